From an optimization exercise on the open Yosys and OpenROAD flow, aimed at small area, a short achievable clock period and few clock cycles per item; shortcuts taken in it are not production practice. RTL that was checked went through simulation tests only; none was proved equivalent to the original. Runs are listed by start time; runs that overlapped did not see each other's results, and the first one shown may already differ from the original design. The series may have gaps, and a smaller design here may also do less where the tests do not look. Only the layout flow was run in runs 3, 4 and 13; the RTL was not checked for function there. Power figures rest on the tool's default switching activity, not on a simulated workload.

--- flow/constraint.sdc ---
create_clock -name core_clock -period 10.0 [get_ports {clk}]
set_input_delay 2.0000 -clock core_clock [delete_from_list [all_inputs] [get_ports {clk}]]
set_output_delay 2.0000 -clock core_clock [all_outputs]
set_load 0.01 [all_outputs]
--- flow/design.v ---
`default_nettype none
package sa_pkg;
  typedef enum logic [2:0] {
    IDLE  = 3'd0,
    CLEAR = 3'd1,
    LOAD  = 3'd2,
    FLUSH = 3'd3,
    DRAIN = 3'd4
  } sa_state_e;
  function automatic integer flush_len(input integer rows, input integer cols);
    flush_len = rows + cols - 1;
  endfunction
  function automatic integer row_w(input integer rows);
    row_w = (rows > 1) ? $clog2(rows) : 1;
  endfunction
endpackage
`default_nettype wire
`default_nettype none
module sa_pe
#(
  parameter int DATA_W = 8,
  parameter int ACC_W  = 32
) (
  input  logic              clk,
  input  logic              rst_n,
  input  logic              clr,
  input  logic              step,
  input  logic              signed_en,
  input  logic [DATA_W-1:0] a_in,
  input  logic [DATA_W-1:0] b_in,
  output logic [DATA_W-1:0] a_out,
  output logic [DATA_W-1:0] b_out,
  output logic [ACC_W-1:0]  acc
);
  logic [DATA_W-1:0] r_a;
  logic [DATA_W-1:0] r_b;
  logic [ACC_W-1:0]  r_acc;
  logic [ACC_W-1:0]  w_a_ext;
  logic [ACC_W-1:0]  w_b_ext;
  logic [ACC_W-1:0]  w_prod;
  assign w_a_ext = {{(ACC_W-DATA_W){signed_en & a_in[DATA_W-1]}}, a_in};
  assign w_b_ext = {{(ACC_W-DATA_W){signed_en & b_in[DATA_W-1]}}, b_in};
  assign w_prod  = w_a_ext * w_b_ext;
  always_ff @(posedge clk or negedge rst_n) begin
    if (!rst_n) begin
      r_a   <= '0;
      r_b   <= '0;
      r_acc <= '0;
    end else if (clr) begin
      r_a   <= '0;
      r_b   <= '0;
      r_acc <= '0;
    end else if (step) begin
      r_a   <= a_in;
      r_b   <= b_in;
      r_acc <= r_acc + w_prod;
    end
  end
  assign a_out = r_a;
  assign b_out = r_b;
  assign acc   = r_acc;
endmodule
`default_nettype wire
`default_nettype none
module systolic_array_os_ctrl
#(
  parameter int ROWS   = 4,
  parameter int COLS   = 4,
  parameter int DATA_W = 8,
  parameter int ACC_W  = 32,
  parameter int KLEN_W = 16,
  localparam int OROW_W = (ROWS > 1) ? $clog2(ROWS) : 1
) (
  input  logic                     clk,
  input  logic                     rst_n,
  input  logic                     start,
  input  logic [KLEN_W-1:0]        k_len,
  input  logic                     signed_en,
  output logic                     busy,
  input  logic                     in_valid,
  output logic                     in_ready,
  input  logic [ROWS*DATA_W-1:0]   a_data,
  input  logic [COLS*DATA_W-1:0]   b_data,
  output logic                     out_valid,
  input  logic                     out_ready,
  output logic [OROW_W-1:0]        out_row,
  output logic [COLS*ACC_W-1:0]    out_data,
  output logic                     done
);
  localparam int c_flush_len = sa_pkg::flush_len(ROWS, COLS);
  localparam int c_fcnt_w    = $clog2(c_flush_len + 1);
  localparam int c_row_w     = sa_pkg::row_w(ROWS);
  sa_pkg::sa_state_e             r_state;
  sa_pkg::sa_state_e             w_next;
  logic [KLEN_W-1:0]     r_k_len;
  logic                  r_signed;
  logic [KLEN_W-1:0]     r_cnt;
  logic [c_fcnt_w-1:0]   r_fcnt;
  logic [c_row_w-1:0]    r_row;
  logic                  r_done;
  logic                  w_clr;
  logic                  w_step;
  logic                  w_last_row;
  logic [ROWS*DATA_W-1:0] w_a_feed;
  logic [COLS*DATA_W-1:0] w_b_feed;
  logic [DATA_W-1:0] w_a_pass [ROWS][COLS+1];
  logic [DATA_W-1:0] w_b_pass [ROWS+1][COLS];
  logic [ACC_W-1:0]  w_acc    [ROWS][COLS];
  assign w_last_row = (r_row == c_row_w'(ROWS - 1));
  always_comb begin
    w_next = r_state;
    w_clr  = 1'b0;
    w_step = 1'b0;
    case (r_state)
      sa_pkg::IDLE:  if (start) w_next = sa_pkg::CLEAR;
      sa_pkg::CLEAR: begin
        w_clr  = 1'b1;
        w_next = (r_k_len != '0) ? sa_pkg::LOAD : sa_pkg::DRAIN;
      end
      sa_pkg::LOAD: if (in_valid) begin
        w_step = 1'b1;
        if (r_cnt == r_k_len - 1'b1) w_next = sa_pkg::FLUSH;
      end
      sa_pkg::FLUSH: begin
        w_step = 1'b1;
        if (r_fcnt == c_fcnt_w'(c_flush_len - 1)) w_next = sa_pkg::DRAIN;
      end
      sa_pkg::DRAIN: if (out_ready && w_last_row) w_next = sa_pkg::IDLE;
      default: w_next = sa_pkg::IDLE;
    endcase
  end
  always_ff @(posedge clk or negedge rst_n) begin
    if (!rst_n) begin
      r_state  <= sa_pkg::IDLE;
      r_k_len  <= '0;
      r_signed <= 1'b0;
      r_cnt    <= '0;
      r_fcnt   <= '0;
      r_row    <= '0;
      r_done   <= 1'b0;
    end else begin
      r_state <= w_next;
      r_done  <= (r_state == sa_pkg::DRAIN) && out_ready && w_last_row;
      case (r_state)
        sa_pkg::IDLE: if (start) begin
          r_k_len  <= k_len;
          r_signed <= signed_en;
        end
        sa_pkg::CLEAR: begin
          r_cnt  <= '0;
          r_fcnt <= '0;
          r_row  <= '0;
        end
        sa_pkg::LOAD:  if (in_valid) r_cnt <= r_cnt + 1'b1;
        sa_pkg::FLUSH: r_fcnt <= r_fcnt + 1'b1;
        sa_pkg::DRAIN: if (out_ready) r_row <= w_last_row ? '0 : r_row + 1'b1;
        default: ;
      endcase
    end
  end
  assign w_a_feed = (r_state == sa_pkg::LOAD) ? a_data : '0;
  assign w_b_feed = (r_state == sa_pkg::LOAD) ? b_data : '0;
  for (genvar gi = 0; gi < ROWS; gi++) begin : g_a_skew
    if (gi == 0) begin : g_direct
      assign w_a_pass[gi][0] = w_a_feed[(gi)*(DATA_W) +: (DATA_W)];
    end else begin : g_delay
      logic [DATA_W-1:0] r_dly [gi];
      always_ff @(posedge clk or negedge rst_n) begin
        if (!rst_n) begin
          for (int d = 0; d < gi; d++) r_dly[d] <= '0;
        end else if (w_clr) begin
          for (int d = 0; d < gi; d++) r_dly[d] <= '0;
        end else if (w_step) begin
          r_dly[0] <= w_a_feed[(gi)*(DATA_W) +: (DATA_W)];
          for (int d = 1; d < gi; d++) r_dly[d] <= r_dly[d-1];
        end
      end
      assign w_a_pass[gi][0] = r_dly[gi-1];
    end
  end
  for (genvar gj = 0; gj < COLS; gj++) begin : g_b_skew
    if (gj == 0) begin : g_direct
      assign w_b_pass[0][gj] = w_b_feed[(gj)*(DATA_W) +: (DATA_W)];
    end else begin : g_delay
      logic [DATA_W-1:0] r_dly [gj];
      always_ff @(posedge clk or negedge rst_n) begin
        if (!rst_n) begin
          for (int d = 0; d < gj; d++) r_dly[d] <= '0;
        end else if (w_clr) begin
          for (int d = 0; d < gj; d++) r_dly[d] <= '0;
        end else if (w_step) begin
          r_dly[0] <= w_b_feed[(gj)*(DATA_W) +: (DATA_W)];
          for (int d = 1; d < gj; d++) r_dly[d] <= r_dly[d-1];
        end
      end
      assign w_b_pass[0][gj] = r_dly[gj-1];
    end
  end
  for (genvar gi = 0; gi < ROWS; gi++) begin : g_pe_row
    for (genvar gj = 0; gj < COLS; gj++) begin : g_pe_col
      sa_pe #(
        .DATA_W (DATA_W),
        .ACC_W  (ACC_W)
      ) u_pe (
        .clk       (clk),
        .rst_n     (rst_n),
        .clr       (w_clr),
        .step      (w_step),
        .signed_en (r_signed),
        .a_in      (w_a_pass[gi][gj]),
        .b_in      (w_b_pass[gi][gj]),
        .a_out     (w_a_pass[gi][gj+1]),
        .b_out     (w_b_pass[gi+1][gj]),
        .acc       (w_acc[gi][gj])
      );
    end
  end
  always_comb begin
    out_data = '0;
    if (r_state == sa_pkg::DRAIN) begin
      for (int j = 0; j < COLS; j++) out_data[(j)*(ACC_W) +: (ACC_W)] = w_acc[r_row][j];
    end
  end
  assign busy      = (r_state != sa_pkg::IDLE);
  assign in_ready  = (r_state == sa_pkg::LOAD);
  assign out_valid = (r_state == sa_pkg::DRAIN);
  assign out_row   = r_row;
  assign done      = r_done;
endmodule
`default_nettype wire
--- flow/run.sh ---
#!/bin/bash
# synth_recipe.tcl (not shown) runs the flow's synth.tcl, then flattens the netlist and writes it again
# the make line also repeats each setting of config.mk as NAME=value (left out here)
make -C /OpenROAD-flow-scripts/flow DESIGN_CONFIG=/design/flow/config.mk WORK_HOME=/design/flow/orfs CLKGATE_MAP_FILE= SYNTH_SCRIPT=/design/flow/synth_recipe.tcl finish
--- flow/config.mk ---
export PLATFORM = sky130hd
export DESIGN_NAME = systolic_array_os_ctrl
export DESIGN_NICKNAME = systolic_array_os_ctrl
export VERILOG_FILES = /design/flow/design.v
export SDC_FILE = /design/flow/constraint.sdc
export NUM_CORES = 4
export LEC_CHECK = 0
export CAP_MARGIN = 20
export CORE_MARGIN = 2
export CORE_UTILIZATION = 40
export PLACE_DENSITY = 0.6
export SLEW_MARGIN = 20
==> impl_metrics.py, run 1 <==
metrics = {
    "yosys": {
        "ys_ff_latch": 842,
        "syn_nets": 14400,
        "syn_area_um2": 106000,
        "syn_inst": 12000,
        "synth_edf_count": 0,
        "ys_types": 85,
        "yosys_warnings": 19,
        "synth_seq_area_share": 0.199,
        "syn_avg_cell_area_um2": 8.81,
        "async_reset_ff_frac": 1.00,
        "synth_top_flop_cell": "dfrtp_1",
    },
    "clocking": {
        "cts_root_buf": "clkbuf_16",
        "clk_pin_slew_ns": 0.06,
        "holdBufCountCts": 0,
        "cts_max_level": 3,
        "cts_setup_buffers": 0,
        "cts.repair.resized": 0,
        "cts_sinks": 842,
        "clock_latency_ns": 0.79,
        "cts_tree": "built",
        "clockBufferDepth": 3,
        "numCtsBuffers": 113,
    },
    "finish": {
        "final_nets": 14200,
        "drive_gt1_frac": 0.0351,
        "fill_cells": 25500,
        "finalInstanceArea_um2": 116000,
        "area_growth_pct": 9.43,
        "fin_util": 0.441,
    },
    "worst_setup_path": {
        "cp_common_cell": "fa_1",
        "worst_ep_required_time_ns": 10.62,
        "r2r_cells": 29,
        "cp.arrival_ns": 9.99,
        "start_kind": "register",
        "path_class": "register to register",
        "startpoint": "r_signed",
        "regToRegStartpoint": "r_signed",
        "crit_slowest_cell": "dfrtp_4",
        "crit_buf_inv": 3,
        "regToRegSetupSlack_ns": 0.64,
        "path_depth": 29,
        "cpPeakStageDelay_ns": 0.76,
        "critical-path-top-delay-family": "adder cells",
        "cp-end-kind": "register",
        "cp_max_fo": 32,
    },
    "floorplan": {
        "die_h_um": 519,
        "start_util": 0.403,
        "rows": 188,
        "die_area_um2": 269000,
        "pin_count": 220,
        "coreArea_um2": 263000,
        "fp.dieW_um": 519,
    },
    "power": {
        "p_per_area_nw_per_um2": 263,
        "p_leak_nw": 56.9,
        "ir_drop_v": 0.000271,
    },
    "timing": {
        "fin_crit_ns": 9.36,
        "timing.final.ws_setup_ns": 0.638,
        "worst_pin_slew_ns": 1.21,
        "hold_violations": 0,
        "setup_viol": 0,
        "relSlewSlack": 0.188,
        "fin_setup_tns_ns": 0,
        "max_freq_mhz": 107,
        "slew_viol_final": 0,
        "finClkSkew_ns": 0.0552,
        "min_period_over_period": 0.936,
        "rsz0062_at_grt": "false",
    },
    "route": {
        "vias": 86200,
        "viasPerCell": 5.55,
        "drt_iter0_drc": 6419,
        "final_antenna_net_count": 0,
        "wl_um": 329000,
        "firstDrtPassIters": 10,
        "wl_per_cell_um": 21.2,
        "drc": 0,
    },
    "hold_path": {
        "hold_depth": 2,
        "hold_path_class": "register to register",
        "hold_start": "g_a_skew[3].g_delay.r_dly[0][5]",
    },
    "placement": {
        "postPlaceCellArea_um2": 112000,
        "place_ws_ns": 0.0350,
        "hpwl_um": 256000,
        "gp_congestion": 0.938,
        "port_buffers": 219,
    },
    "global_routing": {
        "antenna_found_initial": 12,
        "grt_pass1_vias": 88800,
        "grt_pass1_wl_um": 514000,
        "grt.overflow.total": 0,
        "grt_usage": 0.242,
        "grt_max_degree": 214,
    },
    "run": {
        "max_cap_violations": 0,
    },
    "run_status": {
        "status": "finished clean",
    },
}
-- routing by layer --
metal / routed length, um / track usage / vias to the layer above
met2: 155000 / 0.401 / 2476
li1: - / - / 39900
met5: 0 / 0 / -
met1: 137000 / 0.314 / 43300
met4: 18400 / 0.120 / 0
met3: 17700 / 0.0252 / 542
-- metrics by stage --
stage | power (mW) | hold slack, ns | std cells
detailed placement | 25.6 | 0.461 | 15300
global placement | 25.1 | 0.454 | 15300
global route | 32.9 | 0.495 | 15500
CTS | 30.5 | 0.473 | 15500
finish | 30.4 | 0.468 | 15500
floorplan | 19.5 | 0.439 | 12000
-- synth_stat cells, types with 164 or more instances --
cell type / count / area, um2
nand2_1: 1419 / 5330
xor2_1: 277 / 2430
o21ai_0: 740 / 3700
a21o_1: 270 / 2030
inv_1: 1662 / 6240
nand3_1: 237 / 1190
nand2b_1: 164 / 1030
a21oi_1: 533 / 2670
nor2_1: 406 / 1520
ha_1: 1114 / 13900
a22oi_1: 198 / 1490
fa_1: 1136 / 22700
and2_1: 474 / 2970
xnor2_1: 440 / 3850
a22o_1: 260 / 2280
clkbuf_1: 563 / 2110
dfrtp_1: 842 / 21100
-- power breakdown --
group	internal [mW]	switching [mW]	total, mW
clock	2.89	1.83	4.71
sequential	4.65	2.72	7.37
combinational	6.99	11.4	18.4
total	14.5	15.9	30.4
-- worst paths after layout --
check / end
setup / recovery: g_pe_row[0].g_pe_col[1].u_pe.r_acc[30]
hold / removal: g_a_skew[3].g_delay.r_dly[0][5]
setup reg to reg: g_pe_row[0].g_pe_col[1].u_pe.r_acc[30]
hold reg to reg: g_a_skew[3].g_delay.r_dly[0][5]
max in group asynchronous: g_pe_row[3].g_pe_col[2].u_pe.r_acc[24]
min in group asynchronous: g_a_skew[1].g_delay.r_dly[0][3]
-- cell usage in the layout, fill, tap and decap left out, types with 50 or more instances in the layout --
master and count:
xor2_1 277, clkbuf_16 115, a21o_1 270, a211oi_1 50, a22oi_1 198, nand3_1 237
buf_4 99, inv_1 1661, nor2_1 402, nand2b_1 164, and2_1 474, a22o_1 260
o21bai_1 67, a21oi_1 533, nor2b_1 98, nor3_1 90, a31oi_1 144, nand2_1 1419
o21a_1 74, ha_1 1110, clkdlybuf4s50_1 218, and3_1 160, o21ai_0 715, dfrtp_1 841
xnor2_1 434, fa_1 1136
-- cells by family after synthesis --
group / Yosys count / synth area share
AO/OA/AOI/OAI: 2705 / 0.167
XOR/XNOR: 718 / 0.0594
adder cells (fa/ha/maj): 2250 / 0.346
buffers and inverters: 2232 / 0.0791
flip-flops: 842 / 0.199
multiplexers: 36 / 0.00367
AND/OR/NAND/NOR: 3243 / 0.146
-- sequential cells by signal, summed over array words and instances (netlist names) --
name and count:
g_pe_row.g_pe_col.u_pe.r_acc 512, g_pe_row.g_pe_col.u_pe.r_a 96, g_pe_row.g_pe_col.u_pe.r_b 96, g_a_skew.g_delay.r_dly 48, g_b_skew.g_delay.r_dly 48, r_cnt 16, r_k_len 16, r_fcnt 3
r_state 3, r_row 2, r_done 1, r_signed 1
-- layout make-up --
cell class              instances  area [um2]  share of cell area
repair buffers                335        3280              0.0283
clock buffers                 139        3120              0.0269
well taps                    3515        4400              0.0379
multi-input cells            8952       76600               0.661
clock inverters                72        1160             0.00999
diodes                          9        22.5            0.000194
flip-flops and latches        842       21100               0.182
inverters                    1662        6240              0.0538
-- worst min-delay path, stage by stage, from the launching register on --
cell and delay, ns:
dfrtp_1 0.34, nand2_1 0.05, nand2_1 0.04
Testbench counts, summed over its fixed seeds: cycles 14,458, jobs 320.
==> run 2, diff against run 1 <==
==> flow/design.v (replaced) <==
`default_nettype none
package sa_pkg;
  function automatic integer row_w(input integer rows);
    row_w = (rows > 1) ? $clog2(rows) : 1;
  endfunction
endpackage
`default_nettype wire
`default_nettype none
module sa_pe
#(
  parameter int DATA_W = 8,
  parameter int ACC_W  = 32
) (
  input  logic              clk,
  input  logic              signed_en,
  input  logic              shift,
  input  logic [DATA_W-1:0] a_in,
  input  logic [DATA_W-1:0] b_in,
  input  logic [ACC_W-1:0]  acc_in,
  output logic [ACC_W-1:0]  acc
);
  localparam int P_W = 2 * DATA_W;
  logic signed [DATA_W:0] w_a;
  logic signed [DATA_W:0] w_b;
  logic signed [P_W-1:0]  w_prod;
  logic        [P_W-1:0]  r_p;
  logic        [ACC_W-1:0] r_acc;
  assign w_a = {signed_en & a_in[DATA_W-1], a_in};
  assign w_b = {signed_en & b_in[DATA_W-1], b_in};
  assign w_prod = w_a * w_b;
  always_ff @(posedge clk) begin
    r_p <= w_prod;
    if (shift) r_acc <= acc_in;
    else       r_acc <= r_acc + {{(ACC_W-P_W){signed_en & r_p[P_W-1]}}, r_p};
  end
  assign acc = r_acc;
endmodule
`default_nettype wire
`default_nettype none
module systolic_array_os_ctrl
#(
  parameter int ROWS   = 4,
  parameter int COLS   = 4,
  parameter int DATA_W = 8,
  parameter int ACC_W  = 32,
  parameter int KLEN_W = 16,
  localparam int OROW_W = (ROWS > 1) ? $clog2(ROWS) : 1
) (
  input  logic                     clk,
  input  logic                     rst_n,
  input  logic                     start,
  input  logic [KLEN_W-1:0]        k_len,
  input  logic                     signed_en,
  output logic                     busy,
  input  logic                     in_valid,
  output logic                     in_ready,
  input  logic [ROWS*DATA_W-1:0]   a_data,
  input  logic [COLS*DATA_W-1:0]   b_data,
  output logic                     out_valid,
  input  logic                     out_ready,
  output logic [OROW_W-1:0]        out_row,
  output logic [COLS*ACC_W-1:0]    out_data,
  output logic                     done
);
  localparam int c_row_w = sa_pkg::row_w(ROWS);
  logic                  r_busy;
  logic                  r_load;
  logic                  r_out;
  logic                  r_done;
  logic                  r_signed;
  logic                  r_dirty;
  logic                  r_wait;
  logic [1:0]            r_zcnt;
  logic [KLEN_W-1:0]     r_rem;
  logic [c_row_w-1:0]    r_row;
  logic                  r_l1;
  logic                  r_l2;
  logic                  w_beat;
  logic                  w_last;
  logic                  w_take;
  logic                  w_shift;
  logic [ROWS*DATA_W-1:0] r_a;
  logic [COLS*DATA_W-1:0] r_b;
  logic [ACC_W-1:0]       w_acc [ROWS+1][COLS];
  assign w_beat  = r_load & in_valid;
  assign w_last  = (r_rem == KLEN_W'(1));
  assign w_take  = r_out & out_ready;
  assign w_shift = w_take | r_dirty;
  always_ff @(posedge clk or negedge rst_n) begin
    if (!rst_n) begin
      r_busy   <= 1'b0;
      r_load   <= 1'b0;
      r_out    <= 1'b0;
      r_done   <= 1'b0;
      r_signed <= 1'b0;
      r_dirty  <= 1'b1;
      r_wait   <= 1'b0;
      r_zcnt   <= '0;
      r_rem    <= '0;
      r_row    <= '0;
      r_l1     <= 1'b0;
      r_l2     <= 1'b0;
    end else begin
      r_done <= 1'b0;
      r_l1   <= w_beat & w_last;
      r_l2   <= r_l1;
      if (r_dirty) begin
        r_zcnt <= r_zcnt + 1'b1;
        if (r_zcnt == 2'd3) r_dirty <= 1'b0;
      end
      if (!r_busy) begin
        if (start) begin
          r_busy   <= 1'b1;
          r_signed <= signed_en;
          r_rem    <= k_len;
          if (r_dirty)             r_wait <= 1'b1;
          else if (k_len != '0)    r_load <= 1'b1;
          else                     r_out  <= 1'b1;
        end
      end
      if (r_wait && !r_dirty) begin
        r_wait <= 1'b0;
        if (r_rem != '0) r_load <= 1'b1;
        else             r_out  <= 1'b1;
      end
      if (w_beat) begin
        r_rem <= r_rem - 1'b1;
        if (w_last) r_load <= 1'b0;
      end
      if (r_l2) r_out <= 1'b1;
      if (w_take) begin
        r_row <= r_row + 1'b1;
        if (r_row == c_row_w'(ROWS - 1)) begin
          r_out  <= 1'b0;
          r_busy <= 1'b0;
          r_done <= 1'b1;
        end
      end
    end
  end
  always_ff @(posedge clk) begin
    r_a <= w_beat ? a_data : '0;
    r_b <= w_beat ? b_data : '0;
  end
  for (genvar gj = 0; gj < COLS; gj++) begin : g_zero
    assign w_acc[ROWS][gj] = '0;
  end
  for (genvar gi = 0; gi < ROWS; gi++) begin : g_pe_row
    for (genvar gj = 0; gj < COLS; gj++) begin : g_pe_col
      sa_pe #(
        .DATA_W (DATA_W),
        .ACC_W  (ACC_W)
      ) u_pe (
        .clk       (clk),
        .signed_en (r_signed),
        .shift     (w_shift),
        .a_in      (r_a[gi*DATA_W +: DATA_W]),
        .b_in      (r_b[gj*DATA_W +: DATA_W]),
        .acc_in    (w_acc[gi+1][gj]),
        .acc       (w_acc[gi][gj])
      );
    end
  end
  for (genvar gj = 0; gj < COLS; gj++) begin : g_out
    assign out_data[gj*ACC_W +: ACC_W] = w_acc[0][gj];
  end
  assign busy      = r_busy;
  assign in_ready  = r_load;
  assign out_valid = r_out;
  assign out_row   = r_row;
  assign done      = r_done;
endmodule
`default_nettype wire
==> impl_metrics.py, run 2 <==
metrics = {
    "run_status": {
        "status": "finished clean",
    },
    "power": {
        "power.total_mw": 22.4,
        "p_sw_mw": 9.61,
        "p_leak_nw": 49.8,
        "p_sw_frac": 0.429,
        "ir_drop_v": 0.000171,
        "p_per_area_nw_per_um2": 223,
        "p_seq_frac": 0.275,
        "p_clk_frac": 0.188,
        "power.internal_mw": 12.8,
        "combinationalPowerShare": 0.537,
    },
    "floorplan": {
        "rows": 175,
        "start_util": 0.402,
        "pin_count": 220,
        "die_h_um": 482,
        "fp.dieW_um": 482,
        "die_area_um2": 232000,
        "coreArea_um2": 227000,
    },
    "timing": {
        "worst_pin_slew_ns": 1.00,
        "hold_violations": 0,
        "fin_crit_ns": 6.66,
        "rsz0062_at_grt": "false",
        "fin_setup_tns_ns": 0,
        "slew_viol_final": 0,
        "relSlewSlack": 0.333,
        "setup_viol": 0,
        "max_freq_mhz": 150,
        "min_period_over_period": 0.666,
        "finClkSkew_ns": 0.0676,
    },
    "yosys": {
        "ys_types": 107,
        "yosysMostFrequentCell": "inv_1",
        "syn_area_um2": 91400,
        "synth_seq_area_share": 0.190,
        "synth_top_area_frac": 0.224,
        "async_reset_ff_frac": 0.0337,
        "ys_ff_latch": 861,
        "synth_edf_count": 0,
        "synth_top_cell_by_area": "fa_1",
        "syn_inst": 10500,
        "yosys_warnings": 4,
        "syn_nets": 12600,
        "synth_top_flop_cell": "dfxtp_1",
        "synth_area_leaders": "fa_1, dfxtp_1, ha_1, inv_1, nand2_1",
        "synth_commonest_cells": "inv_1, nand2_1, ha_1",
        "syn_avg_cell_area_um2": 8.70,
    },
    "clocking": {
        "cts.repair.resized": 0,
        "clk_pin_slew_ns": 0.06,
        "cts_tree": "built",
        "holdBufCountCts": 0,
        "cts_root_buf": "clkbuf_16",
        "clockBufferDepth": 3,
        "clock_latency_ns": 0.80,
        "numCtsBuffers": 107,
        "cts_setup_buffers": 0,
        "cts_max_level": 3,
        "cts_sinks": 861,
    },
    "route": {
        "drc": 0,
        "wl_per_cell_um": 18.6,
        "viasPerCell": 5.26,
        "vias": 71500,
        "final_antenna_net_count": 0,
        "wl_um": 252000,
        "firstDrtPassIters": 5,
        "drt_iter0_drc": 4236,
    },
    "placement": {
        "gp_congestion": 0.878,
        "place_inst": 13400,
        "postPlaceCellArea_um2": 96500,
        "port_buffers": 219,
        "hpwl_um": 189000,
    },
    "finish": {
        "final_nets": 12600,
        "largest_register_ffs": 512,
        "regMostFlops": "g_pe_row.g_pe_col.u_pe.r_acc",
        "drive_gt1_frac": 0.0394,
        "final_common_cell": "inv_1",
        "largestRegisters": "g_pe_row.g_pe_col.u_pe.r_acc (512), g_pe_row.g_pe_col.u_pe.r_p (256)",
        "area_growth_pct": 9.74,
        "layout_common_cells": "inv_1, nand2_1, ha_1",
        "instances_no_fill": 13600,
        "finalInstanceArea_um2": 100000,
    },
    "hold_path": {
        "hold_depth": 0,
        "hold_start": "r_l1",
        "hold_end": "r_l2",
        "hold_path_class": "register to register",
    },
    "run": {
        "max_cap_violations": 0,
    },
    "worst_setup_path": {
        "start_kind": "register",
        "cp-end-kind": "register",
        "worst_ep_required_time_ns": 10.65,
        "worstReg2RegEnd": "g_pe_row[1].g_pe_col[0].u_pe.r_p[15]",
        "r2r_cells": 21,
        "cp.arrival_ns": 7.30,
        "path_class": "register to register",
        "regToRegStartpoint": "r_signed",
        "regToRegSetupSlack_ns": 3.34,
        "cp_max_fo": 43,
    },
    "global_routing": {
        "grt_usage": 0.219,
        "grt_max_degree": 188,
        "grt_pass1_wl_um": 405000,
        "antenna_found_initial": 12,
        "grt.overflow.total": 0,
        "grt_pass1_vias": 74000,
    },
}
-- run 2: cell types whose count changed after synthesis, moves of 159 or more --
cell,before,now
a22o_1,260,3
a22oi_1,198,7
and2_1,474,633
clkbuf_1,563,380
dfrtp_1,842,28
dfxtp_1,0,832
inv_1,1662,1441
nand2_1,1419,1223
o21ai_0,740,529
-- run 2: through the flow --
step            util  hold slack, ns  setup WS (ns)
5_1_grt        0.441           0.374           3.03
2_1_floorplan      -           0.331           4.60
6_report       0.441           0.357           3.34
4_1_cts        0.441           0.369           3.33
3_3_place_gp   0.424           0.339           3.47
3_5_place_dp   0.424           0.353           3.34
-- run 2: cell type report --
cell class              count  area (um2)
flip-flops and latches    861       17400
repair buffers            306        2880
clock buffers             147        3090
multi-input cells        7781       67000
diodes                      5        12.5
inverters                1441        5410
well taps                3009        3760
clock inverters            47         698
fillers                 22100      127000
-- run 2: power by group through the flow --
stage | sequential, mW | clock, mW | combinational [mW]
after floorplan | 5.69 | 0 | 8.96
after global placement | 6.23 | 0 | 11.6
after detailed placement | 6.24 | 0 | 11.9
after CTS | 6.18 | 4.34 | 12.0
after global routing | 6.29 | 4.45 | 13.6
final | 6.15 | 4.21 | 12.0
-- run 2: per-layer routing --
| metal | GRT usage | part of all wire |
|---|---|---|
| met1 | 0.310 | 0.48 |
| met2 | 0.345 | 0.44 |
| met3 | 0.0383 | 0.062 |
| met4 | 0.0501 | 0.022 |
| met5 | 0.00368 | 0.00052 |
-- run 2: cell families (layout without fill, tap and decap cells) --
| logic type | count (synthesis) | count (layout) | share of synthesized area |
|---|---|---|---|
| AO/OA/AOI/OAI | 2013 | 2013 | 0.141 |
| flip-flops | 861 | 861 | 0.190 |
| multiplexers | 50 | 50 | 0.00564 |
| AND/OR/NAND/NOR | 3068 | 3068 | 0.164 |
| adder cells (fa/ha/maj) | 2052 | 2052 | 0.365 |
| other | 0 | 5 | 0 |
| buffers and inverters | 1859 | 1941 | 0.0765 |
| XOR/XNOR | 598 | 598 | 0.0573 |
-- run 2: worst max path at each step --
stage / start / end / slack, ns / cells past startpoint
3_3_place_gp: r_signed / g_pe_row[1].g_pe_col[0].u_pe.r_p[15] / 3.47 / 21
3_5_place_dp: r_signed / g_pe_row[2].g_pe_col[0].u_pe.r_p[15] / 3.34 / 21
4_1_cts: r_signed / g_pe_row[2].g_pe_col[0].u_pe.r_p[15] / 3.33 / 21
5_1_grt: r_signed / g_pe_row[2].g_pe_col[0].u_pe.r_p[15] / 3.03 / 21
2_1_floorplan: r_signed / g_pe_row[3].g_pe_col[2].u_pe.r_p[15] / 4.60 / 22
6_report: r_signed / g_pe_row[1].g_pe_col[0].u_pe.r_p[15] / 3.34 / 21
-- run 2: critical path, cell delays in order (launching register included) --
cell	delay, ns
dfrtp_4	0.88
buf_4	0.48
nand2_1	0.32
buf_4	0.35
or2_2	0.33
fa_1	0.47
fa_1	0.49
inv_1	0.05
fa_1	0.46
fa_1	0.50
inv_1	0.06
fa_1	0.51
inv_1	0.04
ha_1	0.30
o21ai_0	0.13
a21boi_0	0.17
o21ai_0	0.21
nand2b_1	0.12
a21o_1	0.20
a21oi_1	0.20
o21ai_0	0.14
xnor2_1	0.13
Testbench counts for the RTL of run 2, summed over its fixed seeds: cycles 12,562, jobs 320.
==> run 3, diff against run 2 <==
--- a/flow/design.v
+++ b/flow/design.v
@@ -19,19 +19,386 @@
   input  logic [ACC_W-1:0]  acc_in,
   output logic [ACC_W-1:0]  acc
 );
-  localparam int P_W = 2 * DATA_W;
-  logic signed [DATA_W:0] w_a;
-  logic signed [DATA_W:0] w_b;
-  logic signed [P_W-1:0]  w_prod;
-  logic        [P_W-1:0]  r_p;
-  logic        [ACC_W-1:0] r_acc;
-  assign w_a = {signed_en & a_in[DATA_W-1], a_in};
-  assign w_b = {signed_en & b_in[DATA_W-1], b_in};
-  assign w_prod = w_a * w_b;
+  logic w_sa;
+  logic w_sb;
+  logic [ACC_W-1:0] r_acc;
+  logic [ACC_W-1:0] w_r0;
+  logic [ACC_W-1:0] w_r1;
+  logic [ACC_W-1:0] w_sum;
+  assign w_sa = signed_en & a_in[DATA_W-1];
+  assign w_sb = signed_en & b_in[DATA_W-1];
+  logic w_p0;
+  logic w_p1;
+  logic w_p2;
+  logic w_p3;
+  logic w_p4;
+  logic w_p5;
+  logic w_p6;
+  logic w_p7;
+  logic w_p8;
+  logic w_p9;
+  logic w_p10;
+  logic w_p11;
+  logic w_p12;
+  logic w_p13;
+  logic w_p14;
+  logic w_p15;
+  logic w_p16;
+  logic w_p17;
+  logic w_p18;
+  logic w_p19;
+  logic w_p20;
+  logic w_p21;
+  logic w_p22;
+  logic w_p23;
+  logic w_p24;
+  logic w_p25;
+  logic w_p26;
+  logic w_p27;
+  logic w_p28;
+  logic w_p29;
+  logic w_p30;
+  logic w_p31;
+  logic w_p32;
+  logic w_p33;
+  logic w_p34;
+  logic w_p35;
+  logic w_p36;
+  logic w_p37;
+  logic w_p38;
+  logic w_p39;
+  logic w_p40;
+  logic w_p41;
+  logic w_p42;
+  logic w_p43;
+  logic w_p44;
+  logic w_p45;
+  logic w_p46;
+  logic w_p47;
+  logic w_p48;
+  logic w_p49;
+  logic w_p50;
+  logic w_p51;
+  logic w_p52;
+  logic w_p53;
+  logic w_p54;
+  logic w_p55;
+  logic w_p56;
+  logic w_p57;
+  logic w_p58;
+  logic w_p59;
+  logic w_p60;
+  logic w_p61;
+  logic w_p62;
+  logic w_p63;
+  logic w_p64;
+  logic w_p65;
+  logic w_p66;
+  logic w_p67;
+  logic w_p68;
+  logic w_p69;
+  logic w_p70;
+  logic w_p71;
+  logic w_p72;
+  logic w_p73;
+  logic w_p74;
+  logic w_p75;
+  logic w_p76;
+  logic w_p77;
+  logic w_p78;
+  logic w_p79;
+  logic w_p80;
+  logic w_p81;
+  logic w_p82;
+  logic w_p83;
+  logic w_p84;
+  logic w_p85;
+  logic w_p86;
+  logic w_p87;
+  logic w_p88;
+  logic w_p89;
+  logic w_p90;
+  logic w_p91;
+  logic w_p92;
+  logic w_p93;
+  logic w_p94;
+  logic w_p95;
+  logic w_p96;
+  logic w_p97;
+  logic w_p98;
+  logic w_p99;
+  logic w_p100;
+  logic w_p101;
+  logic w_p102;
+  logic w_p103;
+  logic w_p104;
+  logic w_p105;
+  logic w_p106;
+  logic w_p107;
+  logic w_p108;
+  logic w_p109;
+  logic w_p110;
+  logic w_p111;
+  logic [17:0] w_s;
+  logic [17:0] w_c;
+  logic [17:0] r_s;
+  logic [17:0] r_c;
+  assign w_p0 = (a_in[0] & b_in[6]) ^ (a_in[1] & b_in[5]);
+  assign w_p1 = (a_in[0] & b_in[6]) & (a_in[1] & b_in[5]);
+  assign w_p2 = (a_in[0] & b_in[7]) ^ (a_in[1] & b_in[6]) ^ (a_in[2] & b_in[5]);
+  assign w_p3 = ((a_in[0] & b_in[7]) & (a_in[1] & b_in[6])) | ((a_in[2] & b_in[5]) & ((a_in[0] & b_in[7]) ^ (a_in[1] & b_in[6])));
+  assign w_p4 = (a_in[3] & b_in[4]) ^ (a_in[4] & b_in[3]);
+  assign w_p5 = (a_in[3] & b_in[4]) & (a_in[4] & b_in[3]);
+  assign w_p6 = (a_in[1] & b_in[7]) ^ (a_in[2] & b_in[6]) ^ (a_in[3] & b_in[5]);
+  assign w_p7 = ((a_in[1] & b_in[7]) & (a_in[2] & b_in[6])) | ((a_in[3] & b_in[5]) & ((a_in[1] & b_in[7]) ^ (a_in[2] & b_in[6])));
+  assign w_p8 = (a_in[4] & b_in[4]) ^ (a_in[5] & b_in[3]) ^ (a_in[6] & b_in[2]);
+  assign w_p9 = ((a_in[4] & b_in[4]) & (a_in[5] & b_in[3])) | ((a_in[6] & b_in[2]) & ((a_in[4] & b_in[4]) ^ (a_in[5] & b_in[3])));
+  assign w_p10 = (a_in[7] & b_in[1]) ^ ~(w_sa & b_in[0]);
+  assign w_p11 = (a_in[7] & b_in[1]) & ~(w_sa & b_in[0]);
+  assign w_p12 = (a_in[2] & b_in[7]) ^ (a_in[3] & b_in[6]) ^ (a_in[4] & b_in[5]);
+  assign w_p13 = ((a_in[2] & b_in[7]) & (a_in[3] & b_in[6])) | ((a_in[4] & b_in[5]) & ((a_in[2] & b_in[7]) ^ (a_in[3] & b_in[6])));
+  assign w_p14 = (a_in[5] & b_in[4]) ^ (a_in[6] & b_in[3]) ^ (a_in[7] & b_in[2]);
+  assign w_p15 = ((a_in[5] & b_in[4]) & (a_in[6] & b_in[3])) | ((a_in[7] & b_in[2]) & ((a_in[5] & b_in[4]) ^ (a_in[6] & b_in[3])));
+  assign w_p16 = ~(w_sa & b_in[1]) ^ ~(w_sb & a_in[1]) ^ 1'b1;
+  assign w_p17 = (~(w_sa & b_in[1]) & ~(w_sb & a_in[1])) | (1'b1 & (~(w_sa & b_in[1]) ^ ~(w_sb & a_in[1])));
+  assign w_p18 = (a_in[3] & b_in[7]) ^ (a_in[4] & b_in[6]) ^ (a_in[5] & b_in[5]);
+  assign w_p19 = ((a_in[3] & b_in[7]) & (a_in[4] & b_in[6])) | ((a_in[5] & b_in[5]) & ((a_in[3] & b_in[7]) ^ (a_in[4] & b_in[6])));
+  assign w_p20 = (a_in[6] & b_in[4]) ^ (a_in[7] & b_in[3]) ^ ~(w_sa & b_in[2]);
+  assign w_p21 = ((a_in[6] & b_in[4]) & (a_in[7] & b_in[3])) | (~(w_sa & b_in[2]) & ((a_in[6] & b_in[4]) ^ (a_in[7] & b_in[3])));
+  assign w_p22 = (a_in[4] & b_in[7]) ^ (a_in[5] & b_in[6]) ^ (a_in[6] & b_in[5]);
+  assign w_p23 = ((a_in[4] & b_in[7]) & (a_in[5] & b_in[6])) | ((a_in[6] & b_in[5]) & ((a_in[4] & b_in[7]) ^ (a_in[5] & b_in[6])));
+  assign w_p24 = (a_in[0] & b_in[4]) ^ (a_in[1] & b_in[3]);
+  assign w_p25 = (a_in[0] & b_in[4]) & (a_in[1] & b_in[3]);
+  assign w_p26 = (a_in[0] & b_in[5]) ^ (a_in[1] & b_in[4]) ^ (a_in[2] & b_in[3]);
+  assign w_p27 = ((a_in[0] & b_in[5]) & (a_in[1] & b_in[4])) | ((a_in[2] & b_in[3]) & ((a_in[0] & b_in[5]) ^ (a_in[1] & b_in[4])));
+  assign w_p28 = (a_in[3] & b_in[2]) ^ (a_in[4] & b_in[1]);
+  assign w_p29 = (a_in[3] & b_in[2]) & (a_in[4] & b_in[1]);
+  assign w_p30 = w_p0 ^ (a_in[2] & b_in[4]) ^ (a_in[3] & b_in[3]);
+  assign w_p31 = (w_p0 & (a_in[2] & b_in[4])) | ((a_in[3] & b_in[3]) & (w_p0 ^ (a_in[2] & b_in[4])));
+  assign w_p32 = (a_in[4] & b_in[2]) ^ (a_in[5] & b_in[1]) ^ (a_in[6] & b_in[0]);
+  assign w_p33 = ((a_in[4] & b_in[2]) & (a_in[5] & b_in[1])) | ((a_in[6] & b_in[0]) & ((a_in[4] & b_in[2]) ^ (a_in[5] & b_in[1])));
+  assign w_p34 = w_p1 ^ w_p2 ^ w_p4;
+  assign w_p35 = (w_p1 & w_p2) | (w_p4 & (w_p1 ^ w_p2));
+  assign w_p36 = (a_in[5] & b_in[2]) ^ (a_in[6] & b_in[1]) ^ (a_in[7] & b_in[0]);
+  assign w_p37 = ((a_in[5] & b_in[2]) & (a_in[6] & b_in[1])) | ((a_in[7] & b_in[0]) & ((a_in[5] & b_in[2]) ^ (a_in[6] & b_in[1])));
+  assign w_p38 = w_p3 ^ w_p5 ^ w_p6;
+  assign w_p39 = (w_p3 & w_p5) | (w_p6 & (w_p3 ^ w_p5));
+  assign w_p40 = w_p8 ^ w_p10 ^ ~(w_sb & a_in[0]);
+  assign w_p41 = (w_p8 & w_p10) | (~(w_sb & a_in[0]) & (w_p8 ^ w_p10));
+  assign w_p42 = w_p7 ^ w_p9 ^ w_p11;
+  assign w_p43 = (w_p7 & w_p9) | (w_p11 & (w_p7 ^ w_p9));
+  assign w_p44 = w_p12 ^ w_p14 ^ w_p16;
+  assign w_p45 = (w_p12 & w_p14) | (w_p16 & (w_p12 ^ w_p14));
+  assign w_p46 = w_p13 ^ w_p15 ^ w_p17;
+  assign w_p47 = (w_p13 & w_p15) | (w_p17 & (w_p13 ^ w_p15));
+  assign w_p48 = w_p18 ^ w_p20 ^ ~(w_sb & a_in[2]);
+  assign w_p49 = (w_p18 & w_p20) | (~(w_sb & a_in[2]) & (w_p18 ^ w_p20));
+  assign w_p50 = w_p19 ^ w_p21 ^ w_p22;
+  assign w_p51 = (w_p19 & w_p21) | (w_p22 & (w_p19 ^ w_p21));
+  assign w_p52 = (a_in[7] & b_in[4]) ^ ~(w_sa & b_in[3]) ^ ~(w_sb & a_in[3]);
+  assign w_p53 = ((a_in[7] & b_in[4]) & ~(w_sa & b_in[3])) | (~(w_sb & a_in[3]) & ((a_in[7] & b_in[4]) ^ ~(w_sa & b_in[3])));
+  assign w_p54 = w_p23 ^ (a_in[5] & b_in[7]) ^ (a_in[6] & b_in[6]);
+  assign w_p55 = (w_p23 & (a_in[5] & b_in[7])) | ((a_in[6] & b_in[6]) & (w_p23 ^ (a_in[5] & b_in[7])));
+  assign w_p56 = (a_in[7] & b_in[5]) ^ ~(w_sa & b_in[4]) ^ ~(w_sb & a_in[4]);
+  assign w_p57 = ((a_in[7] & b_in[5]) & ~(w_sa & b_in[4])) | (~(w_sb & a_in[4]) & ((a_in[7] & b_in[5]) ^ ~(w_sa & b_in[4])));
+  assign w_p58 = (a_in[6] & b_in[7]) ^ (a_in[7] & b_in[6]) ^ ~(w_sa & b_in[5]);
+  assign w_p59 = ((a_in[6] & b_in[7]) & (a_in[7] & b_in[6])) | (~(w_sa & b_in[5]) & ((a_in[6] & b_in[7]) ^ (a_in[7] & b_in[6])));
+  assign w_p60 = (a_in[0] & b_in[3]) ^ (a_in[1] & b_in[2]);
+  assign w_p61 = (a_in[0] & b_in[3]) & (a_in[1] & b_in[2]);
+  assign w_p62 = w_p24 ^ (a_in[2] & b_in[2]) ^ (a_in[3] & b_in[1]);
+  assign w_p63 = (w_p24 & (a_in[2] & b_in[2])) | ((a_in[3] & b_in[1]) & (w_p24 ^ (a_in[2] & b_in[2])));
+  assign w_p64 = w_p25 ^ w_p26 ^ w_p28;
+  assign w_p65 = (w_p25 & w_p26) | (w_p28 & (w_p25 ^ w_p26));
+  assign w_p66 = w_p27 ^ w_p29 ^ w_p30;
+  assign w_p67 = (w_p27 & w_p29) | (w_p30 & (w_p27 ^ w_p29));
+  assign w_p68 = w_p31 ^ w_p33 ^ w_p34;
+  assign w_p69 = (w_p31 & w_p33) | (w_p34 & (w_p31 ^ w_p33));
+  assign w_p70 = w_p35 ^ w_p37 ^ w_p38;
+  assign w_p71 = (w_p35 & w_p37) | (w_p38 & (w_p35 ^ w_p37));
+  assign w_p72 = w_p39 ^ w_p41 ^ w_p42;
+  assign w_p73 = (w_p39 & w_p41) | (w_p42 & (w_p39 ^ w_p41));
+  assign w_p74 = w_p43 ^ w_p45 ^ w_p46;
+  assign w_p75 = (w_p43 & w_p45) | (w_p46 & (w_p43 ^ w_p45));
+  assign w_p76 = w_p47 ^ w_p49 ^ w_p50;
+  assign w_p77 = (w_p47 & w_p49) | (w_p50 & (w_p47 ^ w_p49));
+  assign w_p78 = w_p51 ^ w_p53 ^ w_p54;
+  assign w_p79 = (w_p51 & w_p53) | (w_p54 & (w_p51 ^ w_p53));
+  assign w_p80 = w_p55 ^ w_p57 ^ w_p58;
+  assign w_p81 = (w_p55 & w_p57) | (w_p58 & (w_p55 ^ w_p57));
+  assign w_p82 = w_p59 ^ (a_in[7] & b_in[7]) ^ ~(w_sa & b_in[6]);
+  assign w_p83 = (w_p59 & (a_in[7] & b_in[7])) | (~(w_sa & b_in[6]) & (w_p59 ^ (a_in[7] & b_in[7])));
+  assign w_p84 = (a_in[0] & b_in[2]) ^ (a_in[1] & b_in[1]);
+  assign w_p85 = (a_in[0] & b_in[2]) & (a_in[1] & b_in[1]);
+  assign w_p86 = w_p60 ^ (a_in[2] & b_in[1]) ^ (a_in[3] & b_in[0]);
+  assign w_p87 = (w_p60 & (a_in[2] & b_in[1])) | ((a_in[3] & b_in[0]) & (w_p60 ^ (a_in[2] & b_in[1])));
+  assign w_p88 = w_p61 ^ w_p62 ^ (a_in[4] & b_in[0]);
+  assign w_p89 = (w_p61 & w_p62) | ((a_in[4] & b_in[0]) & (w_p61 ^ w_p62));
+  assign w_p90 = w_p63 ^ w_p64 ^ (a_in[5] & b_in[0]);
+  assign w_p91 = (w_p63 & w_p64) | ((a_in[5] & b_in[0]) & (w_p63 ^ w_p64));
+  assign w_p92 = w_p65 ^ w_p66 ^ w_p32;
+  assign w_p93 = (w_p65 & w_p66) | (w_p32 & (w_p65 ^ w_p66));
+  assign w_p94 = w_p67 ^ w_p68 ^ w_p36;
+  assign w_p95 = (w_p67 & w_p68) | (w_p36 & (w_p67 ^ w_p68));
+  assign w_p96 = w_p69 ^ w_p70 ^ w_p40;
+  assign w_p97 = (w_p69 & w_p70) | (w_p40 & (w_p69 ^ w_p70));
+  assign w_p98 = w_p71 ^ w_p72 ^ w_p44;
+  assign w_p99 = (w_p71 & w_p72) | (w_p44 & (w_p71 ^ w_p72));
+  assign w_p100 = w_p73 ^ w_p74 ^ w_p48;
+  assign w_p101 = (w_p73 & w_p74) | (w_p48 & (w_p73 ^ w_p74));
+  assign w_p102 = w_p75 ^ w_p76 ^ w_p52;
+  assign w_p103 = (w_p75 & w_p76) | (w_p52 & (w_p75 ^ w_p76));
+  assign w_p104 = w_p77 ^ w_p78 ^ w_p56;
+  assign w_p105 = (w_p77 & w_p78) | (w_p56 & (w_p77 ^ w_p78));
+  assign w_p106 = w_p79 ^ w_p80 ^ ~(w_sb & a_in[5]);
+  assign w_p107 = (w_p79 & w_p80) | (~(w_sb & a_in[5]) & (w_p79 ^ w_p80));
+  assign w_p108 = w_p81 ^ w_p82 ^ ~(w_sb & a_in[6]);
+  assign w_p109 = (w_p81 & w_p82) | (~(w_sb & a_in[6]) & (w_p81 ^ w_p82));
+  assign w_p110 = w_p83 ^ ~(w_sa & b_in[7]) ^ ~(w_sb & a_in[7]);
+  assign w_p111 = (w_p83 & ~(w_sa & b_in[7])) | (~(w_sb & a_in[7]) & (w_p83 ^ ~(w_sa & b_in[7])));
+  assign w_s = {1'b0, w_p111, w_p109, w_p107, w_p105, w_p103, w_p101, w_p99, w_p97, w_p95, w_p93, w_p91, w_p89, w_p87, w_p85, w_p84, (a_in[0] & b_in[1]), (a_in[0] & b_in[0])};
+  assign w_c = {1'b0, (w_sa & w_sb), w_p110, w_p108, w_p106, w_p104, w_p102, w_p100, w_p98, w_p96, w_p94, w_p92, w_p90, w_p88, w_p86, (a_in[2] & b_in[0]), (a_in[1] & b_in[0]), 1'b0};
+  always_ff @(posedge clk) begin
+    r_s <= w_s;
+    r_c <= w_c;
+  end
+  logic w_q0;
+  logic w_q1;
+  logic w_q2;
+  logic w_q3;
+  logic w_q4;
+  logic w_q5;
+  logic w_q6;
+  logic w_q7;
+  logic w_q8;
+  logic w_q9;
+  logic w_q10;
+  logic w_q11;
+  logic w_q12;
+  logic w_q13;
+  logic w_q14;
+  logic w_q15;
+  logic w_q16;
+  logic w_q17;
+  logic w_q18;
+  logic w_q19;
+  logic w_q20;
+  logic w_q21;
+  logic w_q22;
+  logic w_q23;
+  logic w_q24;
+  logic w_q25;
+  logic w_q26;
+  logic w_q27;
+  logic w_q28;
+  logic w_q29;
+  logic w_q30;
+  logic w_q31;
+  logic w_q32;
+  logic w_q33;
+  logic w_q34;
+  logic w_q35;
+  logic w_q36;
+  logic w_q37;
+  logic w_q38;
+  logic w_q39;
+  logic w_q40;
+  logic w_q41;
+  logic w_q42;
+  logic w_q43;
+  logic w_q44;
+  logic w_q45;
+  logic w_q46;
+  logic w_q47;
+  logic w_q48;
+  logic w_q49;
+  logic w_q50;
+  logic w_q51;
+  logic w_q52;
+  logic w_q53;
+  logic w_q54;
+  logic w_q55;
+  logic w_q56;
+  logic w_q57;
+  logic w_q58;
+  logic w_q59;
+  logic w_q60;
+  logic w_q61;
+  logic w_q62;
+  logic w_q63;
+  logic w_q64;
+  logic w_q65;
+  assign w_q0 = r_acc[17] ^ r_s[17];
+  assign w_q1 = r_acc[17] & r_s[17];
+  assign w_q2 = r_acc[0] ^ r_s[0];
+  assign w_q3 = r_acc[0] & r_s[0];
+  assign w_q4 = r_acc[1] ^ r_s[1] ^ r_c[1];
+  assign w_q5 = (r_acc[1] & r_s[1]) | (r_c[1] & (r_acc[1] ^ r_s[1]));
+  assign w_q6 = r_acc[2] ^ r_s[2] ^ r_c[2];
+  assign w_q7 = (r_acc[2] & r_s[2]) | (r_c[2] & (r_acc[2] ^ r_s[2]));
+  assign w_q8 = r_acc[3] ^ r_s[3] ^ r_c[3];
+  assign w_q9 = (r_acc[3] & r_s[3]) | (r_c[3] & (r_acc[3] ^ r_s[3]));
+  assign w_q10 = r_acc[4] ^ r_s[4] ^ r_c[4];
+  assign w_q11 = (r_acc[4] & r_s[4]) | (r_c[4] & (r_acc[4] ^ r_s[4]));
+  assign w_q12 = r_acc[5] ^ r_s[5] ^ r_c[5];
+  assign w_q13 = (r_acc[5] & r_s[5]) | (r_c[5] & (r_acc[5] ^ r_s[5]));
+  assign w_q14 = r_acc[6] ^ r_s[6] ^ r_c[6];
+  assign w_q15 = (r_acc[6] & r_s[6]) | (r_c[6] & (r_acc[6] ^ r_s[6]));
+  assign w_q16 = r_acc[7] ^ r_s[7] ^ r_c[7];
+  assign w_q17 = (r_acc[7] & r_s[7]) | (r_c[7] & (r_acc[7] ^ r_s[7]));
+  assign w_q18 = r_acc[8] ^ r_s[8] ^ r_c[8];
+  assign w_q19 = (r_acc[8] & r_s[8]) | (r_c[8] & (r_acc[8] ^ r_s[8]));
+  assign w_q20 = r_acc[9] ^ r_s[9] ^ r_c[9];
+  assign w_q21 = (r_acc[9] & r_s[9]) | (r_c[9] & (r_acc[9] ^ r_s[9]));
+  assign w_q22 = r_acc[10] ^ r_s[10] ^ r_c[10];
+  assign w_q23 = (r_acc[10] & r_s[10]) | (r_c[10] & (r_acc[10] ^ r_s[10]));
+  assign w_q24 = r_acc[11] ^ r_s[11] ^ r_c[11];
+  assign w_q25 = (r_acc[11] & r_s[11]) | (r_c[11] & (r_acc[11] ^ r_s[11]));
+  assign w_q26 = r_acc[12] ^ r_s[12] ^ r_c[12];
+  assign w_q27 = (r_acc[12] & r_s[12]) | (r_c[12] & (r_acc[12] ^ r_s[12]));
+  assign w_q28 = r_acc[13] ^ r_s[13] ^ r_c[13];
+  assign w_q29 = (r_acc[13] & r_s[13]) | (r_c[13] & (r_acc[13] ^ r_s[13]));
+  assign w_q30 = r_acc[14] ^ r_s[14] ^ r_c[14];
+  assign w_q31 = (r_acc[14] & r_s[14]) | (r_c[14] & (r_acc[14] ^ r_s[14]));
+  assign w_q32 = r_acc[15] ^ r_s[15] ^ r_c[15];
+  assign w_q33 = (r_acc[15] & r_s[15]) | (r_c[15] & (r_acc[15] ^ r_s[15]));
+  assign w_q34 = r_acc[16] ^ r_s[16] ^ r_c[16];
+  assign w_q35 = (r_acc[16] & r_s[16]) | (r_c[16] & (r_acc[16] ^ r_s[16]));
+  assign w_q36 = w_q0 ^ r_c[17] ^ 1'b1;
+  assign w_q37 = (w_q0 & r_c[17]) | (1'b1 & (w_q0 ^ r_c[17]));
+  assign w_q38 = w_q1 ^ r_acc[18] ^ 1'b1;
+  assign w_q39 = (w_q1 & r_acc[18]) | (1'b1 & (w_q1 ^ r_acc[18]));
+  assign w_q40 = r_acc[19] ^ 1'b1;
+  assign w_q41 = r_acc[19] & 1'b1;
+  assign w_q42 = r_acc[20] ^ 1'b1;
+  assign w_q43 = r_acc[20] & 1'b1;
+  assign w_q44 = r_acc[21] ^ 1'b1;
+  assign w_q45 = r_acc[21] & 1'b1;
+  assign w_q46 = r_acc[22] ^ 1'b1;
+  assign w_q47 = r_acc[22] & 1'b1;
+  assign w_q48 = r_acc[23] ^ 1'b1;
+  assign w_q49 = r_acc[23] & 1'b1;
+  assign w_q50 = r_acc[24] ^ 1'b1;
+  assign w_q51 = r_acc[24] & 1'b1;
+  assign w_q52 = r_acc[25] ^ 1'b1;
+  assign w_q53 = r_acc[25] & 1'b1;
+  assign w_q54 = r_acc[26] ^ 1'b1;
+  assign w_q55 = r_acc[26] & 1'b1;
+  assign w_q56 = r_acc[27] ^ 1'b1;
+  assign w_q57 = r_acc[27] & 1'b1;
+  assign w_q58 = r_acc[28] ^ 1'b1;
+  assign w_q59 = r_acc[28] & 1'b1;
+  assign w_q60 = r_acc[29] ^ 1'b1;
+  assign w_q61 = r_acc[29] & 1'b1;
+  assign w_q62 = r_acc[30] ^ 1'b1;
+  assign w_q63 = r_acc[30] & 1'b1;
+  assign w_q64 = r_acc[31] ^ 1'b1;
+  assign w_q65 = r_acc[31] & 1'b1;
+  assign w_r0 = {w_q63, w_q61, w_q59, w_q57, w_q55, w_q53, w_q51, w_q49, w_q47, w_q45, w_q43, w_q41, w_q39, w_q37, w_q35, w_q33, w_q31, w_q29, w_q27, w_q25, w_q23, w_q21, w_q19, w_q17, w_q15, w_q13, w_q11, w_q9, w_q7, w_q5, w_q3, w_q2};
+  assign w_r1 = {w_q64, w_q62, w_q60, w_q58, w_q56, w_q54, w_q52, w_q50, w_q48, w_q46, w_q44, w_q42, w_q40, w_q38, w_q36, w_q34, w_q32, w_q30, w_q28, w_q26, w_q24, w_q22, w_q20, w_q18, w_q16, w_q14, w_q12, w_q10, w_q8, w_q6, w_q4, r_c[0]};
+  assign w_sum = w_r0 + w_r1;
   always_ff @(posedge clk) begin
-    r_p <= w_prod;
     if (shift) r_acc <= acc_in;
-    else       r_acc <= r_acc + {{(ACC_W-P_W){signed_en & r_p[P_W-1]}}, r_p};
+    else       r_acc <= w_sum;
   end
   assign acc = r_acc;
 endmodule
==> impl_metrics.py, run 3 <==
metrics = {
    "clocking": {
        "holdBufCountCts": 0,
        "cts_sinks": 1133,
        "cts_tree": "built",
        "cts.repair.resized": 0,
        "numCtsBuffers": 141,
        "cts_root_buf": "clkbuf_16",
        "cts_setup_buffers": 0,
        "clock_latency_ns": 0.80,
        "cts_max_level": 4,
        "clk_pin_slew_ns": 0.06,
        "clockBufferDepth": 3,
    },
    "hold_path": {
        "hold_path_class": "register to register",
        "hold_end": "r_l2",
        "hold_depth": 0,
        "hold_start": "r_l1",
    },
    "power": {
        "p_sw_frac": 0.450,
        "p_seq_frac": 0.234,
        "p_clk_frac": 0.163,
        "p_sw_mw": 14.7,
        "combinationalPowerShare": 0.603,
        "ir_drop_v": 0.000180,
        "power.total_mw": 32.6,
        "power.internal_mw": 17.9,
        "p_leak_nw": 45.3,
        "p_per_area_nw_per_um2": 337,
    },
    "floorplan": {
        "fp.dieW_um": 472,
        "rows": 171,
        "pin_count": 220,
        "die_area_um2": 223000,
        "coreArea_um2": 218000,
        "start_util": 0.403,
        "die_h_um": 472,
    },
    "worst_setup_path": {
        "r2r_cells": 13,
        "crit_buf_inv": 3,
        "worst_ep_required_time_ns": 10.68,
        "regToRegStartpoint": "g_pe_row[0].g_pe_col[2].u_pe.r_acc[1]",
        "cp_max_fo": 79,
        "path_class": "input pin to register",
        "crit_slowest_cell": "buf_4",
        "start_kind": "input pin",
        "cp_common_cell": "buf_4",
        "critical-path-top-delay-family": "buffers and inverters",
        "cpPeakStageDelay_ns": 0.63,
        "regToRegSetupSlack_ns": 5.70,
        "cp-end-kind": "register",
        "worstReg2RegEnd": "g_pe_row[0].g_pe_col[2].u_pe.r_acc[31]",
        "cp.arrival_ns": 5.06,
        "path_cells": "clkdlybuf4s50_1 -> nand2_1 -> nand2b_4 -> buf_4 -> buf_4 -> o31ai_1 -> a21oi_1 -> o211ai_1",
    },
    "timing": {
        "worst_pin_slew_ns": 0.967,
        "fin_crit_ns": 4.38,
        "fin_setup_tns_ns": 0,
        "whs_ns": 0.348,
        "min_period_over_period": 0.438,
        "slew_viol_final": 0,
        "max_freq_mhz": 228,
        "rsz0062_at_grt": "false",
        "relSlewSlack": 0.355,
        "finClkSkew_ns": 0.0276,
        "hold_violations": 0,
        "setup_viol": 0,
    },
    "finish": {
        "layout_common_cells": "nand2_1, inv_1, dfxtp_1",
        "final_common_cell": "nand2_1",
        "fill_cells": 20700,
        "fin_util": 0.445,
        "drive_gt1_frac": 0.0413,
        "regMostFlops": "g_pe_row.g_pe_col.u_pe.r_acc",
        "largest_register_ffs": 512,
        "final_nets": 11400,
        "area_growth_pct": 10.3,
        "largestRegisters": "g_pe_row.g_pe_col.u_pe.r_acc (512), g_pe_row.g_pe_col.u_pe.r_s (272), g_pe_row.g_pe_col.u_pe.r_c (256)",
    },
    "yosys": {
        "syn_avg_cell_area_um2": 8.96,
        "syn_area_um2": 87700,
        "synth_top_area_frac": 0.252,
        "ys_ff_latch": 1133,
        "synth_commonest_cells": "nand2_1, inv_1, dfxtp_1",
        "synth_top_flop_cell": "dfxtp_1",
        "yosysMostFrequentCell": "nand2_1",
        "synth_edf_count": 0,
        "ys_types": 102,
        "async_reset_ff_frac": 0.0256,
        "synth_area_leaders": "dfxtp_1, fa_1, ha_1, nand2_1, inv_1",
        "yosys_warnings": 4,
        "synth_top_cell_by_area": "dfxtp_1",
        "synth_seq_area_share": 0.260,
        "syn_inst": 9788,
        "syn_nets": 11500,
    },
    "route": {
        "wl_um": 238000,
        "firstDrtPassIters": 5,
        "wl_per_cell_um": 18.8,
        "drt_iter0_drc": 4133,
        "viasPerCell": 5.23,
        "drc": 0,
        "final_antenna_net_count": 0,
        "vias": 66200,
    },
    "global_routing": {
        "grt_pass1_wl_um": 384000,
        "antenna_found_initial": 10,
        "grt_pass1_vias": 69000,
        "grt.overflow.total": 0,
        "grt_usage": 0.216,
        "grt_max_degree": 201,
    },
    "placement": {
        "port_buffers": 219,
        "hpwl_um": 173000,
        "gp_congestion": 0.914,
    },
    "run_status": {
        "status": "finished clean",
    },
    "run": {
        "max_cap_violations": 0,
    },
}
run 3: changes by cell type in the layout (fill, tap and decap cells not counted), moves of 78 or more:
cell     before   now
dfxtp_1     827  1081
ha_1       1028   628
nand2_1    1222  1302
inv_1      1441  1289
a21oi_1     515   437
xnor2_1     416   207
run 3: stage by stage:
step           instances  setup slack (ns)  cell area, um2
2_1_floorplan       9788              6.53           87700
3_3_place_gp       12400              4.90           91900
3_5_place_dp       12400              4.81           91900
4_1_cts            12700              5.68           96800
5_1_grt            12700              5.41           96800
6_report           12700              5.62           96800
run 3: layout make-up:
cell class,count,area (um2),share of cell area
Multi-Input combinational cell,6821,57800,0.597
Sequential cell,1133,22900,0.236
Inverter,1289,4840,0.0500
Clock buffer,201,4130,0.0426
Tap cell,2854,3570,0.0369
Timing Repair Buffer,306,2850,0.0295
Clock inverter,51,698,0.00722
Antenna cell,3,7.51,0.0000776
run 3: power by group through the flow:
stage	clock network, mW	registers, mW	logic [mW]
after floorplan	0	7.17	15.1
after global placement	0	7.79	19.0
after detailed placement	0	7.76	19.4
after CTS	5.46	7.68	19.6
after global routing	5.64	7.82	22.2
final	5.32	7.62	19.7
run 3: cell families after synthesis:
group,count (synthesis),share of synthesized area
AO/OA/AOI/OAI,1790,0.128
XOR/XNOR,413,0.0412
adder cells (fa/ha/maj),1668,0.327
buffers and inverters,1834,0.0811
flip-flops,1133,0.260
multiplexers,15,0.00185
AND/OR/NAND/NOR,2935,0.161
run 3: worst max-delay path by stage:
| stage | cells past startpoint | startpoint | end |
|---|---|---|---|
| floorplan | 7 | out_ready | g_pe_row[3].g_pe_col[0].u_pe.r_acc[10] |
| global placement | 8 | out_ready | g_pe_row[0].g_pe_col[0].u_pe.r_acc[29] |
| detailed placement | 8 | out_ready | g_pe_row[1].g_pe_col[0].u_pe.r_acc[24] |
| CTS | 8 | out_ready | g_pe_row[1].g_pe_col[0].u_pe.r_acc[24] |
| global route | 8 | out_ready | g_pe_row[1].g_pe_col[0].u_pe.r_acc[24] |
| finish | 8 | out_ready | g_pe_row[1].g_pe_col[0].u_pe.r_acc[24] |
run 3: layer usage:
layer	wire length [um]	up-vias	GRT usage
met5	30	-	0
met3	12500	421	0.0317
met1	105000	32800	0.283
met4	10100	4	0.0847
li1	-	31400	-
met2	111000	1639	0.359
==> run 4, diff against run 3 <==
--- a/flow/design.v
+++ b/flow/design.v
@@ -395,7 +395,187 @@
   assign w_q65 = r_acc[31] & 1'b1;
   assign w_r0 = {w_q63, w_q61, w_q59, w_q57, w_q55, w_q53, w_q51, w_q49, w_q47, w_q45, w_q43, w_q41, w_q39, w_q37, w_q35, w_q33, w_q31, w_q29, w_q27, w_q25, w_q23, w_q21, w_q19, w_q17, w_q15, w_q13, w_q11, w_q9, w_q7, w_q5, w_q3, w_q2};
   assign w_r1 = {w_q64, w_q62, w_q60, w_q58, w_q56, w_q54, w_q52, w_q50, w_q48, w_q46, w_q44, w_q42, w_q40, w_q38, w_q36, w_q34, w_q32, w_q30, w_q28, w_q26, w_q24, w_q22, w_q20, w_q18, w_q16, w_q14, w_q12, w_q10, w_q8, w_q6, w_q4, r_c[0]};
-  assign w_sum = w_r0 + w_r1;
+  logic [ACC_W-1:0] w_g;
+  logic [ACC_W-1:0] w_pp;
+  assign w_g  = w_r0 & w_r1;
+  assign w_pp = w_r0 ^ w_r1;
+  logic w_bg0;
+  assign w_bg0 = w_g[1] | (w_pp[1] & w_g[0]);
+  logic w_bp0;
+  assign w_bp0 = w_pp[1] & w_pp[0];
+  logic w_bg1;
+  assign w_bg1 = w_g[3] | (w_pp[3] & w_g[2]);
+  logic w_bp1;
+  assign w_bp1 = w_pp[3] & w_pp[2];
+  logic w_bg2;
+  assign w_bg2 = w_g[5] | (w_pp[5] & w_g[4]);
+  logic w_bp2;
+  assign w_bp2 = w_pp[5] & w_pp[4];
+  logic w_bg3;
+  assign w_bg3 = w_g[7] | (w_pp[7] & w_g[6]);
+  logic w_bp3;
+  assign w_bp3 = w_pp[7] & w_pp[6];
+  logic w_bg4;
+  assign w_bg4 = w_g[9] | (w_pp[9] & w_g[8]);
+  logic w_bp4;
+  assign w_bp4 = w_pp[9] & w_pp[8];
+  logic w_bg5;
+  assign w_bg5 = w_g[11] | (w_pp[11] & w_g[10]);
+  logic w_bp5;
+  assign w_bp5 = w_pp[11] & w_pp[10];
+  logic w_bg6;
+  assign w_bg6 = w_g[13] | (w_pp[13] & w_g[12]);
+  logic w_bp6;
+  assign w_bp6 = w_pp[13] & w_pp[12];
+  logic w_bg7;
+  assign w_bg7 = w_g[15] | (w_pp[15] & w_g[14]);
+  logic w_bp7;
+  assign w_bp7 = w_pp[15] & w_pp[14];
+  logic w_bg8;
+  assign w_bg8 = w_g[17] | (w_pp[17] & w_g[16]);
+  logic w_bp8;
+  assign w_bp8 = w_pp[17] & w_pp[16];
+  logic w_bg9;
+  assign w_bg9 = w_g[19] | (w_pp[19] & w_g[18]);
+  logic w_bp9;
+  assign w_bp9 = w_pp[19] & w_pp[18];
+  logic w_bg10;
+  assign w_bg10 = w_g[21] | (w_pp[21] & w_g[20]);
+  logic w_bp10;
+  assign w_bp10 = w_pp[21] & w_pp[20];
+  logic w_bg11;
+  assign w_bg11 = w_g[23] | (w_pp[23] & w_g[22]);
+  logic w_bp11;
+  assign w_bp11 = w_pp[23] & w_pp[22];
+  logic w_bg12;
+  assign w_bg12 = w_g[25] | (w_pp[25] & w_g[24]);
+  logic w_bp12;
+  assign w_bp12 = w_pp[25] & w_pp[24];
+  logic w_bg13;
+  assign w_bg13 = w_g[27] | (w_pp[27] & w_g[26]);
+  logic w_bp13;
+  assign w_bp13 = w_pp[27] & w_pp[26];
+  logic w_bg14;
+  assign w_bg14 = w_g[29] | (w_pp[29] & w_g[28]);
+  logic w_bp14;
+  assign w_bp14 = w_pp[29] & w_pp[28];
+  logic w_bg15;
+  assign w_bg15 = w_g[31] | (w_pp[31] & w_g[30]);
+  logic w_bp15;
+  assign w_bp15 = w_pp[31] & w_pp[30];
+  logic w_bg16;
+  assign w_bg16 = w_bg1 | (w_bp1 & w_bg0);
+  logic w_bp16;
+  assign w_bp16 = w_bp1 & w_bp0;
+  logic w_bg17;
+  assign w_bg17 = w_bg3 | (w_bp3 & w_bg2);
+  logic w_bp17;
+  assign w_bp17 = w_bp3 & w_bp2;
+  logic w_bg18;
+  assign w_bg18 = w_bg5 | (w_bp5 & w_bg4);
+  logic w_bp18;
+  assign w_bp18 = w_bp5 & w_bp4;
+  logic w_bg19;
+  assign w_bg19 = w_bg7 | (w_bp7 & w_bg6);
+  logic w_bp19;
+  assign w_bp19 = w_bp7 & w_bp6;
+  logic w_bg20;
+  assign w_bg20 = w_bg9 | (w_bp9 & w_bg8);
+  logic w_bp20;
+  assign w_bp20 = w_bp9 & w_bp8;
+  logic w_bg21;
+  assign w_bg21 = w_bg11 | (w_bp11 & w_bg10);
+  logic w_bp21;
+  assign w_bp21 = w_bp11 & w_bp10;
+  logic w_bg22;
+  assign w_bg22 = w_bg13 | (w_bp13 & w_bg12);
+  logic w_bp22;
+  assign w_bp22 = w_bp13 & w_bp12;
+  logic w_bg23;
+  assign w_bg23 = w_bg15 | (w_bp15 & w_bg14);
+  logic w_bp23;
+  assign w_bp23 = w_bp15 & w_bp14;
+  logic w_bg24;
+  assign w_bg24 = w_bg17 | (w_bp17 & w_bg16);
+  logic w_bp24;
+  assign w_bp24 = w_bp17 & w_bp16;
+  logic w_bg25;
+  assign w_bg25 = w_bg19 | (w_bp19 & w_bg18);
+  logic w_bp25;
+  assign w_bp25 = w_bp19 & w_bp18;
+  logic w_bg26;
+  assign w_bg26 = w_bg21 | (w_bp21 & w_bg20);
+  logic w_bp26;
+  assign w_bp26 = w_bp21 & w_bp20;
+  logic w_bg27;
+  assign w_bg27 = w_bg23 | (w_bp23 & w_bg22);
+  logic w_bp27;
+  assign w_bp27 = w_bp23 & w_bp22;
+  logic w_bg28;
+  assign w_bg28 = w_bg25 | (w_bp25 & w_bg24);
+  logic w_bp28;
+  assign w_bp28 = w_bp25 & w_bp24;
+  logic w_bg29;
+  assign w_bg29 = w_bg27 | (w_bp27 & w_bg26);
+  logic w_bp29;
+  assign w_bp29 = w_bp27 & w_bp26;
+  logic w_bg30;
+  assign w_bg30 = w_bg29 | (w_bp29 & w_bg28);
+  logic w_bp30;
+  assign w_bp30 = w_bp29 & w_bp28;
+  logic w_bg31;
+  assign w_bg31 = w_bg26 | (w_bp26 & w_bg28);
+  logic w_bg32;
+  assign w_bg32 = w_bg18 | (w_bp18 & w_bg24);
+  logic w_bg33;
+  assign w_bg33 = w_bg20 | (w_bp20 & w_bg28);
+  logic w_bg34;
+  assign w_bg34 = w_bg22 | (w_bp22 & w_bg31);
+  logic w_bg35;
+  assign w_bg35 = w_bg2 | (w_bp2 & w_bg16);
+  logic w_bg36;
+  assign w_bg36 = w_bg4 | (w_bp4 & w_bg24);
+  logic w_bg37;
+  assign w_bg37 = w_bg6 | (w_bp6 & w_bg32);
+  logic w_bg38;
+  assign w_bg38 = w_bg8 | (w_bp8 & w_bg28);
+  logic w_bg39;
+  assign w_bg39 = w_bg10 | (w_bp10 & w_bg33);
+  logic w_bg40;
+  assign w_bg40 = w_bg12 | (w_bp12 & w_bg31);
+  logic w_bg41;
+  assign w_bg41 = w_bg14 | (w_bp14 & w_bg34);
+  logic w_bg42;
+  assign w_bg42 = w_g[2] | (w_pp[2] & w_bg0);
+  logic w_bg43;
+  assign w_bg43 = w_g[4] | (w_pp[4] & w_bg16);
+  logic w_bg44;
+  assign w_bg44 = w_g[6] | (w_pp[6] & w_bg35);
+  logic w_bg45;
+  assign w_bg45 = w_g[8] | (w_pp[8] & w_bg24);
+  logic w_bg46;
+  assign w_bg46 = w_g[10] | (w_pp[10] & w_bg36);
+  logic w_bg47;
+  assign w_bg47 = w_g[12] | (w_pp[12] & w_bg32);
+  logic w_bg48;
+  assign w_bg48 = w_g[14] | (w_pp[14] & w_bg37);
+  logic w_bg49;
+  assign w_bg49 = w_g[16] | (w_pp[16] & w_bg28);
+  logic w_bg50;
+  assign w_bg50 = w_g[18] | (w_pp[18] & w_bg38);
+  logic w_bg51;
+  assign w_bg51 = w_g[20] | (w_pp[20] & w_bg33);
+  logic w_bg52;
+  assign w_bg52 = w_g[22] | (w_pp[22] & w_bg39);
+  logic w_bg53;
+  assign w_bg53 = w_g[24] | (w_pp[24] & w_bg31);
+  logic w_bg54;
+  assign w_bg54 = w_g[26] | (w_pp[26] & w_bg40);
+  logic w_bg55;
+  assign w_bg55 = w_g[28] | (w_pp[28] & w_bg34);
+  logic w_bg56;
+  assign w_bg56 = w_g[30] | (w_pp[30] & w_bg41);
+  assign w_sum = {(w_pp[31] ^ w_bg56), (w_pp[30] ^ w_bg41), (w_pp[29] ^ w_bg55), (w_pp[28] ^ w_bg34), (w_pp[27] ^ w_bg54), (w_pp[26] ^ w_bg40), (w_pp[25] ^ w_bg53), (w_pp[24] ^ w_bg31), (w_pp[23] ^ w_bg52), (w_pp[22] ^ w_bg39), (w_pp[21] ^ w_bg51), (w_pp[20] ^ w_bg33), (w_pp[19] ^ w_bg50), (w_pp[18] ^ w_bg38), (w_pp[17] ^ w_bg49), (w_pp[16] ^ w_bg28), (w_pp[15] ^ w_bg48), (w_pp[14] ^ w_bg37), (w_pp[13] ^ w_bg47), (w_pp[12] ^ w_bg32), (w_pp[11] ^ w_bg46), (w_pp[10] ^ w_bg36), (w_pp[9] ^ w_bg45), (w_pp[8] ^ w_bg24), (w_pp[7] ^ w_bg44), (w_pp[6] ^ w_bg35), (w_pp[5] ^ w_bg43), (w_pp[4] ^ w_bg16), (w_pp[3] ^ w_bg42), (w_pp[2] ^ w_bg0), (w_pp[1] ^ w_g[0]), w_pp[0]};
   always_ff @(posedge clk) begin
     if (shift) r_acc <= acc_in;
     else       r_acc <= w_sum;
--- a/flow/config.mk
+++ b/flow/config.mk
@@ -7,6 +7,6 @@
 export LEC_CHECK = 0
 export CAP_MARGIN = 20
 export CORE_MARGIN = 2
-export CORE_UTILIZATION = 40
-export PLACE_DENSITY = 0.6
+export CORE_UTILIZATION = 60
+export PLACE_DENSITY = 0.7
 export SLEW_MARGIN = 20
==> impl_metrics.py, run 4 <==
metrics = {
    "yosys": {
        "ys_ff_latch": 1133,
        "synth_edf_count": 0,
        "synth_top_cell_by_area": "fa_1",
        "synth_seq_area_share": 0.277,
        "synth_top_flop_cell": "dfxtp_1",
        "syn_area_um2": 82300,
        "yosysMostFrequentCell": "fa_1",
        "async_reset_ff_frac": 0.0256,
        "syn_inst": 8222,
        "yosys_warnings": 4,
        "synth_commonest_cells": "fa_1, inv_1, dfxtp_1",
        "syn_nets": 10200,
        "syn_avg_cell_area_um2": 10.0,
        "ys_types": 77,
        "synth_top_area_frac": 0.308,
        "synth_area_leaders": "fa_1, dfxtp_1, ha_1, and2_1, inv_1",
    },
    "floorplan": {
        "die_h_um": 374,
        "fp.dieW_um": 374,
        "coreArea_um2": 136000,
        "rows": 135,
        "die_area_um2": 140000,
        "pin_count": 220,
        "start_util": 0.606,
    },
    "clocking": {
        "cts_max_level": 4,
        "cts_tree": "built",
        "cts_root_buf": "clkbuf_16",
        "numCtsBuffers": 136,
        "cts_sinks": 1133,
        "clock_latency_ns": 0.78,
        "clockBufferDepth": 3,
        "cts.repair.resized": 0,
        "holdBufCountCts": 0,
        "cts_setup_buffers": 0,
        "clk_pin_slew_ns": 0.06,
    },
    "timing": {
        "setup_viol": 0,
        "min_period_over_period": 0.439,
        "max_freq_mhz": 228,
        "hold_violations": 0,
        "fin_crit_ns": 4.39,
        "worst_pin_slew_ns": 1.27,
        "rsz0062_at_grt": "false",
        "timing.final.ws_setup_ns": 5.61,
        "fin_setup_tns_ns": 0,
        "finClkSkew_ns": 0.0249,
        "relSlewSlack": 0.151,
        "slew_viol_final": 0,
        "whs_ns": 0.353,
    },
    "global_routing": {
        "grt_max_degree": 206,
        "antenna_found_initial": 14,
        "grt_pass1_vias": 59800,
        "grt.overflow.total": 0,
        "grt_pass1_wl_um": 320000,
        "grt_usage": 0.289,
    },
    "power": {
        "combinationalPowerShare": 0.566,
        "p_clk_frac": 0.170,
        "p_leak_nw": 42.9,
        "power.internal_mw": 17.1,
        "p_sw_mw": 12.7,
        "ir_drop_v": 0.000181,
        "p_sw_frac": 0.426,
        "p_per_area_nw_per_um2": 331,
        "p_seq_frac": 0.264,
    },
    "worst_setup_path": {
        "cp-end-kind": "register",
        "path_class": "register to register",
        "crit_buf_inv": 4,
        "startpoint": "r_signed",
        "cp.arrival_ns": 5.04,
        "crit_slowest_cell": "and2_1",
        "path_cells": "buf_4 -> and2_1 -> buf_4 -> nand2_1 -> ha_1 -> inv_1 -> fa_1 -> inv_1 -> fa_1 -> fa_1",
        "critical-path-top-delay-family": "adder cells",
        "cp_common_cell": "fa_1",
        "regToRegStartpoint": "r_signed",
        "cpPeakStageDelay_ns": 0.87,
        "start_kind": "register",
        "cp_max_fo": 43,
        "worst_ep_required_time_ns": 10.65,
    },
    "placement": {
        "place_ws_ns": 5.22,
        "hpwl_um": 138000,
        "postPlaceCellArea_um2": 85500,
        "port_buffers": 219,
        "gp_congestion": 0.869,
    },
    "run_status": {
        "status": "finished clean",
    },
    "route": {
        "vias": 55800,
        "drc": 0,
        "wl_per_cell_um": 19.3,
        "firstDrtPassIters": 7,
        "drt_iter0_drc": 3460,
        "viasPerCell": 5.51,
        "wl_um": 195000,
        "final_antenna_net_count": 0,
    },
    "finish": {
        "regMostFlops": "g_pe_row.g_pe_col.u_pe.r_acc",
        "drive_gt1_frac": 0.0417,
        "final_common_cell": "fa_1",
        "final_nets": 10200,
        "fill_cells": 10800,
        "fin_util": 0.663,
        "area_growth_pct": 9.48,
        "largestRegisters": "g_pe_row.g_pe_col.u_pe.r_acc (512), g_pe_row.g_pe_col.u_pe.r_s (272), g_pe_row.g_pe_col.u_pe.r_c (256)",
        "layout_common_cells": "fa_1, inv_1, dfxtp_1",
        "finalInstanceArea_um2": 90100,
        "largest_register_ffs": 512,
    },
    "hold_path": {
        "hold_start": "r_l1",
        "hold_path_class": "register to register",
    },
    "run": {
        "max_cap_violations": 0,
    },
}
run 4: final timing paths:
| check | endpoint | cells past startpoint | slack [ns] |
|---|---|---|---|
| hold / removal | r_l2 | 0 | 0.35 |
| setup reg to reg | g_pe_row[1].g_pe_col[0].u_pe.r_c[9] | 10 | 5.61 |
| setup / recovery | g_pe_row[1].g_pe_col[0].u_pe.r_c[9] | 10 | 5.61 |
| hold reg to reg | r_l2 | 0 | 0.35 |
| max in group asynchronous | r_dirty | 2 | 8.05 |
| min in group asynchronous | r_rem[9] | 2 | 1.63 |
run 4: layer usage:
metal	wire, um	track usage
met1	86000	0.405
met2	88000	0.452
met3	16000	0.0655
met4	5060	0.0818
met5	64	0
run 4: kinds of logic after synthesis:
group,count (synthesis),share of synthesized area
AND/OR/NAND/NOR,2395,0.146
adder cells (fa/ha/maj),1876,0.401
buffers and inverters,1588,0.0759
flip-flops,1133,0.277
AO/OA/AOI/OAI,970,0.0724
XOR/XNOR,258,0.0275
multiplexers,2,0.000274
run 4: area by class of cell:
cell class | count | area (um2) | area share
clock inverters | 48 | 531 | 0.00589
inverters | 1179 | 4430 | 0.0491
well taps | 1781 | 2230 | 0.0247
repair buffers | 287 | 2750 | 0.0305
flip-flops and latches | 1133 | 22800 | 0.254
clock buffers | 199 | 4070 | 0.0452
diodes | 1 | 2.50 | 0.0000278
multi-input cells | 5501 | 53200 | 0.591
run 4: per-stage QoR:
step | power [mW] | cells
4_1_cts | 30.1 | 10100
5_1_grt | 33.0 | 10100
6_report | 29.8 | 10100
2_1_floorplan | 20.4 | 8222
3_3_place_gp | 24.0 | 9881
3_5_place_dp | 24.7 | 9881
run 4: power by group through the flow:
| stage | clock (mW) | sequential (mW) | combinational (mW) |
|---|---|---|---|
| floorplan | 0 | 7.48 | 12.9 |
| global placement | 0 | 7.97 | 16.0 |
| detailed placement | 0 | 7.97 | 16.8 |
| CTS | 5.18 | 7.90 | 17.0 |
| global route | 5.36 | 8.12 | 19.5 |
| finish | 5.07 | 7.88 | 16.9 |
==> run 5, diff against run 4 <==
--- a/flow/design.v
+++ b/flow/design.v
@@ -12,7 +12,8 @@
   parameter int ACC_W  = 32
 ) (
   input  logic              clk,
-  input  logic              signed_en,
+  input  logic              a_neg,
+  input  logic              b_neg,
   input  logic              shift,
   input  logic [DATA_W-1:0] a_in,
   input  logic [DATA_W-1:0] b_in,
@@ -25,8 +26,8 @@
   logic [ACC_W-1:0] w_r0;
   logic [ACC_W-1:0] w_r1;
   logic [ACC_W-1:0] w_sum;
-  assign w_sa = signed_en & a_in[DATA_W-1];
-  assign w_sb = signed_en & b_in[DATA_W-1];
+  assign w_sa = a_neg;
+  assign w_sb = b_neg;
   logic w_p0;
   logic w_p1;
   logic w_p2;
@@ -628,6 +629,8 @@
   logic                  w_shift;
   logic [ROWS*DATA_W-1:0] r_a;
   logic [COLS*DATA_W-1:0] r_b;
+  logic [ROWS-1:0]        r_as;
+  logic [COLS-1:0]        r_bs;
   logic [ACC_W-1:0]       w_acc [ROWS+1][COLS];
   assign w_beat  = r_load & in_valid;
   assign w_last  = (r_rem == KLEN_W'(1));
@@ -688,6 +691,8 @@
   always_ff @(posedge clk) begin
     r_a <= w_beat ? a_data : '0;
     r_b <= w_beat ? b_data : '0;
+    for (int i = 0; i < ROWS; i++) r_as[i] <= w_beat & r_signed & a_data[i*DATA_W + DATA_W-1];
+    for (int j = 0; j < COLS; j++) r_bs[j] <= w_beat & r_signed & b_data[j*DATA_W + DATA_W-1];
   end
   for (genvar gj = 0; gj < COLS; gj++) begin : g_zero
     assign w_acc[ROWS][gj] = '0;
@@ -699,7 +704,8 @@
         .ACC_W  (ACC_W)
       ) u_pe (
         .clk       (clk),
-        .signed_en (r_signed),
+        .a_neg     (r_as[gi]),
+        .b_neg     (r_bs[gj]),
         .shift     (w_shift),
         .a_in      (r_a[gi*DATA_W +: DATA_W]),
         .b_in      (r_b[gj*DATA_W +: DATA_W]),
--- a/flow/config.mk
+++ b/flow/config.mk
@@ -9,4 +9,5 @@
 export CORE_MARGIN = 2
 export CORE_UTILIZATION = 60
 export PLACE_DENSITY = 0.7
+export SETUP_SLACK_MARGIN = 5
 export SLEW_MARGIN = 20
==> impl_metrics.py, run 5 <==
metrics = {
    "run_status": {
        "status": "finished clean",
    },
    "finish": {
        "final_nets": 10200,
        "instances_no_fill": 10200,
        "largestRegisters": "g_pe_row.g_pe_col.u_pe.r_acc (512), g_pe_row.g_pe_col.u_pe.r_s (272), g_pe_row.g_pe_col.u_pe.r_c (256)",
        "seqCellArea_um2": 23000,
        "fin_util": 0.659,
        "finalInstanceArea_um2": 90200,
        "regMostFlops": "g_pe_row.g_pe_col.u_pe.r_acc",
        "multi_input_area_um2": 53400,
        "layout_common_cells": "fa_1, inv_1, dfxtp_1",
        "final_common_cell": "fa_1",
        "fill_cells": 10800,
        "drive_gt1_frac": 0.0406,
        "largest_register_ffs": 512,
        "area_growth_pct": 9.47,
    },
    "timing": {
        "slew_viol_final": 0,
        "relSlewSlack": 0.205,
        "min_period_over_period": 0.431,
        "hold_violations": 0,
        "setup_viol": 0,
        "max_freq_mhz": 232,
        "fin_crit_ns": 4.31,
        "whs_ns": 0.371,
        "finClkSkew_ns": 0.0227,
        "fin_setup_tns_ns": 0,
        "rsz0062_at_grt": "false",
        "timing.final.ws_setup_ns": 5.69,
        "worst_pin_slew_ns": 1.19,
    },
    "clocking": {
        "cts_root_buf": "clkbuf_16",
        "clk_pin_slew_ns": 0.06,
        "clockBufferDepth": 3,
        "holdBufCountCts": 0,
        "cts_sinks": 1141,
        "cts_tree": "built",
        "cts.repair.resized": 0,
        "clock_latency_ns": 0.79,
        "numCtsBuffers": 131,
        "cts_max_level": 4,
        "cts_setup_buffers": 0,
    },
    "floorplan": {
        "rows": 136,
        "start_util": 0.602,
        "die_h_um": 375,
        "pin_count": 220,
        "die_area_um2": 140000,
        "fp.dieW_um": 375,
        "coreArea_um2": 137000,
    },
    "power": {
        "power.internal_mw": 17.0,
        "combinationalPowerShare": 0.567,
        "p_sw_mw": 12.8,
        "p_clk_frac": 0.167,
        "p_seq_frac": 0.266,
        "p_leak_nw": 42.5,
        "power.total_mw": 29.9,
        "p_per_area_nw_per_um2": 331,
        "p_sw_frac": 0.429,
        "ir_drop_v": 0.000160,
    },
    "global_routing": {
        "grt_pass1_wl_um": 320000,
        "grt.overflow.total": 0,
        "grt_pass1_vias": 59000,
        "grt_max_degree": 189,
        "grt_usage": 0.291,
        "antenna_found_initial": 13,
    },
    "yosys": {
        "async_reset_ff_frac": 0.0254,
        "synth_top_flop_cell": "dfxtp_1",
        "synth_area_leaders": "fa_1, dfxtp_1, ha_1, and2_1, inv_1",
        "ys_types": 73,
        "yosysMostFrequentCell": "fa_1",
        "ys_ff_latch": 1141,
        "syn_inst": 8224,
        "synth_edf_count": 0,
        "yosys_warnings": 4,
        "syn_nets": 10200,
        "synth_seq_area_share": 0.279,
        "syn_area_um2": 82400,
        "syn_avg_cell_area_um2": 10.0,
        "synth_top_cell_by_area": "fa_1",
        "synth_commonest_cells": "fa_1, inv_1, dfxtp_1",
        "synth_top_area_frac": 0.307,
    },
    "worst_setup_path": {
        "cp.arrival_ns": 4.93,
        "regToRegStartpoint": "g_pe_row[3].g_pe_col[2].u_pe.r_acc[2]",
        "r2r_cells": 14,
        "cp_max_fo": 5,
        "regToRegSetupSlack_ns": 5.69,
        "worst_ep_required_time_ns": 10.62,
        "crit_slowest_cell": "o41ai_1",
        "crit_buf_inv": 2,
        "start_kind": "register",
        "cp-end-kind": "register",
        "cpPeakStageDelay_ns": 0.59,
        "path_cells": "inv_1 -> fa_1 -> inv_1 -> ha_1 -> a211oi_1 -> o21ai_1 -> o2111ai_1 -> a32o_2 -> nor4_2 -> o41ai_1 -> fa_1 -> xor2_1 -> xnor2_1 -> nor2_1",
        "worstReg2RegEnd": "g_pe_row[3].g_pe_col[2].u_pe.r_acc[31]",
        "path_class": "register to register",
        "critical-path-top-delay-family": "compound AO/OA/AOI/OAI gates",
    },
    "route": {
        "wl_um": 197000,
        "viasPerCell": 5.50,
        "final_antenna_net_count": 0,
        "vias": 55900,
        "drc": 0,
        "firstDrtPassIters": 6,
        "drt_iter0_drc": 3706,
        "wl_per_cell_um": 19.4,
    },
    "placement": {
        "gp_congestion": 0.871,
        "place_inst": 9910,
        "postPlaceCellArea_um2": 85700,
        "port_buffers": 219,
        "hpwl_um": 141000,
        "place_ws_ns": 5.30,
    },
    "run": {
        "max_cap_violations": 0,
    },
    "hold_path": {
        "hold_end": "r_l2",
        "hold_path_class": "register to register",
        "hold_depth": 0,
        "hold_start": "r_l1",
    },
}
run 5: power groups by stage:
| stage | registers, mW | clock network (mW) | logic [mW] |
|---|---|---|---|
| after global placement | 8.04 | 0 | 16.1 |
| after CTS | 7.97 | 5.07 | 17.0 |
| after detailed placement | 8.05 | 0 | 16.8 |
| after global routing | 8.18 | 5.24 | 19.6 |
| final | 7.94 | 4.98 | 16.9 |
| after floorplan | 7.51 | 0 | 12.8 |
run 5: layer usage:
metal,global-route usage,wire [um]
met5,0,21
met4,0.0803,5340
met3,0.0639,15800
met2,0.454,88500
met1,0.411,87500
run 5: cell families after synthesis:
| family | Yosys count | synth area share |
|---|---|---|
| and+or+nand+nor | 2416 | 0.148 |
| adders and majority gates | 1876 | 0.400 |
| buffers and inverters | 1558 | 0.0740 |
| DFF | 1141 | 0.279 |
| AOI/OAI and AO/OA | 973 | 0.0719 |
| xor gates and xnor gates | 258 | 0.0274 |
| muxes | 2 | 0.000273 |
run 5: how the worst max path moves through the flow:
stage                                                      from  cells past startpoint                                endpoint  slack (ns)
final                     g_pe_row[3].g_pe_col[2].u_pe.r_acc[2]                     14  g_pe_row[3].g_pe_col[2].u_pe.r_acc[31]        5.69
after global routing      g_pe_row[2].g_pe_col[2].u_pe.r_acc[5]                     12  g_pe_row[2].g_pe_col[2].u_pe.r_acc[31]        5.53
after CTS                 g_pe_row[0].g_pe_col[3].u_pe.r_acc[2]                     12  g_pe_row[0].g_pe_col[3].u_pe.r_acc[31]        5.68
after detailed placement                              out_ready                      6   g_pe_row[2].g_pe_col[0].u_pe.r_acc[9]        5.30
after global placement                                out_ready                      6   g_pe_row[0].g_pe_col[0].u_pe.r_acc[3]        5.33
after floorplan           g_pe_row[3].g_pe_col[0].u_pe.r_acc[2]                     14  g_pe_row[3].g_pe_col[0].u_pe.r_acc[31]        6.64
run 5: layout make-up:
class | count | area share
antenna | 9 | 0.000250
multi-input combinational | 5525 | 0.591
clock inverter | 53 | 0.00814
clock buffer | 180 | 0.0414
timing repair buffer | 294 | 0.0309
tap | 1794 | 0.0249
inverter | 1156 | 0.0481
sequential | 1141 | 0.255
Testbench counts for the RTL of run 5, summed over its fixed seeds: cycles 12,562, jobs 320.
==> run 6, diff against run 5 <==
==> flow/flow/run.sh (new file) <==
#!/bin/bash
# The standard synthesis and layout, with ORFS's timing repair told to aim
# for setup slack beyond the clock period's (the SDC is unchanged). Each
# step's full output goes to a log file in the folder this runs in.
set -euo pipefail
MARGIN=6.6
export SETUP_SLACK_MARGIN=$MARGIN
bash standard.sh synth > synth.log 2>&1
bash standard.sh SETUP_SLACK_MARGIN=$MARGIN finish > layout.log 2>&1
==> flow/standard.sh (new file) <==
#!/bin/bash
# synth_recipe.tcl (not shown) runs the flow's synth.tcl, then flattens the netlist and writes it again
# the make line also repeats each setting of config.mk as NAME=value (left out here)
make -C /OpenROAD-flow-scripts/flow DESIGN_CONFIG=/design/flow/config.mk WORK_HOME=/design/flow/orfs CLKGATE_MAP_FILE= SYNTH_SCRIPT=/design/flow/synth_recipe.tcl "${@:-finish}"
--- a/flow/config.mk
+++ b/flow/config.mk
@@ -9,5 +9,4 @@
 export CORE_MARGIN = 2
 export CORE_UTILIZATION = 60
 export PLACE_DENSITY = 0.7
-export SETUP_SLACK_MARGIN = 5
 export SLEW_MARGIN = 20
removed: flow/run.sh
==> impl_metrics.py, run 6 <==
metrics = {
    "worst_setup_path": {
        "cp_max_fo": 2,
        "crit_slowest_cell": "fa_1",
        "worst_ep_required_time_ns": 10.64,
        "cp.arrival_ns": 4.18,
        "path_class": "register to register",
        "cpPeakStageDelay_ns": 0.56,
        "regToRegSetupSlack_ns": 6.46,
        "cp-end-kind": "register",
        "start_kind": "register",
        "path_cells": "fa_1 -> ha_4 -> and3_1 -> a41oi_2 -> a31o_4 -> o31a_4 -> buf_12 -> nor4_4 -> o41ai_2 -> fa_2 -> xor2_2 -> xnor2_1 -> o21ai_1",
    },
    "yosys": {
        "yosys_warnings": 4,
        "synth_commonest_cells": "fa_1, inv_1, dfxtp_1",
        "ys_types": 73,
        "synth_seq_area_share": 0.279,
        "synth_top_flop_cell": "dfxtp_1",
        "yosysMostFrequentCell": "fa_1",
        "syn_avg_cell_area_um2": 10.0,
        "synth_top_cell_by_area": "fa_1",
        "syn_area_um2": 82400,
        "syn_nets": 10200,
        "synth_edf_count": 0,
        "syn_inst": 8224,
        "synth_top_area_frac": 0.307,
        "synth_area_leaders": "fa_1, dfxtp_1, ha_1, and2_1, inv_1",
        "ys_ff_latch": 1141,
        "async_reset_ff_frac": 0.0254,
    },
    "global_routing": {
        "grt_pass1_wl_um": 327000,
        "grt_pass1_vias": 60200,
        "grt.overflow.total": 0,
        "grt_usage": 0.297,
        "grt_max_degree": 167,
        "antenna_found_initial": 9,
    },
    "finish": {
        "area_growth_pct": 13.5,
        "largestRegisters": "g_pe_row.g_pe_col.u_pe.r_acc (512), g_pe_row.g_pe_col.u_pe.r_s (272), g_pe_row.g_pe_col.u_pe.r_c (256)",
        "drive_gt1_frac": 0.127,
        "fill_cells": 10400,
        "fin_util": 0.683,
        "final_nets": 10300,
        "layout_common_cells": "fa_1, inv_1, and2_1",
        "largest_register_ffs": 512,
        "final_common_cell": "fa_1",
        "instances_no_fill": 10300,
        "regMostFlops": "g_pe_row.g_pe_col.u_pe.r_acc",
    },
    "clocking": {
        "cts_tree": "built",
        "clk_pin_slew_ns": 0.06,
        "cts_root_buf": "clkbuf_16",
        "clock_latency_ns": 0.79,
        "cts_sinks": 1141,
        "holdBufCountCts": 0,
        "cts_max_level": 4,
        "clockBufferDepth": 3,
        "numCtsBuffers": 131,
    },
    "power": {
        "combinationalPowerShare": 0.596,
        "p_leak_nw": 43.5,
        "power.total_mw": 32.3,
        "p_per_area_nw_per_um2": 345,
        "p_clk_frac": 0.155,
        "ir_drop_v": 0.000172,
        "p_sw_mw": 13.9,
        "power.internal_mw": 18.4,
        "p_sw_frac": 0.430,
        "p_seq_frac": 0.249,
    },
    "floorplan": {
        "die_h_um": 375,
        "die_area_um2": 140000,
        "pin_count": 220,
        "start_util": 0.602,
        "fp.dieW_um": 375,
        "coreArea_um2": 137000,
        "rows": 136,
    },
    "timing": {
        "whs_ns": 0.370,
        "finClkSkew_ns": 0.0257,
        "worst_pin_slew_ns": 0.932,
        "fin_setup_tns_ns": 0,
        "rsz0062_at_grt": "true",
        "setup_viol": 0,
        "slew_viol_final": 0,
        "hold_violations": 0,
        "min_period_over_period": 0.354,
        "fin_crit_ns": 3.54,
        "max_freq_mhz": 283,
        "relSlewSlack": 0.379,
    },
    "run_status": {
        "status": "finished clean",
    },
    "placement": {
        "port_buffers": 219,
        "place_inst": 9910,
        "gp_congestion": 0.871,
        "hpwl_um": 141000,
    },
    "route": {
        "drt_iter0_drc": 3899,
        "vias": 57100,
        "viasPerCell": 5.55,
        "wl_um": 207000,
        "final_antenna_net_count": 0,
        "wl_per_cell_um": 20.2,
        "drc": 0,
        "firstDrtPassIters": 5,
    },
    "run": {
        "max_cap_violations": 0,
    },
    "hold_path": {
        "hold_path_class": "register to register",
    },
}
run 6: cell counts after synthesis:
Identical to the previous run, type by type.
run 6: logic make-up (layout without fill, tap and decap cells):
| logic type | after synthesis | in the layout | share of synthesized area |
|---|---|---|---|
| simple gates | 2416 | 2417 | 0.148 |
| fa+ha+maj | 1876 | 1876 | 0.400 |
| buf+inv | 1558 | 1812 | 0.0740 |
| flops | 1141 | 1141 | 0.279 |
| compound gates | 973 | 973 | 0.0719 |
| xor+xnor | 258 | 258 | 0.0274 |
| mux | 2 | 2 | 0.000273 |
| other cells | 0 | 2 | 0 |
run 6: metrics by stage:
stage / cell area (um2) / setup WS (ns)
2_1_floorplan: 82400 / 6.64
3_3_place_gp: 85700 / 5.33
3_5_place_dp: 85700 / 5.30
4_1_cts: 91800 / 6.52
5_1_grt: 93600 / 6.30
6_report: 93600 / 6.46
run 6: layout make-up:
type	count	area, um2	area share
antenna	2	5.00	0.0000535
clock buffer	180	3730	0.0399
clock inverter	53	734	0.00785
inverter	1156	4340	0.0464
multi-input combinational	5526	55500	0.593
sequential	1141	23400	0.250
tap	1794	2240	0.0240
timing repair buffer	423	3660	0.0391
run 6: repair_timing:
| action | 4_1_cts | 5_1_grt |
|---|---|---|
| pin swaps | 110 | 164 |
| setup buffers | 67 | 58 |
| endpoints found under the setup margin | 486 | 367 |
| resized for setup | 850 | 317 |
| gates cloned | 2 | 3 |
run 6: power groups by stage:
stage                     clock network, mW  registers, mW  logic [mW]
after global routing                   5.25           8.25        21.9
after global placement                    0           8.04        16.1
after CTS                              5.07           8.03        17.9
after detailed placement                  0           8.05        16.8
after floorplan                           0           7.51        12.8
final                                  4.99           8.03        19.2
run 6: final timing paths:
path                                                      from                                endpoint  depth (start not counted)
max                        g_pe_row[0].g_pe_col[1].u_pe.r_s[4]  g_pe_row[0].g_pe_col[1].u_pe.r_acc[31]                         13
min                                                       r_l1                                    r_l2                          0
max reg2reg                g_pe_row[0].g_pe_col[1].u_pe.r_s[4]  g_pe_row[0].g_pe_col[1].u_pe.r_acc[31]                         13
min reg2reg                                               r_l1                                    r_l2                          0
max in group asynchronous                                rst_n                                 r_dirty                          2
min in group asynchronous                                rst_n                                r_rem[9]                          2
run 6: layer usage:
layer	wire length [um]	track usage	vias up
met4	6180	0.0853	2
met3	17000	0.0581	351
li1	-	-	25800
met1	90300	0.422	29000
met2	93700	0.465	1907
met5	8	0	-
run 6: critical path, delay by kind of cell, from the launching register on:
| family | cells | cell delay, ns |
|---|---|---|
| adders and majority gates | 3 | 1.24 |
| AOI/OAI and AO/OA | 5 | 0.91 |
| and+or+nand+nor | 2 | 0.42 |
| xor gates and xnor gates | 2 | 0.35 |
| DFF | 1 | 0.32 |
| buffers and inverters | 1 | 0.14 |
==> run 7, diff against run 6 <==
--- a/flow/flow/run.sh
+++ b/flow/flow/run.sh
@@ -3,7 +3,7 @@
 # for setup slack beyond the clock period's (the SDC is unchanged). Each
 # step's full output goes to a log file in the folder this runs in.
 set -euo pipefail
-MARGIN=6.6
+MARGIN=6.7
 export SETUP_SLACK_MARGIN=$MARGIN
 bash standard.sh synth > synth.log 2>&1
 bash standard.sh SETUP_SLACK_MARGIN=$MARGIN finish > layout.log 2>&1
--- a/flow/config.mk
+++ b/flow/config.mk
@@ -7,6 +7,8 @@
 export LEC_CHECK = 0
 export CAP_MARGIN = 20
 export CORE_MARGIN = 2
-export CORE_UTILIZATION = 60
-export PLACE_DENSITY = 0.7
+export CORE_UTILIZATION = 70
+export CTS_CLUSTER_DIAMETER = 60
+export CTS_CLUSTER_SIZE = 30
+export PLACE_DENSITY = 0.75
 export SLEW_MARGIN = 20
==> impl_metrics.py, run 7 <==
metrics = {
    "yosys": {
        "synth_top_cell_by_area": "fa_1",
        "syn_avg_cell_area_um2": 10.0,
        "syn_area_um2": 82400,
        "synth_seq_area_share": 0.279,
        "synth_top_flop_cell": "dfxtp_1",
        "synth_edf_count": 0,
        "yosysMostFrequentCell": "fa_1",
        "synth_commonest_cells": "fa_1, inv_1, dfxtp_1",
        "yosys_warnings": 4,
        "async_reset_ff_frac": 0.0254,
        "synth_area_leaders": "fa_1, dfxtp_1, ha_1, and2_1, inv_1",
        "synth_top_area_frac": 0.307,
        "syn_inst": 8224,
        "ys_types": 73,
        "syn_nets": 10200,
        "ys_ff_latch": 1141,
    },
    "clocking": {
        "cts_max_level": 3,
        "holdBufCountCts": 0,
        "cts_sinks": 1141,
        "clk_pin_slew_ns": 0.08,
        "clock_latency_ns": 0.77,
        "cts_root_buf": "clkbuf_16",
        "numCtsBuffers": 116,
        "clockBufferDepth": 3,
        "cts_tree": "built",
    },
    "power": {
        "p_per_area_nw_per_um2": 356,
        "ir_drop_v": 0.000222,
        "p_leak_nw": 43.8,
    },
    "route": {
        "drt_iter0_drc": 4246,
        "firstDrtPassIters": 6,
        "final_antenna_net_count": 0,
        "wl_per_cell_um": 21.3,
        "viasPerCell": 5.82,
        "drc": 0,
        "vias": 58600,
        "wl_um": 215000,
    },
    "global_routing": {
        "grt_usage": 0.357,
        "grt.overflow.total": 0,
        "grt_pass1_wl_um": 336000,
        "antenna_found_initial": 7,
        "grt_max_degree": 119,
        "grt_pass1_vias": 62500,
    },
    "worst_setup_path": {
        "worst_ep_required_time_ns": 10.61,
        "cp-end-kind": "register",
        "start_kind": "register",
        "cp.arrival_ns": 4.12,
        "cp_max_fo": 5,
        "path_class": "register to register",
    },
    "timing": {
        "whs_ns": 0.356,
        "relSlewSlack": 0.369,
        "min_period_over_period": 0.351,
        "slew_viol_final": 0,
        "max_freq_mhz": 285,
        "fin_setup_tns_ns": 0,
        "finClkSkew_ns": 0.0580,
        "worst_pin_slew_ns": 0.946,
        "rsz0062_at_grt": "true",
        "fin_crit_ns": 3.51,
        "setup_viol": 0,
        "hold_violations": 0,
    },
    "placement": {
        "port_buffers": 219,
        "hpwl_um": 139000,
        "gp_congestion": 0.881,
        "place_inst": 9638,
    },
    "run_status": {
        "status": "finished clean",
    },
    "floorplan": {
        "fp.dieW_um": 347,
        "die_area_um2": 121000,
        "coreArea_um2": 117000,
        "die_h_um": 347,
        "rows": 125,
        "start_util": 0.708,
        "pin_count": 220,
    },
    "finish": {
        "fill_cells": 7174,
        "regMostFlops": "g_pe_row.g_pe_col.u_pe.r_acc",
        "final_nets": 10400,
        "largestRegisters": "g_pe_row.g_pe_col.u_pe.r_acc (512), g_pe_row.g_pe_col.u_pe.r_s (272), g_pe_row.g_pe_col.u_pe.r_c (256)",
        "area_growth_pct": 14.3,
        "layout_common_cells": "fa_1, inv_1, and2_1",
        "largest_register_ffs": 512,
        "drive_gt1_frac": 0.152,
        "final_common_cell": "fa_1",
        "seqCellArea_um2": 23500,
        "instances_no_fill": 10100,
        "multi_input_area_um2": 56200,
    },
    "run": {
        "max_cap_violations": 0,
    },
    "hold_path": {
        "hold_path_class": "register to register",
    },
}
run 7: logic make-up (layout without fill, tap and decap cells):
| family | count (synthesis) | count (layout) | share of synthesized area |
|---|---|---|---|
| other cells | 0 | 1 | 0 |
| fa+ha+maj | 1876 | 1876 | 0.400 |
| xor+xnor | 258 | 258 | 0.0274 |
| mux | 2 | 2 | 0.000273 |
| compound gates | 973 | 973 | 0.0719 |
| simple gates | 2416 | 2418 | 0.148 |
| buf+inv | 1558 | 1865 | 0.0740 |
| flops | 1141 | 1141 | 0.279 |
run 7: worst paths after layout:
path / start / end / slack, ns / cells past startpoint
worst max-delay path: g_pe_row[3].g_pe_col[2].u_pe.r_s[14] / g_pe_row[3].g_pe_col[2].u_pe.r_acc[31] / 6.49 / 14
worst min-delay path: r_l1 / r_l2 / 0.36 / 0
worst max register to register: g_pe_row[3].g_pe_col[2].u_pe.r_s[14] / g_pe_row[3].g_pe_col[2].u_pe.r_acc[31] / 6.49 / 14
worst min register to register: r_l1 / r_l2 / 0.36 / 0
max in group asynchronous: rst_n / r_dirty / 8.04 / 2
min in group asynchronous: rst_n / r_rem[4] / 1.65 / 2
run 7: per-layer routing:
layer	wire, um	GRT usage	vias up	share of wire
met3	21100	0.0827	449	0.098
met5	13	0	-	0.000061
met2	101000	0.580	2379	0.47
met4	7570	0.114	2	0.035
li1	-	-	26000	-
met1	85200	0.477	29800	0.40
run 7: per-stage QoR:
stage	utilization	power [mW]	cell area, um2	setup WS [ns]
detailed placement	0.733	24.9	85400	5.19
global route	0.809	36.4	94300	6.38
global placement	0.733	24.0	85400	5.29
floorplan	-	20.4	82400	6.66
CTS	0.791	31.4	92100	6.47
finish	0.809	33.5	94300	6.49
run 7: worst max-delay path: stages, from the launching register on:
cell and delay (ns):
dfxtp_1 0.31, inv_1 0.05, fa_1 0.55, inv_2 0.06, ha_4 0.27, and4_4 0.24, nor2b_4 0.16, o2111ai_4 0.16
a32o_2 0.41, nor4_4 0.25, o41ai_4 0.14, fa_2 0.43, xor2_2 0.16, xnor2_1 0.13, nor2_1 0.05
run 7: what timing repair did:
item | in CTS | in global routing
setup endpoints to repair | 656 | 421
gates resized for setup | 1096 | 370
setup buffers | 115 | 74
gates cloned | 7 | 3
pin swaps | 184 | 263
run 7: report_power, final:
group,leakage [nW],internal [mW],switching [mW]
Clock,2.00,2.46,2.25
Sequential,9.66,6.54,1.47
Combinational,32.2,9.65,11.1
Total,43.8,18.7,14.9
run 7: cell type report:
class                   count  share of cell area
multi-input cells        5527               0.596
flip-flops and latches   1141               0.249
inverters                1156              0.0461
repair buffers            489              0.0439
clock buffers             136              0.0329
well taps                1524              0.0202
clock inverters            84              0.0117
diodes                      1           0.0000265
==> run 8, diff against run 7 <==
--- a/flow/design.v
+++ b/flow/design.v
@@ -23,8 +23,6 @@
   logic w_sa;
   logic w_sb;
   logic [ACC_W-1:0] r_acc;
-  logic [ACC_W-1:0] w_r0;
-  logic [ACC_W-1:0] w_r1;
   logic [ACC_W-1:0] w_sum;
   assign w_sa = a_neg;
   assign w_sb = b_neg;
@@ -262,6 +260,12 @@
     r_s <= w_s;
     r_c <= w_c;
   end
+  logic [19:0] w_l0;
+  logic [19:0] w_l1;
+  logic [19:0] w_lo;
+  logic [13:0] w_hi_m;
+  logic [13:0] w_hi_p;
+  logic [13:0] w_hi;
   logic w_q0;
   logic w_q1;
   logic w_q2;
@@ -300,34 +304,6 @@
   logic w_q35;
   logic w_q36;
   logic w_q37;
-  logic w_q38;
-  logic w_q39;
-  logic w_q40;
-  logic w_q41;
-  logic w_q42;
-  logic w_q43;
-  logic w_q44;
-  logic w_q45;
-  logic w_q46;
-  logic w_q47;
-  logic w_q48;
-  logic w_q49;
-  logic w_q50;
-  logic w_q51;
-  logic w_q52;
-  logic w_q53;
-  logic w_q54;
-  logic w_q55;
-  logic w_q56;
-  logic w_q57;
-  logic w_q58;
-  logic w_q59;
-  logic w_q60;
-  logic w_q61;
-  logic w_q62;
-  logic w_q63;
-  logic w_q64;
-  logic w_q65;
   assign w_q0 = r_acc[17] ^ r_s[17];
   assign w_q1 = r_acc[17] & r_s[17];
   assign w_q2 = r_acc[0] ^ r_s[0];
@@ -366,217 +342,203 @@
   assign w_q35 = (r_acc[16] & r_s[16]) | (r_c[16] & (r_acc[16] ^ r_s[16]));
   assign w_q36 = w_q0 ^ r_c[17] ^ 1'b1;
   assign w_q37 = (w_q0 & r_c[17]) | (1'b1 & (w_q0 ^ r_c[17]));
-  assign w_q38 = w_q1 ^ r_acc[18] ^ 1'b1;
-  assign w_q39 = (w_q1 & r_acc[18]) | (1'b1 & (w_q1 ^ r_acc[18]));
-  assign w_q40 = r_acc[19] ^ 1'b1;
-  assign w_q41 = r_acc[19] & 1'b1;
-  assign w_q42 = r_acc[20] ^ 1'b1;
-  assign w_q43 = r_acc[20] & 1'b1;
-  assign w_q44 = r_acc[21] ^ 1'b1;
-  assign w_q45 = r_acc[21] & 1'b1;
-  assign w_q46 = r_acc[22] ^ 1'b1;
-  assign w_q47 = r_acc[22] & 1'b1;
-  assign w_q48 = r_acc[23] ^ 1'b1;
-  assign w_q49 = r_acc[23] & 1'b1;
-  assign w_q50 = r_acc[24] ^ 1'b1;
-  assign w_q51 = r_acc[24] & 1'b1;
-  assign w_q52 = r_acc[25] ^ 1'b1;
-  assign w_q53 = r_acc[25] & 1'b1;
-  assign w_q54 = r_acc[26] ^ 1'b1;
-  assign w_q55 = r_acc[26] & 1'b1;
-  assign w_q56 = r_acc[27] ^ 1'b1;
-  assign w_q57 = r_acc[27] & 1'b1;
-  assign w_q58 = r_acc[28] ^ 1'b1;
-  assign w_q59 = r_acc[28] & 1'b1;
-  assign w_q60 = r_acc[29] ^ 1'b1;
-  assign w_q61 = r_acc[29] & 1'b1;
-  assign w_q62 = r_acc[30] ^ 1'b1;
-  assign w_q63 = r_acc[30] & 1'b1;
-  assign w_q64 = r_acc[31] ^ 1'b1;
-  assign w_q65 = r_acc[31] & 1'b1;
-  assign w_r0 = {w_q63, w_q61, w_q59, w_q57, w_q55, w_q53, w_q51, w_q49, w_q47, w_q45, w_q43, w_q41, w_q39, w_q37, w_q35, w_q33, w_q31, w_q29, w_q27, w_q25, w_q23, w_q21, w_q19, w_q17, w_q15, w_q13, w_q11, w_q9, w_q7, w_q5, w_q3, w_q2};
-  assign w_r1 = {w_q64, w_q62, w_q60, w_q58, w_q56, w_q54, w_q52, w_q50, w_q48, w_q46, w_q44, w_q42, w_q40, w_q38, w_q36, w_q34, w_q32, w_q30, w_q28, w_q26, w_q24, w_q22, w_q20, w_q18, w_q16, w_q14, w_q12, w_q10, w_q8, w_q6, w_q4, r_c[0]};
-  logic [ACC_W-1:0] w_g;
-  logic [ACC_W-1:0] w_pp;
-  assign w_g  = w_r0 & w_r1;
-  assign w_pp = w_r0 ^ w_r1;
-  logic w_bg0;
-  assign w_bg0 = w_g[1] | (w_pp[1] & w_g[0]);
-  logic w_bp0;
-  assign w_bp0 = w_pp[1] & w_pp[0];
-  logic w_bg1;
-  assign w_bg1 = w_g[3] | (w_pp[3] & w_g[2]);
-  logic w_bp1;
-  assign w_bp1 = w_pp[3] & w_pp[2];
-  logic w_bg2;
-  assign w_bg2 = w_g[5] | (w_pp[5] & w_g[4]);
-  logic w_bp2;
-  assign w_bp2 = w_pp[5] & w_pp[4];
-  logic w_bg3;
-  assign w_bg3 = w_g[7] | (w_pp[7] & w_g[6]);
-  logic w_bp3;
-  assign w_bp3 = w_pp[7] & w_pp[6];
-  logic w_bg4;
-  assign w_bg4 = w_g[9] | (w_pp[9] & w_g[8]);
-  logic w_bp4;
-  assign w_bp4 = w_pp[9] & w_pp[8];
-  logic w_bg5;
-  assign w_bg5 = w_g[11] | (w_pp[11] & w_g[10]);
-  logic w_bp5;
-  assign w_bp5 = w_pp[11] & w_pp[10];
-  logic w_bg6;
-  assign w_bg6 = w_g[13] | (w_pp[13] & w_g[12]);
-  logic w_bp6;
-  assign w_bp6 = w_pp[13] & w_pp[12];
-  logic w_bg7;
-  assign w_bg7 = w_g[15] | (w_pp[15] & w_g[14]);
-  logic w_bp7;
-  assign w_bp7 = w_pp[15] & w_pp[14];
-  logic w_bg8;
-  assign w_bg8 = w_g[17] | (w_pp[17] & w_g[16]);
-  logic w_bp8;
-  assign w_bp8 = w_pp[17] & w_pp[16];
-  logic w_bg9;
-  assign w_bg9 = w_g[19] | (w_pp[19] & w_g[18]);
-  logic w_bp9;
-  assign w_bp9 = w_pp[19] & w_pp[18];
-  logic w_bg10;
-  assign w_bg10 = w_g[21] | (w_pp[21] & w_g[20]);
-  logic w_bp10;
-  assign w_bp10 = w_pp[21] & w_pp[20];
-  logic w_bg11;
-  assign w_bg11 = w_g[23] | (w_pp[23] & w_g[22]);
-  logic w_bp11;
-  assign w_bp11 = w_pp[23] & w_pp[22];
-  logic w_bg12;
-  assign w_bg12 = w_g[25] | (w_pp[25] & w_g[24]);
-  logic w_bp12;
-  assign w_bp12 = w_pp[25] & w_pp[24];
-  logic w_bg13;
-  assign w_bg13 = w_g[27] | (w_pp[27] & w_g[26]);
-  logic w_bp13;
-  assign w_bp13 = w_pp[27] & w_pp[26];
-  logic w_bg14;
-  assign w_bg14 = w_g[29] | (w_pp[29] & w_g[28]);
-  logic w_bp14;
-  assign w_bp14 = w_pp[29] & w_pp[28];
-  logic w_bg15;
-  assign w_bg15 = w_g[31] | (w_pp[31] & w_g[30]);
-  logic w_bp15;
-  assign w_bp15 = w_pp[31] & w_pp[30];
-  logic w_bg16;
-  assign w_bg16 = w_bg1 | (w_bp1 & w_bg0);
-  logic w_bp16;
-  assign w_bp16 = w_bp1 & w_bp0;
-  logic w_bg17;
-  assign w_bg17 = w_bg3 | (w_bp3 & w_bg2);
-  logic w_bp17;
-  assign w_bp17 = w_bp3 & w_bp2;
-  logic w_bg18;
-  assign w_bg18 = w_bg5 | (w_bp5 & w_bg4);
-  logic w_bp18;
-  assign w_bp18 = w_bp5 & w_bp4;
-  logic w_bg19;
-  assign w_bg19 = w_bg7 | (w_bp7 & w_bg6);
-  logic w_bp19;
-  assign w_bp19 = w_bp7 & w_bp6;
-  logic w_bg20;
-  assign w_bg20 = w_bg9 | (w_bp9 & w_bg8);
-  logic w_bp20;
-  assign w_bp20 = w_bp9 & w_bp8;
-  logic w_bg21;
-  assign w_bg21 = w_bg11 | (w_bp11 & w_bg10);
-  logic w_bp21;
-  assign w_bp21 = w_bp11 & w_bp10;
-  logic w_bg22;
-  assign w_bg22 = w_bg13 | (w_bp13 & w_bg12);
-  logic w_bp22;
-  assign w_bp22 = w_bp13 & w_bp12;
-  logic w_bg23;
-  assign w_bg23 = w_bg15 | (w_bp15 & w_bg14);
-  logic w_bp23;
-  assign w_bp23 = w_bp15 & w_bp14;
-  logic w_bg24;
-  assign w_bg24 = w_bg17 | (w_bp17 & w_bg16);
-  logic w_bp24;
-  assign w_bp24 = w_bp17 & w_bp16;
-  logic w_bg25;
-  assign w_bg25 = w_bg19 | (w_bp19 & w_bg18);
-  logic w_bp25;
-  assign w_bp25 = w_bp19 & w_bp18;
-  logic w_bg26;
-  assign w_bg26 = w_bg21 | (w_bp21 & w_bg20);
-  logic w_bp26;
-  assign w_bp26 = w_bp21 & w_bp20;
-  logic w_bg27;
-  assign w_bg27 = w_bg23 | (w_bp23 & w_bg22);
-  logic w_bp27;
-  assign w_bp27 = w_bp23 & w_bp22;
-  logic w_bg28;
-  assign w_bg28 = w_bg25 | (w_bp25 & w_bg24);
-  logic w_bp28;
-  assign w_bp28 = w_bp25 & w_bp24;
-  logic w_bg29;
-  assign w_bg29 = w_bg27 | (w_bp27 & w_bg26);
-  logic w_bp29;
-  assign w_bp29 = w_bp27 & w_bp26;
-  logic w_bg30;
-  assign w_bg30 = w_bg29 | (w_bp29 & w_bg28);
-  logic w_bp30;
-  assign w_bp30 = w_bp29 & w_bp28;
-  logic w_bg31;
-  assign w_bg31 = w_bg26 | (w_bp26 & w_bg28);
-  logic w_bg32;
-  assign w_bg32 = w_bg18 | (w_bp18 & w_bg24);
-  logic w_bg33;
-  assign w_bg33 = w_bg20 | (w_bp20 & w_bg28);
-  logic w_bg34;
-  assign w_bg34 = w_bg22 | (w_bp22 & w_bg31);
-  logic w_bg35;
-  assign w_bg35 = w_bg2 | (w_bp2 & w_bg16);
-  logic w_bg36;
-  assign w_bg36 = w_bg4 | (w_bp4 & w_bg24);
-  logic w_bg37;
-  assign w_bg37 = w_bg6 | (w_bp6 & w_bg32);
-  logic w_bg38;
-  assign w_bg38 = w_bg8 | (w_bp8 & w_bg28);
-  logic w_bg39;
-  assign w_bg39 = w_bg10 | (w_bp10 & w_bg33);
-  logic w_bg40;
-  assign w_bg40 = w_bg12 | (w_bp12 & w_bg31);
-  logic w_bg41;
-  assign w_bg41 = w_bg14 | (w_bp14 & w_bg34);
-  logic w_bg42;
-  assign w_bg42 = w_g[2] | (w_pp[2] & w_bg0);
-  logic w_bg43;
-  assign w_bg43 = w_g[4] | (w_pp[4] & w_bg16);
-  logic w_bg44;
-  assign w_bg44 = w_g[6] | (w_pp[6] & w_bg35);
-  logic w_bg45;
-  assign w_bg45 = w_g[8] | (w_pp[8] & w_bg24);
-  logic w_bg46;
-  assign w_bg46 = w_g[10] | (w_pp[10] & w_bg36);
-  logic w_bg47;
-  assign w_bg47 = w_g[12] | (w_pp[12] & w_bg32);
-  logic w_bg48;
-  assign w_bg48 = w_g[14] | (w_pp[14] & w_bg37);
-  logic w_bg49;
-  assign w_bg49 = w_g[16] | (w_pp[16] & w_bg28);
-  logic w_bg50;
-  assign w_bg50 = w_g[18] | (w_pp[18] & w_bg38);
-  logic w_bg51;
-  assign w_bg51 = w_g[20] | (w_pp[20] & w_bg33);
-  logic w_bg52;
-  assign w_bg52 = w_g[22] | (w_pp[22] & w_bg39);
-  logic w_bg53;
-  assign w_bg53 = w_g[24] | (w_pp[24] & w_bg31);
-  logic w_bg54;
-  assign w_bg54 = w_g[26] | (w_pp[26] & w_bg40);
-  logic w_bg55;
-  assign w_bg55 = w_g[28] | (w_pp[28] & w_bg34);
-  logic w_bg56;
-  assign w_bg56 = w_g[30] | (w_pp[30] & w_bg41);
-  assign w_sum = {(w_pp[31] ^ w_bg56), (w_pp[30] ^ w_bg41), (w_pp[29] ^ w_bg55), (w_pp[28] ^ w_bg34), (w_pp[27] ^ w_bg54), (w_pp[26] ^ w_bg40), (w_pp[25] ^ w_bg53), (w_pp[24] ^ w_bg31), (w_pp[23] ^ w_bg52), (w_pp[22] ^ w_bg39), (w_pp[21] ^ w_bg51), (w_pp[20] ^ w_bg33), (w_pp[19] ^ w_bg50), (w_pp[18] ^ w_bg38), (w_pp[17] ^ w_bg49), (w_pp[16] ^ w_bg28), (w_pp[15] ^ w_bg48), (w_pp[14] ^ w_bg37), (w_pp[13] ^ w_bg47), (w_pp[12] ^ w_bg32), (w_pp[11] ^ w_bg46), (w_pp[10] ^ w_bg36), (w_pp[9] ^ w_bg45), (w_pp[8] ^ w_bg24), (w_pp[7] ^ w_bg44), (w_pp[6] ^ w_bg35), (w_pp[5] ^ w_bg43), (w_pp[4] ^ w_bg16), (w_pp[3] ^ w_bg42), (w_pp[2] ^ w_bg0), (w_pp[1] ^ w_g[0]), w_pp[0]};
+  assign w_l0 = {1'b0, w_q37, w_q35, w_q33, w_q31, w_q29, w_q27, w_q25, w_q23, w_q21, w_q19, w_q17, w_q15, w_q13, w_q11, w_q9, w_q7, w_q5, w_q3, w_q2};
+  assign w_l1 = {1'b0, w_q1, w_q36, w_q34, w_q32, w_q30, w_q28, w_q26, w_q24, w_q22, w_q20, w_q18, w_q16, w_q14, w_q12, w_q10, w_q8, w_q6, w_q4, r_c[0]};
+  logic [19:0] w_ag;
+  logic [19:0] w_ap;
+  assign w_ag = w_l0[19:0] & w_l1[19:0];
+  assign w_ap = w_l0[19:0] ^ w_l1[19:0];
+  logic w_an0g;
+  assign w_an0g = w_ag[1] | (w_ap[1] & w_ag[0]);
+  logic w_an0p;
+  assign w_an0p = w_ap[1] & w_ap[0];
+  logic w_an1g;
+  assign w_an1g = w_ag[3] | (w_ap[3] & w_ag[2]);
+  logic w_an1p;
+  assign w_an1p = w_ap[3] & w_ap[2];
+  logic w_an2g;
+  assign w_an2g = w_ag[5] | (w_ap[5] & w_ag[4]);
+  logic w_an2p;
+  assign w_an2p = w_ap[5] & w_ap[4];
+  logic w_an3g;
+  assign w_an3g = w_ag[7] | (w_ap[7] & w_ag[6]);
+  logic w_an3p;
+  assign w_an3p = w_ap[7] & w_ap[6];
+  logic w_an4g;
+  assign w_an4g = w_ag[9] | (w_ap[9] & w_ag[8]);
+  logic w_an4p;
+  assign w_an4p = w_ap[9] & w_ap[8];
+  logic w_an5g;
+  assign w_an5g = w_ag[11] | (w_ap[11] & w_ag[10]);
+  logic w_an5p;
+  assign w_an5p = w_ap[11] & w_ap[10];
+  logic w_an6g;
+  assign w_an6g = w_ag[13] | (w_ap[13] & w_ag[12]);
+  logic w_an6p;
+  assign w_an6p = w_ap[13] & w_ap[12];
+  logic w_an7g;
+  assign w_an7g = w_ag[15] | (w_ap[15] & w_ag[14]);
+  logic w_an7p;
+  assign w_an7p = w_ap[15] & w_ap[14];
+  logic w_an8g;
+  assign w_an8g = w_ag[17] | (w_ap[17] & w_ag[16]);
+  logic w_an8p;
+  assign w_an8p = w_ap[17] & w_ap[16];
+  logic w_an9g;
+  assign w_an9g = w_ag[19] | (w_ap[19] & w_ag[18]);
+  logic w_an9p;
+  assign w_an9p = w_ap[19] & w_ap[18];
+  logic w_an10g;
+  assign w_an10g = w_ag[2] | (w_ap[2] & w_an0g);
+  logic w_an10p;
+  assign w_an10p = w_ap[2] & w_an0p;
+  logic w_an11g;
+  assign w_an11g = w_an1g | (w_an1p & w_an0g);
+  logic w_an11p;
+  assign w_an11p = w_an1p & w_an0p;
+  logic w_an12g;
+  assign w_an12g = w_ag[6] | (w_ap[6] & w_an2g);
+  logic w_an12p;
+  assign w_an12p = w_ap[6] & w_an2p;
+  logic w_an13g;
+  assign w_an13g = w_an3g | (w_an3p & w_an2g);
+  logic w_an13p;
+  assign w_an13p = w_an3p & w_an2p;
+  logic w_an14g;
+  assign w_an14g = w_ag[10] | (w_ap[10] & w_an4g);
+  logic w_an14p;
+  assign w_an14p = w_ap[10] & w_an4p;
+  logic w_an15g;
+  assign w_an15g = w_an5g | (w_an5p & w_an4g);
+  logic w_an15p;
+  assign w_an15p = w_an5p & w_an4p;
+  logic w_an16g;
+  assign w_an16g = w_ag[14] | (w_ap[14] & w_an6g);
+  logic w_an16p;
+  assign w_an16p = w_ap[14] & w_an6p;
+  logic w_an17g;
+  assign w_an17g = w_an7g | (w_an7p & w_an6g);
+  logic w_an17p;
+  assign w_an17p = w_an7p & w_an6p;
+  logic w_an18g;
+  assign w_an18g = w_ag[18] | (w_ap[18] & w_an8g);
+  logic w_an18p;
+  assign w_an18p = w_ap[18] & w_an8p;
+  logic w_an19g;
+  assign w_an19g = w_an9g | (w_an9p & w_an8g);
+  logic w_an19p;
+  assign w_an19p = w_an9p & w_an8p;
+  logic w_an20g;
+  assign w_an20g = w_ag[4] | (w_ap[4] & w_an11g);
+  logic w_an20p;
+  assign w_an20p = w_ap[4] & w_an11p;
+  logic w_an21g;
+  assign w_an21g = w_an2g | (w_an2p & w_an11g);
+  logic w_an21p;
+  assign w_an21p = w_an2p & w_an11p;
+  logic w_an22g;
+  assign w_an22g = w_an12g | (w_an12p & w_an11g);
+  logic w_an22p;
+  assign w_an22p = w_an12p & w_an11p;
+  logic w_an23g;
+  assign w_an23g = w_an13g | (w_an13p & w_an11g);
+  logic w_an23p;
+  assign w_an23p = w_an13p & w_an11p;
+  logic w_an24g;
+  assign w_an24g = w_ag[12] | (w_ap[12] & w_an15g);
+  logic w_an24p;
+  assign w_an24p = w_ap[12] & w_an15p;
+  logic w_an25g;
+  assign w_an25g = w_an6g | (w_an6p & w_an15g);
+  logic w_an25p;
+  assign w_an25p = w_an6p & w_an15p;
+  logic w_an26g;
+  assign w_an26g = w_an16g | (w_an16p & w_an15g);
+  logic w_an26p;
+  assign w_an26p = w_an16p & w_an15p;
+  logic w_an27g;
+  assign w_an27g = w_an17g | (w_an17p & w_an15g);
+  logic w_an27p;
+  assign w_an27p = w_an17p & w_an15p;
+  logic w_an28g;
+  assign w_an28g = w_ag[8] | (w_ap[8] & w_an23g);
+  logic w_an28p;
+  assign w_an28p = w_ap[8] & w_an23p;
+  logic w_an29g;
+  assign w_an29g = w_an4g | (w_an4p & w_an23g);
+  logic w_an29p;
+  assign w_an29p = w_an4p & w_an23p;
+  logic w_an30g;
+  assign w_an30g = w_an14g | (w_an14p & w_an23g);
+  logic w_an30p;
+  assign w_an30p = w_an14p & w_an23p;
+  logic w_an31g;
+  assign w_an31g = w_an15g | (w_an15p & w_an23g);
+  logic w_an31p;
+  assign w_an31p = w_an15p & w_an23p;
+  logic w_an32g;
+  assign w_an32g = w_an24g | (w_an24p & w_an23g);
+  logic w_an32p;
+  assign w_an32p = w_an24p & w_an23p;
+  logic w_an33g;
+  assign w_an33g = w_an25g | (w_an25p & w_an23g);
+  logic w_an33p;
+  assign w_an33p = w_an25p & w_an23p;
+  logic w_an34g;
+  assign w_an34g = w_an26g | (w_an26p & w_an23g);
+  logic w_an34p;
+  assign w_an34p = w_an26p & w_an23p;
+  logic w_an35g;
+  assign w_an35g = w_an27g | (w_an27p & w_an23g);
+  logic w_an35p;
+  assign w_an35p = w_an27p & w_an23p;
+  logic w_an36g;
+  assign w_an36g = w_ag[16] | (w_ap[16] & w_an35g);
+  logic w_an36p;
+  assign w_an36p = w_ap[16] & w_an35p;
+  logic w_an37g;
+  assign w_an37g = w_an8g | (w_an8p & w_an35g);
+  logic w_an37p;
+  assign w_an37p = w_an8p & w_an35p;
+  logic w_an38g;
+  assign w_an38g = w_an18g | (w_an18p & w_an35g);
+  logic w_an38p;
+  assign w_an38p = w_an18p & w_an35p;
+  logic w_an39g;
+  assign w_an39g = w_an19g | (w_an19p & w_an35g);
+  logic w_an39p;
+  assign w_an39p = w_an19p & w_an35p;
+  assign w_lo = {(w_ap[19] ^ w_an38g), (w_ap[18] ^ w_an37g), (w_ap[17] ^ w_an36g), (w_ap[16] ^ w_an35g), (w_ap[15] ^ w_an34g), (w_ap[14] ^ w_an33g), (w_ap[13] ^ w_an32g), (w_ap[12] ^ w_an31g), (w_ap[11] ^ w_an30g), (w_ap[10] ^ w_an29g), (w_ap[9] ^ w_an28g), (w_ap[8] ^ w_an23g), (w_ap[7] ^ w_an22g), (w_ap[6] ^ w_an21g), (w_ap[5] ^ w_an20g), (w_ap[4] ^ w_an11g), (w_ap[3] ^ w_an10g), (w_ap[2] ^ w_an0g), (w_ap[1] ^ w_ag[0]), w_ap[0]};
+  assign w_hi_p[0] = 1'b1;
+  assign w_hi_m[0] = 1'b1;
+  assign w_hi_p[1] = &r_acc[18:18];
+  assign w_hi_m[1] = ~|r_acc[18:18];
+  assign w_hi_p[2] = &r_acc[19:18];
+  assign w_hi_m[2] = ~|r_acc[19:18];
+  assign w_hi_p[3] = &r_acc[20:18];
+  assign w_hi_m[3] = ~|r_acc[20:18];
+  assign w_hi_p[4] = &r_acc[21:18];
+  assign w_hi_m[4] = ~|r_acc[21:18];
+  assign w_hi_p[5] = &r_acc[22:18];
+  assign w_hi_m[5] = ~|r_acc[22:18];
+  assign w_hi_p[6] = &r_acc[23:18];
+  assign w_hi_m[6] = ~|r_acc[23:18];
+  assign w_hi_p[7] = &r_acc[24:18];
+  assign w_hi_m[7] = ~|r_acc[24:18];
+  assign w_hi_p[8] = &r_acc[25:18];
+  assign w_hi_m[8] = ~|r_acc[25:18];
+  assign w_hi_p[9] = &r_acc[26:18];
+  assign w_hi_m[9] = ~|r_acc[26:18];
+  assign w_hi_p[10] = &r_acc[27:18];
+  assign w_hi_m[10] = ~|r_acc[27:18];
+  assign w_hi_p[11] = &r_acc[28:18];
+  assign w_hi_m[11] = ~|r_acc[28:18];
+  assign w_hi_p[12] = &r_acc[29:18];
+  assign w_hi_m[12] = ~|r_acc[29:18];
+  assign w_hi_p[13] = &r_acc[30:18];
+  assign w_hi_m[13] = ~|r_acc[30:18];
+  assign w_hi = r_acc[ACC_W-1:18] ^ (w_lo[19] ? w_hi_p : (w_hi_m & {14{~w_lo[18]}}));
+  assign w_sum = {w_hi, w_lo[17:0]};
   always_ff @(posedge clk) begin
     if (shift) r_acc <= acc_in;
     else       r_acc <= w_sum;
==> flow/flow/run.sh (replaced) <==
#!/bin/bash
# The standard synthesis and layout, with two changes:
#  - Yosys's synth skips its early ABC pass (-noabc), so the full adders it
#    extracts keep the polarity the RTL writes them in; everything else in the
#    synthesis script is the standard flow's own (synth_recipe.tcl, first line amended).
#  - ORFS's timing repair aims for setup slack beyond the clock period's
#    (SETUP_SLACK_MARGIN); the SDC is unchanged.
# Each step's full output goes to a log file in the folder this runs in.
set -euo pipefail
MARGIN=6.6
sed '1s/-noshare/-noshare -noabc/' synth_recipe.tcl > synth_noabc.tcl
export SETUP_SLACK_MARGIN=$MARGIN
bash standard.sh SYNTH_SCRIPT="$PWD/synth_noabc.tcl" synth > synth.log 2>&1
bash standard.sh SYNTH_SCRIPT="$PWD/synth_noabc.tcl" SETUP_SLACK_MARGIN=$MARGIN finish > layout.log 2>&1
--- a/flow/config.mk
+++ b/flow/config.mk
@@ -7,8 +7,6 @@
 export LEC_CHECK = 0
 export CAP_MARGIN = 20
 export CORE_MARGIN = 2
-export CORE_UTILIZATION = 70
-export CTS_CLUSTER_DIAMETER = 60
-export CTS_CLUSTER_SIZE = 30
-export PLACE_DENSITY = 0.75
+export CORE_UTILIZATION = 60
+export PLACE_DENSITY = 0.7
 export SLEW_MARGIN = 20
==> impl_metrics.py, run 8 <==
metrics = {
    "power": {
        "p_per_area_nw_per_um2": 300,
        "p_leak_nw": 39.1,
        "ir_drop_v": 0.000174,
    },
    "clocking": {
        "clockBufferDepth": 3,
        "numCtsBuffers": 133,
        "cts_max_level": 4,
        "cts_sinks": 1141,
        "clk_pin_slew_ns": 0.06,
        "cts_root_buf": "clkbuf_16",
        "clock_latency_ns": 0.77,
        "holdBufCountCts": 0,
        "cts_tree": "built",
    },
    "timing": {
        "finClkSkew_ns": 0.0269,
        "min_period_over_period": 0.355,
        "rsz0062_at_grt": "true",
        "max_freq_mhz": 281,
        "slew_viol_final": 0,
        "fin_crit_ns": 3.55,
        "hold_violations": 0,
        "setup_viol": 0,
        "relSlewSlack": 0.403,
        "worst_pin_slew_ns": 0.889,
        "fin_setup_tns_ns": 0,
    },
    "placement": {
        "hpwl_um": 127000,
        "gp_congestion": 0.869,
        "port_buffers": 219,
    },
    "route": {
        "vias": 54200,
        "wl_um": 203000,
        "wl_per_cell_um": 21.5,
        "drt_iter0_drc": 3565,
        "firstDrtPassIters": 5,
        "viasPerCell": 5.75,
        "drc": 0,
        "final_antenna_net_count": 0,
    },
    "floorplan": {
        "fp.dieW_um": 362,
        "start_util": 0.603,
        "rows": 131,
        "die_area_um2": 131000,
        "pin_count": 220,
        "die_h_um": 362,
        "coreArea_um2": 127000,
    },
    "finish": {
        "layout_common_cells": "and2_1, fa_1, dfxtp_1",
        "largestRegisters": "g_pe_row.g_pe_col.u_pe.r_acc (512), g_pe_row.g_pe_col.u_pe.r_s (272), g_pe_row.g_pe_col.u_pe.r_c (256)",
        "fin_util": 0.691,
        "largest_register_ffs": 512,
        "final_common_cell": "and2_1",
        "area_growth_pct": 14.6,
        "fill_cells": 9619,
        "drive_gt1_frac": 0.129,
        "final_nets": 9254,
        "regMostFlops": "g_pe_row.g_pe_col.u_pe.r_acc",
    },
    "global_routing": {
        "grt_max_degree": 120,
        "grt_pass1_wl_um": 315000,
        "grt_pass1_vias": 56600,
        "grt.overflow.total": 0,
        "grt_usage": 0.308,
        "antenna_found_initial": 5,
    },
    "yosys": {
        "ys_types": 78,
        "yosysMostFrequentCell": "and2_1",
        "synth_xor_area_frac": 0.0457,
        "synth_top_cell_by_area": "dfxtp_1",
        "syn_area_um2": 76800,
        "synthAdderAreaFrac": 0.352,
        "ys_ff_latch": 1141,
        "async_reset_ff_frac": 0.0254,
        "yosys.area_share.simple": 0.194,
        "synth_comb_area_leader": "adder cells",
        "synth_area_leaders": "dfxtp_1, fa_1, and2_1, ha_1, nand2_1",
        "synth_edf_count": 0,
        "muxShareOfSynthArea": 0.0103,
        "syn_avg_cell_area_um2": 10.3,
        "synth_seq_area_share": 0.299,
        "synth_compound_area_frac": 0.0662,
        "syn_inst": 7459,
        "yosys_warnings": 4,
        "synth_top_area_frac": 0.290,
        "synth_top_flop_cell": "dfxtp_1",
        "syn_nets": 9053,
        "synth_commonest_cells": "and2_1, dfxtp_1, fa_1",
    },
    "worst_setup_path": {
        "start_kind": "register",
        "path_class": "register to register",
        "cpPeakStageDelay_ns": 0.58,
        "cp_max_fo": 5,
        "cp-end-kind": "register",
        "crit_slowest_cell": "fa_1",
        "path_cells": "fa_1 -> ha_4 -> a2111o_1 -> a21o_1 -> a41o_1 -> a2111o_2 -> and2_4 -> buf_12 -> nor2b_4 -> mux2i_1 -> xor2_1 -> o21ai_1",
        "cp.arrival_ns": 4.19,
        "worst_ep_required_time_ns": 10.64,
    },
    "run": {
        "max_cap_violations": 0,
    },
    "run_status": {
        "status": "finished clean",
    },
    "hold_path": {
        "hold_path_class": "register to register",
    },
}
run 8: cell count changes after synthesis, moves of 58 or more:
| cell | delta |
|---|---|
| o21ai_0 | +62 |
| fa_1 | -176 |
| and2_1 | +212 |
| xnor2_1 | +121 |
| a21oi_1 | -144 |
| mux2i_1 | +68 |
| ha_1 | -192 |
| nor2_1 | -100 |
| inv_1 | -888 |
| nor3_1 | +58 |
run 8: path summary, 6_finish.rpt:
check                                                           start  slack, ns  cells past startpoint                                     end
worst max-delay path            g_pe_row[2].g_pe_col[3].u_pe.r_acc[5]       6.45                     12  g_pe_row[2].g_pe_col[3].u_pe.r_acc[20]
worst min-delay path                                             r_l1       0.38                      0                                    r_l2
worst max register to register  g_pe_row[2].g_pe_col[3].u_pe.r_acc[5]       6.45                     12  g_pe_row[2].g_pe_col[3].u_pe.r_acc[20]
worst min register to register                                   r_l1       0.38                      0                                    r_l2
max in group asynchronous                                       rst_n       8.05                      2                                 r_dirty
min in group asynchronous                                       rst_n       1.62                      2                                r_rem[2]
run 8: per-stage QoR:
| step | setup slack, ns | area [um2] | hold WS (ns) | std cells | power (mW) |
|---|---|---|---|---|---|
| floorplan | 6.60 | 76900 | 0.331 | 7459 | 16.0 |
| finish | 6.45 | 88100 | 0.385 | 9423 | 26.5 |
| detailed placement | 5.13 | 80300 | 0.363 | 9023 | 19.2 |
| CTS | 6.30 | 86300 | 0.384 | 9350 | 25.3 |
| global placement | 5.19 | 80300 | 0.369 | 9023 | 18.8 |
| global route | 6.36 | 88000 | 0.394 | 9418 | 28.5 |
run 8: power breakdown:
group          switching (mW)  total [mW]  internal [mW]
sequential               1.63        7.86           6.23
combinational            7.01        13.5           6.53
clock                    1.99        5.06           3.07
run 8: area by class of cell:
cell class,count,area (um2),area share
Multi-Input combinational cell,5662,52900,0.601
Sequential cell,1141,23300,0.265
Timing Repair Buffer,454,4200,0.0477
Clock buffer,188,3900,0.0443
Tap cell,1662,2080,0.0236
Inverter,268,1010,0.0114
Clock inverter,42,611,0.00693
Antenna cell,6,15.0,0.000171
run 8: routing by layer:
| layer | share of wire | track usage | up-vias |
|---|---|---|---|
| li1 | - | - | 24500 |
| met1 | 0.43 | 0.426 | 27600 |
| met2 | 0.46 | 0.494 | 1720 |
| met3 | 0.074 | 0.0583 | 342 |
| met4 | 0.031 | 0.0951 | 0 |
| met5 | 0 | 0 | - |
run 8: cell families after synthesis:
logic type,count (synthesis)
flip-flops,1141
adder cells (fa/ha/maj),1508
multiplexers,78
XOR/XNOR,401
buffers and inverters,660
AO/OA/AOI/OAI,843
AND/OR/NAND/NOR,2828
run 8: worst max-delay path, delay by kind of cell, from the launching register on:
| family | cells | cell delay [ns] |
|---|---|---|
| xor+xnor | 1 | 0.17 |
| fa+ha+maj | 2 | 0.79 |
| mux | 1 | 0.16 |
| simple gates | 2 | 0.35 |
| flops | 1 | 0.34 |
| buf+inv | 1 | 0.13 |
| compound gates | 5 | 1.48 |
run 8: what timing repair did:
| item | in CTS | in global routing |
|---|---|---|
| setup buffers | 89 | 55 |
| endpoints found under the setup margin | 512 | 357 |
| hold endpoints to repair | 0 | 0 |
| resized for setup | 797 | 247 |
| pin swaps | 62 | 152 |
| cloned | 8 | 12 |
Testbench counts for the RTL of run 8, summed over its fixed seeds: cycles 12,562, jobs 320.
==> run 9, diff against run 8 <==
==> flow/flow/run.sh (replaced) <==
#!/bin/bash
# The standard synthesis and layout, with ORFS's timing repair told to aim
# for setup slack beyond the clock period's (the SDC is unchanged). Each
# step's full output goes to a log file in the folder this runs in.
set -euo pipefail
MARGIN=6.6
export SETUP_SLACK_MARGIN=$MARGIN
bash standard.sh synth > synth.log 2>&1
bash standard.sh SETUP_SLACK_MARGIN=$MARGIN finish > layout.log 2>&1
--- a/flow/config.mk
+++ b/flow/config.mk
@@ -8,5 +8,7 @@
 export CAP_MARGIN = 20
 export CORE_MARGIN = 2
 export CORE_UTILIZATION = 60
+export CTS_BUF_LIST = sky130_fd_sc_hd__clkbuf_8
+export CTS_CLUSTER_SIZE = 20
 export PLACE_DENSITY = 0.7
 export SLEW_MARGIN = 20
==> impl_metrics.py, run 9 <==
metrics = {
    "run_status": {
        "status": "finished clean",
    },
    "finish": {
        "largest_register_ffs": 512,
        "area_growth_pct": 15.0,
        "largestRegisters": "g_pe_row.g_pe_col.u_pe.r_acc (512), g_pe_row.g_pe_col.u_pe.r_s (272), g_pe_row.g_pe_col.u_pe.r_c (256)",
        "final_common_cell": "fa_1",
        "fill_cells": 9920,
        "final_nets": 9967,
        "regMostFlops": "g_pe_row.g_pe_col.u_pe.r_acc",
        "layout_common_cells": "fa_1, nand2_1, and2_1",
        "drive_gt1_frac": 0.137,
        "multi_input_area_um2": 52400,
        "seqCellArea_um2": 23400,
    },
    "clocking": {
        "cts_root_buf": "clkbuf_8",
        "cts_tree": "built",
        "holdBufCountCts": 0,
        "numCtsBuffers": 195,
        "clk_pin_slew_ns": 0.06,
        "clockBufferDepth": 3,
        "cts_sinks": 1141,
        "cts_max_level": 4,
        "clock_latency_ns": 0.92,
    },
    "global_routing": {
        "grt_pass1_wl_um": 320000,
        "antenna_found_initial": 9,
        "grt_pass1_vias": 59800,
        "grt_usage": 0.306,
        "grt_max_degree": 200,
        "grt.overflow.total": 0,
    },
    "yosys": {
        "synth_commonest_cells": "dfxtp_1, fa_1, nand2_1",
        "yosys_warnings": 4,
        "synth_top_flop_cell": "dfxtp_1",
        "syn_avg_cell_area_um2": 9.73,
        "synth_edf_count": 0,
        "syn_area_um2": 78400,
        "synth_seq_area_share": 0.293,
        "synth_top_area_frac": 0.284,
        "yosysMostFrequentCell": "dfxtp_1",
        "syn_nets": 9648,
        "synth_top_cell_by_area": "dfxtp_1",
        "syn_inst": 8054,
        "synth_area_leaders": "dfxtp_1, fa_1, and2_1, ha_1, nand2_1",
        "ys_ff_latch": 1141,
        "ys_types": 85,
        "async_reset_ff_frac": 0.0254,
    },
    "worst_setup_path": {
        "cp-end-kind": "primary output",
        "cp_max_fo": 2,
        "start_kind": "register",
        "cp.arrival_ns": 1.56,
        "worst_ep_required_time_ns": 8.00,
        "path_class": "register to primary output",
    },
    "route": {
        "wl_um": 203000,
        "final_antenna_net_count": 0,
        "firstDrtPassIters": 7,
        "drt_iter0_drc": 3453,
        "drc": 0,
        "viasPerCell": 5.53,
        "vias": 56800,
        "wl_per_cell_um": 19.7,
    },
    "floorplan": {
        "coreArea_um2": 130000,
        "die_h_um": 365,
        "start_util": 0.605,
        "die_area_um2": 134000,
        "pin_count": 220,
        "fp.dieW_um": 365,
        "rows": 132,
    },
    "timing": {
        "setup_viol": 0,
        "worst_pin_slew_ns": 1.17,
        "hold_violations": 0,
        "whs_ns": 0.357,
        "relSlewSlack": 0.222,
        "finClkSkew_ns": 0.0356,
        "slew_viol_final": 0,
        "fin_setup_tns_ns": 0,
        "rsz0062_at_grt": "true",
        "max_freq_mhz": 281,
        "min_period_over_period": 0.356,
        "fin_crit_ns": 3.56,
    },
    "run": {
        "max_cap_violations": 0,
    },
    "placement": {
        "gp_congestion": 0.864,
        "port_buffers": 219,
        "hpwl_um": 131000,
    },
    "power": {
        "p_per_area_nw_per_um2": 272,
        "ir_drop_v": 0.000182,
        "p_leak_nw": 40.6,
        "power.total_mw": 24.5,
    },
    "hold_path": {
        "hold_path_class": "register to register",
    },
}
==> run 9: cell count changes after synthesis, moves of 12 or more <==
cell	previous run	this run
inv_1	268	879
nor3_1	71	98
and2_1	1192	955
a21o_1	94	80
a21oi_1	171	190
nand2_1	825	969
nor2_1	279	291
xor2_1	155	191
xnor2_1	246	204
o21ai_0	351	402
mux2i_1	68	52
==> run 9: worst paths after layout <==
check,startpoint,cells past startpoint,slack (ns),to
worst max register to register,g_pe_row[2].g_pe_col[1].u_pe.r_s[2],13,6.51,g_pe_row[2].g_pe_col[1].u_pe.r_acc[17]
max in group asynchronous,rst_n,2,8.20,r_dirty
worst min-delay path,r_l1,0,0.36,r_l2
worst min register to register,r_l1,0,0.36,r_l2
min in group asynchronous,rst_n,2,1.48,r_rem[15]
worst max-delay path,r_load,2,6.44,in_ready
==> run 9: power by group <==
part           internal [mW]  total [mW]  switching, mW
logic                   6.01        12.5           6.51
registers               6.16        7.68           1.53
clock network           2.34        4.34           2.00
==> run 9: cells by family after synthesis <==
group / share of synthesized area
xor gates and xnor gates: 0.0441
DFF: 0.293
AOI/OAI and AO/OA: 0.0709
buffers and inverters: 0.0615
muxes: 0.00707
and+or+nand+nor: 0.178
adders and majority gates: 0.345
==> run 9: layout make-up <==
class,count,area share
inverters,879,0.0366
diodes,6,0.000167
flip-flops and latches,1141,0.259
clock buffers,239,0.0365
well taps,1742,0.0242
clock inverters,105,0.00784
repair buffers,510,0.0543
multi-input cells,5646,0.581
==> run 9: repair_timing <==
action / 4_1_cts / 5_1_grt
setup endpoints to repair: 539 / 388
resized for setup: 1057 / 262
pin swaps: 59 / 116
gates cloned: 6 / 6
setup buffers: 134 / 71
==> run 9: critical path, cell delays in order (launching register included) <==
cell     delay (ns)
dfrtp_2        0.42
buf_12         0.14
buf_6          0.11
==> run 9: metrics by stage <==
stage	worst slack [ns]	util	std cells	cell area [um2]
finish	6.44	0.695	10300	90200
global route	6.37	0.695	10300	90200
CTS	6.33	0.682	10200	88400
detailed placement	4.74	0.632	9701	81900
global placement	4.84	0.632	9701	81900
floorplan	6.62	-	8054	78400
==> run 9: routing by layer <==
layer	GRT usage	routed length, um	vias to the layer above
met5	0	0	-
met1	0.401	84600	28600
met4	0.103	6600	0
met2	0.502	95500	1710
li1	-	-	26100
met3	0.0688	15800	393
==> run 10, diff against run 9 <==
--- a/flow/config.mk
+++ b/flow/config.mk
@@ -8,7 +8,5 @@
 export CAP_MARGIN = 20
 export CORE_MARGIN = 2
 export CORE_UTILIZATION = 60
-export CTS_BUF_LIST = sky130_fd_sc_hd__clkbuf_8
-export CTS_CLUSTER_SIZE = 20
 export PLACE_DENSITY = 0.7
 export SLEW_MARGIN = 20
==> impl_metrics.py, run 10 <==
metrics = {
    "placement": {
        "place_ws_ns": 4.74,
        "port_buffers": 219,
        "hpwl_um": 131000,
        "gp_congestion": 0.864,
    },
    "yosys": {
        "synth_comb_area_leader": "adder cells",
        "yosys_warnings": 4,
        "yosysMostFrequentCell": "dfxtp_1",
        "synth_edf_count": 0,
        "muxShareOfSynthArea": 0.00707,
        "ys_ff_latch": 1141,
        "ys_types": 85,
        "synth_commonest_cells": "dfxtp_1, fa_1, nand2_1",
        "synth_xor_area_frac": 0.0441,
        "async_reset_ff_frac": 0.0254,
        "syn_nets": 9648,
        "syn_area_um2": 78400,
        "yosys.area_share.simple": 0.178,
        "synth_top_flop_cell": "dfxtp_1",
        "syn_inst": 8054,
        "synthAdderAreaFrac": 0.345,
        "synth_seq_area_share": 0.293,
        "synth_compound_area_frac": 0.0709,
        "syn_avg_cell_area_um2": 9.73,
        "synth_area_leaders": "dfxtp_1, fa_1, and2_1, ha_1, nand2_1",
        "synth_top_cell_by_area": "dfxtp_1",
        "synth_top_area_frac": 0.284,
    },
    "finish": {
        "regMostFlops": "g_pe_row.g_pe_col.u_pe.r_acc",
        "final_common_cell": "fa_1",
        "final_nets": 9823,
        "layout_common_cells": "fa_1, nand2_1, dfxtp_1",
        "largest_register_ffs": 512,
        "seqCellArea_um2": 23300,
        "multi_input_area_um2": 52300,
        "fill_cells": 9861,
        "largestRegisters": "g_pe_row.g_pe_col.u_pe.r_acc (512), g_pe_row.g_pe_col.u_pe.r_s (272), g_pe_row.g_pe_col.u_pe.r_c (256)",
        "drive_gt1_frac": 0.115,
        "area_growth_pct": 14.1,
    },
    "run": {
        "max_cap_violations": 0,
    },
    "hold_path": {
        "hold_path_class": "register to register",
        "hold_depth": 0,
        "hold_end": "r_l2",
        "hold_start": "r_l1",
    },
    "floorplan": {
        "start_util": 0.605,
        "rows": 132,
        "die_h_um": 365,
        "die_area_um2": 134000,
        "fp.dieW_um": 365,
        "pin_count": 220,
        "coreArea_um2": 130000,
    },
    "timing": {
        "min_period_over_period": 0.344,
        "hold_violations": 0,
        "slew_viol_final": 0,
        "relSlewSlack": 0.311,
        "rsz0062_at_grt": "true",
        "timing.final.ws_setup_ns": 6.56,
        "fin_crit_ns": 3.44,
        "whs_ns": 0.359,
        "max_freq_mhz": 291,
        "finClkSkew_ns": 0.0206,
        "setup_viol": 0,
        "worst_pin_slew_ns": 1.03,
        "fin_setup_tns_ns": 0,
    },
    "worst_setup_path": {
        "worstReg2RegEnd": "g_pe_row[3].g_pe_col[3].u_pe.r_acc[31]",
        "cp-end-kind": "primary output",
        "regToRegSetupSlack_ns": 6.56,
        "start_kind": "register",
        "crit_slowest_cell": "dfrtp_2",
        "r2r_cells": 12,
        "cpPeakStageDelay_ns": 0.42,
        "worst_ep_required_time_ns": 8.00,
        "cp.arrival_ns": 1.44,
        "regToRegStartpoint": "g_pe_row[3].g_pe_col[3].u_pe.r_s[2]",
        "cp_max_fo": 2,
        "critical-path-top-delay-family": "flip-flops",
        "path_class": "register to primary output",
        "path_cells": "buf_12 -> buf_6",
        "crit_buf_inv": 2,
    },
    "clocking": {
        "cts_root_buf": "clkbuf_16",
        "cts_tree": "built",
        "cts_max_level": 4,
        "clockBufferDepth": 3,
        "clk_pin_slew_ns": 0.06,
        "cts_sinks": 1141,
        "clock_latency_ns": 0.78,
        "numCtsBuffers": 131,
    },
    "global_routing": {
        "grt_pass1_vias": 59000,
        "antenna_found_initial": 10,
        "grt_usage": 0.306,
        "grt.overflow.total": 0,
        "grt_pass1_wl_um": 319000,
        "grt_max_degree": 200,
    },
    "route": {
        "firstDrtPassIters": 5,
        "final_antenna_net_count": 0,
        "vias": 56500,
        "wl_um": 204000,
        "drt_iter0_drc": 3549,
        "wl_per_cell_um": 20.2,
        "viasPerCell": 5.61,
        "drc": 0,
    },
    "power": {
        "p_per_area_nw_per_um2": 275,
        "power.total_mw": 24.6,
        "ir_drop_v": 0.000164,
        "p_leak_nw": 40.0,
    },
    "run_status": {
        "status": "finished clean",
    },
}
## run 10: timing repair
item                       in CTS  in global routing
pin swaps                      54                 78
gates resized for setup       835                205
cloned                          8                  5
setup buffers                  76                 48
setup endpoints to repair     589                287
hold buffers                    0                  0
## run 10: power by group
part,total (mW),switching [mW],internal [mW]
Sequential,7.69,1.56,6.14
Combinational,11.9,6.35,5.56
Clock,4.99,1.97,3.02
## run 10: worst max path at each step
stage	startpoint	endpoint	slack [ns]	cells after the start
final	r_load	in_ready	6.56	2
after global routing	g_pe_row[3].g_pe_col[3].u_pe.r_s[2]	g_pe_row[3].g_pe_col[3].u_pe.r_acc[31]	6.42	12
after CTS	out_ready	g_pe_row[0].g_pe_col[1].u_pe.r_acc[6]	6.41	6
after detailed placement	out_ready	g_pe_row[2].g_pe_col[1].u_pe.r_acc[5]	4.74	6
after global placement	out_ready	g_pe_row[2].g_pe_col[1].u_pe.r_acc[11]	4.84	6
after floorplan	out_ready	g_pe_row[1].g_pe_col[3].u_pe.r_acc[24]	6.62	8
## run 10: worst reg2reg max path: stages, from the launching register on
cell and delay [ns]:
dfxtp_2 0.32, fa_1 0.60, ha_4 0.23, a211oi_4 0.27, o21ai_4 0.10, a31oi_4 0.23, o21bai_4 0.09, a221o_1 0.32
a31o_1 0.25, buf_12 0.15, or4b_4 0.50, a21o_1 0.17, a21oi_1 0.12
## run 10: final cells by class
cell class,count,share of cell area
clock buffer,195,0.0442
timing repair buffer,430,0.0432
multi-input combinational,5646,0.584
sequential,1141,0.261
clock inverter,36,0.00599
inverter,879,0.0369
antenna,7,0.000196
tap,1742,0.0244
## run 10: cell families after synthesis
group	after synthesis
simple gates	2754
flops	1141
fa+ha+maj	1508
buf+inv	1272
xor+xnor	395
compound gates	929
mux	55
## run 10: metrics by stage
stage               instance area (um2)   util  std cells
detailed placement                81900  0.632       9701
global route                      89400  0.690      10100
CTS                               88000  0.679      10000
floorplan                         78400      -       8054
global placement                  81900  0.632       9701
finish                            89400  0.690      10100
## run 10: per-layer routing
layer,vias up,routed length (um),track usage
met2,1716,95200,0.499
li1,25800,-,-
met5,-,15,0
met4,2,7290,0.109
met3,397,15200,0.0604
met1,28600,85900,0.409
==> run 11, diff against run 10 <==
--- a/flow/flow/run.sh
+++ b/flow/flow/run.sh
@@ -3,7 +3,7 @@
 # for setup slack beyond the clock period's (the SDC is unchanged). Each
 # step's full output goes to a log file in the folder this runs in.
 set -euo pipefail
-MARGIN=6.6
+MARGIN=6.75
 export SETUP_SLACK_MARGIN=$MARGIN
 bash standard.sh synth > synth.log 2>&1
 bash standard.sh SETUP_SLACK_MARGIN=$MARGIN finish > layout.log 2>&1
==> impl_metrics.py, run 11 <==
metrics = {
    "placement": {
        "port_buffers": 219,
        "place_inst": 9707,
        "hpwl_um": 130000,
        "gp_congestion": 0.839,
    },
    "route": {
        "final_antenna_net_count": 0,
        "vias": 57200,
        "wl_um": 206000,
        "viasPerCell": 5.62,
        "drc": 0,
        "wl_per_cell_um": 20.3,
        "drt_iter0_drc": 3677,
        "firstDrtPassIters": 6,
    },
    "worst_setup_path": {
        "r2r_cells": 13,
        "crit_slowest_cell": "fa_1",
        "regToRegStartpoint": "g_pe_row[0].g_pe_col[1].u_pe.r_acc[2]",
        "cp_common_cell": "a211oi_4",
        "cp_max_fo": 4,
        "start_kind": "register",
        "path_class": "register to register",
        "cp.arrival_ns": 4.06,
        "startpoint": "g_pe_row[0].g_pe_col[1].u_pe.r_acc[2]",
        "cp-end-kind": "register",
        "regToRegSetupSlack_ns": 6.57,
        "worstReg2RegEnd": "g_pe_row[0].g_pe_col[1].u_pe.r_acc[30]",
        "path_cells": "fa_1 -> ha_4 -> a211oi_4 -> o21bai_2 -> o41a_1 -> a211oi_4 -> buf_6 -> o211ai_1 -> buf_4 -> nor4_4 -> a21oi_2 -> xor2_1 -> o21ai_1",
        "cpPeakStageDelay_ns": 0.59,
        "worst_ep_required_time_ns": 10.63,
        "endpoint": "g_pe_row[0].g_pe_col[1].u_pe.r_acc[30]",
    },
    "power": {
        "ir_drop_v": 0.000173,
        "p_leak_nw": 40.9,
        "p_per_area_nw_per_um2": 282,
        "power.total_mw": 25.9,
    },
    "yosys": {
        "synth_top_flop_cell": "dfxtp_1",
        "synth_area_leaders": "dfxtp_1, fa_1, and2_1, ha_1, nand2_1",
        "ys_types": 85,
        "yosys_warnings": 4,
        "syn_inst": 8054,
        "synth_commonest_cells": "dfxtp_1, fa_1, nand2_1",
        "synth_seq_area_share": 0.293,
        "syn_nets": 9648,
        "syn_area_um2": 78400,
        "synth_top_area_frac": 0.284,
        "synth_edf_count": 0,
        "synth_top_cell_by_area": "dfxtp_1",
        "ys_ff_latch": 1141,
        "yosysMostFrequentCell": "dfxtp_1",
        "syn_avg_cell_area_um2": 9.73,
        "async_reset_ff_frac": 0.0254,
    },
    "finish": {
        "final_nets": 9931,
        "regMostFlops": "g_pe_row.g_pe_col.u_pe.r_acc",
        "final_common_cell": "fa_1",
        "area_growth_pct": 17.0,
        "largest_register_ffs": 512,
        "drive_gt1_frac": 0.147,
        "layout_common_cells": "fa_1, nand2_1, and2_1",
        "instances_no_fill": 10200,
        "largestRegisters": "g_pe_row.g_pe_col.u_pe.r_acc (512), g_pe_row.g_pe_col.u_pe.r_s (272), g_pe_row.g_pe_col.u_pe.r_c (256)",
    },
    "timing": {
        "whs_ns": 0.360,
        "min_period_over_period": 0.343,
        "relSlewSlack": 0.379,
        "slew_viol_final": 0,
        "fin_setup_tns_ns": 0,
        "finClkSkew_ns": 0.0227,
        "hold_violations": 0,
        "fin_crit_ns": 3.43,
        "setup_viol": 0,
        "max_freq_mhz": 292,
        "worst_pin_slew_ns": 0.922,
        "rsz0062_at_grt": "true",
    },
    "floorplan": {
        "pin_count": 220,
        "coreArea_um2": 130000,
        "rows": 132,
        "fp.dieW_um": 365,
        "start_util": 0.605,
        "die_h_um": 365,
        "die_area_um2": 134000,
    },
    "global_routing": {
        "grt.overflow.total": 0,
        "grt_usage": 0.311,
        "antenna_found_initial": 11,
        "grt_max_degree": 112,
        "grt_pass1_vias": 59900,
        "grt_pass1_wl_um": 324000,
    },
    "clocking": {
        "cts_root_buf": "clkbuf_16",
        "clock_latency_ns": 0.78,
        "numCtsBuffers": 132,
        "cts_sinks": 1141,
        "clk_pin_slew_ns": 0.06,
        "cts_tree": "built",
        "cts_max_level": 4,
        "clockBufferDepth": 3,
    },
    "hold_path": {
        "hold_depth": 0,
        "hold_path_class": "register to register",
    },
    "run_status": {
        "status": "finished clean",
    },
    "run": {
        "max_cap_violations": 0,
    },
}
-- run 11: cells by family (layout without fill, tap and decap cells) --
kind of cell	Yosys count	in the layout	synth area share
AOI/OAI and AO/OA	929	932	0.0709
muxes	55	55	0.00707
buffers and inverters	1272	1643	0.0615
xor gates and xnor gates	395	395	0.0441
DFF	1141	1141	0.293
adders and majority gates	1508	1508	0.345
and+or+nand+nor	2754	2758	0.178
other	0	1	0
-- run 11: routing by layer --
layer  GRT usage  share of wire
met4      0.0972          0.030
met5           0              0
met3      0.0696          0.079
met1       0.417           0.43
met2       0.504           0.47
-- run 11: repair_timing --
| item | 4_1_cts | 5_1_grt |
|---|---|---|
| setup buffers | 151 | 70 |
| pin swaps | 117 | 201 |
| hold endpoints to repair | 0 | 0 |
| resized for setup | 1192 | 391 |
| endpoints found under the setup margin | 647 | 401 |
| cloned | 12 | 5 |
| hold buffers | 0 | 0 |
-- run 11: layout make-up --
cell class | instances | area [um2]
Sequential cell | 1141 | 23400
Clock buffer | 180 | 3690
Timing Repair Buffer | 535 | 5170
Inverter | 879 | 3300
Tap cell | 1742 | 2180
Antenna cell | 1 | 2.50
Clock inverter | 49 | 663
Multi-Input combinational cell | 5648 | 53300
Fill cell | 9673 | 37900
-- run 11: report_power, final --
group | internal (mW) | switching (mW) | leakage, nW
sequential | 6.17 | 1.57 | 9.61
clock | 2.85 | 2.03 | 2.13
combinational | 6.44 | 6.85 | 29.2
-- run 11: how the worst min path moves through the flow --
stage,end,startpoint,slack [ns]
2_1_floorplan,r_l2,r_l1,0.33
3_5_place_dp,r_l2,r_l1,0.34
4_1_cts,r_l2,r_l1,0.37
5_1_grt,r_l2,r_l1,0.37
6_report,r_l2,r_l1,0.36
3_3_place_gp,r_l2,r_l1,0.35
-- run 11: critical path: cells and delay by family, from the launching register on --
kind | cells | cell delay [ns]
and+or+nand+nor | 1 | 0.27
DFF | 1 | 0.33
xor gates and xnor gates | 1 | 0.16
AOI/OAI and AO/OA | 7 | 1.33
buffers and inverters | 2 | 0.35
adders and majority gates | 2 | 0.82
-- run 11: per-stage QoR --
| stage | util | cell area (um2) | setup slack, ns |
|---|---|---|---|
| 2_1_floorplan | - | 78500 | 6.75 |
| 3_3_place_gp | 0.633 | 82000 | 5.20 |
| 3_5_place_dp | 0.633 | 82000 | 5.17 |
| 4_1_cts | 0.691 | 89600 | 6.50 |
| 5_1_grt | 0.708 | 91700 | 6.47 |
| 6_report | 0.708 | 91700 | 6.57 |
==> run 12, diff against run 11 <==
==> flow/flow/run.sh (replaced) <==
#!/bin/bash
# The standard synthesis and layout, with these changes to how the layout
# is made (the SDC is unchanged):
#  - ORFS's timing repair aims for setup slack beyond the clock period's
#    (SETUP_SLACK_MARGIN);
#  - clock tree synthesis adds no dummy loads;
#  - the port buffers are buf_2 cells (repair may resize them).
# Each step's full output goes to a log file in the folder this runs in.
set -euo pipefail
MARGIN=6.6
export SETUP_SLACK_MARGIN=$MARGIN
export CTS_ARGS="-sink_clustering_enable -repair_clock_nets -dont_use_dummy_load"
export BUFFER_PORTS_ARGS="-buffer_cell sky130_fd_sc_hd__buf_2"
bash standard.sh synth > synth.log 2>&1
bash standard.sh SETUP_SLACK_MARGIN=$MARGIN "CTS_ARGS=$CTS_ARGS" "BUFFER_PORTS_ARGS=$BUFFER_PORTS_ARGS" finish > layout.log 2>&1
==> impl_metrics.py, run 12 <==
metrics = {
    "yosys": {
        "synth_seq_area_share": 0.293,
        "synth_top_cell_by_area": "dfxtp_1",
        "async_reset_ff_frac": 0.0254,
        "ys_ff_latch": 1141,
        "yosysMostFrequentCell": "dfxtp_1",
        "syn_area_um2": 78400,
        "ys_types": 85,
        "synth_edf_count": 0,
        "yosys_warnings": 4,
        "synth_top_area_frac": 0.284,
        "synth_area_leaders": "dfxtp_1, fa_1, and2_1, ha_1, nand2_1",
        "synth_commonest_cells": "dfxtp_1, fa_1, nand2_1",
        "synth_top_flop_cell": "dfxtp_1",
        "syn_avg_cell_area_um2": 9.73,
        "syn_inst": 8054,
        "syn_nets": 9648,
    },
    "route": {
        "drc": 0,
        "wl_met3_um": 16000,
        "final_antenna_net_count": 0,
        "drt-met1-wl_um": 84100,
        "wl_per_cell_um": 20.1,
        "routed.top_layer": "met5",
        "viasPerCell": 5.63,
        "wl_um": 199000,
        "drt_iter0_drc": 3710,
        "wl_met2_um": 92500,
        "vias": 55800,
        "firstDrtPassIters": 5,
    },
    "worst_setup_path": {
        "worst_ep_required_time_ns": 10.68,
        "worstReg2RegEnd": "g_pe_row[3].g_pe_col[3].u_pe.r_acc[31]",
        "path_cells": "fa_2 -> ha_4 -> a211oi_4 -> o21ai_2 -> a31oi_4 -> o21bai_4 -> a221o_1 -> a31o_1 -> buf_12 -> or4b_4 -> a21o_1 -> a21oi_1",
        "regToRegStartpoint": "g_pe_row[3].g_pe_col[3].u_pe.r_s[2]",
        "cp_max_fo": 7,
        "start_kind": "register",
        "cp-end-kind": "register",
        "cp.arrival_ns": 4.13,
        "r2r_cells": 12,
        "regToRegSetupSlack_ns": 6.55,
        "crit_slowest_cell": "fa_2",
        "path_class": "register to register",
        "cpPeakStageDelay_ns": 0.60,
    },
    "global_routing": {
        "grt_max_degree": 124,
        "grt_usage": 0.303,
        "antenna_found_initial": 14,
        "grt_pass1_wl_um": 315000,
        "grt.overflow.total": 0,
        "grt_pass1_vias": 58300,
    },
    "clocking": {
        "clock_latency_ns": 0.78,
        "cts_tree": "built",
        "clockBufferDepth": 3,
        "cts_sinks": 1141,
        "clk_pin_slew_ns": 0.06,
        "cts_root_buf": "clkbuf_16",
        "cts_max_level": 4,
        "numCtsBuffers": 135,
    },
    "finish": {
        "fin_util": 0.668,
        "largest_register_ffs": 512,
        "regMostFlops": "g_pe_row.g_pe_col.u_pe.r_acc",
        "drive_gt1_frac": 0.104,
        "final_common_cell": "fa_1",
        "instances_no_fill": 9912,
        "largestRegisters": "g_pe_row.g_pe_col.u_pe.r_acc (512), g_pe_row.g_pe_col.u_pe.r_s (272), g_pe_row.g_pe_col.u_pe.r_c (256)",
        "final_nets": 9762,
        "layout_common_cells": "fa_1, dfxtp_1, nand2_1",
        "area_growth_pct": 10.5,
    },
    "run": {
        "max_cap_violations": 0,
    },
    "floorplan": {
        "coreArea_um2": 130000,
        "fp.dieW_um": 365,
        "die_h_um": 365,
        "die_area_um2": 134000,
        "pin_count": 220,
        "rows": 132,
        "start_util": 0.605,
    },
    "timing": {
        "fin_setup_tns_ns": 0,
        "relSlewSlack": 0.358,
        "slew_viol_final": 0,
        "rsz0062_at_grt": "true",
        "timing.final.ws_setup_ns": 6.55,
        "max_freq_mhz": 290,
        "setup_viol": 0,
        "fin_crit_ns": 3.45,
        "hold_violations": 0,
        "worst_pin_slew_ns": 0.962,
        "finClkSkew_ns": 0.0500,
        "min_period_over_period": 0.345,
    },
    "placement": {
        "port_buffers": 219,
        "place_ws_ns": 5.03,
        "hpwl_um": 131000,
        "gp_congestion": 0.849,
        "place_inst": 9697,
    },
    "hold_path": {
        "hold_start": "r_l1",
        "hold_end": "r_l2",
        "hold_path_class": "register to register",
        "hold_depth": 0,
    },
    "power": {
        "power.total_mw": 23.3,
        "p_leak_nw": 38.9,
        "ir_drop_v": 0.000173,
        "p_per_area_nw_per_um2": 269,
    },
    "run_status": {
        "status": "finished clean",
    },
}
## run 12: cell types whose count changed in the layout (fill, tap and decap cells not counted), moves of 28 or more
cell	before	now
buf_2	8	213
buf_6	171	16
buf_4	252	118
clkdlybuf4s50_1	83	0
dfxtp_1	940	1019
dfxtp_4	90	11
o21ai_0	289	357
o21ai_1	86	35
clkbuf_1	28	0
## run 12: per-layer routing
| layer | vias up | track usage |
|---|---|---|
| li1 | 25600 | - |
| met1 | 28100 | 0.405 |
| met2 | 1835 | 0.492 |
| met3 | 370 | 0.0642 |
| met4 | 2 | 0.0953 |
| met5 | - | 0.00763 |
## run 12: worst max-delay path by stage
stage | startpoint | to | slack (ns)
global placement | out_ready | g_pe_row[2].g_pe_col[0].u_pe.r_acc[25] | 5.13
finish | g_pe_row[3].g_pe_col[3].u_pe.r_s[2] | g_pe_row[3].g_pe_col[3].u_pe.r_acc[31] | 6.55
global route | g_pe_row[1].g_pe_col[0].u_pe.r_s[9] | g_pe_row[1].g_pe_col[0].u_pe.r_acc[27] | 6.44
detailed placement | out_ready | g_pe_row[0].g_pe_col[2].u_pe.r_acc[11] | 5.03
floorplan | out_ready | g_pe_row[1].g_pe_col[3].u_pe.r_acc[24] | 6.62
CTS | g_pe_row[3].g_pe_col[3].u_pe.r_s[2] | g_pe_row[3].g_pe_col[3].u_pe.r_acc[31] | 6.52
## run 12: report_power, final
| group | internal (mW) | switching, mW |
|---|---|---|
| logic | 5.30 | 6.20 |
| clock network | 2.36 | 1.81 |
| registers | 6.07 | 1.58 |
| total | 13.7 | 9.60 |
## run 12: timing repair
| item | in CTS | in global routing |
|---|---|---|
| gates cloned | 4 | 8 |
| pin swaps | 52 | 88 |
| gates resized for setup | 219 | 219 |
| hold buffers | 0 | 0 |
| setup buffers | 29 | 35 |
| endpoints found under the setup margin | 345 | 242 |
| endpoints found under the hold margin | 0 | 0 |
## run 12: worst max-delay path: cells and delay by family (launching register included)
kind                     cells  cell delay (ns)
AND/OR/NAND/NOR              1             0.49
buffers and inverters        1             0.16
AO/OA/AOI/OAI                8             1.57
adder cells (fa/ha/maj)      2             0.82
flip-flops                   1             0.32
## run 12: layout make-up
| cell class | count | area [um2] |
|---|---|---|
| flip-flops and latches | 1141 | 23100 |
| well taps | 1742 | 2180 |
| inverters | 879 | 3300 |
| diodes | 4 | 10.0 |
| repair buffers | 365 | 2530 |
| fillers | 10200 | 43000 |
| multi-input cells | 5646 | 52100 |
| clock buffers | 135 | 3380 |
## run 12: cells by family (layout without fill, tap and decap cells)
logic type,after synthesis,in the layout,share of synthesized area
compound gates,929,932,0.0709
simple gates,2754,2756,0.178
flops,1141,1141,0.293
other cells,0,4,0
mux,55,55,0.00707
xor+xnor,395,395,0.0441
fa+ha+maj,1508,1508,0.345
buf+inv,1272,1379,0.0615
## run 12: through the flow
step                hold WS (ns)  cell area [um2]
finish                     0.356            86700
global route               0.380            86600
CTS                        0.357            85400
detailed placement         0.341            80800
global placement           0.336            80800
floorplan                  0.331            78400
==> run 13, diff against run 12 <==
--- a/flow/design.v
+++ b/flow/design.v
@@ -262,9 +262,13 @@
   end
   logic [19:0] w_l0;
   logic [19:0] w_l1;
-  logic [19:0] w_lo;
+  logic [17:0] w_lo;
+  logic [1:0] w_e;
+  logic w_g;
   logic [13:0] w_hi_m;
   logic [13:0] w_hi_p;
+  logic [13:0] w_hi0;
+  logic [13:0] w_hi1;
   logic [13:0] w_hi;
   logic w_q0;
   logic w_q1;
@@ -344,10 +348,11 @@
   assign w_q37 = (w_q0 & r_c[17]) | (1'b1 & (w_q0 ^ r_c[17]));
   assign w_l0 = {1'b0, w_q37, w_q35, w_q33, w_q31, w_q29, w_q27, w_q25, w_q23, w_q21, w_q19, w_q17, w_q15, w_q13, w_q11, w_q9, w_q7, w_q5, w_q3, w_q2};
   assign w_l1 = {1'b0, w_q1, w_q36, w_q34, w_q32, w_q30, w_q28, w_q26, w_q24, w_q22, w_q20, w_q18, w_q16, w_q14, w_q12, w_q10, w_q8, w_q6, w_q4, r_c[0]};
-  logic [19:0] w_ag;
-  logic [19:0] w_ap;
-  assign w_ag = w_l0[19:0] & w_l1[19:0];
-  assign w_ap = w_l0[19:0] ^ w_l1[19:0];
+  assign w_e = w_l0[19:18] + w_l1[19:18];
+  logic [17:0] w_ag;
+  logic [17:0] w_ap;
+  assign w_ag = w_l0[17:0] & w_l1[17:0];
+  assign w_ap = w_l0[17:0] ^ w_l1[17:0];
   logic w_an0g;
   assign w_an0g = w_ag[1] | (w_ap[1] & w_ag[0]);
   logic w_an0p;
@@ -385,130 +390,111 @@
   logic w_an8p;
   assign w_an8p = w_ap[17] & w_ap[16];
   logic w_an9g;
-  assign w_an9g = w_ag[19] | (w_ap[19] & w_ag[18]);
+  assign w_an9g = w_ag[2] | (w_ap[2] & w_an0g);
   logic w_an9p;
-  assign w_an9p = w_ap[19] & w_ap[18];
+  assign w_an9p = w_ap[2] & w_an0p;
   logic w_an10g;
-  assign w_an10g = w_ag[2] | (w_ap[2] & w_an0g);
+  assign w_an10g = w_an1g | (w_an1p & w_an0g);
   logic w_an10p;
-  assign w_an10p = w_ap[2] & w_an0p;
+  assign w_an10p = w_an1p & w_an0p;
   logic w_an11g;
-  assign w_an11g = w_an1g | (w_an1p & w_an0g);
+  assign w_an11g = w_ag[6] | (w_ap[6] & w_an2g);
   logic w_an11p;
-  assign w_an11p = w_an1p & w_an0p;
+  assign w_an11p = w_ap[6] & w_an2p;
   logic w_an12g;
-  assign w_an12g = w_ag[6] | (w_ap[6] & w_an2g);
+  assign w_an12g = w_an3g | (w_an3p & w_an2g);
   logic w_an12p;
-  assign w_an12p = w_ap[6] & w_an2p;
+  assign w_an12p = w_an3p & w_an2p;
   logic w_an13g;
-  assign w_an13g = w_an3g | (w_an3p & w_an2g);
+  assign w_an13g = w_ag[10] | (w_ap[10] & w_an4g);
   logic w_an13p;
-  assign w_an13p = w_an3p & w_an2p;
+  assign w_an13p = w_ap[10] & w_an4p;
   logic w_an14g;
-  assign w_an14g = w_ag[10] | (w_ap[10] & w_an4g);
+  assign w_an14g = w_an5g | (w_an5p & w_an4g);
   logic w_an14p;
-  assign w_an14p = w_ap[10] & w_an4p;
+  assign w_an14p = w_an5p & w_an4p;
   logic w_an15g;
-  assign w_an15g = w_an5g | (w_an5p & w_an4g);
+  assign w_an15g = w_ag[14] | (w_ap[14] & w_an6g);
   logic w_an15p;
-  assign w_an15p = w_an5p & w_an4p;
+  assign w_an15p = w_ap[14] & w_an6p;
   logic w_an16g;
-  assign w_an16g = w_ag[14] | (w_ap[14] & w_an6g);
+  assign w_an16g = w_an7g | (w_an7p & w_an6g);
   logic w_an16p;
-  assign w_an16p = w_ap[14] & w_an6p;
+  assign w_an16p = w_an7p & w_an6p;
   logic w_an17g;
-  assign w_an17g = w_an7g | (w_an7p & w_an6g);
+  assign w_an17g = w_ag[4] | (w_ap[4] & w_an10g);
   logic w_an17p;
-  assign w_an17p = w_an7p & w_an6p;
+  assign w_an17p = w_ap[4] & w_an10p;
   logic w_an18g;
-  assign w_an18g = w_ag[18] | (w_ap[18] & w_an8g);
+  assign w_an18g = w_an2g | (w_an2p & w_an10g);
   logic w_an18p;
-  assign w_an18p = w_ap[18] & w_an8p;
+  assign w_an18p = w_an2p & w_an10p;
   logic w_an19g;
-  assign w_an19g = w_an9g | (w_an9p & w_an8g);
+  assign w_an19g = w_an11g | (w_an11p & w_an10g);
   logic w_an19p;
-  assign w_an19p = w_an9p & w_an8p;
+  assign w_an19p = w_an11p & w_an10p;
   logic w_an20g;
-  assign w_an20g = w_ag[4] | (w_ap[4] & w_an11g);
+  assign w_an20g = w_an12g | (w_an12p & w_an10g);
   logic w_an20p;
-  assign w_an20p = w_ap[4] & w_an11p;
+  assign w_an20p = w_an12p & w_an10p;
   logic w_an21g;
-  assign w_an21g = w_an2g | (w_an2p & w_an11g);
+  assign w_an21g = w_ag[12] | (w_ap[12] & w_an14g);
   logic w_an21p;
-  assign w_an21p = w_an2p & w_an11p;
+  assign w_an21p = w_ap[12] & w_an14p;
   logic w_an22g;
-  assign w_an22g = w_an12g | (w_an12p & w_an11g);
+  assign w_an22g = w_an6g | (w_an6p & w_an14g);
   logic w_an22p;
-  assign w_an22p = w_an12p & w_an11p;
+  assign w_an22p = w_an6p & w_an14p;
   logic w_an23g;
-  assign w_an23g = w_an13g | (w_an13p & w_an11g);
+  assign w_an23g = w_an15g | (w_an15p & w_an14g);
   logic w_an23p;
-  assign w_an23p = w_an13p & w_an11p;
+  assign w_an23p = w_an15p & w_an14p;
   logic w_an24g;
-  assign w_an24g = w_ag[12] | (w_ap[12] & w_an15g);
+  assign w_an24g = w_an16g | (w_an16p & w_an14g);
   logic w_an24p;
-  assign w_an24p = w_ap[12] & w_an15p;
+  assign w_an24p = w_an16p & w_an14p;
   logic w_an25g;
-  assign w_an25g = w_an6g | (w_an6p & w_an15g);
+  assign w_an25g = w_ag[8] | (w_ap[8] & w_an20g);
   logic w_an25p;
-  assign w_an25p = w_an6p & w_an15p;
+  assign w_an25p = w_ap[8] & w_an20p;
   logic w_an26g;
-  assign w_an26g = w_an16g | (w_an16p & w_an15g);
+  assign w_an26g = w_an4g | (w_an4p & w_an20g);
   logic w_an26p;
-  assign w_an26p = w_an16p & w_an15p;
+  assign w_an26p = w_an4p & w_an20p;
   logic w_an27g;
-  assign w_an27g = w_an17g | (w_an17p & w_an15g);
+  assign w_an27g = w_an13g | (w_an13p & w_an20g);
   logic w_an27p;
-  assign w_an27p = w_an17p & w_an15p;
+  assign w_an27p = w_an13p & w_an20p;
   logic w_an28g;
-  assign w_an28g = w_ag[8] | (w_ap[8] & w_an23g);
+  assign w_an28g = w_an14g | (w_an14p & w_an20g);
   logic w_an28p;
-  assign w_an28p = w_ap[8] & w_an23p;
+  assign w_an28p = w_an14p & w_an20p;
   logic w_an29g;
-  assign w_an29g = w_an4g | (w_an4p & w_an23g);
+  assign w_an29g = w_an21g | (w_an21p & w_an20g);
   logic w_an29p;
-  assign w_an29p = w_an4p & w_an23p;
+  assign w_an29p = w_an21p & w_an20p;
   logic w_an30g;
-  assign w_an30g = w_an14g | (w_an14p & w_an23g);
+  assign w_an30g = w_an22g | (w_an22p & w_an20g);
   logic w_an30p;
-  assign w_an30p = w_an14p & w_an23p;
+  assign w_an30p = w_an22p & w_an20p;
   logic w_an31g;
-  assign w_an31g = w_an15g | (w_an15p & w_an23g);
+  assign w_an31g = w_an23g | (w_an23p & w_an20g);
   logic w_an31p;
-  assign w_an31p = w_an15p & w_an23p;
+  assign w_an31p = w_an23p & w_an20p;
   logic w_an32g;
-  assign w_an32g = w_an24g | (w_an24p & w_an23g);
+  assign w_an32g = w_an24g | (w_an24p & w_an20g);
   logic w_an32p;
-  assign w_an32p = w_an24p & w_an23p;
+  assign w_an32p = w_an24p & w_an20p;
   logic w_an33g;
-  assign w_an33g = w_an25g | (w_an25p & w_an23g);
+  assign w_an33g = w_ag[16] | (w_ap[16] & w_an32g);
   logic w_an33p;
-  assign w_an33p = w_an25p & w_an23p;
+  assign w_an33p = w_ap[16] & w_an32p;
   logic w_an34g;
-  assign w_an34g = w_an26g | (w_an26p & w_an23g);
+  assign w_an34g = w_an8g | (w_an8p & w_an32g);
   logic w_an34p;
-  assign w_an34p = w_an26p & w_an23p;
-  logic w_an35g;
-  assign w_an35g = w_an27g | (w_an27p & w_an23g);
-  logic w_an35p;
-  assign w_an35p = w_an27p & w_an23p;
-  logic w_an36g;
-  assign w_an36g = w_ag[16] | (w_ap[16] & w_an35g);
-  logic w_an36p;
-  assign w_an36p = w_ap[16] & w_an35p;
-  logic w_an37g;
-  assign w_an37g = w_an8g | (w_an8p & w_an35g);
-  logic w_an37p;
-  assign w_an37p = w_an8p & w_an35p;
-  logic w_an38g;
-  assign w_an38g = w_an18g | (w_an18p & w_an35g);
-  logic w_an38p;
-  assign w_an38p = w_an18p & w_an35p;
-  logic w_an39g;
-  assign w_an39g = w_an19g | (w_an19p & w_an35g);
-  logic w_an39p;
-  assign w_an39p = w_an19p & w_an35p;
-  assign w_lo = {(w_ap[19] ^ w_an38g), (w_ap[18] ^ w_an37g), (w_ap[17] ^ w_an36g), (w_ap[16] ^ w_an35g), (w_ap[15] ^ w_an34g), (w_ap[14] ^ w_an33g), (w_ap[13] ^ w_an32g), (w_ap[12] ^ w_an31g), (w_ap[11] ^ w_an30g), (w_ap[10] ^ w_an29g), (w_ap[9] ^ w_an28g), (w_ap[8] ^ w_an23g), (w_ap[7] ^ w_an22g), (w_ap[6] ^ w_an21g), (w_ap[5] ^ w_an20g), (w_ap[4] ^ w_an11g), (w_ap[3] ^ w_an10g), (w_ap[2] ^ w_an0g), (w_ap[1] ^ w_ag[0]), w_ap[0]};
+  assign w_an34p = w_an8p & w_an32p;
+  assign w_lo = {(w_ap[17] ^ w_an33g), (w_ap[16] ^ w_an32g), (w_ap[15] ^ w_an31g), (w_ap[14] ^ w_an30g), (w_ap[13] ^ w_an29g), (w_ap[12] ^ w_an28g), (w_ap[11] ^ w_an27g), (w_ap[10] ^ w_an26g), (w_ap[9] ^ w_an25g), (w_ap[8] ^ w_an20g), (w_ap[7] ^ w_an19g), (w_ap[6] ^ w_an18g), (w_ap[5] ^ w_an17g), (w_ap[4] ^ w_an10g), (w_ap[3] ^ w_an9g), (w_ap[2] ^ w_an0g), (w_ap[1] ^ w_ag[0]), w_ap[0]};
+  assign w_g = w_an34g;
   assign w_hi_p[0] = 1'b1;
   assign w_hi_m[0] = 1'b1;
   assign w_hi_p[1] = &r_acc[18:18];
@@ -537,8 +523,10 @@
   assign w_hi_m[12] = ~|r_acc[29:18];
   assign w_hi_p[13] = &r_acc[30:18];
   assign w_hi_m[13] = ~|r_acc[30:18];
-  assign w_hi = r_acc[ACC_W-1:18] ^ (w_lo[19] ? w_hi_p : (w_hi_m & {14{~w_lo[18]}}));
-  assign w_sum = {w_hi, w_lo[17:0]};
+  assign w_hi0 = r_acc[ACC_W-1:18] ^ (w_e[1] ? w_hi_p : (w_hi_m & {14{~w_e[0]}}));
+  assign w_hi1 = r_acc[ACC_W-1:18] ^ (w_hi_p & {14{w_e[0]}});
+  assign w_hi = w_g ? w_hi1 : w_hi0;
+  assign w_sum = {w_hi, w_lo};
   always_ff @(posedge clk) begin
     if (shift) r_acc <= acc_in;
     else       r_acc <= w_sum;
@@ -575,6 +563,7 @@
   localparam int c_row_w = sa_pkg::row_w(ROWS);
   logic                  r_busy;
   logic                  r_load;
+  logic                  r_rdy;
   logic                  r_out;
   logic                  r_done;
   logic                  r_signed;
@@ -599,6 +588,12 @@
   assign w_take  = r_out & out_ready;
   assign w_shift = w_take | r_dirty;
   always_ff @(posedge clk or negedge rst_n) begin
+    if (!rst_n) r_rdy <= 1'b0;
+    else        r_rdy <= (!r_busy && start && !r_dirty && k_len != '0) ||
+                         (r_wait && !r_dirty && r_rem != '0) ||
+                         (r_load && !(in_valid && w_last));
+  end
+  always_ff @(posedge clk or negedge rst_n) begin
     if (!rst_n) begin
       r_busy   <= 1'b0;
       r_load   <= 1'b0;
@@ -652,9 +647,9 @@
   end
   always_ff @(posedge clk) begin
     r_a <= w_beat ? a_data : '0;
-    r_b <= w_beat ? b_data : '0;
+    r_b <= b_data;
     for (int i = 0; i < ROWS; i++) r_as[i] <= w_beat & r_signed & a_data[i*DATA_W + DATA_W-1];
-    for (int j = 0; j < COLS; j++) r_bs[j] <= w_beat & r_signed & b_data[j*DATA_W + DATA_W-1];
+    for (int j = 0; j < COLS; j++) r_bs[j] <= r_signed & b_data[j*DATA_W + DATA_W-1];
   end
   for (genvar gj = 0; gj < COLS; gj++) begin : g_zero
     assign w_acc[ROWS][gj] = '0;
@@ -680,7 +675,7 @@
     assign out_data[gj*ACC_W +: ACC_W] = w_acc[0][gj];
   end
   assign busy      = r_busy;
-  assign in_ready  = r_load;
+  assign in_ready  = r_rdy;
   assign out_valid = r_out;
   assign out_row   = r_row;
   assign done      = r_done;
==> impl_metrics.py, run 13 <==
metrics = {
    "run_status": {
        "status": "finished clean",
    },
    "placement": {
        "hpwl_um": 132000,
        "gp_congestion": 0.873,
        "postPlaceCellArea_um2": 82500,
        "port_buffers": 219,
        "place_inst": 10100,
    },
    "finish": {
        "fin_util": 0.662,
        "layout_common_cells": "nand2_1, inv_1, fa_1",
        "largestRegisters": "g_pe_row.g_pe_col.u_pe.r_acc (512), g_pe_row.g_pe_col.u_pe.r_s (272), g_pe_row.g_pe_col.u_pe.r_c (256)",
        "instances_no_fill": 10400,
        "area_growth_pct": 9.81,
        "final_common_cell": "nand2_1",
        "regMostFlops": "g_pe_row.g_pe_col.u_pe.r_acc",
        "final_nets": 10200,
        "drive_gt1_frac": 0.0924,
        "finalInstanceArea_um2": 88100,
        "largest_register_ffs": 512,
    },
    "worst_setup_path": {
        "cp_max_fo": 7,
        "worst_ep_required_time_ns": 10.67,
        "start_kind": "register",
        "path_cells": "fa_1 -> ha_4 -> a211oi_4 -> o21bai_2 -> o41a_1 -> a221o_1 -> a211oi_2 -> buf_6 -> nor2_4 -> buf_12 -> mux2i_2 -> mux2i_1",
        "r2r_cells": 12,
        "cp.arrival_ns": 4.17,
        "cp-end-kind": "register",
        "cpPeakStageDelay_ns": 0.61,
        "path_class": "register to register",
        "crit_slowest_cell": "fa_1",
    },
    "timing": {
        "setup_viol": 0,
        "slew_viol_final": 0,
        "worst_pin_slew_ns": 0.980,
        "hold_violations": 0,
        "finClkSkew_ns": 0.0641,
        "rsz0062_at_grt": "true",
        "max_freq_mhz": 286,
        "fin_crit_ns": 3.49,
        "relSlewSlack": 0.347,
        "fin_setup_tns_ns": 0,
        "min_period_over_period": 0.349,
    },
    "route": {
        "wl_um": 202000,
        "wl_per_cell_um": 19.5,
        "drc": 0,
        "viasPerCell": 5.64,
        "firstDrtPassIters": 5,
        "vias": 58500,
        "final_antenna_net_count": 0,
        "drt_iter0_drc": 4238,
    },
    "run": {
        "max_cap_violations": 0,
    },
    "floorplan": {
        "rows": 134,
        "coreArea_um2": 133000,
        "fp.dieW_um": 370,
        "die_area_um2": 137000,
        "die_h_um": 370,
        "pin_count": 220,
        "start_util": 0.602,
    },
    "clocking": {
        "cts_sinks": 1142,
        "cts_max_level": 4,
        "holdBufCountCts": 0,
        "clk_pin_slew_ns": 0.06,
        "clockBufferDepth": 3,
        "cts_root_buf": "clkbuf_16",
        "numCtsBuffers": 137,
        "cts_tree": "built",
        "clock_latency_ns": 0.78,
    },
    "yosys": {
        "synth_top_cell_by_area": "dfxtp_1",
        "synth_top_area_frac": 0.278,
        "synth_commonest_cells": "nand2_1, inv_1, dfxtp_1",
        "yosysMostFrequentCell": "nand2_1",
        "ys_ff_latch": 1142,
        "syn_avg_cell_area_um2": 9.43,
        "async_reset_ff_frac": 0.0263,
        "synth_top_flop_cell": "dfxtp_1",
        "yosys_warnings": 4,
        "ys_types": 87,
        "syn_area_um2": 80200,
        "synth_area_leaders": "dfxtp_1, fa_1, ha_1, nand2_1, and2_1",
        "syn_inst": 8503,
        "syn_nets": 10100,
        "synth_seq_area_share": 0.287,
        "synth_edf_count": 0,
    },
    "global_routing": {
        "grt_pass1_vias": 60300,
        "grt.overflow.total": 0,
        "grt_usage": 0.296,
        "antenna_found_initial": 6,
        "grt_pass1_wl_um": 321000,
        "grt_max_degree": 192,
    },
    "hold_path": {
        "hold_depth": 0,
        "hold_path_class": "register to register",
    },
    "power": {
        "p_per_area_nw_per_um2": 312,
        "ir_drop_v": 0.000164,
        "p_leak_nw": 40.4,
    },
}
-- run 13: cell count changes after synthesis, sizes merged, moves of 18 or more --
cell / change
nand2: +309
inv: +247
and2: -231
mux2i: +108
xor2: -73
o21ai: -65
clkbuf: +50
o311ai: +50
nand2b: +40
xnor2: -32
a21oi: +31
and4: +24
a21o: -18
-- run 13: worst max-delay path: cells and delay by family (launching register included) --
family / cells / cell delay [ns]
buffers and inverters: 2 / 0.33
DFF: 1 / 0.33
adders and majority gates: 2 / 0.85
and+or+nand+nor: 1 / 0.06
muxes: 2 / 0.38
AOI/OAI and AO/OA: 5 / 1.43
-- run 13: report_power, final --
group | total, mW | internal (mW) | leakage (nW) | switching [mW]
clock | 4.20 | 2.39 | 1.69 | 1.81
sequential | 7.91 | 6.33 | 9.66 | 1.57
combinational | 15.3 | 7.09 | 29.1 | 8.24
-- run 13: metal layers --
| metal | vias up | routed length, um | track usage |
|---|---|---|---|
| li1 | 26800 | - | - |
| met1 | 29300 | 87300 | 0.408 |
| met2 | 1908 | 93500 | 0.479 |
| met3 | 357 | 14700 | 0.0472 |
| met4 | 10 | 6840 | 0.100 |
| met5 | - | 75 | 0.00178 |
-- run 13: logic make-up after synthesis --
family / synth area share
multiplexers: 0.0207
adder cells (fa/ha/maj): 0.337
XOR/XNOR: 0.0317
AO/OA/AOI/OAI: 0.0723
AND/OR/NAND/NOR: 0.177
buffers and inverters: 0.0746
flip-flops: 0.287
-- run 13: final cells by class --
type / count / area (um2)
diodes: 5 / 12.5
clock buffers: 137 / 3430
fillers: 10700 / 45100
inverters: 1126 / 4230
multi-input cells: 5794 / 52300
flip-flops and latches: 1142 / 23100
well taps: 1768 / 2210
repair buffers: 398 / 2750
-- run 13: final timing paths --
check                      slack, ns                             startpoint                                      to
setup / recovery                6.51  g_pe_row[3].g_pe_col[2].u_pe.r_acc[2]  g_pe_row[3].g_pe_col[2].u_pe.r_acc[26]
hold / removal                  0.36                                   r_l1                                    r_l2
setup reg to reg                6.51  g_pe_row[3].g_pe_col[2].u_pe.r_acc[2]  g_pe_row[3].g_pe_col[2].u_pe.r_acc[26]
hold reg to reg                 0.36                                   r_l1                                    r_l2
max in group asynchronous       8.25                                  rst_n                                   r_out
min in group asynchronous       1.27                                  rst_n                                    r_l1
-- run 13: stage by stage --
| step | hold slack, ns | worst slack [ns] | total power, mW |
|---|---|---|---|
| after floorplan | 0.331 | 6.62 | 17.9 |
| after global placement | 0.335 | 5.26 | 20.9 |
| after detailed placement | 0.346 | 5.20 | 21.4 |
| after CTS | 0.359 | 6.44 | 26.4 |
| after global routing | 0.373 | 6.40 | 29.9 |
| final | 0.356 | 6.51 | 27.4 |
-- run 13: repair_timing --
item / 4_1_cts / 5_1_grt
setup buffers: 28 / 60
pin swaps: 29 / 88
endpoints found under the setup margin: 309 / 263
gates cloned: 6 / 10
gates resized for setup: 137 / 178
==> run 14, diff against run 13 <==
--- a/flow/design.v
+++ b/flow/design.v
@@ -262,13 +262,9 @@
   end
   logic [19:0] w_l0;
   logic [19:0] w_l1;
-  logic [17:0] w_lo;
-  logic [1:0] w_e;
-  logic w_g;
+  logic [19:0] w_lo;
   logic [13:0] w_hi_m;
   logic [13:0] w_hi_p;
-  logic [13:0] w_hi0;
-  logic [13:0] w_hi1;
   logic [13:0] w_hi;
   logic w_q0;
   logic w_q1;
@@ -348,11 +344,10 @@
   assign w_q37 = (w_q0 & r_c[17]) | (1'b1 & (w_q0 ^ r_c[17]));
   assign w_l0 = {1'b0, w_q37, w_q35, w_q33, w_q31, w_q29, w_q27, w_q25, w_q23, w_q21, w_q19, w_q17, w_q15, w_q13, w_q11, w_q9, w_q7, w_q5, w_q3, w_q2};
   assign w_l1 = {1'b0, w_q1, w_q36, w_q34, w_q32, w_q30, w_q28, w_q26, w_q24, w_q22, w_q20, w_q18, w_q16, w_q14, w_q12, w_q10, w_q8, w_q6, w_q4, r_c[0]};
-  assign w_e = w_l0[19:18] + w_l1[19:18];
-  logic [17:0] w_ag;
-  logic [17:0] w_ap;
-  assign w_ag = w_l0[17:0] & w_l1[17:0];
-  assign w_ap = w_l0[17:0] ^ w_l1[17:0];
+  logic [19:0] w_ag;
+  logic [19:0] w_ap;
+  assign w_ag = w_l0[19:0] & w_l1[19:0];
+  assign w_ap = w_l0[19:0] ^ w_l1[19:0];
   logic w_an0g;
   assign w_an0g = w_ag[1] | (w_ap[1] & w_ag[0]);
   logic w_an0p;
@@ -390,111 +385,130 @@
   logic w_an8p;
   assign w_an8p = w_ap[17] & w_ap[16];
   logic w_an9g;
-  assign w_an9g = w_ag[2] | (w_ap[2] & w_an0g);
+  assign w_an9g = w_ag[19] | (w_ap[19] & w_ag[18]);
   logic w_an9p;
-  assign w_an9p = w_ap[2] & w_an0p;
+  assign w_an9p = w_ap[19] & w_ap[18];
   logic w_an10g;
-  assign w_an10g = w_an1g | (w_an1p & w_an0g);
+  assign w_an10g = w_ag[2] | (w_ap[2] & w_an0g);
   logic w_an10p;
-  assign w_an10p = w_an1p & w_an0p;
+  assign w_an10p = w_ap[2] & w_an0p;
   logic w_an11g;
-  assign w_an11g = w_ag[6] | (w_ap[6] & w_an2g);
+  assign w_an11g = w_an1g | (w_an1p & w_an0g);
   logic w_an11p;
-  assign w_an11p = w_ap[6] & w_an2p;
+  assign w_an11p = w_an1p & w_an0p;
   logic w_an12g;
-  assign w_an12g = w_an3g | (w_an3p & w_an2g);
+  assign w_an12g = w_ag[6] | (w_ap[6] & w_an2g);
   logic w_an12p;
-  assign w_an12p = w_an3p & w_an2p;
+  assign w_an12p = w_ap[6] & w_an2p;
   logic w_an13g;
-  assign w_an13g = w_ag[10] | (w_ap[10] & w_an4g);
+  assign w_an13g = w_an3g | (w_an3p & w_an2g);
   logic w_an13p;
-  assign w_an13p = w_ap[10] & w_an4p;
+  assign w_an13p = w_an3p & w_an2p;
   logic w_an14g;
-  assign w_an14g = w_an5g | (w_an5p & w_an4g);
+  assign w_an14g = w_ag[10] | (w_ap[10] & w_an4g);
   logic w_an14p;
-  assign w_an14p = w_an5p & w_an4p;
+  assign w_an14p = w_ap[10] & w_an4p;
   logic w_an15g;
-  assign w_an15g = w_ag[14] | (w_ap[14] & w_an6g);
+  assign w_an15g = w_an5g | (w_an5p & w_an4g);
   logic w_an15p;
-  assign w_an15p = w_ap[14] & w_an6p;
+  assign w_an15p = w_an5p & w_an4p;
   logic w_an16g;
-  assign w_an16g = w_an7g | (w_an7p & w_an6g);
+  assign w_an16g = w_ag[14] | (w_ap[14] & w_an6g);
   logic w_an16p;
-  assign w_an16p = w_an7p & w_an6p;
+  assign w_an16p = w_ap[14] & w_an6p;
   logic w_an17g;
-  assign w_an17g = w_ag[4] | (w_ap[4] & w_an10g);
+  assign w_an17g = w_an7g | (w_an7p & w_an6g);
   logic w_an17p;
-  assign w_an17p = w_ap[4] & w_an10p;
+  assign w_an17p = w_an7p & w_an6p;
   logic w_an18g;
-  assign w_an18g = w_an2g | (w_an2p & w_an10g);
+  assign w_an18g = w_ag[18] | (w_ap[18] & w_an8g);
   logic w_an18p;
-  assign w_an18p = w_an2p & w_an10p;
+  assign w_an18p = w_ap[18] & w_an8p;
   logic w_an19g;
-  assign w_an19g = w_an11g | (w_an11p & w_an10g);
+  assign w_an19g = w_an9g | (w_an9p & w_an8g);
   logic w_an19p;
-  assign w_an19p = w_an11p & w_an10p;
+  assign w_an19p = w_an9p & w_an8p;
   logic w_an20g;
-  assign w_an20g = w_an12g | (w_an12p & w_an10g);
+  assign w_an20g = w_ag[4] | (w_ap[4] & w_an11g);
   logic w_an20p;
-  assign w_an20p = w_an12p & w_an10p;
+  assign w_an20p = w_ap[4] & w_an11p;
   logic w_an21g;
-  assign w_an21g = w_ag[12] | (w_ap[12] & w_an14g);
+  assign w_an21g = w_an2g | (w_an2p & w_an11g);
   logic w_an21p;
-  assign w_an21p = w_ap[12] & w_an14p;
+  assign w_an21p = w_an2p & w_an11p;
   logic w_an22g;
-  assign w_an22g = w_an6g | (w_an6p & w_an14g);
+  assign w_an22g = w_an12g | (w_an12p & w_an11g);
   logic w_an22p;
-  assign w_an22p = w_an6p & w_an14p;
+  assign w_an22p = w_an12p & w_an11p;
   logic w_an23g;
-  assign w_an23g = w_an15g | (w_an15p & w_an14g);
+  assign w_an23g = w_an13g | (w_an13p & w_an11g);
   logic w_an23p;
-  assign w_an23p = w_an15p & w_an14p;
+  assign w_an23p = w_an13p & w_an11p;
   logic w_an24g;
-  assign w_an24g = w_an16g | (w_an16p & w_an14g);
+  assign w_an24g = w_ag[12] | (w_ap[12] & w_an15g);
   logic w_an24p;
-  assign w_an24p = w_an16p & w_an14p;
+  assign w_an24p = w_ap[12] & w_an15p;
   logic w_an25g;
-  assign w_an25g = w_ag[8] | (w_ap[8] & w_an20g);
+  assign w_an25g = w_an6g | (w_an6p & w_an15g);
   logic w_an25p;
-  assign w_an25p = w_ap[8] & w_an20p;
+  assign w_an25p = w_an6p & w_an15p;
   logic w_an26g;
-  assign w_an26g = w_an4g | (w_an4p & w_an20g);
+  assign w_an26g = w_an16g | (w_an16p & w_an15g);
   logic w_an26p;
-  assign w_an26p = w_an4p & w_an20p;
+  assign w_an26p = w_an16p & w_an15p;
   logic w_an27g;
-  assign w_an27g = w_an13g | (w_an13p & w_an20g);
+  assign w_an27g = w_an17g | (w_an17p & w_an15g);
   logic w_an27p;
-  assign w_an27p = w_an13p & w_an20p;
+  assign w_an27p = w_an17p & w_an15p;
   logic w_an28g;
-  assign w_an28g = w_an14g | (w_an14p & w_an20g);
+  assign w_an28g = w_ag[8] | (w_ap[8] & w_an23g);
   logic w_an28p;
-  assign w_an28p = w_an14p & w_an20p;
+  assign w_an28p = w_ap[8] & w_an23p;
   logic w_an29g;
-  assign w_an29g = w_an21g | (w_an21p & w_an20g);
+  assign w_an29g = w_an4g | (w_an4p & w_an23g);
   logic w_an29p;
-  assign w_an29p = w_an21p & w_an20p;
+  assign w_an29p = w_an4p & w_an23p;
   logic w_an30g;
-  assign w_an30g = w_an22g | (w_an22p & w_an20g);
+  assign w_an30g = w_an14g | (w_an14p & w_an23g);
   logic w_an30p;
-  assign w_an30p = w_an22p & w_an20p;
+  assign w_an30p = w_an14p & w_an23p;
   logic w_an31g;
-  assign w_an31g = w_an23g | (w_an23p & w_an20g);
+  assign w_an31g = w_an15g | (w_an15p & w_an23g);
   logic w_an31p;
-  assign w_an31p = w_an23p & w_an20p;
+  assign w_an31p = w_an15p & w_an23p;
   logic w_an32g;
-  assign w_an32g = w_an24g | (w_an24p & w_an20g);
+  assign w_an32g = w_an24g | (w_an24p & w_an23g);
   logic w_an32p;
-  assign w_an32p = w_an24p & w_an20p;
+  assign w_an32p = w_an24p & w_an23p;
   logic w_an33g;
-  assign w_an33g = w_ag[16] | (w_ap[16] & w_an32g);
+  assign w_an33g = w_an25g | (w_an25p & w_an23g);
   logic w_an33p;
-  assign w_an33p = w_ap[16] & w_an32p;
+  assign w_an33p = w_an25p & w_an23p;
   logic w_an34g;
-  assign w_an34g = w_an8g | (w_an8p & w_an32g);
+  assign w_an34g = w_an26g | (w_an26p & w_an23g);
   logic w_an34p;
-  assign w_an34p = w_an8p & w_an32p;
-  assign w_lo = {(w_ap[17] ^ w_an33g), (w_ap[16] ^ w_an32g), (w_ap[15] ^ w_an31g), (w_ap[14] ^ w_an30g), (w_ap[13] ^ w_an29g), (w_ap[12] ^ w_an28g), (w_ap[11] ^ w_an27g), (w_ap[10] ^ w_an26g), (w_ap[9] ^ w_an25g), (w_ap[8] ^ w_an20g), (w_ap[7] ^ w_an19g), (w_ap[6] ^ w_an18g), (w_ap[5] ^ w_an17g), (w_ap[4] ^ w_an10g), (w_ap[3] ^ w_an9g), (w_ap[2] ^ w_an0g), (w_ap[1] ^ w_ag[0]), w_ap[0]};
-  assign w_g = w_an34g;
+  assign w_an34p = w_an26p & w_an23p;
+  logic w_an35g;
+  assign w_an35g = w_an27g | (w_an27p & w_an23g);
+  logic w_an35p;
+  assign w_an35p = w_an27p & w_an23p;
+  logic w_an36g;
+  assign w_an36g = w_ag[16] | (w_ap[16] & w_an35g);
+  logic w_an36p;
+  assign w_an36p = w_ap[16] & w_an35p;
+  logic w_an37g;
+  assign w_an37g = w_an8g | (w_an8p & w_an35g);
+  logic w_an37p;
+  assign w_an37p = w_an8p & w_an35p;
+  logic w_an38g;
+  assign w_an38g = w_an18g | (w_an18p & w_an35g);
+  logic w_an38p;
+  assign w_an38p = w_an18p & w_an35p;
+  logic w_an39g;
+  assign w_an39g = w_an19g | (w_an19p & w_an35g);
+  logic w_an39p;
+  assign w_an39p = w_an19p & w_an35p;
+  assign w_lo = {(w_ap[19] ^ w_an38g), (w_ap[18] ^ w_an37g), (w_ap[17] ^ w_an36g), (w_ap[16] ^ w_an35g), (w_ap[15] ^ w_an34g), (w_ap[14] ^ w_an33g), (w_ap[13] ^ w_an32g), (w_ap[12] ^ w_an31g), (w_ap[11] ^ w_an30g), (w_ap[10] ^ w_an29g), (w_ap[9] ^ w_an28g), (w_ap[8] ^ w_an23g), (w_ap[7] ^ w_an22g), (w_ap[6] ^ w_an21g), (w_ap[5] ^ w_an20g), (w_ap[4] ^ w_an11g), (w_ap[3] ^ w_an10g), (w_ap[2] ^ w_an0g), (w_ap[1] ^ w_ag[0]), w_ap[0]};
   assign w_hi_p[0] = 1'b1;
   assign w_hi_m[0] = 1'b1;
   assign w_hi_p[1] = &r_acc[18:18];
@@ -523,10 +537,8 @@
   assign w_hi_m[12] = ~|r_acc[29:18];
   assign w_hi_p[13] = &r_acc[30:18];
   assign w_hi_m[13] = ~|r_acc[30:18];
-  assign w_hi0 = r_acc[ACC_W-1:18] ^ (w_e[1] ? w_hi_p : (w_hi_m & {14{~w_e[0]}}));
-  assign w_hi1 = r_acc[ACC_W-1:18] ^ (w_hi_p & {14{w_e[0]}});
-  assign w_hi = w_g ? w_hi1 : w_hi0;
-  assign w_sum = {w_hi, w_lo};
+  assign w_hi = r_acc[ACC_W-1:18] ^ (w_lo[19] ? w_hi_p : (w_hi_m & {14{~w_lo[18]}}));
+  assign w_sum = {w_hi, w_lo[17:0]};
   always_ff @(posedge clk) begin
     if (shift) r_acc <= acc_in;
     else       r_acc <= w_sum;
==> impl_metrics.py, run 14 <==
metrics = {
    "floorplan": {
        "fp.dieW_um": 365,
        "rows": 132,
        "coreArea_um2": 129000,
        "start_util": 0.605,
        "die_h_um": 365,
        "die_area_um2": 133000,
        "pin_count": 220,
    },
    "finish": {
        "fill_cells": 10300,
        "regMostFlops": "g_pe_row.g_pe_col.u_pe.r_acc",
        "drive_gt1_frac": 0.103,
        "final_common_cell": "fa_1",
        "final_nets": 9751,
        "instances_no_fill": 9901,
        "largestRegisters": "g_pe_row.g_pe_col.u_pe.r_acc (512), g_pe_row.g_pe_col.u_pe.r_s (272), g_pe_row.g_pe_col.u_pe.r_c (256)",
        "layout_common_cells": "fa_1, dfxtp_1, nand2_1",
        "largest_register_ffs": 512,
        "area_growth_pct": 10.5,
    },
    "clocking": {
        "cts_max_level": 4,
        "clk_pin_slew_ns": 0.05,
        "clockBufferDepth": 3,
        "numCtsBuffers": 133,
        "cts_root_buf": "clkbuf_16",
        "cts_tree": "built",
        "cts_sinks": 1142,
        "clock_latency_ns": 0.78,
        "holdBufCountCts": 0,
    },
    "route": {
        "drt_iter0_drc": 3667,
        "wl_um": 202000,
        "firstDrtPassIters": 6,
        "drc": 0,
        "wl_per_cell_um": 20.4,
        "vias": 56000,
        "final_antenna_net_count": 0,
        "viasPerCell": 5.66,
    },
    "power": {
        "p_per_area_nw_per_um2": 317,
        "p_leak_nw": 38.8,
        "ir_drop_v": 0.000204,
    },
    "yosys": {
        "synth_top_cell_by_area": "dfxtp_1",
        "synth_area_leaders": "dfxtp_1, fa_1, and2_1, ha_1, nand2_1",
        "synth_top_flop_cell": "dfxtp_1",
        "yosys_warnings": 4,
        "synth_seq_area_share": 0.294,
        "async_reset_ff_frac": 0.0263,
        "ys_types": 81,
        "syn_inst": 8026,
        "ys_ff_latch": 1142,
        "synth_edf_count": 0,
        "syn_nets": 9620,
        "syn_area_um2": 78300,
        "synth_top_area_frac": 0.284,
        "syn_avg_cell_area_um2": 9.76,
        "synth_commonest_cells": "dfxtp_1, fa_1, nand2_1",
        "yosysMostFrequentCell": "dfxtp_1",
    },
    "timing": {
        "setup_viol": 0,
        "finClkSkew_ns": 0.0551,
        "worst_pin_slew_ns": 1.16,
        "fin_crit_ns": 3.42,
        "hold_violations": 0,
        "rsz0062_at_grt": "true",
        "max_freq_mhz": 293,
        "slew_viol_final": 0,
        "relSlewSlack": 0.216,
        "fin_setup_tns_ns": 0,
        "min_period_over_period": 0.342,
    },
    "worst_setup_path": {
        "cp_max_fo": 7,
        "path_class": "register to register",
        "start_kind": "register",
        "cp-end-kind": "register",
        "r2r_cells": 11,
        "worst_ep_required_time_ns": 10.62,
        "cp.arrival_ns": 4.03,
        "regToRegSetupSlack_ns": 6.58,
    },
    "placement": {
        "place_inst": 9674,
        "hpwl_um": 134000,
        "gp_congestion": 0.896,
        "port_buffers": 219,
    },
    "global_routing": {
        "antenna_found_initial": 17,
        "grt_usage": 0.307,
        "grt_pass1_vias": 58900,
        "grt.overflow.total": 0,
        "grt_max_degree": 179,
        "grt_pass1_wl_um": 318000,
    },
    "run_status": {
        "status": "finished clean",
    },
    "hold_path": {
        "hold_depth": 0,
        "hold_path_class": "register to register",
    },
    "run": {
        "max_cap_violations": 0,
    },
}
[run 14: layout make-up]
cell class,instances,area (um2),share of cell area
Sequential cell,1142,23100,0.267
Multi-Input combinational cell,5623,52100,0.602
Timing Repair Buffer,382,2540,0.0294
Inverter,875,3280,0.0380
Tap cell,1742,2180,0.0252
Clock buffer,133,3330,0.0385
Antenna cell,4,10.0,0.000116
[run 14: report_power, final]
group | total, mW | switching, mW | internal, mW
Combinational | 15.3 | 8.23 | 7.05
Sequential | 8.08 | 1.69 | 6.39
Clock | 4.11 | 1.78 | 2.32
[run 14: metal layers]
metal / wire (um) / global-route usage / vias up / share of wire
met4: 6530 / 0.107 / 8 / 0.032
met1: 85100 / 0.410 / 28500 / 0.42
li1: - / - / 25400 / -
met2: 94300 / 0.499 / 1750 / 0.47
met5: 87 / 0 / - / 0.00043
met3: 16200 / 0.0647 / 421 / 0.080
[run 14: final timing paths]
kind                                                  startpoint                                     end
setup / recovery           g_pe_row[1].g_pe_col[0].u_pe.r_acc[4]  g_pe_row[1].g_pe_col[0].u_pe.r_acc[26]
hold / removal                                              r_l1                                    r_l2
setup reg to reg           g_pe_row[1].g_pe_col[0].u_pe.r_acc[4]  g_pe_row[1].g_pe_col[0].u_pe.r_acc[26]
hold reg to reg                                             r_l1                                    r_l2
max in group asynchronous                                  rst_n                                   r_out
min in group asynchronous                                  rst_n                               r_rem[10]
[run 14: logic make-up after synthesis]
family	count (synthesis)	synth area share
and+or+nand+nor	2739	0.177
adders and majority gates	1508	0.345
DFF	1142	0.294
muxes	77	0.00993
buffers and inverters	1264	0.0609
xor gates and xnor gates	396	0.0443
AOI/OAI and AO/OA	900	0.0687
[run 14: metrics by stage]
step                      power (mW)  cell area (um2)  setup slack, ns   util  hold WS (ns)
final                           27.5            86500             6.58  0.668         0.350
after global routing            29.8            86500             6.48  0.668         0.382
after CTS                       26.3            85200             6.44  0.658         0.354
after detailed placement        21.4            80800             5.20  0.624         0.343
after global placement          20.9            80800             5.31  0.624         0.334
after floorplan                 17.8            78400             6.62      -         0.331
[run 14: critical path: stages (launching register included)]
cell and delay [ns]:
dfxtp_1 0.46, fa_1 0.46, ha_1 0.22, nor4_1 0.37
a2bb2oi_2 0.15, a221o_1 0.42, buf_6 0.15, a211o_4 0.40
nand2_8 0.14, mux2i_4 0.24, xor2_1 0.16, o21ai_0 0.08
[run 14: repair_timing]
action	4_1_cts	5_1_grt
setup buffers	28	53
gates resized for setup	199	199
endpoints found under the setup margin	379	197
pin swaps	40	121
endpoints found under the hold margin	0	0
gates cloned	5	4
Testbench counts for the RTL of run 14, summed over its fixed seeds: cycles 12,562, jobs 320.
==> run 15, diff against run 14 <==
==> flow/flow/run.sh (replaced) <==
#!/bin/bash
# The standard synthesis and layout, with these changes (the SDC is
# unchanged):
#  - Yosys's synth skips its early ABC pass (-noabc), so the full adders it
#    extracts keep the polarity the RTL writes them in; the rest of the
#    synthesis script is the standard flow's own (synth_recipe.tcl, first line amended);
#  - ORFS's timing repair aims for setup slack beyond the clock period's
#    (SETUP_SLACK_MARGIN);
#  - clock tree synthesis adds no dummy loads;
#  - the port buffers are buf_2 cells (repair may resize them).
# Each step's full output goes to a log file in the folder this runs in.
set -euo pipefail
MARGIN=6.6
sed '1s/-noshare/-noshare -noabc/' synth_recipe.tcl > synth_noabc.tcl
export SETUP_SLACK_MARGIN=$MARGIN
export CTS_ARGS="-sink_clustering_enable -repair_clock_nets -dont_use_dummy_load"
export BUFFER_PORTS_ARGS="-buffer_cell sky130_fd_sc_hd__buf_2"
bash standard.sh SYNTH_SCRIPT="$PWD/synth_noabc.tcl" synth > synth.log 2>&1
bash standard.sh SYNTH_SCRIPT="$PWD/synth_noabc.tcl" SETUP_SLACK_MARGIN=$MARGIN "CTS_ARGS=$CTS_ARGS" "BUFFER_PORTS_ARGS=$BUFFER_PORTS_ARGS" finish > layout.log 2>&1
==> impl_metrics.py, run 15 <==
metrics = {
    "global_routing": {
        "antenna_found_initial": 20,
        "grt_usage": 0.305,
        "grt_pass1_wl_um": 312000,
        "grt.overflow.total": 0,
        "grt_pass1_vias": 56300,
        "grt_max_degree": 221,
    },
    "floorplan": {
        "fp.dieW_um": 362,
        "die_h_um": 362,
        "die_area_um2": 131000,
        "rows": 131,
        "coreArea_um2": 128000,
        "pin_count": 220,
        "start_util": 0.604,
    },
    "route": {
        "drc": 0,
        "firstDrtPassIters": 5,
        "final_antenna_net_count": 0,
        "viasPerCell": 5.79,
        "drt_iter0_drc": 3596,
        "vias": 53700,
        "wl_um": 197000,
        "wl_per_cell_um": 21.3,
    },
    "finish": {
        "layout_common_cells": "and2_1, fa_1, dfxtp_1",
        "regMostFlops": "g_pe_row.g_pe_col.u_pe.r_acc",
        "finalInstanceArea_um2": 85200,
        "area_growth_pct": 10.6,
        "largestRegisters": "g_pe_row.g_pe_col.u_pe.r_acc (512), g_pe_row.g_pe_col.u_pe.r_s (272), g_pe_row.g_pe_col.u_pe.r_c (256)",
        "final_common_cell": "and2_1",
        "largest_register_ffs": 512,
        "drive_gt1_frac": 0.111,
        "final_nets": 9204,
    },
    "hold_path": {
        "hold_end": "r_l2",
        "hold_start": "r_l1",
        "hold_path_class": "register to register",
        "hold_depth": 0,
    },
    "yosys": {
        "syn_nets": 9049,
        "ys_ff_latch": 1142,
        "synth_seq_area_share": 0.299,
        "syn_avg_cell_area_um2": 10.3,
        "syn_inst": 7455,
        "ys_types": 85,
        "synth_top_area_frac": 0.289,
        "yosysMostFrequentCell": "and2_1",
        "yosys_warnings": 4,
        "async_reset_ff_frac": 0.0263,
        "synth_top_cell_by_area": "dfxtp_1",
        "syn_area_um2": 77000,
        "synth_commonest_cells": "and2_1, dfxtp_1, fa_1",
        "synth_edf_count": 0,
        "synth_top_flop_cell": "dfxtp_1",
        "synth_area_leaders": "dfxtp_1, fa_1, and2_1, ha_1, nand2_1",
    },
    "placement": {
        "postPlaceCellArea_um2": 79500,
        "port_buffers": 219,
        "gp_congestion": 0.855,
        "hpwl_um": 129000,
        "place_ws_ns": 5.31,
    },
    "worst_setup_path": {
        "crit_slowest_cell": "fa_2",
        "cp-end-kind": "register",
        "regToRegSetupSlack_ns": 6.45,
        "path_class": "register to register",
        "start_kind": "register",
        "worstReg2RegEnd": "g_pe_row[3].g_pe_col[0].u_pe.r_acc[16]",
        "cpPeakStageDelay_ns": 0.53,
        "worst_ep_required_time_ns": 10.71,
        "cp_max_fo": 7,
        "r2r_cells": 10,
        "cp.arrival_ns": 4.25,
        "cp_common_cell": "a21o_1",
        "path_cells": "fa_1 -> ha_1 -> a21o_1 -> a21o_1 -> a211o_1 -> a221o_1 -> o2111a_2 -> or2_4 -> fa_2 -> and2_1",
        "regToRegStartpoint": "g_pe_row[3].g_pe_col[0].u_pe.r_acc[2]",
    },
    "timing": {
        "relSlewSlack": 0.373,
        "fin_crit_ns": 3.55,
        "fin_setup_tns_ns": 0,
        "hold_violations": 0,
        "finClkSkew_ns": 0.0534,
        "rsz0062_at_grt": "true",
        "setup_viol": 0,
        "max_freq_mhz": 282,
        "worst_pin_slew_ns": 0.941,
        "slew_viol_final": 0,
        "min_period_over_period": 0.355,
        "timing.final.ws_setup_ns": 6.45,
    },
    "run": {
        "max_cap_violations": 0,
    },
    "clocking": {
        "cts_root_buf": "clkbuf_16",
        "holdBufCountCts": 0,
        "cts_sinks": 1142,
        "clockBufferDepth": 3,
        "cts_tree": "built",
        "clk_pin_slew_ns": 0.06,
        "clock_latency_ns": 0.78,
        "cts_max_level": 4,
        "numCtsBuffers": 132,
    },
    "power": {
        "ir_drop_v": 0.000201,
        "p_per_area_nw_per_um2": 320,
        "p_leak_nw": 37.8,
    },
    "run_status": {
        "status": "finished clean",
    },
}
## run 15: worst max-delay path: cells and delay by family, from the launching register on
family	cells	cell delay, ns
AO/OA/AOI/OAI	5	1.43
AND/OR/NAND/NOR	2	0.40
flip-flops	1	0.39
adder cells (fa/ha/maj)	3	1.30
## run 15: stage by stage
step / util / hold slack [ns] / std cells / total power [mW]
2_1_floorplan: - / 0.331 / 7455 / 17.9
3_3_place_gp: 0.623 / 0.333 / 9036 / 20.8
3_5_place_dp: 0.623 / 0.337 / 9036 / 21.3
4_1_cts: 0.659 / 0.349 / 9225 / 26.5
5_1_grt: 0.668 / 0.367 / 9271 / 29.6
6_report: 0.668 / 0.346 / 9273 / 27.3
## run 15: timing repair
action | 4_1_cts | 5_1_grt
pin swaps | 75 | 101
gates resized for setup | 185 | 170
setup endpoints to repair | 338 | 246
gates cloned | 6 | 4
setup buffers | 51 | 41
## run 15: cell families after synthesis
family,Yosys count,synth area share
xor+xnor,364,0.0414
mux,109,0.0143
simple gates,2803,0.193
compound gates,866,0.0688
flops,1142,0.299
buf+inv,663,0.0329
fa+ha+maj,1508,0.351
## run 15: where the power goes
group / internal (mW) / total (mW) / switching (mW)
logic: 7.13 / 15.2 / 8.07
registers: 6.34 / 7.98 / 1.63
clock network: 2.30 / 4.09 / 1.78
## run 15: cell type report
| cell class | instances | area (um2) |
|---|---|---|
| sequential | 1142 | 23100 |
| inverter | 280 | 1050 |
| multi-input combinational | 5656 | 52900 |
| tap | 1662 | 2080 |
| timing repair buffer | 398 | 2740 |
| fill | 9915 | 42400 |
| antenna | 3 | 7.51 |
| clock buffer | 132 | 3300 |
## run 15: how the worst max path moves through the flow
stage	cells past startpoint	startpoint	slack (ns)	endpoint
4_1_cts	10	g_pe_row[3].g_pe_col[0].u_pe.r_c[2]	6.46	g_pe_row[3].g_pe_col[0].u_pe.r_acc[16]
2_1_floorplan	11	g_pe_row[3].g_pe_col[0].u_pe.r_s[2]	6.60	g_pe_row[3].g_pe_col[0].u_pe.r_acc[31]
6_report	10	g_pe_row[3].g_pe_col[0].u_pe.r_acc[2]	6.45	g_pe_row[3].g_pe_col[0].u_pe.r_acc[16]
3_3_place_gp	7	out_ready	5.32	g_pe_row[0].g_pe_col[1].u_pe.r_acc[31]
3_5_place_dp	7	out_ready	5.31	g_pe_row[0].g_pe_col[1].u_pe.r_acc[31]
5_1_grt	12	g_pe_row[3].g_pe_col[0].u_pe.r_c[2]	6.35	g_pe_row[3].g_pe_col[0].u_pe.r_acc[25]
## run 15: per-layer routing
| metal | GRT usage | wire, um | up-vias | share of wire |
|---|---|---|---|---|
| met2 | 0.470 | 87800 | 1739 | 0.45 |
| met1 | 0.428 | 87000 | 27200 | 0.44 |
| met3 | 0.0822 | 17300 | 316 | 0.088 |
| met4 | 0.0849 | 5100 | 14 | 0.026 |
| met5 | 0 | 91 | - | 0.00046 |
| li1 | - | - | 24500 | - |
==> run 16, diff against run 15 <==
==> flow/flow/run.sh (replaced) <==
#!/bin/bash
# The standard synthesis and layout, with these changes to how the layout
# is made (the SDC is unchanged):
#  - ORFS's timing repair aims for setup slack beyond the clock period's
#    (SETUP_SLACK_MARGIN);
#  - clock tree synthesis adds no dummy loads;
#  - the port buffers are buf_2 cells (repair may resize them).
# Each step's full output goes to a log file in the folder this runs in.
set -euo pipefail
MARGIN=6.6
export SETUP_SLACK_MARGIN=$MARGIN
export CTS_ARGS="-sink_clustering_enable -repair_clock_nets -dont_use_dummy_load"
export BUFFER_PORTS_ARGS="-buffer_cell sky130_fd_sc_hd__buf_2"
bash standard.sh synth > synth.log 2>&1
bash standard.sh SETUP_SLACK_MARGIN=$MARGIN "CTS_ARGS=$CTS_ARGS" "BUFFER_PORTS_ARGS=$BUFFER_PORTS_ARGS" finish > layout.log 2>&1
--- a/flow/config.mk
+++ b/flow/config.mk
@@ -7,6 +7,6 @@
 export LEC_CHECK = 0
 export CAP_MARGIN = 20
 export CORE_MARGIN = 2
-export CORE_UTILIZATION = 60
-export PLACE_DENSITY = 0.7
+export CORE_UTILIZATION = 50
+export PLACE_DENSITY = 0.65
 export SLEW_MARGIN = 20
==> impl_metrics.py, run 16 <==
metrics = {
    "run_status": {
        "status": "finished clean",
    },
    "yosys": {
        "synth_edf_count": 0,
        "synth_top_area_frac": 0.284,
        "yosys_warnings": 4,
        "yosysMostFrequentCell": "dfxtp_1",
        "ys_ff_latch": 1142,
        "syn_avg_cell_area_um2": 9.76,
        "synth_seq_area_share": 0.294,
        "synth_top_cell_by_area": "dfxtp_1",
        "synth_top_flop_cell": "dfxtp_1",
        "synth_commonest_cells": "dfxtp_1, fa_1, nand2_1",
        "async_reset_ff_frac": 0.0263,
        "ys_types": 81,
        "syn_inst": 8026,
        "syn_nets": 9620,
        "synth_area_leaders": "dfxtp_1, fa_1, and2_1, ha_1, nand2_1",
        "syn_area_um2": 78300,
    },
    "floorplan": {
        "die_area_um2": 160000,
        "die_h_um": 400,
        "pin_count": 220,
        "fp.dieW_um": 400,
        "rows": 145,
        "coreArea_um2": 156000,
        "start_util": 0.503,
    },
    "clocking": {
        "cts_root_buf": "clkbuf_16",
        "clockBufferDepth": 3,
        "numCtsBuffers": 134,
        "cts_sinks": 1142,
        "holdBufCountCts": 0,
        "clock_latency_ns": 0.78,
        "cts_tree": "built",
        "cts_max_level": 4,
        "clk_pin_slew_ns": 0.06,
    },
    "worst_setup_path": {
        "crit_slowest_cell": "fa_1",
        "cpPeakStageDelay_ns": 0.59,
        "worstReg2RegEnd": "g_pe_row[3].g_pe_col[2].u_pe.r_acc[31]",
        "regToRegSetupSlack_ns": 6.53,
        "path_class": "register to register",
        "path_cells": "fa_1 -> ha_4 -> a21o_1 -> a21o_1 -> a21oi_4 -> o21ai_4 -> or4b_4 -> a211o_4 -> nor4_4 -> a21oi_2 -> mux2i_1",
        "cp_max_fo": 5,
        "r2r_cells": 11,
        "cp.arrival_ns": 4.09,
        "regToRegStartpoint": "g_pe_row[3].g_pe_col[2].u_pe.r_s[9]",
        "start_kind": "register",
        "cp_common_cell": "a21o_1",
        "worst_ep_required_time_ns": 10.62,
        "cp-end-kind": "register",
    },
    "route": {
        "drt_iter0_drc": 3250,
        "viasPerCell": 5.42,
        "final_antenna_net_count": 0,
        "wl_um": 205000,
        "firstDrtPassIters": 5,
        "wl_per_cell_um": 20.1,
        "drc": 0,
        "vias": 55300,
    },
    "hold_path": {
        "hold_path_class": "register to register",
        "hold_start": "r_l1",
        "hold_depth": 0,
        "hold_end": "r_l2",
    },
    "timing": {
        "rsz0062_at_grt": "true",
        "relSlewSlack": 0.281,
        "finClkSkew_ns": 0.0537,
        "setup_viol": 0,
        "fin_setup_tns_ns": 0,
        "worst_pin_slew_ns": 1.08,
        "fin_crit_ns": 3.47,
        "min_period_over_period": 0.347,
        "hold_violations": 0,
        "max_freq_mhz": 288,
        "slew_viol_final": 0,
    },
    "finish": {
        "layout_common_cells": "fa_1, dfxtp_1, nand2_1",
        "largest_register_ffs": 512,
        "largestRegisters": "g_pe_row.g_pe_col.u_pe.r_acc (512), g_pe_row.g_pe_col.u_pe.r_s (272), g_pe_row.g_pe_col.u_pe.r_c (256)",
        "drive_gt1_frac": 0.103,
        "final_nets": 9728,
        "final_common_cell": "fa_1",
        "regMostFlops": "g_pe_row.g_pe_col.u_pe.r_acc",
        "area_growth_pct": 10.7,
        "finalInstanceArea_um2": 86700,
    },
    "power": {
        "p_leak_nw": 38.7,
        "power.total_mw": 27.1,
        "ir_drop_v": 0.000248,
        "p_per_area_nw_per_um2": 313,
    },
    "global_routing": {
        "grt.overflow.total": 0,
        "grt_pass1_vias": 58000,
        "grt_usage": 0.262,
        "antenna_found_initial": 22,
        "grt_pass1_wl_um": 324000,
        "grt_max_degree": 145,
    },
    "run": {
        "max_cap_violations": 0,
    },
    "placement": {
        "postPlaceCellArea_um2": 81200,
        "port_buffers": 219,
        "gp_congestion": 0.865,
        "hpwl_um": 142000,
    },
}
## run 16: timing repair
action                                  4_1_cts  5_1_grt
setup buffers                                33       29
resized for setup                           232      191
endpoints found under the setup margin      480      349
gates cloned                                  5        1
pin swaps                                    54       86
## run 16: worst max-delay path by stage
stage / depth (start not counted) / slack, ns / from / endpoint
after floorplan: 16 / 6.62 / g_pe_row[0].g_pe_col[2].u_pe.r_acc[3] / g_pe_row[0].g_pe_col[2].u_pe.r_acc[17]
after global placement: 8 / 5.19 / out_ready / g_pe_row[0].g_pe_col[1].u_pe.r_acc[19]
after detailed placement: 8 / 5.12 / out_ready / g_pe_row[0].g_pe_col[1].u_pe.r_acc[19]
after CTS: 12 / 6.54 / g_pe_row[0].g_pe_col[0].u_pe.r_acc[9] / g_pe_row[0].g_pe_col[0].u_pe.r_acc[31]
after global routing: 11 / 6.46 / g_pe_row[1].g_pe_col[0].u_pe.r_acc[9] / g_pe_row[1].g_pe_col[0].u_pe.r_acc[26]
final: 11 / 6.53 / g_pe_row[3].g_pe_col[2].u_pe.r_s[9] / g_pe_row[3].g_pe_col[2].u_pe.r_acc[31]
## run 16: layout make-up
class,count,area (um2)
Timing Repair Buffer,358,2350
Fill cell,13500,69100
Clock buffer,134,3350
Antenna cell,4,10.0
Multi-Input combinational cell,5623,52000
Sequential cell,1142,23200
Inverter,875,3290
Tap cell,2058,2570
## run 16: worst max-delay path, delay by kind of cell (launching register included)
kind / cells / cell delay (ns)
AO/OA/AOI/OAI: 6 / 1.21
AND/OR/NAND/NOR: 2 / 0.86
adder cells (fa/ha/maj): 2 / 0.81
flip-flops: 1 / 0.32
multiplexers: 1 / 0.13
## run 16: stage by stage
step | hold slack [ns] | utilization | instances | setup WS, ns
2_1_floorplan | 0.331 | - | 8026 | 6.62
3_3_place_gp | 0.336 | 0.521 | 9988 | 5.19
3_5_place_dp | 0.343 | 0.521 | 9988 | 5.12
4_1_cts | 0.360 | 0.550 | 10200 | 6.54
5_1_grt | 0.373 | 0.556 | 10200 | 6.46
6_report | 0.353 | 0.556 | 10200 | 6.53
## run 16: kinds of logic (layout without fill, tap and decap cells)
kind of cell,Yosys count,count (layout),synth area share
XOR/XNOR,396,396,0.0443
AND/OR/NAND/NOR,2739,2742,0.177
buffers and inverters,1264,1367,0.0609
other,0,4,0
flip-flops,1142,1142,0.294
adder cells (fa/ha/maj),1508,1508,0.345
AO/OA/AOI/OAI,900,900,0.0687
multiplexers,77,77,0.00993
## run 16: metal layers
| layer | part of all wire | GRT usage | routed length [um] | up-vias |
|---|---|---|---|---|
| li1 | - | - | - | 25400 |
| met1 | 0.44 | 0.354 | 90000 | 27900 |
| met2 | 0.46 | 0.417 | 93600 | 1559 |
| met3 | 0.073 | 0.0592 | 15100 | 445 |
| met4 | 0.032 | 0.0845 | 6580 | 12 |
| met5 | 0.00031 | 0 | 63 | - |
## run 16: power by group
| group | internal (mW) | leakage (nW) | switching [mW] |
|---|---|---|---|
| clock | 2.34 | 1.65 | 1.81 |
| sequential | 6.40 | 9.66 | 1.77 |
| combinational | 6.78 | 27.4 | 8.04 |
==> run 17, diff against run 16 <==
--- a/flow/flow/run.sh
+++ b/flow/flow/run.sh
@@ -7,7 +7,7 @@
 #  - the port buffers are buf_2 cells (repair may resize them).
 # Each step's full output goes to a log file in the folder this runs in.
 set -euo pipefail
-MARGIN=6.6
+MARGIN=6.7
 export SETUP_SLACK_MARGIN=$MARGIN
 export CTS_ARGS="-sink_clustering_enable -repair_clock_nets -dont_use_dummy_load"
 export BUFFER_PORTS_ARGS="-buffer_cell sky130_fd_sc_hd__buf_2"
--- a/flow/config.mk
+++ b/flow/config.mk
@@ -7,6 +7,6 @@
 export LEC_CHECK = 0
 export CAP_MARGIN = 20
 export CORE_MARGIN = 2
-export CORE_UTILIZATION = 50
-export PLACE_DENSITY = 0.65
+export CORE_UTILIZATION = 60
+export PLACE_DENSITY = 0.7
 export SLEW_MARGIN = 20
==> impl_metrics.py, run 17 <==
metrics = {
    "run_status": {
        "status": "finished clean",
    },
    "clocking": {
        "cts_sinks": 1142,
        "cts_root_buf": "clkbuf_16",
        "clock_latency_ns": 0.76,
        "cts_max_level": 4,
        "cts_tree": "built",
        "numCtsBuffers": 135,
        "clk_pin_slew_ns": 0.06,
        "clockBufferDepth": 3,
    },
    "yosys": {
        "muxShareOfSynthArea": 0.00993,
        "synth_top_area_frac": 0.284,
        "yosys_warnings": 4,
        "synth_compound_area_frac": 0.0687,
        "synth_commonest_cells": "dfxtp_1, fa_1, nand2_1",
        "yosysMostFrequentCell": "dfxtp_1",
        "synth_area_leaders": "dfxtp_1, fa_1, and2_1, ha_1, nand2_1",
        "syn_area_um2": 78300,
        "synth_xor_area_frac": 0.0443,
        "syn_avg_cell_area_um2": 9.76,
        "synthAdderAreaFrac": 0.345,
        "synth_edf_count": 0,
        "syn_inst": 8026,
        "async_reset_ff_frac": 0.0263,
        "synth_comb_area_leader": "adder cells",
        "synth_seq_area_share": 0.294,
        "ys_types": 81,
        "synth_top_flop_cell": "dfxtp_1",
        "ys_ff_latch": 1142,
        "synth_top_cell_by_area": "dfxtp_1",
        "syn_nets": 9620,
        "yosys.area_share.simple": 0.177,
    },
    "finish": {
        "largestRegisters": "g_pe_row.g_pe_col.u_pe.r_acc (512), g_pe_row.g_pe_col.u_pe.r_s (272), g_pe_row.g_pe_col.u_pe.r_c (256)",
        "fill_cells": 10100,
        "layout_common_cells": "fa_1, nand2_1, and2_1",
        "drive_gt1_frac": 0.128,
        "final_common_cell": "fa_1",
        "largest_register_ffs": 512,
        "regMostFlops": "g_pe_row.g_pe_col.u_pe.r_acc",
        "area_growth_pct": 12.4,
        "final_nets": 9796,
    },
    "timing": {
        "rsz0062_at_grt": "true",
        "setup_viol": 0,
        "finClkSkew_ns": 0.0641,
        "fin_setup_tns_ns": 0,
        "hold_violations": 0,
        "max_freq_mhz": 295,
        "worst_pin_slew_ns": 1.24,
        "whs_ns": 0.351,
        "slew_viol_final": 0,
        "timing.final.ws_setup_ns": 6.61,
        "relSlewSlack": 0.170,
        "min_period_over_period": 0.339,
        "fin_crit_ns": 3.39,
    },
    "power": {
        "p_leak_nw": 39.2,
        "p_seq_frac": 0.289,
        "ir_drop_v": 0.000198,
        "p_per_area_nw_per_um2": 321,
        "p_clk_frac": 0.147,
        "p_sw_mw": 11.9,
        "power.internal_mw": 16.3,
        "p_sw_frac": 0.422,
        "combinationalPowerShare": 0.564,
    },
    "route": {
        "viasPerCell": 5.65,
        "vias": 56200,
        "wl_per_cell_um": 20.5,
        "drt_iter0_drc": 3546,
        "firstDrtPassIters": 6,
        "final_antenna_net_count": 0,
        "wl_um": 204000,
        "drc": 0,
    },
    "hold_path": {
        "hold_depth": 0,
        "hold_path_class": "register to register",
        "hold_start": "r_l1",
        "hold_end": "r_l2",
    },
    "floorplan": {
        "start_util": 0.605,
        "fp.dieW_um": 365,
        "coreArea_um2": 129000,
        "rows": 132,
        "die_h_um": 365,
        "die_area_um2": 133000,
        "pin_count": 220,
    },
    "worst_setup_path": {
        "cp.arrival_ns": 4.05,
        "cpPeakStageDelay_ns": 0.59,
        "regToRegStartpoint": "g_pe_row[1].g_pe_col[0].u_pe.r_s[2]",
        "path_cells": "fa_1 -> ha_4 -> a211o_1 -> o211ai_1 -> a2bb2oi_2 -> a221o_1 -> a21oi_2 -> o21bai_2 -> a21o_1 -> fa_2 -> xor2_2 -> nand2_1 -> o21ai_1",
        "worstReg2RegEnd": "g_pe_row[1].g_pe_col[0].u_pe.r_acc[17]",
        "cp_max_fo": 3,
        "regToRegSetupSlack_ns": 6.61,
        "worst_ep_required_time_ns": 10.66,
        "r2r_cells": 13,
        "start_kind": "register",
        "path_class": "register to register",
        "crit_slowest_cell": "fa_1",
        "cp-end-kind": "register",
        "startpoint": "g_pe_row[1].g_pe_col[0].u_pe.r_s[2]",
    },
    "global_routing": {
        "grt_pass1_vias": 59000,
        "grt_usage": 0.308,
        "antenna_found_initial": 15,
        "grt_max_degree": 163,
        "grt_pass1_wl_um": 319000,
        "grt.overflow.total": 0,
    },
    "placement": {
        "place_ws_ns": 5.03,
        "gp_congestion": 0.877,
        "hpwl_um": 135000,
        "port_buffers": 219,
    },
    "run": {
        "max_cap_violations": 0,
    },
}
[run 17: cell counts after synthesis]
Identical to the previous run, type by type.
[run 17: layout make-up]
class,count,area (um2),area share
multi-input cells,5623,52500,0.597
flip-flops and latches,1142,23400,0.265
clock buffers,135,3380,0.0384
inverters,875,3290,0.0373
repair buffers,425,3250,0.0370
well taps,1742,2180,0.0248
diodes,7,17.5,0.000199
[run 17: kinds of logic (layout without fill, tap and decap cells)]
family                     Yosys count  count (layout)
AOI/OAI and AO/OA                  900             900
xor gates and xnor gates           396             396
adders and majority gates         1508            1508
buffers and inverters             1264            1435
DFF                               1142            1142
muxes                               77              77
other                                0               7
and+or+nand+nor                   2739            2742
[run 17: worst max path at each step]
stage,endpoint,slack [ns],cells past startpoint
2_1_floorplan,g_pe_row[2].g_pe_col[3].u_pe.r_acc[30],6.72,9
3_3_place_gp,g_pe_row[1].g_pe_col[1].u_pe.r_acc[31],5.05,7
3_5_place_dp,g_pe_row[1].g_pe_col[1].u_pe.r_acc[31],5.03,7
4_1_cts,out_data[49],6.63,1
5_1_grt,g_pe_row[1].g_pe_col[0].u_pe.r_acc[17],6.49,13
6_report,g_pe_row[1].g_pe_col[0].u_pe.r_acc[17],6.61,13
[run 17: power groups by stage]
stage | clock network (mW) | logic (mW) | registers (mW)
floorplan | 0 | 10.2 | 7.56
global placement | 0 | 12.7 | 8.14
detailed placement | 0 | 13.3 | 8.13
CTS | 4.24 | 14.5 | 8.13
global route | 4.40 | 17.8 | 8.41
finish | 4.16 | 15.9 | 8.17
[run 17: critical path, delay by kind of cell, from the launching register on]
family | cells | cell delay (ns)
AOI/OAI and AO/OA | 8 | 1.53
xor gates and xnor gates | 1 | 0.20
adders and majority gates | 3 | 1.16
DFF | 1 | 0.32
and+or+nand+nor | 1 | 0.08
[run 17: timing repair]
action / 4_1_cts / 5_1_grt
gates resized for setup: 406 / 317
cloned: 4 / 6
hold buffers: 0 / 0
setup buffers: 70 / 56
pin swaps: 69 / 155
endpoints found under the setup margin: 482 / 286
[run 17: routing by layer]
metal | up-vias | routed length, um | global-route usage
met2 | 1850 | 94100 | 0.501
met1 | 28300 | 85600 | 0.416
met3 | 468 | 16700 | 0.0607
li1 | 25500 | - | -
met4 | 14 | 7200 | 0.104
met5 | - | 86 | 0
[run 17: through the flow]
step	util	area, um2	total power, mW	std cells
6_report	0.680	88000	28.3	9949
5_1_grt	0.680	88000	30.6	9942
4_1_cts	0.665	86100	26.9	9880
3_5_place_dp	0.624	80800	21.4	9671
3_3_place_gp	0.624	80800	20.9	9671
2_1_floorplan	-	78400	17.8	8026
==> run 18, diff against run 17 <==
--- a/flow/flow/run.sh
+++ b/flow/flow/run.sh
@@ -7,7 +7,7 @@
 #  - the port buffers are buf_2 cells (repair may resize them).
 # Each step's full output goes to a log file in the folder this runs in.
 set -euo pipefail
-MARGIN=6.7
+MARGIN=6.5
 export SETUP_SLACK_MARGIN=$MARGIN
 export CTS_ARGS="-sink_clustering_enable -repair_clock_nets -dont_use_dummy_load"
 export BUFFER_PORTS_ARGS="-buffer_cell sky130_fd_sc_hd__buf_2"
==> impl_metrics.py, run 18 <==
metrics = {
    "finish": {
        "final_nets": 9715,
        "drive_gt1_frac": 0.0847,
        "largestRegisters": "g_pe_row.g_pe_col.u_pe.r_acc (512), g_pe_row.g_pe_col.u_pe.r_s (272), g_pe_row.g_pe_col.u_pe.r_c (256)",
        "layout_common_cells": "fa_1, dfxtp_1, nand2_1",
        "area_growth_pct": 9.35,
        "largest_register_ffs": 512,
        "final_common_cell": "fa_1",
        "regMostFlops": "g_pe_row.g_pe_col.u_pe.r_acc",
    },
    "yosys": {
        "syn_nets": 9620,
        "async_reset_ff_frac": 0.0263,
        "ys_types": 81,
        "yosysMostFrequentCell": "dfxtp_1",
        "synth_top_flop_cell": "dfxtp_1",
        "synth_edf_count": 0,
        "syn_inst": 8026,
        "synth_seq_area_share": 0.294,
        "synth_top_cell_by_area": "dfxtp_1",
        "syn_area_um2": 78300,
        "ys_ff_latch": 1142,
        "yosys_warnings": 4,
        "synth_commonest_cells": "dfxtp_1, fa_1, nand2_1",
        "synth_top_area_frac": 0.284,
        "syn_avg_cell_area_um2": 9.76,
        "synth_area_leaders": "dfxtp_1, fa_1, and2_1, ha_1, nand2_1",
    },
    "global_routing": {
        "grt_pass1_vias": 58500,
        "antenna_found_initial": 8,
        "grt_max_degree": 265,
        "grt_pass1_wl_um": 314000,
        "grt.overflow.total": 0,
        "grt_usage": 0.303,
    },
    "clocking": {
        "clock_latency_ns": 0.77,
        "cts_sinks": 1142,
        "cts_max_level": 4,
        "numCtsBuffers": 135,
        "clk_pin_slew_ns": 0.06,
        "holdBufCountCts": 0,
        "cts_tree": "built",
        "clockBufferDepth": 3,
        "cts_root_buf": "clkbuf_16",
    },
    "timing": {
        "max_freq_mhz": 282,
        "fin_crit_ns": 3.54,
        "fin_setup_tns_ns": 0,
        "slew_viol_final": 0,
        "setup_viol": 0,
        "worst_pin_slew_ns": 1.21,
        "min_period_over_period": 0.354,
        "relSlewSlack": 0.189,
        "finClkSkew_ns": 0.0591,
        "hold_violations": 0,
        "rsz0062_at_grt": "true",
        "timing.final.ws_setup_ns": 6.46,
    },
    "worst_setup_path": {
        "cp-end-kind": "register",
        "worst_ep_required_time_ns": 10.63,
        "cp_max_fo": 7,
        "path_cells": "fa_1 -> ha_1 -> a211o_1 -> o211ai_1 -> a2bb2oi_2 -> a221o_1 -> buf_6 -> a211o_4 -> nand2_8 -> mux2i_1 -> xor2_1 -> o21ai_1",
        "crit_slowest_cell": "fa_1",
        "crit_buf_inv": 1,
        "startpoint": "g_pe_row[1].g_pe_col[0].u_pe.r_s[2]",
        "cp.arrival_ns": 4.17,
        "cpPeakStageDelay_ns": 0.50,
        "regToRegStartpoint": "g_pe_row[1].g_pe_col[0].u_pe.r_s[2]",
        "start_kind": "register",
        "critical-path-top-delay-family": "compound AO/OA/AOI/OAI gates",
        "path_class": "register to register",
    },
    "floorplan": {
        "start_util": 0.605,
        "rows": 132,
        "die_h_um": 365,
        "coreArea_um2": 129000,
        "die_area_um2": 133000,
        "pin_count": 220,
        "fp.dieW_um": 365,
    },
    "route": {
        "wl_per_cell_um": 20.2,
        "drt-met1-wl_um": 85800,
        "drt_iter0_drc": 3594,
        "final_antenna_net_count": 0,
        "wl_met2_um": 91900,
        "viasPerCell": 5.63,
        "vias": 55600,
        "drc": 0,
        "wl_met3_um": 15700,
        "wl_um": 200000,
        "firstDrtPassIters": 7,
        "routed.top_layer": "met5",
    },
    "power": {
        "combinationalPowerShare": 0.544,
        "p_sw_mw": 11.4,
        "power.internal_mw": 15.4,
        "p_sw_frac": 0.426,
        "p_seq_frac": 0.300,
        "p_clk_frac": 0.156,
        "p_leak_nw": 38.6,
        "p_per_area_nw_per_um2": 313,
        "ir_drop_v": 0.000191,
    },
    "placement": {
        "port_buffers": 219,
        "place_ws_ns": 5.52,
        "hpwl_um": 135000,
        "gp_congestion": 0.866,
    },
    "hold_path": {
        "hold_start": "r_l1",
        "hold_path_class": "register to register",
    },
    "run_status": {
        "status": "finished clean",
    },
    "run": {
        "max_cap_violations": 0,
    },
}
[run 18: cell counts after synthesis]
No cell type changed its count.
[run 18: through the flow]
stage | area [um2] | hold slack [ns] | util | power (mW) | cells
after global placement | 80800 | 0.340 | 0.624 | 20.8 | 9673
after CTS | 84700 | 0.360 | 0.654 | 26.1 | 9820
after floorplan | 78400 | 0.331 | - | 17.8 | 8026
after global routing | 85700 | 0.374 | 0.662 | 29.1 | 9861
after detailed placement | 80800 | 0.347 | 0.624 | 21.4 | 9673
final | 85700 | 0.362 | 0.662 | 26.8 | 9865
[run 18: path summary, 6_finish.rpt]
path,end,slack [ns],depth (start not counted)
max in group asynchronous,r_rem[8],8.29,1
setup reg to reg,g_pe_row[1].g_pe_col[0].u_pe.r_acc[19],6.46,12
hold reg to reg,r_l2,0.36,0
hold / removal,r_l2,0.36,0
min in group asynchronous,r_rem[14],1.26,1
setup / recovery,g_pe_row[1].g_pe_col[0].u_pe.r_acc[19],6.46,12
[run 18: layer usage]
layer	vias to the layer above	track usage
met5	-	0
li1	25300	-
met4	4	0.0999
met2	1723	0.493
met3	385	0.0598
met1	28100	0.410
[run 18: logic make-up (layout without fill, tap and decap cells)]
logic type	count (synthesis)	in the layout	synth area share
and+or+nand+nor	2739	2742	0.177
adders and majority gates	1508	1508	0.345
buffers and inverters	1264	1353	0.0609
DFF	1142	1142	0.294
AOI/OAI and AO/OA	900	901	0.0687
xor gates and xnor gates	396	396	0.0443
muxes	77	77	0.00993
other	0	4	0
[run 18: final cells by class]
type,instances,area (um2)
Sequential cell,1142,23100
Tap cell,1742,2180
Antenna cell,4,10.0
Timing Repair Buffer,343,2220
Multi-Input combinational cell,5624,51500
Fill cell,10400,43800
Clock buffer,135,3380
Inverter,875,3290
[run 18: power by group through the flow]
stage | Sequential [mW] | Clock [mW] | Combinational, mW
floorplan | 7.56 | 0 | 10.2
global placement | 8.08 | 0 | 12.8
detailed placement | 8.09 | 0 | 13.3
CTS | 8.04 | 4.25 | 13.8
global route | 8.27 | 4.41 | 16.5
finish | 8.04 | 4.17 | 14.6
[run 18: what timing repair did]
| item | CTS | global route |
|---|---|---|
| setup buffers | 11 | 34 |
| cloned | 1 | 6 |
| setup endpoints to repair | 204 | 229 |
| pin swaps | 14 | 64 |
| hold endpoints to repair | 0 | 0 |
| resized for setup | 102 | 128 |
==> run 19, diff against run 18 <==
--- a/flow/flow/run.sh
+++ b/flow/flow/run.sh
@@ -7,7 +7,7 @@
 #  - the port buffers are buf_2 cells (repair may resize them).
 # Each step's full output goes to a log file in the folder this runs in.
 set -euo pipefail
-MARGIN=6.5
+MARGIN=6.6
 export SETUP_SLACK_MARGIN=$MARGIN
 export CTS_ARGS="-sink_clustering_enable -repair_clock_nets -dont_use_dummy_load"
 export BUFFER_PORTS_ARGS="-buffer_cell sky130_fd_sc_hd__buf_2"
--- a/flow/config.mk
+++ b/flow/config.mk
@@ -5,6 +5,7 @@
 export SDC_FILE = /design/flow/constraint.sdc
 export NUM_CORES = 4
 export LEC_CHECK = 0
+export ABC_AREA = 1
 export CAP_MARGIN = 20
 export CORE_MARGIN = 2
 export CORE_UTILIZATION = 60
==> impl_metrics.py, run 19 <==
metrics = {
    "hold_path": {
        "hold_path_class": "register to register",
        "hold_depth": 0,
        "hold_start": "r_l1",
    },
    "yosys": {
        "syn_avg_cell_area_um2": 7.85,
        "syn_area_um2": 83500,
        "syn_nets": 12200,
        "synth_seq_area_share": 0.276,
        "synth_edf_count": 0,
        "syn_inst": 10600,
        "yosysMostFrequentCell": "nand2_1",
        "ys_ff_latch": 1142,
        "synth_area_leaders": "dfxtp_1, fa_1, nand2_1, inv_1, ha_1",
        "synth_top_area_frac": 0.267,
        "synth_commonest_cells": "nand2_1, inv_1, dfxtp_1",
        "ys_types": 53,
        "synth_top_flop_cell": "dfxtp_1",
        "yosys_warnings": 4,
        "async_reset_ff_frac": 0.0263,
        "synth_top_cell_by_area": "dfxtp_1",
    },
    "global_routing": {
        "grt.overflow.total": 0,
        "grt_max_degree": 140,
        "grt_usage": 0.307,
        "grt_pass1_vias": 66900,
        "grt_pass1_wl_um": 346000,
        "antenna_found_initial": 1,
    },
    "finish": {
        "drive_gt1_frac": 0.0628,
        "layout_common_cells": "nand2_1, inv_1, fa_1",
        "instances_no_fill": 12400,
        "area_growth_pct": 7.08,
        "final_nets": 12200,
        "regMostFlops": "g_pe_row.g_pe_col.u_pe.r_acc",
        "finalInstanceArea_um2": 89400,
        "largestRegisters": "g_pe_row.g_pe_col.u_pe.r_acc (512), g_pe_row.g_pe_col.u_pe.r_s (272), g_pe_row.g_pe_col.u_pe.r_c (256)",
        "fill_cells": 11700,
        "fin_util": 0.649,
        "final_common_cell": "nand2_1",
        "largest_register_ffs": 512,
    },
    "clocking": {
        "holdBufCountCts": 0,
        "cts_tree": "built",
        "clk_pin_slew_ns": 0.06,
        "cts_sinks": 1142,
        "cts_root_buf": "clkbuf_16",
        "numCtsBuffers": 137,
        "clockBufferDepth": 3,
        "clock_latency_ns": 0.76,
        "cts_max_level": 4,
    },
    "power": {
        "ir_drop_v": 0.000202,
        "p_per_area_nw_per_um2": 340,
        "p_leak_nw": 50.6,
    },
    "floorplan": {
        "pin_count": 220,
        "rows": 136,
        "fp.dieW_um": 377,
        "die_h_um": 377,
        "coreArea_um2": 138000,
        "die_area_um2": 142000,
        "start_util": 0.606,
    },
    "timing": {
        "hold_violations": 0,
        "finClkSkew_ns": 0.0622,
        "relSlewSlack": 0.361,
        "slew_viol_final": 0,
        "whs_ns": 0.367,
        "rsz0062_at_grt": "true",
        "setup_viol": 0,
        "fin_setup_tns_ns": 0,
        "max_freq_mhz": 297,
        "fin_crit_ns": 3.37,
        "worst_pin_slew_ns": 0.958,
        "min_period_over_period": 0.337,
    },
    "placement": {
        "hpwl_um": 147000,
        "port_buffers": 219,
        "gp_congestion": 0.886,
        "postPlaceCellArea_um2": 85700,
        "place_inst": 12300,
    },
    "worst_setup_path": {
        "path_cells": "buf_2 -> nand2_1 -> nand2_4 -> clkinv_16 -> buf_16 -> nand3_1 -> o21ai_0",
        "cp_max_fo": 140,
        "crit_slowest_cell": "clkinv_16",
        "cp.arrival_ns": 3.98,
        "startpoint": "out_ready",
        "regToRegStartpoint": "r_as[0]",
        "worst_ep_required_time_ns": 10.61,
        "r2r_cells": 8,
        "cpPeakStageDelay_ns": 0.39,
        "cp-end-kind": "register",
        "start_kind": "input pin",
        "path_class": "input pin to register",
    },
    "route": {
        "drt_iter0_drc": 4730,
        "final_antenna_net_count": 0,
        "viasPerCell": 5.24,
        "wl_per_cell_um": 17.0,
        "vias": 65200,
        "drc": 0,
        "firstDrtPassIters": 5,
        "wl_um": 211000,
    },
    "run_status": {
        "status": "finished clean",
    },
    "run": {
        "max_cap_violations": 0,
    },
}
==> run 19: final timing paths <==
check,to,slack [ns]
worst max-delay path,g_pe_row[1].g_pe_col[1].u_pe.r_acc[18],6.63
worst max register to register,g_pe_row[0].g_pe_col[0].u_pe.r_c[11],6.68
max in group asynchronous,r_load,8.26
worst min-delay path,r_l2,0.37
min in group asynchronous,r_rem[14],1.28
worst min register to register,r_l2,0.37
==> run 19: stage by stage <==
step	power, mW	setup WS (ns)
after floorplan	21.5	6.82
after global placement	25.2	5.29
after detailed placement	26.0	5.20
after CTS	30.4	6.49
after global routing	33.7	6.57
final	30.4	6.63
==> run 19: area by class of cell <==
| class | count | area [um2] | area share |
|---|---|---|---|
| Sequential cell | 1142 | 23100 | 0.259 |
| Clock buffer | 137 | 3430 | 0.0383 |
| Timing Repair Buffer | 301 | 1860 | 0.0208 |
| Inverter | 2370 | 8930 | 0.0998 |
| Multi-Input combinational cell | 6689 | 49800 | 0.557 |
| Tap cell | 1794 | 2240 | 0.0251 |
| Antenna cell | 1 | 2.50 | 0.0000280 |
==> run 19: kinds of logic (layout without fill, tap and decap cells) <==
| family | after synthesis | in the layout | synth area share |
|---|---|---|---|
| simple gates | 4537 | 4538 | 0.225 |
| buf+inv | 2801 | 2808 | 0.128 |
| fa+ha+maj | 1508 | 1508 | 0.324 |
| flops | 1142 | 1142 | 0.276 |
| compound gates | 520 | 520 | 0.0344 |
| xor+xnor | 122 | 122 | 0.0128 |
| mux | 1 | 1 | 0.000135 |
| other cells | 0 | 1 | 0 |
==> run 19: worst max-delay path, delay by kind of cell <==
| kind | cells | cell delay, ns |
|---|---|---|
| buf+inv | 3 | 0.84 |
| compound gates | 1 | 0.10 |
| simple gates | 3 | 0.67 |
==> run 19: routing by layer <==
metal,GRT usage,part of all wire
met1,0.391,0.41
met2,0.515,0.47
met3,0.0531,0.073
met4,0.132,0.045
met5,0,0
==> run 19: power breakdown <==
part,leakage [nW],switching [mW],internal (mW)
sequential,9.67,1.69,6.61
clock,1.69,1.82,2.39
combinational,39.2,11.0,6.93
total,50.6,14.5,15.9
==> run 19: what timing repair did <==
item | CTS | global route
pin swaps | 0 | 1
gates resized for setup | 45 | 36
setup buffers | 0 | 3
endpoints found under the hold margin | 0 | 0
gates cloned | 2 | 1
setup endpoints to repair | 281 | 302
==> run 20, diff against run 19 <==
--- a/flow/config.mk
+++ b/flow/config.mk
@@ -5,9 +5,8 @@
 export SDC_FILE = /design/flow/constraint.sdc
 export NUM_CORES = 4
 export LEC_CHECK = 0
-export ABC_AREA = 1
 export CAP_MARGIN = 20
 export CORE_MARGIN = 2
 export CORE_UTILIZATION = 60
-export PLACE_DENSITY = 0.7
+export PLACE_DENSITY = 0.8
 export SLEW_MARGIN = 20
==> impl_metrics.py, run 20 <==
metrics = {
    "global_routing": {
        "grt_pass1_vias": 60000,
        "grt.overflow.total": 0,
        "top_usage_layer": "met2",
        "gr-usage-met3": 0.0685,
        "grt_use_met2": 0.484,
        "grt_max_degree": 159,
        "antenna_found_initial": 18,
        "grt_pass1_wl_um": 316000,
        "grt_util_met1": 0.396,
        "grt_usage": 0.300,
    },
    "placement": {
        "gp_congestion": 0.896,
        "place_ws_ns": 5.39,
        "postPlaceCellArea_um2": 80800,
        "port_buffers": 219,
        "hpwl_um": 135000,
    },
    "timing": {
        "min_period_over_period": 0.348,
        "fin_crit_ns": 3.48,
        "max_freq_mhz": 287,
        "worst_pin_slew_ns": 1.17,
        "timing.final.ws_setup_ns": 6.52,
        "rsz0062_at_grt": "true",
        "slew_viol_final": 0,
        "fin_setup_tns_ns": 0,
        "hold_violations": 0,
        "setup_viol": 0,
        "relSlewSlack": 0.220,
        "finClkSkew_ns": 0.0945,
    },
    "worst_setup_path": {
        "crit_buf_inv": 0,
        "path_class": "register to register",
        "worst_ep_required_time_ns": 10.56,
        "regToRegStartpoint": "g_pe_row[3].g_pe_col[2].u_pe.r_acc[7]",
        "endpoint": "g_pe_row[3].g_pe_col[2].u_pe.r_acc[29]",
        "cpPeakStageDelay_ns": 0.52,
        "path_depth": 10,
        "crit_slowest_cell": "fa_1",
        "r2r_cells": 10,
        "critical-path-top-delay-family": "simple AND/OR/NAND/NOR gates",
        "cp_common_cell": "nor4_4",
        "cp-end-kind": "register",
        "start_kind": "register",
        "worstReg2RegEnd": "g_pe_row[3].g_pe_col[2].u_pe.r_acc[29]",
        "path_cells": "fa_1 -> ha_2 -> or4_4 -> a21oi_4 -> nor4_4 -> or4b_4 -> a211o_4 -> nor4_4 -> a31oi_1 -> mux2i_1",
        "cp.arrival_ns": 4.04,
        "startpoint": "g_pe_row[3].g_pe_col[2].u_pe.r_acc[7]",
        "cp_max_fo": 5,
        "regToRegSetupSlack_ns": 6.52,
    },
    "clocking": {
        "cts_tree": "built",
        "cts_root_buf": "clkbuf_16",
        "clk_pin_slew_ns": 0.06,
        "cts_max_level": 3,
        "cts_sinks": 1142,
        "numCtsBuffers": 120,
        "clock_latency_ns": 0.76,
        "clockBufferDepth": 3,
    },
    "floorplan": {
        "fp.dieW_um": 365,
        "coreArea_um2": 129000,
        "rows": 132,
        "start_util": 0.605,
        "die_h_um": 365,
        "pin_count": 220,
        "die_area_um2": 133000,
    },
    "yosys": {
        "syn_avg_cell_area_um2": 9.76,
        "ys_ff_latch": 1142,
        "synth_area_leaders": "dfxtp_1, fa_1, and2_1, ha_1, nand2_1",
        "synth_edf_count": 0,
        "ys_types": 81,
        "syn_nets": 9620,
        "syn_area_um2": 78300,
        "synth_seq_area_share": 0.294,
        "async_reset_ff_frac": 0.0263,
        "synth_top_area_frac": 0.284,
        "synth_top_cell_by_area": "dfxtp_1",
        "synth_commonest_cells": "dfxtp_1, fa_1, nand2_1",
        "yosysMostFrequentCell": "dfxtp_1",
        "syn_inst": 8026,
        "synth_top_flop_cell": "dfxtp_1",
        "yosys_warnings": 4,
    },
    "route": {
        "drt_iter0_drc": 3949,
        "firstDrtPassIters": 5,
        "wl_um": 199000,
        "viasPerCell": 5.72,
        "final_antenna_net_count": 0,
        "drc": 0,
        "vias": 56400,
        "wl_per_cell_um": 20.2,
    },
    "hold_path": {
        "hold_path_class": "register to register",
    },
    "finish": {
        "largest_register_ffs": 512,
        "layout_common_cells": "fa_1, dfxtp_1, nand2_1",
        "drive_gt1_frac": 0.0960,
        "finalInstanceArea_um2": 85800,
        "final_common_cell": "fa_1",
        "area_growth_pct": 9.51,
        "final_nets": 9707,
        "largestRegisters": "g_pe_row.g_pe_col.u_pe.r_acc (512), g_pe_row.g_pe_col.u_pe.r_s (272), g_pe_row.g_pe_col.u_pe.r_c (256)",
        "regMostFlops": "g_pe_row.g_pe_col.u_pe.r_acc",
    },
    "run_status": {
        "status": "finished clean",
    },
    "power": {
        "p_per_area_nw_per_um2": 313,
        "p_leak_nw": 38.5,
        "power.total_mw": 26.9,
        "ir_drop_v": 0.000205,
    },
    "run": {
        "max_cap_violations": 0,
    },
}
run 20: changes by cell type in the layout (fill, tap and decap cells not counted), moves of 127 or more:
cell	previous run	this run
inv_1	2347	869
nand3_1	573	77
and2_1	5	961
o21ai_0	222	349
nand2_1	3155	994
nor2_1	430	277
xnor2_1	60	230
run 20: stage by stage:
| step | utilization | hold WS (ns) | cells |
|---|---|---|---|
| 2_1_floorplan | - | 0.331 | 8026 |
| 3_3_place_gp | 0.624 | 0.337 | 9670 |
| 3_5_place_dp | 0.624 | 0.346 | 9670 |
| 4_1_cts | 0.654 | 0.368 | 9817 |
| 5_1_grt | 0.662 | 0.375 | 9855 |
| 6_report | 0.663 | 0.368 | 9860 |
run 20: logic make-up (layout without fill, tap and decap cells):
family,Yosys count,in the layout,synth area share
DFF,1142,1142,0.294
other,0,7,0
xor gates and xnor gates,396,396,0.0443
adders and majority gates,1508,1508,0.345
AOI/OAI and AO/OA,900,901,0.0687
buffers and inverters,1264,1346,0.0609
muxes,77,77,0.00993
and+or+nand+nor,2739,2741,0.177
run 20: how the worst min path moves through the flow:
| stage | startpoint | to | slack [ns] | depth (start not counted) |
|---|---|---|---|---|
| 2_1_floorplan | r_l1 | r_l2 | 0.33 | 0 |
| 3_3_place_gp | r_l1 | r_l2 | 0.34 | 0 |
| 3_5_place_dp | r_l1 | r_l2 | 0.35 | 0 |
| 4_1_cts | r_l1 | r_l2 | 0.37 | 0 |
| 5_1_grt | r_l1 | r_l2 | 0.38 | 0 |
| 6_report | r_l1 | r_l2 | 0.37 | 0 |
run 20: layout make-up:
type	count	area (um2)
diodes	7	17.5
clock buffers	120	3000
fillers	9580	43700
inverters	875	3280
multi-input cells	5623	51900
flip-flops and latches	1142	23100
well taps	1742	2180
repair buffers	351	2270
run 20: per-layer routing:
| layer | vias to the layer above | share of wire | wire length, um |
|---|---|---|---|
| met5 | - | 0.00045 | 89 |
| met4 | 14 | 0.038 | 7490 |
| met3 | 557 | 0.097 | 19300 |
| met2 | 2212 | 0.46 | 91700 |
| met1 | 28300 | 0.40 | 80200 |
| li1 | 25300 | - | - |
run 20: power by group:
group	switching (mW)	internal, mW	total (mW)
logic	8.12	6.87	15.0
clock network	1.73	2.08	3.81
registers	1.72	6.38	8.10
run 20: timing repair:
action	in CTS	in global routing
setup buffers	24	33
pin swaps	38	102
hold endpoints to repair	0	0
gates resized for setup	169	180
hold buffers	0	0
cloned	3	3
setup endpoints to repair	410	290
==> run 21, diff against run 20 <==
==> flow/flow/run.sh (replaced) <==
#!/bin/bash
# The standard synthesis and layout, with these changes to how the layout
# is made (the SDC is unchanged):
#  - ORFS's timing repair aims for setup slack beyond the clock period's
#    (SETUP_SLACK_MARGIN);
#  - clock tree synthesis adds no dummy loads and clusters up to 24 sinks;
#  - the port buffers are buf_2 cells (repair may resize them).
# Each step's full output goes to a log file in the folder this runs in.
set -euo pipefail
MARGIN=6.6
export SETUP_SLACK_MARGIN=$MARGIN
export CTS_ARGS="-sink_clustering_enable -repair_clock_nets -dont_use_dummy_load -sink_clustering_size 24 -sink_clustering_max_diameter 80"
export BUFFER_PORTS_ARGS="-buffer_cell sky130_fd_sc_hd__buf_2"
bash standard.sh synth > synth.log 2>&1
bash standard.sh SETUP_SLACK_MARGIN=$MARGIN "CTS_ARGS=$CTS_ARGS" "BUFFER_PORTS_ARGS=$BUFFER_PORTS_ARGS" finish > layout.log 2>&1
--- a/flow/config.mk
+++ b/flow/config.mk
@@ -8,5 +8,5 @@
 export CAP_MARGIN = 20
 export CORE_MARGIN = 2
 export CORE_UTILIZATION = 60
-export PLACE_DENSITY = 0.8
+export PLACE_DENSITY = 0.7
 export SLEW_MARGIN = 20
==> impl_metrics.py, run 21 <==
metrics = {
    "floorplan": {
        "fp.dieW_um": 365,
        "die_area_um2": 133000,
        "pin_count": 220,
        "die_h_um": 365,
        "coreArea_um2": 129000,
        "rows": 132,
        "start_util": 0.605,
    },
    "timing": {
        "finClkSkew_ns": 0.0608,
        "slew_viol_final": 0,
        "hold_violations": 0,
        "rsz0062_at_grt": "true",
        "min_period_over_period": 0.349,
        "fin_crit_ns": 3.49,
        "fin_setup_tns_ns": 0,
        "relSlewSlack": 0.369,
        "max_freq_mhz": 287,
        "worst_pin_slew_ns": 0.937,
        "setup_viol": 0,
    },
    "finish": {
        "final_common_cell": "fa_1",
        "largestRegisters": "g_pe_row.g_pe_col.u_pe.r_acc (512), g_pe_row.g_pe_col.u_pe.r_s (272), g_pe_row.g_pe_col.u_pe.r_c (256)",
        "fill_cells": 10500,
        "drive_gt1_frac": 0.0928,
        "area_growth_pct": 8.46,
        "regMostFlops": "g_pe_row.g_pe_col.u_pe.r_acc",
        "instances_no_fill": 9852,
        "layout_common_cells": "fa_1, dfxtp_1, nand2_1",
        "final_nets": 9691,
        "largest_register_ffs": 512,
    },
    "placement": {
        "hpwl_um": 134000,
        "gp_congestion": 0.896,
        "place_inst": 9674,
        "port_buffers": 219,
    },
    "yosys": {
        "synth_top_cell_by_area": "dfxtp_1",
        "yosys_warnings": 4,
        "yosysMostFrequentCell": "dfxtp_1",
        "syn_area_um2": 78300,
        "synth_commonest_cells": "dfxtp_1, fa_1, nand2_1",
        "synth_seq_area_share": 0.294,
        "ys_ff_latch": 1142,
        "synth_top_area_frac": 0.284,
        "syn_nets": 9620,
        "async_reset_ff_frac": 0.0263,
        "syn_avg_cell_area_um2": 9.76,
        "synth_top_flop_cell": "dfxtp_1",
        "synth_edf_count": 0,
        "syn_inst": 8026,
        "ys_types": 81,
        "synth_area_leaders": "dfxtp_1, fa_1, and2_1, ha_1, nand2_1",
    },
    "power": {
        "ir_drop_v": 0.000165,
        "p_sw_frac": 0.439,
        "combinationalPowerShare": 0.583,
        "p_per_area_nw_per_um2": 307,
        "p_seq_frac": 0.309,
        "p_clk_frac": 0.107,
        "power.internal_mw": 14.6,
        "p_leak_nw": 38.1,
        "p_sw_mw": 11.4,
    },
    "worst_setup_path": {
        "crit_slowest_cell": "fa_2",
        "r2r_cells": 13,
        "cp_common_cell": "buf_4",
        "start_kind": "register",
        "path_cells": "fa_2 -> ha_4 -> a211o_1 -> o211ai_1 -> a2bb2oi_2 -> a221o_1 -> buf_4 -> a211o_4 -> buf_4 -> a21oi_2 -> nand2b_4 -> xnor2_1 -> o21ai_0",
        "regToRegStartpoint": "g_pe_row[1].g_pe_col[0].u_pe.r_acc[2]",
        "cpPeakStageDelay_ns": 0.60,
        "worst_ep_required_time_ns": 10.57,
        "cp_max_fo": 5,
        "cp.arrival_ns": 4.05,
        "worstReg2RegEnd": "g_pe_row[1].g_pe_col[0].u_pe.r_acc[21]",
        "cp-end-kind": "register",
        "regToRegSetupSlack_ns": 6.51,
        "path_class": "register to register",
    },
    "route": {
        "wl_um": 200000,
        "final_antenna_net_count": 0,
        "drt_iter0_drc": 3447,
        "vias": 55600,
        "firstDrtPassIters": 7,
        "wl_per_cell_um": 20.3,
        "drc": 0,
        "viasPerCell": 5.64,
    },
    "hold_path": {
        "hold_end": "r_l2",
        "hold_start": "r_l1",
        "hold_path_class": "register to register",
        "hold_depth": 0,
    },
    "clocking": {
        "cts_max_level": 3,
        "numCtsBuffers": 70,
        "clockBufferDepth": 3,
        "cts_root_buf": "clkbuf_16",
        "clk_pin_slew_ns": 0.09,
        "holdBufCountCts": 0,
        "cts_sinks": 1142,
        "cts_tree": "built",
        "clock_latency_ns": 0.70,
    },
    "global_routing": {
        "grt_usage": 0.304,
        "grt_pass1_wl_um": 316000,
        "grt_max_degree": 195,
        "grt_pass1_vias": 58200,
        "grt.overflow.total": 0,
        "antenna_found_initial": 12,
    },
    "run": {
        "max_cap_violations": 0,
    },
    "run_status": {
        "status": "finished clean",
    },
}
-- run 21: how the worst max path moves through the flow --
stage	from	to	cells past startpoint
after floorplan	g_pe_row[0].g_pe_col[2].u_pe.r_acc[3]	g_pe_row[0].g_pe_col[2].u_pe.r_acc[17]	16
after global placement	out_ready	g_pe_row[1].g_pe_col[2].u_pe.r_acc[28]	6
after detailed placement	out_ready	g_pe_row[2].g_pe_col[2].u_pe.r_acc[13]	6
after CTS	g_pe_row[2].g_pe_col[0].u_pe.r_acc[11]	g_pe_row[2].g_pe_col[0].u_pe.r_acc[30]	12
after global routing	g_pe_row[1].g_pe_col[0].u_pe.r_acc[2]	g_pe_row[1].g_pe_col[0].u_pe.r_acc[28]	12
final	g_pe_row[1].g_pe_col[0].u_pe.r_acc[2]	g_pe_row[1].g_pe_col[0].u_pe.r_acc[21]	13
-- run 21: metal layers --
layer,vias to the layer above,GRT usage,routed length [um]
li1,25300,-,-
met1,28300,0.406,84700
met2,1603,0.499,94400
met3,354,0.0609,15300
met4,8,0.0992,5560
met5,-,0,60
-- run 21: through the flow --
stage	hold slack [ns]	worst slack [ns]	area, um2	utilization	total power [mW]
6_report	0.355	6.51	85000	0.656	26.1
5_1_grt	0.387	6.39	84900	0.656	28.4
4_1_cts	0.359	6.53	83600	0.646	25.1
3_5_place_dp	0.343	5.20	80800	0.624	21.4
3_3_place_gp	0.334	5.31	80800	0.624	20.9
2_1_floorplan	0.331	6.62	78400	-	17.8
-- run 21: repair_timing --
| action | in CTS | in global routing |
|---|---|---|
| pin swaps | 46 | 104 |
| setup endpoints to repair | 351 | 258 |
| cloned | 5 | 4 |
| endpoints found under the hold margin | 0 | 0 |
| setup buffers | 32 | 52 |
| gates resized for setup | 163 | 197 |
-- run 21: power by group through the flow --
| stage | combinational, mW | clock (mW) | sequential [mW] |
|---|---|---|---|
| 2_1_floorplan | 10.2 | 0 | 7.56 |
| 3_3_place_gp | 12.8 | 0 | 8.10 |
| 3_5_place_dp | 13.3 | 0 | 8.11 |
| 4_1_cts | 14.1 | 2.87 | 8.04 |
| 5_1_grt | 17.1 | 3.01 | 8.30 |
| 6_report | 15.2 | 2.80 | 8.06 |
-- run 21: worst max-delay path, delay by kind of cell (launching register included) --
kind | cells | cell delay, ns
AND/OR/NAND/NOR | 1 | 0.13
AO/OA/AOI/OAI | 7 | 1.58
flip-flops | 1 | 0.37
XOR/XNOR | 1 | 0.12
buffers and inverters | 2 | 0.33
adder cells (fa/ha/maj) | 2 | 0.81
-- run 21: cell type report --
class / instances / area (um2) / area share
sequential: 1142 / 23100 / 0.272
multi-input combinational: 5624 / 52100 / 0.613
antenna: 15 / 37.5 / 0.000442
inverter: 875 / 3290 / 0.0387
tap: 1742 / 2180 / 0.0257
timing repair buffer: 384 / 2560 / 0.0301
clock buffer: 70 / 1750 / 0.0206
-- run 21: kinds of logic after synthesis --
group | count (synthesis) | synth area share
multiplexers | 77 | 0.00993
flip-flops | 1142 | 0.294
adder cells (fa/ha/maj) | 1508 | 0.345
AND/OR/NAND/NOR | 2739 | 0.177
XOR/XNOR | 396 | 0.0443
buffers and inverters | 1264 | 0.0609
AO/OA/AOI/OAI | 900 | 0.0687

## re-timing with driven ports
No port has a modelled driver above. Below, the same layouts with a new extraction and two added sets of constraints. Step 1 assumes that a clkbuf_16 drives the clock port and a buf_2 every other input. Step 2 times the ports against the registers' clock, not the clock port: input delays grow and output delays shrink by t, the midpoint of the rising clock arrivals with the driver on. Three values: ideal ports, drivers, drivers and shift; two values: the first two.
run | shift t [ns] | slack for setup (ns) | worst hold slack (ns) | worst setup path after step 2 | worst data-port slew with drivers (ns)
run 1 | 0.863 | 0.638 / 0.638 / -0.064 | 0.468 / 0.468 / 0.468 | input to register | 0.12
run 2 | 0.865 | 3.343 / 3.343 / 3.343 | 0.357 / 0.357 / 0.357 | register to register | 0.05
run 3 | 0.873 | 5.619 / 5.651 / 4.778 | 0.348 / 0.348 / 0.348 | input to register | 0.08
run 4 | 0.850 | 5.612 / 5.612 / 5.063 | 0.353 / 0.353 / 0.353 | input to register | 0.09
run 5 | 0.858 | 5.686 / 5.686 / 5.220 | 0.371 / 0.371 / 0.371 | input to register | 0.06
run 6 | 0.860 | 6.461 / 6.461 / 5.871 | 0.370 / 0.370 / 0.370 | input to register | 0.07
run 7 | 0.820 | 6.492 / 6.492 / 5.939 | 0.356 / 0.356 / 0.356 | input to register | 0.06
run 8 | 0.839 | 6.446 / 6.446 / 5.882 | 0.385 / 0.385 / 0.385 | input to register | 0.09
run 9 | 0.976 | 6.437 / 6.362 / 5.695 | 0.357 / 0.357 / 0.357 | input to register | 0.06
run 10 | 0.851 | 6.560 / 6.476 / 5.812 | 0.359 / 0.359 / 0.359 | input to register | 0.06
run 11 | 0.856 | 6.575 / 6.555 / 5.894 | 0.360 / 0.360 / 0.360 | input to register | 0.06
run 12 | 0.845 | 6.547 / 6.547 / 5.914 | 0.356 / 0.356 / 0.356 | input to register | 0.05
run 13 | 0.830 | 6.507 / 6.507 / 5.867 | 0.356 / 0.356 / 0.356 | input to register | 0.14
run 14 | 0.838 | 6.582 / 6.568 / 5.906 | 0.350 / 0.350 / 0.350 | input to register | 0.11
run 15 | 0.833 | 6.453 / 6.453 / 5.760 | 0.346 / 0.346 / 0.346 | input to register | 0.08
run 16 | 0.837 | 6.531 / 6.531 / 5.873 | 0.353 / 0.353 / 0.353 | input to register | 0.13
run 17 | 0.816 | 6.613 / 6.593 / 5.980 | 0.351 / 0.351 / 0.351 | input to register | 0.09
run 18 | 0.827 | 6.459 / 6.459 / 5.959 | 0.362 / 0.362 / 0.362 | input to register | 0.08
run 19 | 0.815 | 6.632 / 6.554 / 5.879 | 0.367 / 0.367 / 0.367 | input to register | 0.05
run 20 | 0.794 | 6.520 / 6.520 / 5.999 | 0.368 / 0.368 / 0.368 | input to register | 0.14
run 21 | 0.752 | 6.515 / 6.515 / 6.037 | 0.355 / 0.355 / 0.355 | input to register | 0.10
Met with ideal ports but missed after step 2: setup timing in run 1. The setup slack of run 3, which loses most, moves by +0.032 ns with the drivers and by -0.841 ns with both steps.
